This design comes from an exercise in tuning for small area, a short achievable clock period and few clock cycles per item on the open sky130 flow, not from production work.
Function was checked by simulation only, so behaviour that the tests miss may differ from the original.
Runs are listed by start time; runs that overlapped did not see each other's results, and the first one shown may already differ from the original design.
Not every run is shown, and edits may drop behaviour that the tests do not exercise.
Power figures rest on the tool's default switching activity, not on a simulated workload.

==> design/flow/design.v <==
package ofc_pkg;
    localparam int SAMPLE_BITS = 16;
    localparam int FRAC_BITS   = 2 * (SAMPLE_BITS - 1);
    localparam int OUT_W       = 38;
    localparam int TAP_IDX_W   = 6;
    localparam int TAP_CNT_W   = 7;
    localparam int MAX_TAPS_DEF = 64;
    localparam int CFG_IDX_W  = 2;
    localparam int CFG_DATA_W = 7;
    localparam logic [CFG_IDX_W-1:0] CFG_TAP_COUNT  = 2'd0;
    localparam logic [CFG_IDX_W-1:0] CFG_INT_OUTPUT = 2'd1;
    localparam logic OP_PUSH = 1'b0;
    localparam logic OP_LOAD = 1'b1;
    typedef struct packed {
        logic push;       
        logic coef_wr;    
        logic issue;      
        logic load_out;   
        logic int_mode;   
    } t_cmd;
    typedef struct packed {
        logic out_valid;  
    } t_status;
endpackage
module ofc_ctrl #(
    parameter int MAX_TAPS = ofc_pkg::MAX_TAPS_DEF
) (
    input  logic                               i_clk,
    input  logic                               i_rst_n,
    input  logic                               i_in_valid,
    output logic                               o_in_stall,
    input  logic                               i_operation,
    input  logic [ofc_pkg::TAP_IDX_W-1:0]      i_tap_index,
    input  logic                               i_out_stall,
    input  logic                               i_cfg_valid,
    output logic                               o_cfg_ready,
    input  logic [ofc_pkg::CFG_IDX_W-1:0]      i_cfg_index,
    input  logic [ofc_pkg::CFG_DATA_W-1:0]     i_cfg_data,
    output ofc_pkg::t_cmd                      o_cmd,
    input  ofc_pkg::t_status                   i_status
);
    localparam int KW = $clog2(MAX_TAPS + 1);
    localparam logic [1:0] S_IDLE  = 2'd0;
    localparam logic [1:0] S_MAC   = 2'd1;
    localparam logic [1:0] S_DRAIN = 2'd2;
    localparam logic [1:0] S_LOAD  = 2'd3;
    logic [1:0]                      r_state;
    logic [1:0]                      n_state;
    logic [KW-1:0]                   r_k;
    logic [KW-1:0]                   n_k;
    logic                            r_drain;
    logic                            n_drain;
    logic [ofc_pkg::TAP_CNT_W-1:0]   r_tap_count;
    logic                            r_int_mode;
    logic [KW-1:0] taps_eff;
    logic          in_acc;
    logic          out_free;
    always_ff @(posedge i_clk) begin
        if (!i_rst_n) begin
            r_tap_count <= ofc_pkg::TAP_CNT_W'(1);
            r_int_mode  <= 1'b0;
        end else if (i_cfg_valid) begin
            case (i_cfg_index)
                ofc_pkg::CFG_TAP_COUNT:  r_tap_count <= i_cfg_data;
                ofc_pkg::CFG_INT_OUTPUT: r_int_mode  <= i_cfg_data[0];
                default: ;
            endcase
        end
    end
    assign o_cfg_ready = 1'b1;
    assign taps_eff = (32'(r_tap_count) > MAX_TAPS) ? KW'(MAX_TAPS) : KW'(r_tap_count);
    assign o_in_stall = (r_state != S_IDLE);
    assign in_acc     = i_in_valid && !o_in_stall;
    assign out_free   = !i_status.out_valid || !i_out_stall;
    always_comb begin
        n_state        = r_state;
        n_k            = r_k;
        n_drain        = r_drain;
        o_cmd          = '0;
        o_cmd.int_mode = r_int_mode;
        case (r_state)
            S_IDLE: begin
                if (in_acc) begin
                    if (i_operation == ofc_pkg::OP_LOAD) begin
                        o_cmd.coef_wr = (32'(i_tap_index) < MAX_TAPS);
                    end else begin
                        o_cmd.push = 1'b1;
                        n_k        = '0;
                        n_drain    = 1'b0;
                        n_state    = (taps_eff == '0) ? S_DRAIN : S_MAC;
                    end
                end
            end
            S_MAC: begin
                o_cmd.issue = 1'b1;
                n_k         = r_k + KW'(1);
                if (n_k == taps_eff) begin
                    n_drain = 1'b0;
                    n_state = S_DRAIN;
                end
            end
            S_DRAIN: begin
                n_drain = 1'b1;
                if (r_drain) begin
                    n_state = S_LOAD;
                end
            end
            S_LOAD: begin
                if (out_free) begin
                    o_cmd.load_out = 1'b1;
                    n_state        = S_IDLE;
                end
            end
            default: begin
                n_state = S_IDLE;
            end
        endcase
    end
    always_ff @(posedge i_clk) begin
        if (!i_rst_n) begin
            r_state <= S_IDLE;
            r_k     <= '0;
            r_drain <= 1'b0;
        end else begin
            r_state <= n_state;
            r_k     <= n_k;
            r_drain <= n_drain;
        end
    end
endmodule
module ofc_datapath #(
    parameter int MAX_TAPS = ofc_pkg::MAX_TAPS_DEF
) (
    input  logic                                i_clk,
    input  logic                                i_rst_n,
    input  ofc_pkg::t_cmd                       i_cmd,
    output ofc_pkg::t_status                    o_status,
    input  logic [ofc_pkg::TAP_IDX_W-1:0]       i_tap_index,
    input  logic signed [ofc_pkg::SAMPLE_BITS-1:0] i_value,
    input  logic                                i_out_stall,
    output logic                                o_out_valid,
    output logic signed [ofc_pkg::OUT_W-1:0]    o_filtered
);
    localparam int AW     = (MAX_TAPS > 1) ? $clog2(MAX_TAPS) : 1;
    localparam int KW     = $clog2(MAX_TAPS + 1);
    localparam int SB     = ofc_pkg::SAMPLE_BITS;
    localparam int PW     = 2 * SB;
    localparam int ACC_W  = PW + KW;
    localparam int FRAC   = ofc_pkg::FRAC_BITS;
    logic signed [SB-1:0] r_coef_mem [MAX_TAPS];
    logic signed [SB-1:0] r_hist_mem [MAX_TAPS];
    logic [AW-1:0]           r_newest;
    logic [AW-1:0]           n_newest;
    logic [AW-1:0]           r_rd_slot;
    logic [KW-1:0]           r_rd_k;
    logic [KW-1:0]           r_fill;
    logic signed [SB-1:0]    r_coef_q;
    logic signed [SB-1:0]    r_hist_q;
    logic                    r_v1;
    logic signed [PW-1:0]    r_prod;
    logic                    r_v2;
    logic signed [ACC_W-1:0] r_acc;
    logic                    r_out_valid;
    logic signed [ofc_pkg::OUT_W-1:0] r_filtered;
    logic signed [ACC_W-1:0] trunc_bias;
    logic signed [ACC_W-1:0] trunc_sum;
    logic signed [ACC_W-1:0] int_part;
    logic signed [ACC_W-1:0] out_sum;
    assign n_newest = (r_newest == AW'(MAX_TAPS - 1)) ? '0 : r_newest + AW'(1);
    always_ff @(posedge i_clk) begin
        if (i_cmd.coef_wr) begin
            r_coef_mem[AW'(i_tap_index)] <= i_value;
        end
        if (i_cmd.issue) begin
            r_coef_q <= r_coef_mem[r_rd_k[AW-1:0]];
        end
    end
    always_ff @(posedge i_clk) begin
        if (i_cmd.push) begin
            r_hist_mem[n_newest] <= i_value;
        end
        if (i_cmd.issue) begin
            r_hist_q <= r_hist_mem[r_rd_slot];
        end
    end
    always_ff @(posedge i_clk) begin
        if (!i_rst_n) begin
            r_newest  <= '0;
            r_rd_slot <= '0;
            r_rd_k    <= '0;
            r_fill    <= '0;
            r_v1      <= 1'b0;
            r_v2      <= 1'b0;
        end else begin
            if (i_cmd.push) begin
                r_newest  <= n_newest;
                r_rd_slot <= n_newest;
                r_rd_k    <= '0;
                if (r_fill != KW'(MAX_TAPS)) begin
                    r_fill <= r_fill + KW'(1);
                end
            end else if (i_cmd.issue) begin
                r_rd_slot <= (r_rd_slot == '0) ? AW'(MAX_TAPS - 1) : r_rd_slot - AW'(1);
                r_rd_k    <= r_rd_k + KW'(1);
            end
            r_v1 <= i_cmd.issue && (r_rd_k < r_fill);
            r_v2 <= r_v1;
        end
    end
    always_ff @(posedge i_clk) begin
        r_prod <= r_coef_q * r_hist_q;
        if (i_cmd.push) begin
            r_acc <= '0;
        end else if (r_v2) begin
            r_acc <= r_acc + ACC_W'(r_prod);
        end
    end
    assign trunc_bias = r_acc[ACC_W-1] ? ACC_W'((64'd1 << FRAC) - 64'd1) : '0;
    assign trunc_sum  = r_acc + trunc_bias;
    assign int_part   = trunc_sum >>> FRAC;
    assign out_sum    = i_cmd.int_mode ? int_part : r_acc;
    always_ff @(posedge i_clk) begin
        if (!i_rst_n) begin
            r_out_valid <= 1'b0;
        end else if (i_cmd.load_out) begin
            r_out_valid <= 1'b1;
        end else if (!i_out_stall) begin
            r_out_valid <= 1'b0;
        end
    end
    always_ff @(posedge i_clk) begin
        if (i_cmd.load_out) begin
            r_filtered <= ofc_pkg::OUT_W'(out_sum);
        end
    end
    assign o_out_valid        = r_out_valid;
    assign o_filtered         = r_filtered;
    assign o_status.out_valid = r_out_valid;
endmodule
module overlap_add_fir_convolver #(
    parameter int MAX_TAPS = ofc_pkg::MAX_TAPS_DEF
) (
    input  logic                                   i_clk,
    input  logic                                   i_rst_n,
    input  logic                                   i_in_valid,
    output logic                                   o_in_stall,
    input  logic                                   i_operation,
    input  logic [ofc_pkg::TAP_IDX_W-1:0]          i_tap_index,
    input  logic signed [ofc_pkg::SAMPLE_BITS-1:0] i_value,
    output logic                                   o_out_valid,
    input  logic                                   i_out_stall,
    output logic signed [ofc_pkg::OUT_W-1:0]       o_filtered,
    input  logic                                   i_cfg_valid,
    output logic                                   o_cfg_ready,
    input  logic [ofc_pkg::CFG_IDX_W-1:0]          i_cfg_index,
    input  logic [ofc_pkg::CFG_DATA_W-1:0]         i_cfg_data
);
    ofc_pkg::t_cmd    cmd;
    ofc_pkg::t_status status;
    ofc_ctrl #(
        .MAX_TAPS (MAX_TAPS)
    ) u_ctrl (
        .i_clk       (i_clk),
        .i_rst_n     (i_rst_n),
        .i_in_valid  (i_in_valid),
        .o_in_stall  (o_in_stall),
        .i_operation (i_operation),
        .i_tap_index (i_tap_index),
        .i_out_stall (i_out_stall),
        .i_cfg_valid (i_cfg_valid),
        .o_cfg_ready (o_cfg_ready),
        .i_cfg_index (i_cfg_index),
        .i_cfg_data  (i_cfg_data),
        .o_cmd       (cmd),
        .i_status    (status)
    );
    ofc_datapath #(
        .MAX_TAPS (MAX_TAPS)
    ) u_datapath (
        .i_clk       (i_clk),
        .i_rst_n     (i_rst_n),
        .i_cmd       (cmd),
        .o_status    (status),
        .i_tap_index (i_tap_index),
        .i_value     (i_value),
        .i_out_stall (i_out_stall),
        .o_out_valid (o_out_valid),
        .o_filtered  (o_filtered)
    );
endmodule
==> design/flow/run.sh <==
#!/bin/bash
# synth_recipe.tcl (not shown) runs the flow's synth.tcl, then flattens the netlist and writes it again
# the make line also repeats each setting of config.mk as NAME=value (left out here)
make -C /OpenROAD-flow-scripts/flow DESIGN_CONFIG=/design/flow/config.mk WORK_HOME=/design/flow/orfs CLKGATE_MAP_FILE= SYNTH_SCRIPT=/design/flow/synth_recipe.tcl finish
==> design/flow/config.mk <==
export PLATFORM = sky130hd
export DESIGN_NAME = overlap_add_fir_convolver
export DESIGN_NICKNAME = overlap_add_fir_convolver
export VERILOG_FILES = /design/flow/design.v
export SDC_FILE = /design/flow/constraint.sdc
export NUM_CORES = 4
export LEC_CHECK = 0
export CAP_MARGIN = 20
export CORE_MARGIN = 2
export CORE_UTILIZATION = 40
export SLEW_MARGIN = 20
==> design/flow/constraint.sdc <==
create_clock -name core_clock -period 7.0 [get_ports {i_clk}]
set_input_delay 1.4000 -clock core_clock [delete_from_list [all_inputs] [get_ports {i_clk}]]
set_output_delay 1.4000 -clock core_clock [all_outputs]
set_load 0.01 [all_outputs]
==> impl_metrics.env, run 1 <==
export IMPL_ys_seq_area_share_pct=67.3
export IMPL_startpoint="u_datapath.r_hist_q[4]"
export IMPL_worst_path_max_fanout=16
export IMPL_route_detailed_drc=0
export IMPL_grt_start_max_net_pins=115
export IMPL_syn_nets=5720
export IMPL_synthMuxAreaShare_pct=15.5
export IMPL_dpl_hpwl_mm=150
export IMPL_cap_viol_max_count=0
export IMPL_clock_fmax_mhz=152
export IMPL_clock_latency_ns=0.90
export IMPL_antenna_found_initial=26
export IMPL_initial_core_util_pct=40.3
export IMPL_async_flop_share_pct=0
export IMPL_ys_flop_type="edfxtp_1"
export IMPL_fin_crit_ns=6.58
export IMPL_rsz0062_at_grt="false"
export IMPL_via_count=49100
export IMPL_root_buffer="clkbuf_16"
export IMPL_viasPerCell=5.50
export IMPL_routed_wl_mm=242
export IMPL_netlist_instances=5253
export IMPL_multi_input_area_um2=29700
export IMPL_rows=181
export IMPL_ys_warnings_count=2
export IMPL_finalHoldViolations=0
export IMPL_min_delay_start="u_ctrl.r_drain"
export IMPL_firstDrtPassIters=5
export IMPL_finalSetupTns_ns=0
export IMPL_core_um2=243000
export IMPL_worstHoldPathType="flip-flop to flip-flop"
export IMPL_synth_edf_count=2118
export IMPL_boundaryPins=78
export IMPL_io_buffer_count=76
export IMPL_area_growth_pct=13.3
export IMPL_drive_gt1_share_pct=22.8
export IMPL_regArea_um2=66000
export IMPL_cts_max_level=4
export IMPL_cts_setup_buffers=0
export IMPL_finalCritPeriodShare_pct=93.9
export IMPL_yosysTopAreaCell="edfxtp_1"
export IMPL_hold_buffers=0
export IMPL_gp_congestion=0.856
export IMPL_final_net_count=5978
export IMPL_crit_arrival_ns=7.36
export IMPL_yosys_top_cells_area="edfxtp_1 (65%), mux4_2 (14%), fa_1 (5.4%), dfxtp_1 (2.4%), ha_1 (2.1%)"
export IMPL_skew_ns=0.0828
export IMPL_cts_buffers=225
export IMPL_maxSlewViolCount=0
export IMPL_synth_simple_area_share_pct=3.57
export IMPL_r2r_start="u_datapath.r_hist_q[4]"
export IMPL_grtUsageTotal_pct=19.3
export IMPL_die_area_um2=249000
export IMPL_start_kind="flip-flop"
export IMPL_clk_pin_slew_ns=0.07
export IMPL_setup_viol=0
export IMPL_status="no timing/DRC/antenna violations"
export IMPL_wl_per_cell_um=27.1
export IMPL_synthAdderAreaFrac_pct=7.50
export IMPL_yosysUniqueCellTypes=80
export IMPL_ys_seq_elements=2236
export IMPL_grt_pass1_wl_mm=352
export IMPL_clockBufferDepth=3
export IMPL_slew_headroom_pct=28.6
export IMPL_max_slew_worst_pin_slew_ns=1.07
export IMPL_nFillCells=20500
export IMPL_synth_comb_area_leader="multiplexers"
export IMPL_final_antenna_net_count=0
export IMPL_clock_sinks=2236
export IMPL_cts_resized=0
export IMPL_cts_tree="built"
export IMPL_synth_area_um2=98000
export IMPL_die_h_um=499
export IMPL_grt_pass1_vias=50200
export IMPL_synth_compound_area_share_pct=2.69
export IMPL_avgSynthCellArea_um2=18.7
export IMPL_synth_top_area_share_pct=64.9
export IMPL_overflow=0
export IMPL_synthXorXnorAreaFrac_pct=0.943
export IMPL_die_x_um=499
export IMPL_drt_iter0_drc=4866
export IMPL_required_ns=7.79
export IMPL_path_class="flip-flop to flip-flop"
export IMPL_cp_end_kind="flip-flop"
export IMPL_regToRegSetupSlack_ns=0.42
==> placed cells by master, fill, tap and decap left out, drive strengths merged, types with 19 or more instances in the layout <==
cell / instances
clkdlybuf4s50: 60
bufinv: 26
clkinv: 119
nor2: 264
nand2: 203
nand2b: 19
edfxtp: 2118
nand3: 32
xnor2: 80
clkbuf: 260
inv: 366
and2: 126
o21ai: 105
a21oi: 126
xor2: 23
buf: 221
ha: 167
nor3: 19
fa: 263
mux4: 628
mux2i: 80
a21o: 44
dfxtp: 118
==> routing by layer <==
| layer | GRT usage [%] | vias to the layer above | wire (µm) |
|---|---|---|---|
| met5 | 0 | - | 12 |
| met1 | 28.2 | 26400 | 107000 |
| li1 | - | 21000 | - |
| met2 | 30.5 | 1483 | 114000 |
| met4 | 4.40 | 2 | 5020 |
| met3 | 3.30 | 265 | 15400 |
==> flip-flops by register name, indices dropped and copies added (netlist names), 7 cells and up <==
signal and cells:
u_datapath.r_coef_mem 1024, u_datapath.r_hist_mem 1024, u_datapath.r_acc 39, u_datapath.r_filtered 38, u_datapath.r_prod 32, u_datapath.r_coef_q 16
u_datapath.r_hist_q 16, u_ctrl.r_k 7, u_ctrl.r_tap_count 7, u_datapath.r_fill 7, u_datapath.r_rd_k 7
==> worst paths after layout <==
check | endpoint | depth (start not counted)
worst max-delay path | u_datapath.r_prod[31] | 22
worst min-delay path | u_ctrl.r_drain | 2
worst max register to register | u_datapath.r_prod[31] | 22
worst min register to register | u_ctrl.r_drain | 2
==> critical path: stages (launching register included) <==
cell and delay, ns:
edfxtp_1 0.68, and2_1 0.28, fa_1 0.54, inv_1 0.05, fa_1 0.46, fa_1 0.50
fa_1 0.55, inv_1 0.06, fa_1 0.48, inv_1 0.05, fa_1 0.47, inv_1 0.04
ha_1 0.35, and3_1 0.26, a31oi_1 0.12, o211ai_1 0.12, a41oi_1 0.08, o31ai_1 0.57
o2111ai_1 0.22, o2bb2ai_1 0.22, o21ai_0 0.19, a21oi_1 0.10, xnor2_1 0.12
==> cell usage after synthesis (72+ instances only) <==
cell      count
ha_1        167
and2_1      126
fa_1        263
edfxtp_1   2118
o21ai_0      72
inv_1       359
clkbuf_1    158
mux2i_1      80
nor2_1      264
a21oi_1     126
dfxtp_1     118
mux4_2      628
nand2_1     203
xnor2_1      80
==> layout make-up <==
class / instances / share of cell area, %
flip-flops and latches: 2236 / 59.4
multi-input cells: 2408 / 26.7
clock buffers: 260 / 5.23
well taps: 3202 / 3.61
repair buffers: 281 / 2.15
clock inverters: 166 / 1.60
inverters: 359 / 1.21
diodes: 10 / 0.0225
==> per-stage QoR <==
stage	hold slack [ns]	std cells	worst slack, ns	util (%)	cell area, µm²
after floorplan	0.412	5253	1.10	-	98000
after global placement	0.438	8485	0.359	42.5	103000
after detailed placement	0.472	8486	0.284	42.5	103000
after CTS	0.480	8912	0.371	45.6	111000
after global routing	0.499	8913	0.0202	45.6	111000
final	0.481	8922	0.424	45.6	111000
==> cells by family (layout without fill, tap and decap cells) <==
family,after synthesis,count (layout)
DFF,2236,2236
and+or+nand+nor,744,744
muxes,726,726
buffers and inverters,609,1066
adders and majority gates,430,430
AOI/OAI and AO/OA,403,403
xor gates and xnor gates,104,104
other,1,11
Testbench counts, summed over its fixed seeds: cycles 65,656, items 1,536.
Power of run 1 is not shown: default switching activity piles up to over one toggle a cycle in this logic, so the estimate is an artifact.
## Run 2: large edit since run 1, in outline
design/flow/design.v: 290 -> 15504 lines; modules unchanged: 0
  ofc_ctrl: edited, 106 -> 202 lines
  ofc_datapath: edited, 109 -> 15208 lines, shown in part
  overlap_add_fir_convolver: edited, 51 -> 75 lines
  code outside the modules changed too, not shown
==> module ofc_ctrl as of run 2 <==
module ofc_ctrl #(
    parameter int MAX_TAPS = ofc_pkg::MAX_TAPS_DEF
) (
    input  logic                               i_clk,
    input  logic                               i_rst_n,
    input  logic                               i_in_valid,
    output logic                               o_in_stall,
    input  logic                               i_operation,
    input  logic [ofc_pkg::TAP_IDX_W-1:0]      i_tap_index,
    input  logic signed [ofc_pkg::SAMPLE_BITS-1:0] i_value,
    input  logic                               i_out_stall,
    input  logic                               i_cfg_valid,
    output logic                               o_cfg_ready,
    input  logic [ofc_pkg::CFG_IDX_W-1:0]      i_cfg_index,
    input  logic [ofc_pkg::CFG_DATA_W-1:0]     i_cfg_data,
    output logic                               o_push,       
    output logic                               o_coef_wr,    
    output logic [ofc_pkg::TAP_IDX_W-1:0]      o_idx,
    output logic signed [ofc_pkg::SAMPLE_BITS-1:0] o_value,
    output logic [ofc_pkg::LANES*ofc_pkg::NPASS-1:0] o_sel,  
    output logic                               o_acc_valid,  
    output logic                               o_acc_first,  
    output logic                               o_fin,        
    output logic                               o_fin_int,    
    output logic [ofc_pkg::RQ_AW-1:0]          o_wr_ptr,     
    output logic [ofc_pkg::RQ_AW-1:0]          o_rd_ptr,     
    output logic                               o_out_valid
);
    localparam int LANES = ofc_pkg::LANES;
    localparam int NPASS = ofc_pkg::NPASS;
    localparam int KW    = $clog2(MAX_TAPS + 1);
    localparam int NST   = ofc_pkg::NST;
    localparam int RQ    = ofc_pkg::RQ_DEPTH;
    localparam int RQ_AW = ofc_pkg::RQ_AW;
    localparam int CW    = $clog2(RQ + 1);
    logic [ofc_pkg::TAP_CNT_W-1:0] r_tap_count;
    logic                          r_int_mode;
    logic                          r_q_valid;
    logic                          r_q_op;
    logic [ofc_pkg::TAP_IDX_W-1:0] r_q_idx;
    logic signed [ofc_pkg::SAMPLE_BITS-1:0] r_q_val;
    logic [KW-1:0]                 r_q_taps;
    logic                          r_q_int;
    logic                          r_busy;
    logic                          r_first;
    logic [NPASS-1:0]              r_pass_oh;
    logic [KW-1:0]                 r_rem;
    logic                          r_int_e;
    logic [LANES*NPASS-1:0]        r_sel;
    logic [KW-1:0]                 r_fill;
    logic [NST-1:0]                r_st_valid;
    logic [NST-1:0]                r_st_first;
    logic [NST-1:0]                r_st_last;
    logic [NST-1:0]                r_st_int;
    logic                          r_fin;
    logic                          r_fin_int;
    logic [CW-1:0]                 r_owed;
    logic [CW-1:0]                 r_rq_cnt;
    logic [RQ_AW-1:0]              r_wr_ptr;
    logic [RQ_AW-1:0]              r_rd_ptr;
    logic                          r_out_valid;
    logic [KW-1:0]    taps_eff;
    logic [KW-1:0]    fill_new;
    logic [KW-1:0]    lim;
    logic             last;
    logic             free;
    logic             pop;
    logic             in_acc;
    logic             take;
    logic [NPASS-1:0] pass_n;
    logic [KW-1:0]    rem_n;
    logic [CW-1:0]    rq_cnt_n;
    always_ff @(posedge i_clk) begin
        if (!i_rst_n) begin
            r_tap_count <= ofc_pkg::TAP_CNT_W'(1);
            r_int_mode  <= 1'b0;
        end else if (i_cfg_valid) begin
            case (i_cfg_index)
                ofc_pkg::CFG_TAP_COUNT:  r_tap_count <= i_cfg_data;
                ofc_pkg::CFG_INT_OUTPUT: r_int_mode  <= i_cfg_data[0];
                default: ;
            endcase
        end
    end
    assign o_cfg_ready = 1'b1;
    assign taps_eff = (32'(r_tap_count) > MAX_TAPS) ? KW'(MAX_TAPS) : KW'(r_tap_count);
    assign last   = (32'(r_rem) <= LANES);
    assign free   = !r_busy || last;
    assign pop    = r_q_valid && free && ((r_q_op == ofc_pkg::OP_LOAD) || (32'(r_owed) < RQ));
    assign in_acc = i_in_valid && !o_in_stall;
    assign o_in_stall = r_q_valid && !pop;
    always_ff @(posedge i_clk) begin
        if (!i_rst_n) begin
            r_q_valid <= 1'b0;
        end else if (in_acc) begin
            r_q_valid <= 1'b1;
        end else if (pop) begin
            r_q_valid <= 1'b0;
        end
    end
    always_ff @(posedge i_clk) begin
        if (in_acc) begin
            r_q_op   <= i_operation;
            r_q_idx  <= i_tap_index;
            r_q_val  <= i_value;
            r_q_taps <= taps_eff;
            r_q_int  <= r_int_mode;
        end
    end
    assign o_push    = pop && (r_q_op == ofc_pkg::OP_PUSH);
    assign o_coef_wr = pop && (r_q_op == ofc_pkg::OP_LOAD);
    assign o_idx     = r_q_idx;
    assign o_value   = r_q_val;
    assign fill_new = (r_fill == KW'(MAX_TAPS)) ? r_fill : r_fill + KW'(1);
    assign lim      = (r_q_taps < fill_new) ? r_q_taps : fill_new;
    always_ff @(posedge i_clk) begin
        if (!i_rst_n) begin
            r_busy     <= 1'b0;
            r_st_valid <= '0;
            r_fin      <= 1'b0;
            r_fill     <= '0;
        end else begin
            r_st_valid <= {r_st_valid[NST-2:0], r_busy};
            r_fin      <= r_st_valid[NST-1] && r_st_last[NST-1];
            if (o_push) begin
                r_busy <= 1'b1;
                r_fill <= fill_new;
            end else if (last) begin
                r_busy <= 1'b0;
            end
        end
    end
    always_comb begin
        pass_n = r_pass_oh << 1;
        rem_n  = r_rem - KW'(LANES);
        if (o_push) begin
            pass_n = NPASS'(1);
            rem_n  = lim;
        end
    end
    always_ff @(posedge i_clk) begin
        for (int j = 0; j < LANES; j++) begin
            for (int m = 0; m < NPASS; m++) begin
                r_sel[j*NPASS+m] <= (o_push || (r_busy && !last)) && pass_n[m] && (32'(rem_n) > j);
            end
        end
    end
    always_ff @(posedge i_clk) begin
        if (o_push) begin
            r_first   <= 1'b1;
            r_int_e   <= r_q_int;
        end else begin
            r_first   <= 1'b0;
        end
        r_pass_oh  <= pass_n;
        r_rem      <= rem_n;
        r_st_first <= {r_st_first[NST-2:0], r_first};
        r_st_last  <= {r_st_last[NST-2:0], last};
        r_st_int   <= {r_st_int[NST-2:0], r_int_e};
        r_fin_int  <= r_st_int[NST-1];
    end
    assign o_sel       = r_sel;
    assign o_acc_valid = r_st_valid[NST-1];
    assign o_acc_first = r_st_first[NST-1];
    assign o_fin       = r_fin;
    assign o_fin_int   = r_fin_int;
    assign take = r_out_valid && !i_out_stall;
    always_comb begin
        rq_cnt_n = r_rq_cnt;
        if (r_fin && !take) begin
            rq_cnt_n = r_rq_cnt + CW'(1);
        end else if (!r_fin && take) begin
            rq_cnt_n = r_rq_cnt - CW'(1);
        end
    end
    always_ff @(posedge i_clk) begin
        if (!i_rst_n) begin
            r_owed      <= '0;
            r_rq_cnt    <= '0;
            r_wr_ptr    <= '0;
            r_rd_ptr    <= '0;
            r_out_valid <= 1'b0;
        end else begin
            if (o_push && !take) begin
                r_owed <= r_owed + CW'(1);
            end else if (!o_push && take) begin
                r_owed <= r_owed - CW'(1);
            end
            r_rq_cnt    <= rq_cnt_n;
            r_out_valid <= (rq_cnt_n != '0);
            if (r_fin) begin
                r_wr_ptr <= (32'(r_wr_ptr) == RQ - 1) ? '0 : r_wr_ptr + RQ_AW'(1);
            end
            if (take) begin
                r_rd_ptr <= (32'(r_rd_ptr) == RQ - 1) ? '0 : r_rd_ptr + RQ_AW'(1);
            end
        end
    end
    assign o_wr_ptr    = r_wr_ptr;
    assign o_rd_ptr    = r_rd_ptr;
    assign o_out_valid = r_out_valid;
endmodule
==> module ofc_datapath, changes in run 2, first 35 of 15290 lines <==
@@ -2,108 +2,15207 @@
     parameter int MAX_TAPS = ofc_pkg::MAX_TAPS_DEF
 ) (
     input  logic                                i_clk,
-    input  logic                                i_rst_n,
-    input  ofc_pkg::t_cmd                       i_cmd,
-    output ofc_pkg::t_status                    o_status,
-    input  logic [ofc_pkg::TAP_IDX_W-1:0]       i_tap_index,
+    input  logic                                i_push,
+    input  logic                                i_coef_wr,
+    input  logic [ofc_pkg::TAP_IDX_W-1:0]       i_idx,
     input  logic signed [ofc_pkg::SAMPLE_BITS-1:0] i_value,
-    input  logic                                i_out_stall,
-    output logic                                o_out_valid,
+    input  logic [ofc_pkg::LANES*ofc_pkg::NPASS-1:0] i_sel,  
+    input  logic                                i_acc_valid,  
+    input  logic                                i_acc_first,  
+    input  logic                                i_fin,        
+    input  logic                                i_fin_int,    
+    input  logic [ofc_pkg::RQ_AW-1:0]           i_wr_ptr,
+    input  logic [ofc_pkg::RQ_AW-1:0]           i_rd_ptr,
     output logic signed [ofc_pkg::OUT_W-1:0]    o_filtered
 );
-    localparam int AW     = (MAX_TAPS > 1) ? $clog2(MAX_TAPS) : 1;
-    localparam int KW     = $clog2(MAX_TAPS + 1);
-    localparam int SB     = ofc_pkg::SAMPLE_BITS;
-    localparam int PW     = 2 * SB;
-    localparam int ACC_W  = PW + KW;
-    localparam int FRAC   = ofc_pkg::FRAC_BITS;
-    logic signed [SB-1:0] r_coef_mem [MAX_TAPS];
-    logic signed [SB-1:0] r_hist_mem [MAX_TAPS];
-    logic [AW-1:0]           r_newest;
-    logic [AW-1:0]           n_newest;
-    logic [AW-1:0]           r_rd_slot;
-    logic [KW-1:0]           r_rd_k;
==> module overlap_add_fir_convolver as of run 2 <==
module overlap_add_fir_convolver #(
    parameter int MAX_TAPS = ofc_pkg::MAX_TAPS_DEF
) (
    input  logic                                   i_clk,
    input  logic                                   i_rst_n,
    input  logic                                   i_in_valid,
    output logic                                   o_in_stall,
    input  logic                                   i_operation,
    input  logic [ofc_pkg::TAP_IDX_W-1:0]          i_tap_index,
    input  logic signed [ofc_pkg::SAMPLE_BITS-1:0] i_value,
    output logic                                   o_out_valid,
    input  logic                                   i_out_stall,
    output logic signed [ofc_pkg::OUT_W-1:0]       o_filtered,
    input  logic                                   i_cfg_valid,
    output logic                                   o_cfg_ready,
    input  logic [ofc_pkg::CFG_IDX_W-1:0]          i_cfg_index,
    input  logic [ofc_pkg::CFG_DATA_W-1:0]         i_cfg_data
);
    logic                                   push;
    logic                                   coef_wr;
    logic [ofc_pkg::TAP_IDX_W-1:0]          idx;
    logic signed [ofc_pkg::SAMPLE_BITS-1:0] value;
    logic [ofc_pkg::LANES*ofc_pkg::NPASS-1:0] sel;
    logic                                   acc_valid;
    logic                                   acc_first;
    logic                                   fin;
    logic                                   fin_int;
    logic [ofc_pkg::RQ_AW-1:0]              wr_ptr;
    logic [ofc_pkg::RQ_AW-1:0]              rd_ptr;
    ofc_ctrl #(
        .MAX_TAPS (MAX_TAPS)
    ) u_ctrl (
        .i_clk       (i_clk),
        .i_rst_n     (i_rst_n),
        .i_in_valid  (i_in_valid),
        .o_in_stall  (o_in_stall),
        .i_operation (i_operation),
        .i_tap_index (i_tap_index),
        .i_value     (i_value),
        .i_out_stall (i_out_stall),
        .i_cfg_valid (i_cfg_valid),
        .o_cfg_ready (o_cfg_ready),
        .i_cfg_index (i_cfg_index),
        .i_cfg_data  (i_cfg_data),
        .o_push      (push),
        .o_coef_wr   (coef_wr),
        .o_idx       (idx),
        .o_value     (value),
        .o_sel       (sel),
        .o_acc_valid (acc_valid),
        .o_acc_first (acc_first),
        .o_fin       (fin),
        .o_fin_int   (fin_int),
        .o_wr_ptr    (wr_ptr),
        .o_rd_ptr    (rd_ptr),
        .o_out_valid (o_out_valid)
    );
    ofc_datapath #(
        .MAX_TAPS (MAX_TAPS)
    ) u_datapath (
        .i_clk       (i_clk),
        .i_push      (push),
        .i_coef_wr   (coef_wr),
        .i_idx       (idx),
        .i_value     (value),
        .i_sel       (sel),
        .i_acc_valid (acc_valid),
        .i_acc_first (acc_first),
        .i_fin       (fin),
        .i_fin_int   (fin_int),
        .i_wr_ptr    (wr_ptr),
        .i_rd_ptr    (rd_ptr),
        .o_filtered  (o_filtered)
    );
endmodule
removed: design/flow/run.sh
==> design/flow/flow/run.sh (new file) <==
#!/bin/bash
# Layout flow: the standard flow, except that synthesis skips Yosys's generic ABC pass
# before full-adder extraction (synth -noabc), so extract_fa finds the carry-save tree's
# full adders as written instead of with inverters between them. Flattening and renaming
# are the standard synthesis's (its script with -noabc added). Without that pass a few
# registers get a different polarity suffix in their Yosys name; they are renamed to the
# standard synthesis's names, which is run beside it only for that. The rest of the flow
# is standard.sh unchanged. Each tool's output is in *.log here and under orfs/logs, ref/logs.
set -euo pipefail
W=$PWD
R=results/sky130hd/overlap_add_fir_convolver/base
sed 's/yosys synth -nofsm -noshare {\*}\$args/yosys synth -nofsm -noshare -noabc {*}$args/' \
    synth_recipe.tcl > flow_synth.tcl
grep -q -- '-noabc' flow_synth.tcl
sed "s|SYNTH_SCRIPT=[^ ]*|SYNTH_SCRIPT=$W/flow_synth.tcl|" standard.sh > flow_standard.sh
grep -q "SYNTH_SCRIPT=$W/flow_synth.tcl" flow_standard.sh
sed "s|WORK_HOME=[^ ]*|WORK_HOME=$W/ref|" standard.sh > flow_ref.sh
grep -q "WORK_HOME=$W/ref" flow_ref.sh
bash flow_ref.sh "$W/ref/$R/1_2_yosys.v" > ref_synth_make.log 2>&1 &
REF=$!
bash flow_standard.sh "$W/orfs/$R/1_2_yosys.v" > synth_make.log 2>&1
wait $REF
python3 flow/rename_regs.py "$W/ref/$R/1_2_yosys.v" "$W/orfs/$R/1_2_yosys.v" > rename_regs.log 2>&1
bash flow_standard.sh > flow_make.log 2>&1
==> design/flow/flow/rename_regs.py (new file) <==
#!/usr/bin/env python3
"""Give the registers of a synthesized netlist the instance names the standard synthesis
gives them. Yosys names a register <signal>$_<type>_, where <type> records the polarity of
its enable and reset; without the generic ABC pass some polarities differ, so only that
suffix changes. usage: rename_regs.py REFERENCE.v NETLIST.v (NETLIST.v is rewritten)"""
import re
import sys

SEQ = r'sky130_fd_sc_hd__(?:e?dfx\w+|dfr\w+|dfs\w+|dfb\w+|sdf\w+|edfx\w+)'


def regs(txt):
    return re.findall(r'(' + SEQ + r')\s+(\\\S+|\S+)\s*\(', txt)


def base(name):
    return re.sub(r'\$_[A-Z0-9_]+_$', '', name)


ref_txt = open(sys.argv[1]).read()
txt = open(sys.argv[2]).read()
ref = {}
for typ, name in regs(ref_txt):
    b = base(name)
    assert b not in ref, f"duplicate register {b}"
    ref[b] = (name, re.sub(r'_\d+$', '', typ))
mine = regs(txt)
assert len(mine) == len(ref), f"{len(mine)} registers, reference {len(ref)}"
renames = {}
for typ, name in mine:
    b = base(name)
    assert b in ref, f"register {name} not in reference"
    rname, rtyp = ref[b]
    assert rtyp == re.sub(r'_\d+$', '', typ), f"{name}: {typ} vs {rtyp}"
    if rname != name:
        renames[name] = rname
used = set(n for _, n in mine)
for old, new in renames.items():
    assert new not in used or new in renames, f"name clash {new}"


def sub(m):
    return renames.get(m.group(2), m.group(2))


n = 0
out = []
for line in txt.split('\n'):
    m = re.match(r'^(\s*' + SEQ + r'\s+)(\\\S+|\S+)(\s*\(.*)$', line)
    if m and m.group(2) in renames:
        line = m.group(1) + renames[m.group(2)] + m.group(3)
        n += 1
    out.append(line)
assert n == len(renames), f"renamed {n} of {len(renames)}"
open(sys.argv[2], 'w').write('\n'.join(out))
print(f"renamed {n} registers")
==> design/flow/standard.sh (new file) <==
#!/bin/bash
# synth_recipe.tcl (not shown) runs the flow's synth.tcl, then flattens the netlist and writes it again
# the make line also repeats each setting of config.mk as NAME=value (left out here)
make -C /OpenROAD-flow-scripts/flow DESIGN_CONFIG=/design/flow/config.mk WORK_HOME=/design/flow/orfs CLKGATE_MAP_FILE= SYNTH_SCRIPT=/design/flow/synth_recipe.tcl "${@:-finish}"
--- a/design/flow/config.mk
+++ b/design/flow/config.mk
@@ -7,5 +7,7 @@
 export LEC_CHECK = 0
 export CAP_MARGIN = 20
 export CORE_MARGIN = 2
-export CORE_UTILIZATION = 40
+export CORE_UTILIZATION = 30
+export PLACE_DENSITY = 0.4
+export SETUP_SLACK_MARGIN = 3.0
 export SLEW_MARGIN = 20
==> impl_metrics.env, run 2 <==
export IMPL_rsz0062_at_grt="true"
export IMPL_synthAdderAreaFrac_pct=22.7
export IMPL_nFillCells=71200
export IMPL_dpl_instance_area_um2=231000
export IMPL_dp_cells=24700
export IMPL_worst_slack_ns=2.39
export IMPL_slowest_delay_ns=0.62
export IMPL_firstDrtPassIters=6
export IMPL_routed_wl_mm=1090
export IMPL_synth_most_common_cell="edfxtp_1"
export IMPL_path_buf_inv=5
export IMPL_syn_nets=18400
export IMPL_cp_slowest_cell="or4_4"
export IMPL_grtUsageTotal_pct=28.6
export IMPL_cts_max_level=5
export IMPL_core_um2=731000
export IMPL_synth_commonest_cells="edfxtp_1 (2422), fa_1 (2312), xor2_1 (2059), a22o_1 (1901), dfxtp_1 (1800)"
export IMPL_route_detailed_drc=0
export IMPL_required_ns=5.60
export IMPL_status="no timing/DRC/antenna violations"
export IMPL_crit_top_cell="buf_12"
export IMPL_rows=314
export IMPL_final_net_count=18200
export IMPL_die_x_um=860
export IMPL_initial_core_util_pct=30.1
export IMPL_grt_start_max_net_pins=181
export IMPL_worst_path_max_fanout=8
export IMPL_slew_headroom_pct=12.7
export IMPL_avgSynthCellArea_um2=13.9
export IMPL_synth_compound_area_share_pct=13.4
export IMPL_final_antenna_net_count=0
export IMPL_path_delay_family="buffers and inverters"
export IMPL_drive_gt1_share_pct=10.2
export IMPL_grt_pass1_wl_mm=1390
export IMPL_hold_buffers=0
export IMPL_synth_simple_area_share_pct=2.75
export IMPL_dpl_hpwl_mm=890
export IMPL_start_kind="flip-flop"
export IMPL_power_density_nw_per_um2=319
export IMPL_final_common_cell="edfxtp_1"
export IMPL_finalHoldViolations=0
export IMPL_clock_latency_ns=1.18
export IMPL_clock_fmax_mhz=217
export IMPL_worstHoldPathType="flip-flop to flip-flop"
export IMPL_yosysUniqueCellTypes=75
export IMPL_clock_sinks=4222
export IMPL_clk_pin_slew_ns=0.06
export IMPL_cap_viol_max_count=0
export IMPL_io_buffer_count=76
export IMPL_synthMuxAreaShare_pct=0.231
export IMPL_fin_crit_ns=4.61
export IMPL_netlist_instances=15800
export IMPL_whs_ns=0.333
export IMPL_peakVddDrop_mv=0.263
export IMPL_synth_area_um2=220000
export IMPL_path_class="flip-flop to primary output"
export IMPL_die_h_um=860
export IMPL_clockBufferDepth=4
export IMPL_wl_per_cell_um=42.3
export IMPL_multi_input_area_um2=106000
export IMPL_overflow=0
export IMPL_via_count=141000
export IMPL_worstPathCellList="inv_4, ha_4, buf_12, or4_4, buf_6, buf_12, a31oi_4, buf_2"
export IMPL_leakage_nw=109
export IMPL_viasPerCell=5.49
export IMPL_cts_buffers=477
export IMPL_drt_iter0_drc=19500
export IMPL_yosysTopAreaCell="edfxtp_1"
export IMPL_crit_arrival_ns=3.21
export IMPL_final_cell_mix="edfxtp_1 (2422), fa_1 (2308), xor2_1 (2058)"
export IMPL_cts_tree="built"
export IMPL_regArea_um2=109000
export IMPL_place_ws_ns=2.32
export IMPL_ys_warnings_count=12
export IMPL_yosys_top_cells_area="edfxtp_1 (33%), fa_1 (21%), dfxtp_1 (16%), xor2_1 (8.2%), a22o_1 (7.6%)"
export IMPL_grt_pass1_vias=137000
export IMPL_max_slew_worst_pin_slew_ns=1.31
export IMPL_postLayoutCellArea_um2=250000
export IMPL_ys_flop_type="edfxtp_1"
export IMPL_finalSetupTns_ns=0
export IMPL_antenna_found_initial=162
export IMPL_cp_end_kind="primary output"
export IMPL_boundaryPins=78
export IMPL_skew_ns=0.109
export IMPL_synth_top_area_share_pct=33.1
export IMPL_maxSlewViolCount=0
export IMPL_gp_congestion=1.08
export IMPL_finalCritPeriodShare_pct=65.9
export IMPL_ys_seq_area_share_pct=49.5
export IMPL_synth_edf_count=2422
export IMPL_ys_seq_elements=4222
export IMPL_root_buffer="clkbuf_16"
export IMPL_setup_viol=0
export IMPL_top_regs="u_datapath.r_coef x1024, u_datapath.r_hist x1024, u_datapath.r_cut0 x844"
export IMPL_instances_no_fill=25800
export IMPL_area_growth_pct=13.8
export IMPL_die_area_um2=740000
export IMPL_async_flop_share_pct=0
export IMPL_synth_comb_area_leader="adder cells"
export IMPL_synthXorXnorAreaFrac_pct=8.41
[run 2: changes by cell type after synthesis, moves of 507 or more]
| cell | delta |
|---|---|
| a22o_1 | +1901 |
| mux4_2 | -628 |
| fa_1 | +2049 |
| clkbuf_1 | +596 |
| a22oi_1 | +1182 |
| xor2_1 | +2036 |
| dfxtp_1 | +1682 |
| buf_1 | +507 |
[run 2: routing by layer]
layer / part of all wire [%] / global-route usage, % / up-vias / wire, µm
met5: 0.048 / 0 / - / 526
li1: - / - / 56300 / -
met4: 5.4 / 12.6 / 78 / 58700
met3: 8.1 / 6.22 / 1380 / 88700
met2: 44 / 43.4 / 6925 / 477000
met1: 43 / 39.2 / 76700 / 464000
[run 2: worst paths after layout]
check | startpoint | to | slack (ns) | depth (start not counted)
worst max-delay path | u_ctrl.r_rd_ptr[0] | o_filtered[34] | 2.39 | 8
worst min-delay path | u_ctrl.r_st_int[2] | u_ctrl.r_fin_int | 0.33 | 0
worst max register to register | u_datapath.r_x[6][1] | u_datapath.r_cut0[409] | 2.91 | 6
worst min register to register | u_ctrl.r_st_int[2] | u_ctrl.r_fin_int | 0.33 | 0
[run 2: cell families (layout without fill, tap and decap cells)]
| logic type | Yosys count | in the layout |
|---|---|---|
| compound gates | 3671 | 3671 |
| xor+xnor | 2108 | 2108 |
| fa+ha+maj | 2597 | 2597 |
| buf+inv | 1775 | 1948 |
| flops | 4222 | 4222 |
| mux | 47 | 47 |
| other cells | 1 | 144 |
| simple gates | 1386 | 1391 |
[run 2: repair_timing]
action | 4_1_cts | 5_1_grt
setup buffers | 36 | 11
pin swaps | 18 | 17
setup endpoints to repair | 630 | 422
resized for setup | 386 | 167
cloned | 13 | 2
hold endpoints to repair | 0 | 0
[run 2: power breakdown]
group	internal, mW	switching [mW]
sequential	28.7	3.08
clock	15.0	11.3
combinational	7.81	13.8
total	51.5	28.2
[run 2: area by class of cell]
cell class / count / area share [%]
sequential: 4222 / 43.5
clock inverter: 251 / 1.19
antenna: 143 / 0.143
timing repair buffer: 563 / 1.98
inverter: 481 / 0.728
multi-input combinational: 9815 / 42.3
clock buffer: 653 / 5.35
tap: 9638 / 4.82
[run 2: through the flow]
step                power [mW]  util [%]
floorplan                 41.2         -
global placement          52.8      31.7
detailed placement        52.8      31.7
CTS                       79.3      34.1
global route              82.0      34.2
finish                    79.7      34.2
Testbench counts for the RTL of run 2, summed over its fixed seeds: cycles 4,406, items 1,536.
==> run 3, diff against run 2 <==
--- a/design/flow/design.v
+++ b/design/flow/design.v
@@ -43,6 +43,7 @@
     output logic                               o_fin_int,    
     output logic [ofc_pkg::RQ_AW-1:0]          o_wr_ptr,     
     output logic [ofc_pkg::RQ_AW-1:0]          o_rd_ptr,     
+    output logic                               o_out_load,   
     output logic                               o_out_valid
 );
     localparam int LANES = ofc_pkg::LANES;
@@ -51,7 +52,7 @@
     localparam int NST   = ofc_pkg::NST;
     localparam int RQ    = ofc_pkg::RQ_DEPTH;
     localparam int RQ_AW = ofc_pkg::RQ_AW;
-    localparam int CW    = $clog2(RQ + 1);
+    localparam int CW    = $clog2(RQ + 2);
     logic [ofc_pkg::TAP_CNT_W-1:0] r_tap_count;
     logic                          r_int_mode;
     logic                          r_q_valid;
@@ -78,6 +79,8 @@
     logic [RQ_AW-1:0]              r_wr_ptr;
     logic [RQ_AW-1:0]              r_rd_ptr;
     logic                          r_out_valid;
+    logic                          r_can_pop;    
+    logic                          r_in_stall;
     logic [KW-1:0]    taps_eff;
     logic [KW-1:0]    fill_new;
     logic [KW-1:0]    lim;
@@ -89,6 +92,13 @@
     logic [NPASS-1:0] pass_n;
     logic [KW-1:0]    rem_n;
     logic [CW-1:0]    rq_cnt_n;
+    logic             out_load;
+    logic             busy_n;
+    logic             last_n;
+    logic             q_valid_n;
+    logic             q_op_n;
+    logic [CW-1:0]    owed_n;
+    logic             can_pop_n;
     always_ff @(posedge i_clk) begin
         if (!i_rst_n) begin
             r_tap_count <= ofc_pkg::TAP_CNT_W'(1);
@@ -105,9 +115,24 @@
     assign taps_eff = (32'(r_tap_count) > MAX_TAPS) ? KW'(MAX_TAPS) : KW'(r_tap_count);
     assign last   = (32'(r_rem) <= LANES);
     assign free   = !r_busy || last;
-    assign pop    = r_q_valid && free && ((r_q_op == ofc_pkg::OP_LOAD) || (32'(r_owed) < RQ));
-    assign in_acc = i_in_valid && !o_in_stall;
-    assign o_in_stall = r_q_valid && !pop;
+    assign pop    = r_q_valid && r_can_pop;
+    assign in_acc = i_in_valid && !r_in_stall;
+    assign o_in_stall = r_in_stall;
+    assign busy_n    = o_push || (r_busy && !last);
+    assign last_n    = (32'(rem_n) <= LANES);
+    assign q_valid_n = in_acc || (r_q_valid && !pop);
+    assign q_op_n    = in_acc ? i_operation : r_q_op;
+    assign owed_n    = r_owed + CW'(o_push) - CW'(take);
+    assign can_pop_n = (!busy_n || last_n) && ((q_op_n == ofc_pkg::OP_LOAD) || (32'(owed_n) <= RQ));
+    always_ff @(posedge i_clk) begin
+        if (!i_rst_n) begin
+            r_can_pop  <= 1'b1;
+            r_in_stall <= 1'b0;
+        end else begin
+            r_can_pop  <= can_pop_n;
+            r_in_stall <= q_valid_n && !can_pop_n;
+        end
+    end
     always_ff @(posedge i_clk) begin
         if (!i_rst_n) begin
             r_q_valid <= 1'b0;
@@ -183,12 +208,13 @@
     assign o_acc_first = r_st_first[NST-1];
     assign o_fin       = r_fin;
     assign o_fin_int   = r_fin_int;
-    assign take = r_out_valid && !i_out_stall;
+    assign take     = r_out_valid && !i_out_stall;
+    assign out_load = (r_rq_cnt != '0) && (!r_out_valid || take);
     always_comb begin
         rq_cnt_n = r_rq_cnt;
-        if (r_fin && !take) begin
+        if (r_fin && !out_load) begin
             rq_cnt_n = r_rq_cnt + CW'(1);
-        end else if (!r_fin && take) begin
+        end else if (!r_fin && out_load) begin
             rq_cnt_n = r_rq_cnt - CW'(1);
         end
     end
@@ -200,23 +226,20 @@
             r_rd_ptr    <= '0;
             r_out_valid <= 1'b0;
         end else begin
-            if (o_push && !take) begin
-                r_owed <= r_owed + CW'(1);
-            end else if (!o_push && take) begin
-                r_owed <= r_owed - CW'(1);
-            end
+            r_owed      <= owed_n;
             r_rq_cnt    <= rq_cnt_n;
-            r_out_valid <= (rq_cnt_n != '0);
+            r_out_valid <= out_load || (r_out_valid && !take);
             if (r_fin) begin
                 r_wr_ptr <= (32'(r_wr_ptr) == RQ - 1) ? '0 : r_wr_ptr + RQ_AW'(1);
             end
-            if (take) begin
+            if (out_load) begin
                 r_rd_ptr <= (32'(r_rd_ptr) == RQ - 1) ? '0 : r_rd_ptr + RQ_AW'(1);
             end
         end
     end
     assign o_wr_ptr    = r_wr_ptr;
     assign o_rd_ptr    = r_rd_ptr;
+    assign o_out_load  = out_load;
     assign o_out_valid = r_out_valid;
 endmodule
 module ofc_datapath #(
@@ -234,6 +257,7 @@
     input  logic                                i_fin_int,    
     input  logic [ofc_pkg::RQ_AW-1:0]           i_wr_ptr,
     input  logic [ofc_pkg::RQ_AW-1:0]           i_rd_ptr,
+    input  logic                                i_out_load,
     output logic signed [ofc_pkg::OUT_W-1:0]    o_filtered
 );
     localparam int LANES = ofc_pkg::LANES;
@@ -15425,7 +15449,13 @@
             end
         end
     end
-    assign o_filtered = r_rq[i_rd_ptr];
+    logic signed [ACC_W-1:0] r_out;
+    always_ff @(posedge i_clk) begin
+        if (i_out_load) begin
+            r_out <= r_rq[i_rd_ptr];
+        end
+    end
+    assign o_filtered = r_out;
 endmodule
 module overlap_add_fir_convolver #(
     parameter int MAX_TAPS = ofc_pkg::MAX_TAPS_DEF
@@ -15456,6 +15486,7 @@
     logic                                   fin_int;
     logic [ofc_pkg::RQ_AW-1:0]              wr_ptr;
     logic [ofc_pkg::RQ_AW-1:0]              rd_ptr;
+    logic                                   out_load;
     ofc_ctrl #(
         .MAX_TAPS (MAX_TAPS)
     ) u_ctrl (
@@ -15482,6 +15513,7 @@
         .o_fin_int   (fin_int),
         .o_wr_ptr    (wr_ptr),
         .o_rd_ptr    (rd_ptr),
+        .o_out_load  (out_load),
         .o_out_valid (o_out_valid)
     );
     ofc_datapath #(
@@ -15499,6 +15531,7 @@
         .i_fin_int   (fin_int),
         .i_wr_ptr    (wr_ptr),
         .i_rd_ptr    (rd_ptr),
+        .i_out_load  (out_load),
         .o_filtered  (o_filtered)
     );
 endmodule
--- a/design/flow/config.mk
+++ b/design/flow/config.mk
@@ -7,7 +7,9 @@
 export LEC_CHECK = 0
 export CAP_MARGIN = 20
 export CORE_MARGIN = 2
-export CORE_UTILIZATION = 30
-export PLACE_DENSITY = 0.4
-export SETUP_SLACK_MARGIN = 3.0
+export CORE_UTILIZATION = 25
+export CTS_CLUSTER_DIAMETER = 80
+export CTS_CLUSTER_SIZE = 25
+export PLACE_DENSITY = 0.35
+export SETUP_SLACK_MARGIN = 3.5
 export SLEW_MARGIN = 20
==> impl_metrics.env, run 3 <==
export IMPL_power_density_nw_per_um2=356
export IMPL_skew_ns=0.0870
export IMPL_fin_crit_ns=3.84
export IMPL_yosysTopAreaCell="edfxtp_1"
export IMPL_die_x_um=945
export IMPL_nFillCells=89200
export IMPL_cts_max_level=5
export IMPL_synth_commonest_cells="edfxtp_1 (2459), fa_1 (2313), xor2_1 (2061), a22o_1 (1916), dfxtp_1 (1805)"
export IMPL_top_regs="u_datapath.r_coef x1024, u_datapath.r_hist x1024, u_datapath.r_cut0 x844"
export IMPL_leakage_nw=109
export IMPL_crit_arrival_ns=4.81
export IMPL_drive_gt1_share_pct=12.5
export IMPL_async_flop_share_pct=0
export IMPL_area_growth_pct=14.6
export IMPL_synth_area_um2=221000
export IMPL_crit_top_cell="fa_2"
export IMPL_worstPathCellList="xor2_2, a22o_1, fa_2, fa_2, fa_2, fa_2"
export IMPL_p_clk_share_pct=24.7
export IMPL_synth_edf_count=2459
export IMPL_boundaryPins=78
export IMPL_seq_power_share_pct=39.3
export IMPL_max_slew_worst_pin_slew_ns=1.29
export IMPL_overflow=0
export IMPL_yosys_top_cells_area="edfxtp_1 (33%), fa_1 (21%), dfxtp_1 (16%), xor2_1 (8.2%), a22o_1 (7.6%)"
export IMPL_rsz0062_at_grt="true"
export IMPL_core_um2=883000
export IMPL_clock_latency_ns=1.12
export IMPL_rows=345
export IMPL_swShare_pct=42.5
export IMPL_hold_buffers=0
export IMPL_initial_core_util_pct=25.1
export IMPL_syn_nets=18500
export IMPL_ys_warnings_count=12
export IMPL_yosysUniqueCellTypes=84
export IMPL_status="no timing/DRC/antenna violations"
export IMPL_final_net_count=18200
export IMPL_grt_pass1_wl_mm=1480
export IMPL_start_kind="flip-flop"
export IMPL_maxSlewViolCount=0
export IMPL_ys_seq_elements=4264
export IMPL_synth_top_area_share_pct=33.3
export IMPL_required_ns=7.96
export IMPL_routed_wl_mm=1160
export IMPL_antenna_found_initial=209
export IMPL_slew_headroom_pct=14.0
export IMPL_avgSynthCellArea_um2=13.9
export IMPL_die_h_um=945
export IMPL_p_sw_mw=38.4
export IMPL_cts_buffers=337
export IMPL_cp_slowest_cell="fa_2"
export IMPL_regToRegSetupSlack_ns=3.16
export IMPL_clk_pin_slew_ns=0.11
export IMPL_synth_most_common_cell="edfxtp_1"
export IMPL_firstDrtPassIters=5
export IMPL_whs_ns=0.330
export IMPL_p_int_mw=52.0
export IMPL_power_total_mw=90.5
export IMPL_clock_sinks=4264
export IMPL_clockBufferDepth=4
export IMPL_wl_per_cell_um=41.5
export IMPL_cts_tree="built"
export IMPL_final_antenna_net_count=0
export IMPL_grt_pass1_vias=139000
export IMPL_gp_congestion=1.03
export IMPL_path_class="flip-flop to flip-flop"
export IMPL_viasPerCell=5.01
export IMPL_final_cell_mix="edfxtp_1 (2459), fa_1 (2221), xor2_1 (2036)"
export IMPL_worstHoldPathType="flip-flop to flip-flop"
export IMPL_finalSetupTns_ns=0
export IMPL_cp_end_kind="flip-flop"
export IMPL_drt_iter0_drc=17600
export IMPL_ys_flop_type="edfxtp_1"
export IMPL_io_buffer_count=76
export IMPL_dpl_instance_area_um2=236000
export IMPL_finalHoldViolations=0
export IMPL_clock_fmax_mhz=260
export IMPL_route_detailed_drc=0
export IMPL_final_common_cell="edfxtp_1"
export IMPL_power_frac_comb_pct=36.1
export IMPL_die_area_um2=893000
export IMPL_postLayoutCellArea_um2=254000
export IMPL_slowest_delay_ns=0.90
export IMPL_worst_path_max_fanout=2
export IMPL_via_count=141000
export IMPL_root_buffer="clkbuf_16"
export IMPL_dpl_hpwl_mm=957
export IMPL_cap_viol_max_count=0
export IMPL_setup_viol=0
export IMPL_peakVddDrop_mv=0.260
export IMPL_netlist_instances=15900
export IMPL_finalCritPeriodShare_pct=54.9
export IMPL_grtUsageTotal_pct=25.4
export IMPL_grt_start_max_net_pins=161
export IMPL_ys_seq_area_share_pct=49.7
-- run 3: logic make-up (layout without fill, tap and decap cells) --
kind of cell / after synthesis / count (layout) / synth area share [%]
flops: 4264 / 4264 / 49.7
compound gates: 3698 / 3698 / 13.4
simple gates: 1387 / 1388 / 2.71
other cells: 1 / 367 / 0.00169
mux: 46 / 46 / 0.231
xor+xnor: 2109 / 2109 / 8.34
fa+ha+maj: 2602 / 2602 / 22.5
buf+inv: 1789 / 1784 / 3.06
-- run 3: cell type report --
| class | instances | area (µm²) | area share (%) |
|---|---|---|---|
| Antenna cell | 366 | 916 | 0.361 |
| Clock buffer | 363 | 8740 | 3.44 |
| Clock inverter | 267 | 3870 | 1.53 |
| Inverter | 492 | 1880 | 0.741 |
| Multi-Input combinational cell | 9844 | 107000 | 42.1 |
| Sequential cell | 4264 | 111000 | 43.7 |
| Tap cell | 11800 | 14800 | 5.82 |
| Timing Repair Buffer | 662 | 5970 | 2.35 |
-- run 3: worst max-delay path: cells and delay by family, from the launching register on --
kind	cells	cell delay [ns]
xor+xnor	1	0.17
compound gates	1	0.26
fa+ha+maj	4	2.83
flops	1	0.42
-- run 3: path summary, 6_finish.rpt --
kind	start	to	depth (start not counted)
setup reg to reg	u_datapath.r_x[0][9]	u_datapath.r_cut0[409]	6
setup / recovery	u_datapath.r_x[0][9]	u_datapath.r_cut0[409]	6
hold reg to reg	u_ctrl.r_st_last[1]	u_ctrl.r_st_last[2]	0
hold / removal	u_ctrl.r_st_last[1]	u_ctrl.r_st_last[2]	0
-- run 3: power groups by stage --
stage / Sequential, mW / Combinational [mW] / Clock [mW]
after floorplan: 32.1 / 16.6 / 0
after global placement: 35.9 / 30.9 / 0
after detailed placement: 35.9 / 30.9 / 0
after CTS: 35.4 / 31.6 / 22.8
after global routing: 35.7 / 33.9 / 23.6
final: 35.5 / 32.6 / 22.3
-- run 3: what timing repair did --
item                       CTS  global route
setup endpoints to repair  726           488
setup buffers               71            76
gates resized for setup    746           274
cloned                       4             0
pin swaps                   56            63
-- run 3: through the flow --
step                setup WS, ns  cells  util (%)
finish                      3.16  28100      28.8
global route                3.21  27900      28.7
CTS                         3.19  27600      28.5
detailed placement          1.97  26900      26.7
global placement            2.00  26900      26.7
floorplan                   2.48  15900         -
-- run 3: per-layer routing --
metal  vias to the layer above  global-route usage [%]  part of all wire (%)  wire length (µm)
li1                      56500                       -                     -                 -
met1                     76500                    34.8                    44            506000
met2                      6192                    38.1                    43            500000
met3                      1395                    4.21                   6.5             76000
met4                        54                    14.2                   6.9             80700
met5                         -                       0                 0.031               361
Testbench counts for the RTL of run 3, summed over its fixed seeds: cycles 4,360, items 1,536.
==> run 4, diff against run 3 <==
--- a/design/flow/design.v
+++ b/design/flow/design.v
@@ -327,7 +327,7 @@
     logic [ACC_W-1:0] acc_s_in;
     logic [ACC_W-1:0] acc_c_in;
     logic [849:0] r_cut0;
-    logic [201:0] r_cut1;
+    logic [137:0] r_cut1;
     logic pp1;
     logic pp2;
     logic pp3;
@@ -13936,274 +13936,274 @@
     assign c6594 = (c6156 & c6158) | (c6156 & c6396) | (c6158 & c6396);
     assign s6595 = c6398 ^ c6400 ^ s6405;
     assign c6596 = (c6398 & c6400) | (c6398 & s6405) | (c6400 & s6405);
-    assign s6597 = r_cut1[0] ^ r_cut1[1] ^ r_cut1[2];
-    assign c6598 = (r_cut1[0] & r_cut1[1]) | (r_cut1[0] & r_cut1[2]) | (r_cut1[1] & r_cut1[2]);
-    assign s6599 = r_cut1[6] ^ r_cut1[7] ^ r_cut1[8];
-    assign c6600 = (r_cut1[6] & r_cut1[7]) | (r_cut1[6] & r_cut1[8]) | (r_cut1[7] & r_cut1[8]);
-    assign s6601 = r_cut1[9] ^ r_cut1[10];
-    assign c6602 = r_cut1[9] & r_cut1[10];
-    assign s6603 = r_cut1[12] ^ r_cut1[13] ^ r_cut1[14];
-    assign c6604 = (r_cut1[12] & r_cut1[13]) | (r_cut1[12] & r_cut1[14]) | (r_cut1[13] & r_cut1[14]);
-    assign s6605 = r_cut1[15] ^ r_cut1[16] ^ r_cut1[17];
-    assign c6606 = (r_cut1[15] & r_cut1[16]) | (r_cut1[15] & r_cut1[17]) | (r_cut1[16] & r_cut1[17]);
-    assign s6607 = r_cut1[18] ^ r_cut1[19] ^ r_cut1[20];
-    assign c6608 = (r_cut1[18] & r_cut1[19]) | (r_cut1[18] & r_cut1[20]) | (r_cut1[19] & r_cut1[20]);
-    assign s6609 = r_cut1[21] ^ r_cut1[22] ^ r_cut1[23];
-    assign c6610 = (r_cut1[21] & r_cut1[22]) | (r_cut1[21] & r_cut1[23]) | (r_cut1[22] & r_cut1[23]);
-    assign s6611 = r_cut1[24] ^ r_cut1[25] ^ r_cut1[26];
-    assign c6612 = (r_cut1[24] & r_cut1[25]) | (r_cut1[24] & r_cut1[26]) | (r_cut1[25] & r_cut1[26]);
-    assign s6613 = r_cut1[27] ^ r_cut1[28] ^ r_cut1[29];
-    assign c6614 = (r_cut1[27] & r_cut1[28]) | (r_cut1[27] & r_cut1[29]) | (r_cut1[28] & r_cut1[29]);
-    assign s6615 = r_cut1[30] ^ r_cut1[31] ^ r_cut1[32];
-    assign c6616 = (r_cut1[30] & r_cut1[31]) | (r_cut1[30] & r_cut1[32]) | (r_cut1[31] & r_cut1[32]);
-    assign s6617 = r_cut1[33] ^ r_cut1[34] ^ r_cut1[35];
-    assign c6618 = (r_cut1[33] & r_cut1[34]) | (r_cut1[33] & r_cut1[35]) | (r_cut1[34] & r_cut1[35]);
-    assign s6619 = r_cut1[36] ^ r_cut1[37] ^ r_cut1[38];
-    assign c6620 = (r_cut1[36] & r_cut1[37]) | (r_cut1[36] & r_cut1[38]) | (r_cut1[37] & r_cut1[38]);
-    assign s6621 = r_cut1[39] ^ r_cut1[40] ^ r_cut1[41];
-    assign c6622 = (r_cut1[39] & r_cut1[40]) | (r_cut1[39] & r_cut1[41]) | (r_cut1[40] & r_cut1[41]);
-    assign s6623 = r_cut1[42] ^ r_cut1[43] ^ r_cut1[44];
-    assign c6624 = (r_cut1[42] & r_cut1[43]) | (r_cut1[42] & r_cut1[44]) | (r_cut1[43] & r_cut1[44]);
-    assign s6625 = r_cut1[45] ^ r_cut1[46] ^ r_cut1[47];
-    assign c6626 = (r_cut1[45] & r_cut1[46]) | (r_cut1[45] & r_cut1[47]) | (r_cut1[46] & r_cut1[47]);
-    assign s6627 = r_cut1[48] ^ r_cut1[49] ^ r_cut1[50];
-    assign c6628 = (r_cut1[48] & r_cut1[49]) | (r_cut1[48] & r_cut1[50]) | (r_cut1[49] & r_cut1[50]);
-    assign s6629 = r_cut1[51] ^ r_cut1[52] ^ r_cut1[53];
-    assign c6630 = (r_cut1[51] & r_cut1[52]) | (r_cut1[51] & r_cut1[53]) | (r_cut1[52] & r_cut1[53]);
-    assign s6631 = r_cut1[54] ^ r_cut1[55] ^ r_cut1[56];
-    assign c6632 = (r_cut1[54] & r_cut1[55]) | (r_cut1[54] & r_cut1[56]) | (r_cut1[55] & r_cut1[56]);
-    assign s6633 = r_cut1[57] ^ r_cut1[58] ^ r_cut1[59];
-    assign c6634 = (r_cut1[57] & r_cut1[58]) | (r_cut1[57] & r_cut1[59]) | (r_cut1[58] & r_cut1[59]);
-    assign s6635 = r_cut1[60] ^ r_cut1[61] ^ r_cut1[62];
-    assign c6636 = (r_cut1[60] & r_cut1[61]) | (r_cut1[60] & r_cut1[62]) | (r_cut1[61] & r_cut1[62]);
-    assign s6637 = r_cut1[63] ^ r_cut1[64] ^ r_cut1[65];
-    assign c6638 = (r_cut1[63] & r_cut1[64]) | (r_cut1[63] & r_cut1[65]) | (r_cut1[64] & r_cut1[65]);
-    assign s6639 = r_cut1[66] ^ r_cut1[67] ^ r_cut1[68];
-    assign c6640 = (r_cut1[66] & r_cut1[67]) | (r_cut1[66] & r_cut1[68]) | (r_cut1[67] & r_cut1[68]);
-    assign s6641 = r_cut1[69] ^ r_cut1[70] ^ r_cut1[71];
-    assign c6642 = (r_cut1[69] & r_cut1[70]) | (r_cut1[69] & r_cut1[71]) | (r_cut1[70] & r_cut1[71]);
-    assign s6643 = r_cut1[72] ^ r_cut1[73] ^ r_cut1[74];
-    assign c6644 = (r_cut1[72] & r_cut1[73]) | (r_cut1[72] & r_cut1[74]) | (r_cut1[73] & r_cut1[74]);
-    assign s6645 = r_cut1[75] ^ r_cut1[76] ^ r_cut1[77];
-    assign c6646 = (r_cut1[75] & r_cut1[76]) | (r_cut1[75] & r_cut1[77]) | (r_cut1[76] & r_cut1[77]);
-    assign s6647 = r_cut1[78] ^ r_cut1[79] ^ r_cut1[80];
-    assign c6648 = (r_cut1[78] & r_cut1[79]) | (r_cut1[78] & r_cut1[80]) | (r_cut1[79] & r_cut1[80]);
-    assign s6649 = r_cut1[81] ^ r_cut1[82] ^ r_cut1[83];
-    assign c6650 = (r_cut1[81] & r_cut1[82]) | (r_cut1[81] & r_cut1[83]) | (r_cut1[82] & r_cut1[83]);
-    assign s6651 = r_cut1[84] ^ r_cut1[85] ^ r_cut1[86];
-    assign c6652 = (r_cut1[84] & r_cut1[85]) | (r_cut1[84] & r_cut1[86]) | (r_cut1[85] & r_cut1[86]);
-    assign s6653 = r_cut1[87] ^ r_cut1[88] ^ r_cut1[89];
-    assign c6654 = (r_cut1[87] & r_cut1[88]) | (r_cut1[87] & r_cut1[89]) | (r_cut1[88] & r_cut1[89]);
-    assign s6655 = r_cut1[90] ^ r_cut1[91] ^ r_cut1[92];
-    assign c6656 = (r_cut1[90] & r_cut1[91]) | (r_cut1[90] & r_cut1[92]) | (r_cut1[91] & r_cut1[92]);
-    assign s6657 = r_cut1[93] ^ r_cut1[94] ^ r_cut1[95];
-    assign c6658 = (r_cut1[93] & r_cut1[94]) | (r_cut1[93] & r_cut1[95]) | (r_cut1[94] & r_cut1[95]);
-    assign s6659 = r_cut1[96] ^ r_cut1[97] ^ r_cut1[98];
-    assign c6660 = (r_cut1[96] & r_cut1[97]) | (r_cut1[96] & r_cut1[98]) | (r_cut1[97] & r_cut1[98]);
-    assign s6661 = r_cut1[99] ^ r_cut1[100] ^ r_cut1[101];
-    assign c6662 = (r_cut1[99] & r_cut1[100]) | (r_cut1[99] & r_cut1[101]) | (r_cut1[100] & r_cut1[101]);
-    assign s6663 = r_cut1[102] ^ r_cut1[103] ^ r_cut1[104];
-    assign c6664 = (r_cut1[102] & r_cut1[103]) | (r_cut1[102] & r_cut1[104]) | (r_cut1[103] & r_cut1[104]);
-    assign s6665 = r_cut1[105] ^ r_cut1[106] ^ r_cut1[107];
-    assign c6666 = (r_cut1[105] & r_cut1[106]) | (r_cut1[105] & r_cut1[107]) | (r_cut1[106] & r_cut1[107]);
-    assign s6667 = r_cut1[108] ^ r_cut1[109] ^ r_cut1[110];
-    assign c6668 = (r_cut1[108] & r_cut1[109]) | (r_cut1[108] & r_cut1[110]) | (r_cut1[109] & r_cut1[110]);
-    assign s6669 = r_cut1[111] ^ r_cut1[112] ^ r_cut1[113];
-    assign c6670 = (r_cut1[111] & r_cut1[112]) | (r_cut1[111] & r_cut1[113]) | (r_cut1[112] & r_cut1[113]);
-    assign s6671 = r_cut1[114] ^ r_cut1[115] ^ r_cut1[116];
-    assign c6672 = (r_cut1[114] & r_cut1[115]) | (r_cut1[114] & r_cut1[116]) | (r_cut1[115] & r_cut1[116]);
-    assign s6673 = r_cut1[117] ^ r_cut1[118] ^ r_cut1[119];
-    assign c6674 = (r_cut1[117] & r_cut1[118]) | (r_cut1[117] & r_cut1[119]) | (r_cut1[118] & r_cut1[119]);
-    assign s6675 = r_cut1[120] ^ r_cut1[121] ^ r_cut1[122];
-    assign c6676 = (r_cut1[120] & r_cut1[121]) | (r_cut1[120] & r_cut1[122]) | (r_cut1[121] & r_cut1[122]);
-    assign s6677 = r_cut1[123] ^ r_cut1[124] ^ r_cut1[125];
-    assign c6678 = (r_cut1[123] & r_cut1[124]) | (r_cut1[123] & r_cut1[125]) | (r_cut1[124] & r_cut1[125]);
-    assign s6679 = r_cut1[126] ^ r_cut1[127] ^ r_cut1[128];
-    assign c6680 = (r_cut1[126] & r_cut1[127]) | (r_cut1[126] & r_cut1[128]) | (r_cut1[127] & r_cut1[128]);
-    assign s6681 = r_cut1[129] ^ r_cut1[130] ^ r_cut1[131];
-    assign c6682 = (r_cut1[129] & r_cut1[130]) | (r_cut1[129] & r_cut1[131]) | (r_cut1[130] & r_cut1[131]);
-    assign s6683 = r_cut1[132] ^ r_cut1[133] ^ r_cut1[134];
-    assign c6684 = (r_cut1[132] & r_cut1[133]) | (r_cut1[132] & r_cut1[134]) | (r_cut1[133] & r_cut1[134]);
-    assign s6685 = r_cut1[135] ^ r_cut1[136] ^ r_cut1[137];
-    assign c6686 = (r_cut1[135] & r_cut1[136]) | (r_cut1[135] & r_cut1[137]) | (r_cut1[136] & r_cut1[137]);
-    assign s6687 = r_cut1[138] ^ r_cut1[139] ^ r_cut1[140];
-    assign c6688 = (r_cut1[138] & r_cut1[139]) | (r_cut1[138] & r_cut1[140]) | (r_cut1[139] & r_cut1[140]);
-    assign s6689 = r_cut1[141] ^ r_cut1[142] ^ r_cut1[143];
-    assign c6690 = (r_cut1[141] & r_cut1[142]) | (r_cut1[141] & r_cut1[143]) | (r_cut1[142] & r_cut1[143]);
-    assign s6691 = r_cut1[144] ^ r_cut1[145] ^ r_cut1[146];
-    assign c6692 = (r_cut1[144] & r_cut1[145]) | (r_cut1[144] & r_cut1[146]) | (r_cut1[145] & r_cut1[146]);
-    assign s6693 = r_cut1[147] ^ r_cut1[148] ^ r_cut1[149];
-    assign c6694 = (r_cut1[147] & r_cut1[148]) | (r_cut1[147] & r_cut1[149]) | (r_cut1[148] & r_cut1[149]);
-    assign s6695 = r_cut1[150] ^ r_cut1[151] ^ r_cut1[152];
-    assign c6696 = (r_cut1[150] & r_cut1[151]) | (r_cut1[150] & r_cut1[152]) | (r_cut1[151] & r_cut1[152]);
-    assign s6697 = r_cut1[153] ^ r_cut1[154] ^ r_cut1[155];
-    assign c6698 = (r_cut1[153] & r_cut1[154]) | (r_cut1[153] & r_cut1[155]) | (r_cut1[154] & r_cut1[155]);
-    assign s6699 = r_cut1[156] ^ r_cut1[157] ^ r_cut1[158];
-    assign c6700 = (r_cut1[156] & r_cut1[157]) | (r_cut1[156] & r_cut1[158]) | (r_cut1[157] & r_cut1[158]);
-    assign s6701 = r_cut1[159] ^ r_cut1[160] ^ r_cut1[161];
-    assign c6702 = (r_cut1[159] & r_cut1[160]) | (r_cut1[159] & r_cut1[161]) | (r_cut1[160] & r_cut1[161]);
-    assign s6703 = r_cut1[162] ^ r_cut1[163] ^ r_cut1[164];
-    assign c6704 = (r_cut1[162] & r_cut1[163]) | (r_cut1[162] & r_cut1[164]) | (r_cut1[163] & r_cut1[164]);
-    assign s6705 = r_cut1[165] ^ r_cut1[166] ^ r_cut1[167];
-    assign c6706 = (r_cut1[165] & r_cut1[166]) | (r_cut1[165] & r_cut1[167]) | (r_cut1[166] & r_cut1[167]);
-    assign s6707 = r_cut1[168] ^ r_cut1[169] ^ r_cut1[170];
-    assign c6708 = (r_cut1[168] & r_cut1[169]) | (r_cut1[168] & r_cut1[170]) | (r_cut1[169] & r_cut1[170]);
-    assign s6709 = r_cut1[171] ^ r_cut1[172] ^ r_cut1[173];
-    assign c6710 = (r_cut1[171] & r_cut1[172]) | (r_cut1[171] & r_cut1[173]) | (r_cut1[172] & r_cut1[173]);
-    assign s6711 = r_cut1[174] ^ r_cut1[175] ^ r_cut1[176];
-    assign c6712 = (r_cut1[174] & r_cut1[175]) | (r_cut1[174] & r_cut1[176]) | (r_cut1[175] & r_cut1[176]);
-    assign s6713 = r_cut1[177] ^ r_cut1[178] ^ r_cut1[179];
-    assign c6714 = (r_cut1[177] & r_cut1[178]) | (r_cut1[177] & r_cut1[179]) | (r_cut1[178] & r_cut1[179]);
-    assign s6715 = r_cut1[180] ^ r_cut1[181] ^ r_cut1[182];
-    assign c6716 = (r_cut1[180] & r_cut1[181]) | (r_cut1[180] & r_cut1[182]) | (r_cut1[181] & r_cut1[182]);
-    assign s6717 = r_cut1[183] ^ r_cut1[184] ^ r_cut1[185];
-    assign c6718 = (r_cut1[183] & r_cut1[184]) | (r_cut1[183] & r_cut1[185]) | (r_cut1[184] & r_cut1[185]);
-    assign s6719 = r_cut1[186] ^ r_cut1[187] ^ r_cut1[188];
-    assign c6720 = (r_cut1[186] & r_cut1[187]) | (r_cut1[186] & r_cut1[188]) | (r_cut1[187] & r_cut1[188]);
-    assign s6721 = r_cut1[189] ^ r_cut1[190] ^ r_cut1[191];
-    assign c6722 = (r_cut1[189] & r_cut1[190]) | (r_cut1[189] & r_cut1[191]) | (r_cut1[190] & r_cut1[191]);
-    assign s6723 = r_cut1[192] ^ r_cut1[193] ^ r_cut1[194];
-    assign c6724 = (r_cut1[192] & r_cut1[193]) | (r_cut1[192] & r_cut1[194]) | (r_cut1[193] & r_cut1[194]);
-    assign s6725 = r_cut1[195] ^ r_cut1[196] ^ r_cut1[197];
-    assign c6726 = (r_cut1[195] & r_cut1[196]) | (r_cut1[195] & r_cut1[197]) | (r_cut1[196] & r_cut1[197]);
-    assign s6727 = r_cut1[3] ^ r_cut1[4] ^ r_cut1[5];
-    assign c6728 = (r_cut1[3] & r_cut1[4]) | (r_cut1[3] & r_cut1[5]) | (r_cut1[4] & r_cut1[5]);
-    assign s6729 = r_cut1[11] ^ acc_s_in[1] ^ acc_c_in[1];
-    assign c6730 = (r_cut1[11] & acc_s_in[1]) | (r_cut1[11] & acc_c_in[1]) | (acc_s_in[1] & acc_c_in[1]);
-    assign s6731 = c6598 ^ s6599;
-    assign c6732 = c6598 & s6599;
-    assign s6733 = acc_s_in[2] ^ acc_c_in[2] ^ c6600;
-    assign c6734 = (acc_s_in[2] & acc_c_in[2]) | (acc_s_in[2] & c6600) | (acc_c_in[2] & c6600);
-    assign s6735 = c6602 ^ s6603 ^ s6605;
-    assign c6736 = (c6602 & s6603) | (c6602 & s6605) | (s6603 & s6605);
-    assign s6737 = acc_s_in[3] ^ acc_c_in[3] ^ c6604;
-    assign c6738 = (acc_s_in[3] & acc_c_in[3]) | (acc_s_in[3] & c6604) | (acc_c_in[3] & c6604);
-    assign s6739 = c6606 ^ s6607 ^ s6609;
-    assign c6740 = (c6606 & s6607) | (c6606 & s6609) | (s6607 & s6609);
-    assign s6741 = acc_s_in[4] ^ acc_c_in[4] ^ c6608;
-    assign c6742 = (acc_s_in[4] & acc_c_in[4]) | (acc_s_in[4] & c6608) | (acc_c_in[4] & c6608);
-    assign s6743 = c6610 ^ s6611 ^ s6613;
-    assign c6744 = (c6610 & s6611) | (c6610 & s6613) | (s6611 & s6613);
-    assign s6745 = acc_s_in[5] ^ acc_c_in[5] ^ c6612;
-    assign c6746 = (acc_s_in[5] & acc_c_in[5]) | (acc_s_in[5] & c6612) | (acc_c_in[5] & c6612);
-    assign s6747 = c6614 ^ s6615 ^ s6617;
-    assign c6748 = (c6614 & s6615) | (c6614 & s6617) | (s6615 & s6617);
-    assign s6749 = acc_s_in[6] ^ acc_c_in[6] ^ c6616;
-    assign c6750 = (acc_s_in[6] & acc_c_in[6]) | (acc_s_in[6] & c6616) | (acc_c_in[6] & c6616);
-    assign s6751 = c6618 ^ s6619 ^ s6621;
-    assign c6752 = (c6618 & s6619) | (c6618 & s6621) | (s6619 & s6621);
-    assign s6753 = acc_s_in[7] ^ acc_c_in[7] ^ c6620;
-    assign c6754 = (acc_s_in[7] & acc_c_in[7]) | (acc_s_in[7] & c6620) | (acc_c_in[7] & c6620);
-    assign s6755 = c6622 ^ s6623 ^ s6625;
-    assign c6756 = (c6622 & s6623) | (c6622 & s6625) | (s6623 & s6625);
-    assign s6757 = acc_s_in[8] ^ acc_c_in[8] ^ c6624;
-    assign c6758 = (acc_s_in[8] & acc_c_in[8]) | (acc_s_in[8] & c6624) | (acc_c_in[8] & c6624);
-    assign s6759 = c6626 ^ s6627 ^ s6629;
-    assign c6760 = (c6626 & s6627) | (c6626 & s6629) | (s6627 & s6629);
-    assign s6761 = acc_s_in[9] ^ acc_c_in[9] ^ c6628;
-    assign c6762 = (acc_s_in[9] & acc_c_in[9]) | (acc_s_in[9] & c6628) | (acc_c_in[9] & c6628);
-    assign s6763 = c6630 ^ s6631 ^ s6633;
-    assign c6764 = (c6630 & s6631) | (c6630 & s6633) | (s6631 & s6633);
-    assign s6765 = acc_s_in[10] ^ acc_c_in[10] ^ c6632;
-    assign c6766 = (acc_s_in[10] & acc_c_in[10]) | (acc_s_in[10] & c6632) | (acc_c_in[10] & c6632);
-    assign s6767 = c6634 ^ s6635 ^ s6637;
-    assign c6768 = (c6634 & s6635) | (c6634 & s6637) | (s6635 & s6637);
-    assign s6769 = acc_s_in[11] ^ acc_c_in[11] ^ c6636;
-    assign c6770 = (acc_s_in[11] & acc_c_in[11]) | (acc_s_in[11] & c6636) | (acc_c_in[11] & c6636);
-    assign s6771 = c6638 ^ s6639 ^ s6641;
-    assign c6772 = (c6638 & s6639) | (c6638 & s6641) | (s6639 & s6641);
-    assign s6773 = acc_s_in[12] ^ acc_c_in[12] ^ c6640;
-    assign c6774 = (acc_s_in[12] & acc_c_in[12]) | (acc_s_in[12] & c6640) | (acc_c_in[12] & c6640);
-    assign s6775 = c6642 ^ s6643 ^ s6645;
-    assign c6776 = (c6642 & s6643) | (c6642 & s6645) | (s6643 & s6645);
-    assign s6777 = acc_s_in[13] ^ acc_c_in[13] ^ c6644;
-    assign c6778 = (acc_s_in[13] & acc_c_in[13]) | (acc_s_in[13] & c6644) | (acc_c_in[13] & c6644);
-    assign s6779 = c6646 ^ s6647 ^ s6649;
-    assign c6780 = (c6646 & s6647) | (c6646 & s6649) | (s6647 & s6649);
-    assign s6781 = acc_s_in[14] ^ acc_c_in[14] ^ c6648;
-    assign c6782 = (acc_s_in[14] & acc_c_in[14]) | (acc_s_in[14] & c6648) | (acc_c_in[14] & c6648);
-    assign s6783 = c6650 ^ s6651 ^ s6653;
-    assign c6784 = (c6650 & s6651) | (c6650 & s6653) | (s6651 & s6653);
-    assign s6785 = acc_s_in[15] ^ acc_c_in[15] ^ c6652;
-    assign c6786 = (acc_s_in[15] & acc_c_in[15]) | (acc_s_in[15] & c6652) | (acc_c_in[15] & c6652);
-    assign s6787 = c6654 ^ s6655 ^ s6657;
-    assign c6788 = (c6654 & s6655) | (c6654 & s6657) | (s6655 & s6657);
-    assign s6789 = acc_s_in[16] ^ acc_c_in[16] ^ c6656;
-    assign c6790 = (acc_s_in[16] & acc_c_in[16]) | (acc_s_in[16] & c6656) | (acc_c_in[16] & c6656);
-    assign s6791 = c6658 ^ s6659 ^ s6661;
-    assign c6792 = (c6658 & s6659) | (c6658 & s6661) | (s6659 & s6661);
-    assign s6793 = acc_s_in[17] ^ acc_c_in[17] ^ c6660;
-    assign c6794 = (acc_s_in[17] & acc_c_in[17]) | (acc_s_in[17] & c6660) | (acc_c_in[17] & c6660);
-    assign s6795 = c6662 ^ s6663 ^ s6665;
-    assign c6796 = (c6662 & s6663) | (c6662 & s6665) | (s6663 & s6665);
-    assign s6797 = acc_s_in[18] ^ acc_c_in[18] ^ c6664;
-    assign c6798 = (acc_s_in[18] & acc_c_in[18]) | (acc_s_in[18] & c6664) | (acc_c_in[18] & c6664);
-    assign s6799 = c6666 ^ s6667 ^ s6669;
-    assign c6800 = (c6666 & s6667) | (c6666 & s6669) | (s6667 & s6669);
-    assign s6801 = acc_s_in[19] ^ acc_c_in[19] ^ c6668;
-    assign c6802 = (acc_s_in[19] & acc_c_in[19]) | (acc_s_in[19] & c6668) | (acc_c_in[19] & c6668);
-    assign s6803 = c6670 ^ s6671 ^ s6673;
-    assign c6804 = (c6670 & s6671) | (c6670 & s6673) | (s6671 & s6673);
-    assign s6805 = acc_s_in[20] ^ acc_c_in[20] ^ c6672;
-    assign c6806 = (acc_s_in[20] & acc_c_in[20]) | (acc_s_in[20] & c6672) | (acc_c_in[20] & c6672);
-    assign s6807 = c6674 ^ s6675 ^ s6677;
-    assign c6808 = (c6674 & s6675) | (c6674 & s6677) | (s6675 & s6677);
-    assign s6809 = acc_s_in[21] ^ acc_c_in[21] ^ c6676;
-    assign c6810 = (acc_s_in[21] & acc_c_in[21]) | (acc_s_in[21] & c6676) | (acc_c_in[21] & c6676);
-    assign s6811 = c6678 ^ s6679 ^ s6681;
-    assign c6812 = (c6678 & s6679) | (c6678 & s6681) | (s6679 & s6681);
-    assign s6813 = acc_s_in[22] ^ acc_c_in[22] ^ c6680;
-    assign c6814 = (acc_s_in[22] & acc_c_in[22]) | (acc_s_in[22] & c6680) | (acc_c_in[22] & c6680);
-    assign s6815 = c6682 ^ s6683 ^ s6685;
-    assign c6816 = (c6682 & s6683) | (c6682 & s6685) | (s6683 & s6685);
-    assign s6817 = acc_s_in[23] ^ acc_c_in[23] ^ c6684;
-    assign c6818 = (acc_s_in[23] & acc_c_in[23]) | (acc_s_in[23] & c6684) | (acc_c_in[23] & c6684);
-    assign s6819 = c6686 ^ s6687 ^ s6689;
-    assign c6820 = (c6686 & s6687) | (c6686 & s6689) | (s6687 & s6689);
-    assign s6821 = acc_s_in[24] ^ acc_c_in[24] ^ c6688;
-    assign c6822 = (acc_s_in[24] & acc_c_in[24]) | (acc_s_in[24] & c6688) | (acc_c_in[24] & c6688);
-    assign s6823 = c6690 ^ s6691 ^ s6693;
-    assign c6824 = (c6690 & s6691) | (c6690 & s6693) | (s6691 & s6693);
-    assign s6825 = acc_s_in[25] ^ acc_c_in[25] ^ c6692;
-    assign c6826 = (acc_s_in[25] & acc_c_in[25]) | (acc_s_in[25] & c6692) | (acc_c_in[25] & c6692);
-    assign s6827 = c6694 ^ s6695 ^ s6697;
-    assign c6828 = (c6694 & s6695) | (c6694 & s6697) | (s6695 & s6697);
-    assign s6829 = acc_s_in[26] ^ acc_c_in[26] ^ c6696;
-    assign c6830 = (acc_s_in[26] & acc_c_in[26]) | (acc_s_in[26] & c6696) | (acc_c_in[26] & c6696);
-    assign s6831 = c6698 ^ s6699 ^ s6701;
-    assign c6832 = (c6698 & s6699) | (c6698 & s6701) | (s6699 & s6701);
-    assign s6833 = acc_s_in[27] ^ acc_c_in[27] ^ c6700;
-    assign c6834 = (acc_s_in[27] & acc_c_in[27]) | (acc_s_in[27] & c6700) | (acc_c_in[27] & c6700);
-    assign s6835 = c6702 ^ s6703 ^ s6705;
-    assign c6836 = (c6702 & s6703) | (c6702 & s6705) | (s6703 & s6705);
-    assign s6837 = acc_s_in[28] ^ acc_c_in[28] ^ c6704;
-    assign c6838 = (acc_s_in[28] & acc_c_in[28]) | (acc_s_in[28] & c6704) | (acc_c_in[28] & c6704);
-    assign s6839 = c6706 ^ s6707 ^ s6709;
-    assign c6840 = (c6706 & s6707) | (c6706 & s6709) | (s6707 & s6709);
-    assign s6841 = acc_s_in[29] ^ acc_c_in[29] ^ c6708;
-    assign c6842 = (acc_s_in[29] & acc_c_in[29]) | (acc_s_in[29] & c6708) | (acc_c_in[29] & c6708);
-    assign s6843 = c6710 ^ s6711 ^ s6713;
-    assign c6844 = (c6710 & s6711) | (c6710 & s6713) | (s6711 & s6713);
-    assign s6845 = acc_s_in[30] ^ acc_c_in[30] ^ c6712;
-    assign c6846 = (acc_s_in[30] & acc_c_in[30]) | (acc_s_in[30] & c6712) | (acc_c_in[30] & c6712);
-    assign s6847 = c6714 ^ s6715 ^ s6717;
-    assign c6848 = (c6714 & s6715) | (c6714 & s6717) | (s6715 & s6717);
-    assign s6849 = acc_s_in[31] ^ acc_c_in[31] ^ c6716;
-    assign c6850 = (acc_s_in[31] & acc_c_in[31]) | (acc_s_in[31] & c6716) | (acc_c_in[31] & c6716);
-    assign s6851 = c6718 ^ s6719 ^ s6721;
-    assign c6852 = (c6718 & s6719) | (c6718 & s6721) | (s6719 & s6721);
-    assign s6853 = acc_s_in[32] ^ acc_c_in[32] ^ c6720;
-    assign c6854 = (acc_s_in[32] & acc_c_in[32]) | (acc_s_in[32] & c6720) | (acc_c_in[32] & c6720);
-    assign s6855 = c6722 ^ s6723 ^ s6725;
-    assign c6856 = (c6722 & s6723) | (c6722 & s6725) | (s6723 & s6725);
-    assign s6857 = r_cut1[198] ^ acc_s_in[33] ^ acc_c_in[33];
-    assign c6858 = (r_cut1[198] & acc_s_in[33]) | (r_cut1[198] & acc_c_in[33]) | (acc_s_in[33] & acc_c_in[33]);
-    assign s6859 = c6724 ^ c6726;
-    assign c6860 = c6724 & c6726;
-    assign s6861 = acc_s_in[0] ^ acc_c_in[0];
-    assign c6862 = acc_s_in[0] & acc_c_in[0];
-    assign s6863 = c6728 ^ s6729 ^ s6601;
-    assign c6864 = (c6728 & s6729) | (c6728 & s6601) | (s6729 & s6601);
+    assign s6597 = s5283 ^ s5285 ^ s5287;
+    assign c6598 = (s5283 & s5285) | (s5283 & s5287) | (s5285 & s5287);
+    assign s6599 = c6408 ^ c6410 ^ s6411;
+    assign c6600 = (c6408 & c6410) | (c6408 & s6411) | (c6410 & s6411);
+    assign s6601 = s5809 ^ s6413;
+    assign c6602 = s5809 & s6413;
+    assign s6603 = c6412 ^ c6414 ^ c6416;
+    assign c6604 = (c6412 & c6414) | (c6412 & c6416) | (c6414 & c6416);
+    assign s6605 = s6417 ^ s6419 ^ s6421;
+    assign c6606 = (s6417 & s6419) | (s6417 & s6421) | (s6419 & s6421);
+    assign s6607 = c6418 ^ c6420 ^ s6423;
+    assign c6608 = (c6418 & c6420) | (c6418 & s6423) | (c6420 & s6423);
+    assign s6609 = c6422 ^ s6425 ^ s6427;
+    assign c6610 = (c6422 & s6425) | (c6422 & s6427) | (s6425 & s6427);
+    assign s6611 = c6424 ^ c6426 ^ c6428;
+    assign c6612 = (c6424 & c6426) | (c6424 & c6428) | (c6426 & c6428);
+    assign s6613 = s6429 ^ s6431 ^ s6433;
+    assign c6614 = (s6429 & s6431) | (s6429 & s6433) | (s6431 & s6433);
+    assign s6615 = c6430 ^ c6432 ^ c6434;
+    assign c6616 = (c6430 & c6432) | (c6430 & c6434) | (c6432 & c6434);
+    assign s6617 = s6435 ^ s6437 ^ s6439;
+    assign c6618 = (s6435 & s6437) | (s6435 & s6439) | (s6437 & s6439);
+    assign s6619 = c6436 ^ c6438 ^ c6440;
+    assign c6620 = (c6436 & c6438) | (c6436 & c6440) | (c6438 & c6440);
+    assign s6621 = s6441 ^ s6443 ^ s6445;
+    assign c6622 = (s6441 & s6443) | (s6441 & s6445) | (s6443 & s6445);
+    assign s6623 = c6442 ^ c6444 ^ c6446;
+    assign c6624 = (c6442 & c6444) | (c6442 & c6446) | (c6444 & c6446);
+    assign s6625 = s6447 ^ s6449 ^ s6451;
+    assign c6626 = (s6447 & s6449) | (s6447 & s6451) | (s6449 & s6451);
+    assign s6627 = c6448 ^ c6450 ^ c6452;
+    assign c6628 = (c6448 & c6450) | (c6448 & c6452) | (c6450 & c6452);
+    assign s6629 = s6453 ^ s6455 ^ s6457;
+    assign c6630 = (s6453 & s6455) | (s6453 & s6457) | (s6455 & s6457);
+    assign s6631 = c6454 ^ c6456 ^ c6458;
+    assign c6632 = (c6454 & c6456) | (c6454 & c6458) | (c6456 & c6458);
+    assign s6633 = s6459 ^ s6461 ^ s6463;
+    assign c6634 = (s6459 & s6461) | (s6459 & s6463) | (s6461 & s6463);
+    assign s6635 = c6460 ^ c6462 ^ c6464;
+    assign c6636 = (c6460 & c6462) | (c6460 & c6464) | (c6462 & c6464);
+    assign s6637 = s6465 ^ s6467 ^ s6469;
+    assign c6638 = (s6465 & s6467) | (s6465 & s6469) | (s6467 & s6469);
+    assign s6639 = c6466 ^ c6468 ^ c6470;
+    assign c6640 = (c6466 & c6468) | (c6466 & c6470) | (c6468 & c6470);
+    assign s6641 = s6471 ^ s6473 ^ s6475;
+    assign c6642 = (s6471 & s6473) | (s6471 & s6475) | (s6473 & s6475);
+    assign s6643 = c6472 ^ c6474 ^ c6476;
+    assign c6644 = (c6472 & c6474) | (c6472 & c6476) | (c6474 & c6476);
+    assign s6645 = s6477 ^ s6479 ^ s6481;
+    assign c6646 = (s6477 & s6479) | (s6477 & s6481) | (s6479 & s6481);
+    assign s6647 = c6478 ^ c6480 ^ c6482;
+    assign c6648 = (c6478 & c6480) | (c6478 & c6482) | (c6480 & c6482);
+    assign s6649 = s6483 ^ s6485 ^ s6487;
+    assign c6650 = (s6483 & s6485) | (s6483 & s6487) | (s6485 & s6487);
+    assign s6651 = c6484 ^ c6486 ^ c6488;
+    assign c6652 = (c6484 & c6486) | (c6484 & c6488) | (c6486 & c6488);
+    assign s6653 = s6489 ^ s6491 ^ s6493;
+    assign c6654 = (s6489 & s6491) | (s6489 & s6493) | (s6491 & s6493);
+    assign s6655 = c6490 ^ c6492 ^ c6494;
+    assign c6656 = (c6490 & c6492) | (c6490 & c6494) | (c6492 & c6494);
+    assign s6657 = s6495 ^ s6497 ^ s6499;
+    assign c6658 = (s6495 & s6497) | (s6495 & s6499) | (s6497 & s6499);
+    assign s6659 = c6496 ^ c6498 ^ c6500;
+    assign c6660 = (c6496 & c6498) | (c6496 & c6500) | (c6498 & c6500);
+    assign s6661 = s6501 ^ s6503 ^ s6505;
+    assign c6662 = (s6501 & s6503) | (s6501 & s6505) | (s6503 & s6505);
+    assign s6663 = c6502 ^ c6504 ^ c6506;
+    assign c6664 = (c6502 & c6504) | (c6502 & c6506) | (c6504 & c6506);
+    assign s6665 = s6507 ^ s6509 ^ s6511;
+    assign c6666 = (s6507 & s6509) | (s6507 & s6511) | (s6509 & s6511);
+    assign s6667 = c6508 ^ c6510 ^ c6512;
+    assign c6668 = (c6508 & c6510) | (c6508 & c6512) | (c6510 & c6512);
+    assign s6669 = s6513 ^ s6515 ^ s6517;
+    assign c6670 = (s6513 & s6515) | (s6513 & s6517) | (s6515 & s6517);
+    assign s6671 = c6514 ^ c6516 ^ c6518;
+    assign c6672 = (c6514 & c6516) | (c6514 & c6518) | (c6516 & c6518);
+    assign s6673 = s6519 ^ s6521 ^ s6523;
+    assign c6674 = (s6519 & s6521) | (s6519 & s6523) | (s6521 & s6523);
+    assign s6675 = c6520 ^ c6522 ^ c6524;
+    assign c6676 = (c6520 & c6522) | (c6520 & c6524) | (c6522 & c6524);
+    assign s6677 = s6525 ^ s6527 ^ s6529;
+    assign c6678 = (s6525 & s6527) | (s6525 & s6529) | (s6527 & s6529);
+    assign s6679 = c6526 ^ c6528 ^ c6530;
+    assign c6680 = (c6526 & c6528) | (c6526 & c6530) | (c6528 & c6530);
+    assign s6681 = s6531 ^ s6533 ^ s6535;
+    assign c6682 = (s6531 & s6533) | (s6531 & s6535) | (s6533 & s6535);
+    assign s6683 = c6532 ^ c6534 ^ c6536;
+    assign c6684 = (c6532 & c6534) | (c6532 & c6536) | (c6534 & c6536);
+    assign s6685 = s6537 ^ s6539 ^ s6541;
+    assign c6686 = (s6537 & s6539) | (s6537 & s6541) | (s6539 & s6541);
+    assign s6687 = c6538 ^ c6540 ^ c6542;
+    assign c6688 = (c6538 & c6540) | (c6538 & c6542) | (c6540 & c6542);
+    assign s6689 = s6543 ^ s6545 ^ s6547;
+    assign c6690 = (s6543 & s6545) | (s6543 & s6547) | (s6545 & s6547);
+    assign s6691 = c6544 ^ c6546 ^ c6548;
+    assign c6692 = (c6544 & c6546) | (c6544 & c6548) | (c6546 & c6548);
+    assign s6693 = s6549 ^ s6551 ^ s6553;
+    assign c6694 = (s6549 & s6551) | (s6549 & s6553) | (s6551 & s6553);
+    assign s6695 = c6550 ^ c6552 ^ c6554;
+    assign c6696 = (c6550 & c6552) | (c6550 & c6554) | (c6552 & c6554);
+    assign s6697 = s6555 ^ s6557 ^ s6559;
+    assign c6698 = (s6555 & s6557) | (s6555 & s6559) | (s6557 & s6559);
+    assign s6699 = c6556 ^ c6558 ^ c6560;
+    assign c6700 = (c6556 & c6558) | (c6556 & c6560) | (c6558 & c6560);
+    assign s6701 = s6561 ^ s6563 ^ s6565;
+    assign c6702 = (s6561 & s6563) | (s6561 & s6565) | (s6563 & s6565);
+    assign s6703 = c6562 ^ c6564 ^ c6566;
+    assign c6704 = (c6562 & c6564) | (c6562 & c6566) | (c6564 & c6566);
+    assign s6705 = s6567 ^ s6569 ^ s6571;
+    assign c6706 = (s6567 & s6569) | (s6567 & s6571) | (s6569 & s6571);
+    assign s6707 = c6568 ^ c6570 ^ c6572;
+    assign c6708 = (c6568 & c6570) | (c6568 & c6572) | (c6570 & c6572);
+    assign s6709 = s6573 ^ s6575 ^ s6577;
+    assign c6710 = (s6573 & s6575) | (s6573 & s6577) | (s6575 & s6577);
+    assign s6711 = c6574 ^ c6576 ^ c6578;
+    assign c6712 = (c6574 & c6576) | (c6574 & c6578) | (c6576 & c6578);
+    assign s6713 = s6579 ^ s6581 ^ s6583;
+    assign c6714 = (s6579 & s6581) | (s6579 & s6583) | (s6581 & s6583);
+    assign s6715 = c6580 ^ c6582 ^ c6584;
+    assign c6716 = (c6580 & c6582) | (c6580 & c6584) | (c6582 & c6584);
+    assign s6717 = s6585 ^ s6587 ^ s6589;
+    assign c6718 = (s6585 & s6587) | (s6585 & s6589) | (s6587 & s6589);
+    assign s6719 = s6591 ^ c6586 ^ c6588;
+    assign c6720 = (s6591 & c6586) | (s6591 & c6588) | (c6586 & c6588);
+    assign s6721 = c6590 ^ s6593 ^ s6595;
+    assign c6722 = (c6590 & s6593) | (c6590 & s6595) | (s6593 & s6595);
+    assign s6723 = c6402 ^ c6404 ^ c6592;
+    assign c6724 = (c6402 & c6404) | (c6402 & c6592) | (c6404 & c6592);
+    assign s6725 = c6406 ^ c6594 ^ c6596;
+    assign c6726 = (c6406 & c6594) | (c6406 & c6596) | (c6594 & c6596);
+    assign s6727 = r_cut1[0] ^ r_cut1[1] ^ r_cut1[2];
+    assign c6728 = (r_cut1[0] & r_cut1[1]) | (r_cut1[0] & r_cut1[2]) | (r_cut1[1] & r_cut1[2]);
+    assign s6729 = r_cut1[4] ^ r_cut1[5] ^ r_cut1[6];
+    assign c6730 = (r_cut1[4] & r_cut1[5]) | (r_cut1[4] & r_cut1[6]) | (r_cut1[5] & r_cut1[6]);
+    assign s6731 = r_cut1[7] ^ acc_s_in[1];
+    assign c6732 = r_cut1[7] & acc_s_in[1];
+    assign s6733 = r_cut1[8] ^ r_cut1[9] ^ r_cut1[10];
+    assign c6734 = (r_cut1[8] & r_cut1[9]) | (r_cut1[8] & r_cut1[10]) | (r_cut1[9] & r_cut1[10]);
+    assign s6735 = r_cut1[11] ^ acc_s_in[2] ^ acc_c_in[2];
+    assign c6736 = (r_cut1[11] & acc_s_in[2]) | (r_cut1[11] & acc_c_in[2]) | (acc_s_in[2] & acc_c_in[2]);
+    assign s6737 = r_cut1[12] ^ r_cut1[13] ^ r_cut1[14];
+    assign c6738 = (r_cut1[12] & r_cut1[13]) | (r_cut1[12] & r_cut1[14]) | (r_cut1[13] & r_cut1[14]);
+    assign s6739 = r_cut1[15] ^ acc_s_in[3] ^ acc_c_in[3];
+    assign c6740 = (r_cut1[15] & acc_s_in[3]) | (r_cut1[15] & acc_c_in[3]) | (acc_s_in[3] & acc_c_in[3]);
+    assign s6741 = r_cut1[16] ^ r_cut1[17] ^ r_cut1[18];
+    assign c6742 = (r_cut1[16] & r_cut1[17]) | (r_cut1[16] & r_cut1[18]) | (r_cut1[17] & r_cut1[18]);
+    assign s6743 = r_cut1[19] ^ acc_s_in[4] ^ acc_c_in[4];
+    assign c6744 = (r_cut1[19] & acc_s_in[4]) | (r_cut1[19] & acc_c_in[4]) | (acc_s_in[4] & acc_c_in[4]);
+    assign s6745 = r_cut1[20] ^ r_cut1[21] ^ r_cut1[22];
+    assign c6746 = (r_cut1[20] & r_cut1[21]) | (r_cut1[20] & r_cut1[22]) | (r_cut1[21] & r_cut1[22]);
+    assign s6747 = r_cut1[23] ^ acc_s_in[5] ^ acc_c_in[5];
+    assign c6748 = (r_cut1[23] & acc_s_in[5]) | (r_cut1[23] & acc_c_in[5]) | (acc_s_in[5] & acc_c_in[5]);
+    assign s6749 = r_cut1[24] ^ r_cut1[25] ^ r_cut1[26];
+    assign c6750 = (r_cut1[24] & r_cut1[25]) | (r_cut1[24] & r_cut1[26]) | (r_cut1[25] & r_cut1[26]);
+    assign s6751 = r_cut1[27] ^ acc_s_in[6] ^ acc_c_in[6];
+    assign c6752 = (r_cut1[27] & acc_s_in[6]) | (r_cut1[27] & acc_c_in[6]) | (acc_s_in[6] & acc_c_in[6]);
+    assign s6753 = r_cut1[28] ^ r_cut1[29] ^ r_cut1[30];
+    assign c6754 = (r_cut1[28] & r_cut1[29]) | (r_cut1[28] & r_cut1[30]) | (r_cut1[29] & r_cut1[30]);
+    assign s6755 = r_cut1[31] ^ acc_s_in[7] ^ acc_c_in[7];
+    assign c6756 = (r_cut1[31] & acc_s_in[7]) | (r_cut1[31] & acc_c_in[7]) | (acc_s_in[7] & acc_c_in[7]);
+    assign s6757 = r_cut1[32] ^ r_cut1[33] ^ r_cut1[34];
+    assign c6758 = (r_cut1[32] & r_cut1[33]) | (r_cut1[32] & r_cut1[34]) | (r_cut1[33] & r_cut1[34]);
+    assign s6759 = r_cut1[35] ^ acc_s_in[8] ^ acc_c_in[8];
+    assign c6760 = (r_cut1[35] & acc_s_in[8]) | (r_cut1[35] & acc_c_in[8]) | (acc_s_in[8] & acc_c_in[8]);
+    assign s6761 = r_cut1[36] ^ r_cut1[37] ^ r_cut1[38];
+    assign c6762 = (r_cut1[36] & r_cut1[37]) | (r_cut1[36] & r_cut1[38]) | (r_cut1[37] & r_cut1[38]);
+    assign s6763 = r_cut1[39] ^ acc_s_in[9] ^ acc_c_in[9];
+    assign c6764 = (r_cut1[39] & acc_s_in[9]) | (r_cut1[39] & acc_c_in[9]) | (acc_s_in[9] & acc_c_in[9]);
+    assign s6765 = r_cut1[40] ^ r_cut1[41] ^ r_cut1[42];
+    assign c6766 = (r_cut1[40] & r_cut1[41]) | (r_cut1[40] & r_cut1[42]) | (r_cut1[41] & r_cut1[42]);
+    assign s6767 = r_cut1[43] ^ acc_s_in[10] ^ acc_c_in[10];
+    assign c6768 = (r_cut1[43] & acc_s_in[10]) | (r_cut1[43] & acc_c_in[10]) | (acc_s_in[10] & acc_c_in[10]);
+    assign s6769 = r_cut1[44] ^ r_cut1[45] ^ r_cut1[46];
+    assign c6770 = (r_cut1[44] & r_cut1[45]) | (r_cut1[44] & r_cut1[46]) | (r_cut1[45] & r_cut1[46]);
+    assign s6771 = r_cut1[47] ^ acc_s_in[11] ^ acc_c_in[11];
+    assign c6772 = (r_cut1[47] & acc_s_in[11]) | (r_cut1[47] & acc_c_in[11]) | (acc_s_in[11] & acc_c_in[11]);
+    assign s6773 = r_cut1[48] ^ r_cut1[49] ^ r_cut1[50];
+    assign c6774 = (r_cut1[48] & r_cut1[49]) | (r_cut1[48] & r_cut1[50]) | (r_cut1[49] & r_cut1[50]);
+    assign s6775 = r_cut1[51] ^ acc_s_in[12] ^ acc_c_in[12];
+    assign c6776 = (r_cut1[51] & acc_s_in[12]) | (r_cut1[51] & acc_c_in[12]) | (acc_s_in[12] & acc_c_in[12]);
+    assign s6777 = r_cut1[52] ^ r_cut1[53] ^ r_cut1[54];
+    assign c6778 = (r_cut1[52] & r_cut1[53]) | (r_cut1[52] & r_cut1[54]) | (r_cut1[53] & r_cut1[54]);
+    assign s6779 = r_cut1[55] ^ acc_s_in[13] ^ acc_c_in[13];
+    assign c6780 = (r_cut1[55] & acc_s_in[13]) | (r_cut1[55] & acc_c_in[13]) | (acc_s_in[13] & acc_c_in[13]);
+    assign s6781 = r_cut1[56] ^ r_cut1[57] ^ r_cut1[58];
+    assign c6782 = (r_cut1[56] & r_cut1[57]) | (r_cut1[56] & r_cut1[58]) | (r_cut1[57] & r_cut1[58]);
+    assign s6783 = r_cut1[59] ^ acc_s_in[14] ^ acc_c_in[14];
+    assign c6784 = (r_cut1[59] & acc_s_in[14]) | (r_cut1[59] & acc_c_in[14]) | (acc_s_in[14] & acc_c_in[14]);
+    assign s6785 = r_cut1[60] ^ r_cut1[61] ^ r_cut1[62];
+    assign c6786 = (r_cut1[60] & r_cut1[61]) | (r_cut1[60] & r_cut1[62]) | (r_cut1[61] & r_cut1[62]);
+    assign s6787 = r_cut1[63] ^ acc_s_in[15] ^ acc_c_in[15];
+    assign c6788 = (r_cut1[63] & acc_s_in[15]) | (r_cut1[63] & acc_c_in[15]) | (acc_s_in[15] & acc_c_in[15]);
+    assign s6789 = r_cut1[64] ^ r_cut1[65] ^ r_cut1[66];
+    assign c6790 = (r_cut1[64] & r_cut1[65]) | (r_cut1[64] & r_cut1[66]) | (r_cut1[65] & r_cut1[66]);
+    assign s6791 = r_cut1[67] ^ acc_s_in[16] ^ acc_c_in[16];
+    assign c6792 = (r_cut1[67] & acc_s_in[16]) | (r_cut1[67] & acc_c_in[16]) | (acc_s_in[16] & acc_c_in[16]);
+    assign s6793 = r_cut1[68] ^ r_cut1[69] ^ r_cut1[70];
+    assign c6794 = (r_cut1[68] & r_cut1[69]) | (r_cut1[68] & r_cut1[70]) | (r_cut1[69] & r_cut1[70]);
+    assign s6795 = r_cut1[71] ^ acc_s_in[17] ^ acc_c_in[17];
+    assign c6796 = (r_cut1[71] & acc_s_in[17]) | (r_cut1[71] & acc_c_in[17]) | (acc_s_in[17] & acc_c_in[17]);
+    assign s6797 = r_cut1[72] ^ r_cut1[73] ^ r_cut1[74];
+    assign c6798 = (r_cut1[72] & r_cut1[73]) | (r_cut1[72] & r_cut1[74]) | (r_cut1[73] & r_cut1[74]);
+    assign s6799 = r_cut1[75] ^ acc_s_in[18] ^ acc_c_in[18];
+    assign c6800 = (r_cut1[75] & acc_s_in[18]) | (r_cut1[75] & acc_c_in[18]) | (acc_s_in[18] & acc_c_in[18]);
+    assign s6801 = r_cut1[76] ^ r_cut1[77] ^ r_cut1[78];
+    assign c6802 = (r_cut1[76] & r_cut1[77]) | (r_cut1[76] & r_cut1[78]) | (r_cut1[77] & r_cut1[78]);
+    assign s6803 = r_cut1[79] ^ acc_s_in[19] ^ acc_c_in[19];
+    assign c6804 = (r_cut1[79] & acc_s_in[19]) | (r_cut1[79] & acc_c_in[19]) | (acc_s_in[19] & acc_c_in[19]);
+    assign s6805 = r_cut1[80] ^ r_cut1[81] ^ r_cut1[82];
+    assign c6806 = (r_cut1[80] & r_cut1[81]) | (r_cut1[80] & r_cut1[82]) | (r_cut1[81] & r_cut1[82]);
+    assign s6807 = r_cut1[83] ^ acc_s_in[20] ^ acc_c_in[20];
+    assign c6808 = (r_cut1[83] & acc_s_in[20]) | (r_cut1[83] & acc_c_in[20]) | (acc_s_in[20] & acc_c_in[20]);
+    assign s6809 = r_cut1[84] ^ r_cut1[85] ^ r_cut1[86];
+    assign c6810 = (r_cut1[84] & r_cut1[85]) | (r_cut1[84] & r_cut1[86]) | (r_cut1[85] & r_cut1[86]);
+    assign s6811 = r_cut1[87] ^ acc_s_in[21] ^ acc_c_in[21];
+    assign c6812 = (r_cut1[87] & acc_s_in[21]) | (r_cut1[87] & acc_c_in[21]) | (acc_s_in[21] & acc_c_in[21]);
+    assign s6813 = r_cut1[88] ^ r_cut1[89] ^ r_cut1[90];
+    assign c6814 = (r_cut1[88] & r_cut1[89]) | (r_cut1[88] & r_cut1[90]) | (r_cut1[89] & r_cut1[90]);
+    assign s6815 = r_cut1[91] ^ acc_s_in[22] ^ acc_c_in[22];
+    assign c6816 = (r_cut1[91] & acc_s_in[22]) | (r_cut1[91] & acc_c_in[22]) | (acc_s_in[22] & acc_c_in[22]);
+    assign s6817 = r_cut1[92] ^ r_cut1[93] ^ r_cut1[94];
+    assign c6818 = (r_cut1[92] & r_cut1[93]) | (r_cut1[92] & r_cut1[94]) | (r_cut1[93] & r_cut1[94]);
+    assign s6819 = r_cut1[95] ^ acc_s_in[23] ^ acc_c_in[23];
+    assign c6820 = (r_cut1[95] & acc_s_in[23]) | (r_cut1[95] & acc_c_in[23]) | (acc_s_in[23] & acc_c_in[23]);
+    assign s6821 = r_cut1[96] ^ r_cut1[97] ^ r_cut1[98];
+    assign c6822 = (r_cut1[96] & r_cut1[97]) | (r_cut1[96] & r_cut1[98]) | (r_cut1[97] & r_cut1[98]);
+    assign s6823 = r_cut1[99] ^ acc_s_in[24] ^ acc_c_in[24];
+    assign c6824 = (r_cut1[99] & acc_s_in[24]) | (r_cut1[99] & acc_c_in[24]) | (acc_s_in[24] & acc_c_in[24]);
+    assign s6825 = r_cut1[100] ^ r_cut1[101] ^ r_cut1[102];
+    assign c6826 = (r_cut1[100] & r_cut1[101]) | (r_cut1[100] & r_cut1[102]) | (r_cut1[101] & r_cut1[102]);
+    assign s6827 = r_cut1[103] ^ acc_s_in[25] ^ acc_c_in[25];
+    assign c6828 = (r_cut1[103] & acc_s_in[25]) | (r_cut1[103] & acc_c_in[25]) | (acc_s_in[25] & acc_c_in[25]);
+    assign s6829 = r_cut1[104] ^ r_cut1[105] ^ r_cut1[106];
+    assign c6830 = (r_cut1[104] & r_cut1[105]) | (r_cut1[104] & r_cut1[106]) | (r_cut1[105] & r_cut1[106]);
+    assign s6831 = r_cut1[107] ^ acc_s_in[26] ^ acc_c_in[26];
+    assign c6832 = (r_cut1[107] & acc_s_in[26]) | (r_cut1[107] & acc_c_in[26]) | (acc_s_in[26] & acc_c_in[26]);
+    assign s6833 = r_cut1[108] ^ r_cut1[109] ^ r_cut1[110];
+    assign c6834 = (r_cut1[108] & r_cut1[109]) | (r_cut1[108] & r_cut1[110]) | (r_cut1[109] & r_cut1[110]);
+    assign s6835 = r_cut1[111] ^ acc_s_in[27] ^ acc_c_in[27];
+    assign c6836 = (r_cut1[111] & acc_s_in[27]) | (r_cut1[111] & acc_c_in[27]) | (acc_s_in[27] & acc_c_in[27]);
+    assign s6837 = r_cut1[112] ^ r_cut1[113] ^ r_cut1[114];
+    assign c6838 = (r_cut1[112] & r_cut1[113]) | (r_cut1[112] & r_cut1[114]) | (r_cut1[113] & r_cut1[114]);
+    assign s6839 = r_cut1[115] ^ acc_s_in[28] ^ acc_c_in[28];
+    assign c6840 = (r_cut1[115] & acc_s_in[28]) | (r_cut1[115] & acc_c_in[28]) | (acc_s_in[28] & acc_c_in[28]);
+    assign s6841 = r_cut1[116] ^ r_cut1[117] ^ r_cut1[118];
+    assign c6842 = (r_cut1[116] & r_cut1[117]) | (r_cut1[116] & r_cut1[118]) | (r_cut1[117] & r_cut1[118]);
+    assign s6843 = r_cut1[119] ^ acc_s_in[29] ^ acc_c_in[29];
+    assign c6844 = (r_cut1[119] & acc_s_in[29]) | (r_cut1[119] & acc_c_in[29]) | (acc_s_in[29] & acc_c_in[29]);
+    assign s6845 = r_cut1[120] ^ r_cut1[121] ^ r_cut1[122];
+    assign c6846 = (r_cut1[120] & r_cut1[121]) | (r_cut1[120] & r_cut1[122]) | (r_cut1[121] & r_cut1[122]);
+    assign s6847 = r_cut1[123] ^ acc_s_in[30] ^ acc_c_in[30];
+    assign c6848 = (r_cut1[123] & acc_s_in[30]) | (r_cut1[123] & acc_c_in[30]) | (acc_s_in[30] & acc_c_in[30]);
+    assign s6849 = r_cut1[124] ^ r_cut1[125] ^ r_cut1[126];
+    assign c6850 = (r_cut1[124] & r_cut1[125]) | (r_cut1[124] & r_cut1[126]) | (r_cut1[125] & r_cut1[126]);
+    assign s6851 = r_cut1[127] ^ acc_s_in[31] ^ acc_c_in[31];
+    assign c6852 = (r_cut1[127] & acc_s_in[31]) | (r_cut1[127] & acc_c_in[31]) | (acc_s_in[31] & acc_c_in[31]);
+    assign s6853 = r_cut1[128] ^ r_cut1[129] ^ r_cut1[130];
+    assign c6854 = (r_cut1[128] & r_cut1[129]) | (r_cut1[128] & r_cut1[130]) | (r_cut1[129] & r_cut1[130]);
+    assign s6855 = r_cut1[131] ^ acc_s_in[32] ^ acc_c_in[32];
+    assign c6856 = (r_cut1[131] & acc_s_in[32]) | (r_cut1[131] & acc_c_in[32]) | (acc_s_in[32] & acc_c_in[32]);
+    assign s6857 = r_cut1[132] ^ r_cut1[133] ^ r_cut1[134];
+    assign c6858 = (r_cut1[132] & r_cut1[133]) | (r_cut1[132] & r_cut1[134]) | (r_cut1[133] & r_cut1[134]);
+    assign s6859 = acc_s_in[33] ^ acc_c_in[33];
+    assign c6860 = acc_s_in[33] & acc_c_in[33];
+    assign s6861 = r_cut1[3] ^ acc_s_in[0];
+    assign c6862 = r_cut1[3] & acc_s_in[0];
+    assign s6863 = acc_c_in[1] ^ c6728 ^ s6729;
+    assign c6864 = (acc_c_in[1] & c6728) | (acc_c_in[1] & s6729) | (c6728 & s6729);
     assign s6865 = c6730 ^ c6732 ^ s6733;
     assign c6866 = (c6730 & c6732) | (c6730 & s6733) | (c6732 & s6733);
     assign s6867 = c6734 ^ c6736 ^ s6737;
@@ -14266,22 +14266,22 @@
     assign c6924 = (c6846 & c6848) | (c6846 & s6849) | (c6848 & s6849);
     assign s6925 = c6850 ^ c6852 ^ s6853;
     assign c6926 = (c6850 & c6852) | (c6850 & s6853) | (c6852 & s6853);
-    assign s6927 = s6857 ^ c6854 ^ c6856;
-    assign c6928 = (s6857 & c6854) | (s6857 & c6856) | (c6854 & c6856);
+    assign s6927 = c6854 ^ c6856 ^ s6857;
+    assign c6928 = (c6854 & c6856) | (c6854 & s6857) | (c6856 & s6857);
     assign s6929 = acc_s_in[34] ^ acc_c_in[34] ^ c6858;
     assign c6930 = (acc_s_in[34] & acc_c_in[34]) | (acc_s_in[34] & c6858) | (acc_c_in[34] & c6858);
-    assign s6931 = r_cut1[199] ^ acc_s_in[35];
-    assign c6932 = r_cut1[199] & acc_s_in[35];
-    assign s6933 = r_cut1[200] ^ acc_s_in[36];
-    assign c6934 = r_cut1[200] & acc_s_in[36];
-    assign s6935 = r_cut1[201] ^ acc_s_in[37];
-    assign c6936 = r_cut1[201] & acc_s_in[37];
-    assign s6937 = s6861 ^ s6727;
-    assign c6938 = s6861 & s6727;
-    assign s6939 = c6862 ^ s6863 ^ s6731;
-    assign c6940 = (c6862 & s6863) | (c6862 & s6731) | (s6863 & s6731);
-    assign s6941 = c6864 ^ s6735 ^ s6865;
-    assign c6942 = (c6864 & s6735) | (c6864 & s6865) | (s6735 & s6865);
+    assign s6931 = r_cut1[135] ^ acc_s_in[35];
+    assign c6932 = r_cut1[135] & acc_s_in[35];
+    assign s6933 = r_cut1[136] ^ acc_s_in[36];
+    assign c6934 = r_cut1[136] & acc_s_in[36];
+    assign s6935 = r_cut1[137] ^ acc_s_in[37];
+    assign c6936 = r_cut1[137] & acc_s_in[37];
+    assign s6937 = acc_c_in[0] ^ s6861;
+    assign c6938 = acc_c_in[0] & s6861;
+    assign s6939 = c6862 ^ s6731 ^ s6863;
+    assign c6940 = (c6862 & s6731) | (c6862 & s6863) | (s6731 & s6863);
+    assign s6941 = s6735 ^ c6864 ^ s6865;
+    assign c6942 = (s6735 & c6864) | (s6735 & s6865) | (c6864 & s6865);
     assign s6943 = s6739 ^ c6866 ^ s6867;
     assign c6944 = (s6739 & c6866) | (s6739 & s6867) | (c6866 & s6867);
     assign s6945 = s6743 ^ c6868 ^ s6869;
@@ -14344,8 +14344,8 @@
     assign c7002 = (s6855 & c6924) | (s6855 & s6925) | (c6924 & s6925);
     assign s7003 = s6859 ^ c6926 ^ s6927;
     assign c7004 = (s6859 & c6926) | (s6859 & s6927) | (c6926 & s6927);
-    assign s7005 = s6929 ^ c6860 ^ c6928;
-    assign c7006 = (s6929 & c6860) | (s6929 & c6928) | (c6860 & c6928);
+    assign s7005 = c6860 ^ c6928 ^ s6929;
+    assign c7006 = (c6860 & c6928) | (c6860 & s6929) | (c6928 & s6929);
     assign s7007 = acc_c_in[35] ^ s6931 ^ c6930;
     assign c7008 = (acc_c_in[35] & s6931) | (acc_c_in[35] & c6930) | (s6931 & c6930);
     assign s7009 = acc_c_in[36] ^ c6932 ^ s6933;
@@ -15208,208 +15208,144 @@
     end
     always_ff @(posedge i_clk) begin
         begin
-            r_cut1[0] <= s6407;
-            r_cut1[1] <= s6409;
-            r_cut1[2] <= s5283;
-            r_cut1[3] <= s5285;
-            r_cut1[4] <= s5287;
-            r_cut1[5] <= s6161;
-            r_cut1[6] <= c6408;
-            r_cut1[7] <= c6410;
-            r_cut1[8] <= s6411;
-            r_cut1[9] <= s6413;
-            r_cut1[10] <= s6415;
-            r_cut1[11] <= s5809;
-            r_cut1[12] <= c6412;
-            r_cut1[13] <= c6414;
-            r_cut1[14] <= c6416;
-            r_cut1[15] <= s6417;
-            r_cut1[16] <= s6419;
-            r_cut1[17] <= s6421;
-            r_cut1[18] <= c6418;
-            r_cut1[19] <= c6420;
-            r_cut1[20] <= c6422;
-            r_cut1[21] <= s6423;
-            r_cut1[22] <= s6425;
-            r_cut1[23] <= s6427;
-            r_cut1[24] <= c6424;
-            r_cut1[25] <= c6426;
-            r_cut1[26] <= c6428;
-            r_cut1[27] <= s6429;
-            r_cut1[28] <= s6431;
-            r_cut1[29] <= s6433;
-            r_cut1[30] <= c6430;
-            r_cut1[31] <= c6432;
-            r_cut1[32] <= c6434;
-            r_cut1[33] <= s6435;
-            r_cut1[34] <= s6437;
-            r_cut1[35] <= s6439;
-            r_cut1[36] <= c6436;
-            r_cut1[37] <= c6438;
-            r_cut1[38] <= c6440;
-            r_cut1[39] <= s6441;
-            r_cut1[40] <= s6443;
-            r_cut1[41] <= s6445;
-            r_cut1[42] <= c6442;
-            r_cut1[43] <= c6444;
-            r_cut1[44] <= c6446;
-            r_cut1[45] <= s6447;
-            r_cut1[46] <= s6449;
-            r_cut1[47] <= s6451;
-            r_cut1[48] <= c6448;
-            r_cut1[49] <= c6450;
-            r_cut1[50] <= c6452;
-            r_cut1[51] <= s6453;
-            r_cut1[52] <= s6455;
-            r_cut1[53] <= s6457;
-            r_cut1[54] <= c6454;
-            r_cut1[55] <= c6456;
-            r_cut1[56] <= c6458;
-            r_cut1[57] <= s6459;
-            r_cut1[58] <= s6461;
-            r_cut1[59] <= s6463;
-            r_cut1[60] <= c6460;
-            r_cut1[61] <= c6462;
-            r_cut1[62] <= c6464;
-            r_cut1[63] <= s6465;
-            r_cut1[64] <= s6467;
-            r_cut1[65] <= s6469;
-            r_cut1[66] <= c6466;
-            r_cut1[67] <= c6468;
-            r_cut1[68] <= c6470;
-            r_cut1[69] <= s6471;
-            r_cut1[70] <= s6473;
-            r_cut1[71] <= s6475;
-            r_cut1[72] <= c6472;
-            r_cut1[73] <= c6474;
-            r_cut1[74] <= c6476;
-            r_cut1[75] <= s6477;
-            r_cut1[76] <= s6479;
-            r_cut1[77] <= s6481;
-            r_cut1[78] <= c6478;
-            r_cut1[79] <= c6480;
-            r_cut1[80] <= c6482;
-            r_cut1[81] <= s6483;
-            r_cut1[82] <= s6485;
-            r_cut1[83] <= s6487;
-            r_cut1[84] <= c6484;
-            r_cut1[85] <= c6486;
-            r_cut1[86] <= c6488;
-            r_cut1[87] <= s6489;
-            r_cut1[88] <= s6491;
-            r_cut1[89] <= s6493;
-            r_cut1[90] <= c6490;
-            r_cut1[91] <= c6492;
-            r_cut1[92] <= c6494;
-            r_cut1[93] <= s6495;
-            r_cut1[94] <= s6497;
-            r_cut1[95] <= s6499;
-            r_cut1[96] <= c6496;
-            r_cut1[97] <= c6498;
-            r_cut1[98] <= c6500;
-            r_cut1[99] <= s6501;
-            r_cut1[100] <= s6503;
-            r_cut1[101] <= s6505;
-            r_cut1[102] <= c6502;
-            r_cut1[103] <= c6504;
-            r_cut1[104] <= c6506;
-            r_cut1[105] <= s6507;
-            r_cut1[106] <= s6509;
-            r_cut1[107] <= s6511;
-            r_cut1[108] <= c6508;
-            r_cut1[109] <= c6510;
-            r_cut1[110] <= c6512;
-            r_cut1[111] <= s6513;
-            r_cut1[112] <= s6515;
-            r_cut1[113] <= s6517;
-            r_cut1[114] <= c6514;
-            r_cut1[115] <= c6516;
-            r_cut1[116] <= c6518;
-            r_cut1[117] <= s6519;
-            r_cut1[118] <= s6521;
-            r_cut1[119] <= s6523;
-            r_cut1[120] <= c6520;
-            r_cut1[121] <= c6522;
-            r_cut1[122] <= c6524;
-            r_cut1[123] <= s6525;
-            r_cut1[124] <= s6527;
-            r_cut1[125] <= s6529;
-            r_cut1[126] <= c6526;
-            r_cut1[127] <= c6528;
-            r_cut1[128] <= c6530;
-            r_cut1[129] <= s6531;
-            r_cut1[130] <= s6533;
-            r_cut1[131] <= s6535;
-            r_cut1[132] <= c6532;
-            r_cut1[133] <= c6534;
-            r_cut1[134] <= c6536;
-            r_cut1[135] <= s6537;
-            r_cut1[136] <= s6539;
-            r_cut1[137] <= s6541;
-            r_cut1[138] <= c6538;
-            r_cut1[139] <= c6540;
-            r_cut1[140] <= c6542;
-            r_cut1[141] <= s6543;
-            r_cut1[142] <= s6545;
-            r_cut1[143] <= s6547;
-            r_cut1[144] <= c6544;
-            r_cut1[145] <= c6546;
-            r_cut1[146] <= c6548;
-            r_cut1[147] <= s6549;
-            r_cut1[148] <= s6551;
-            r_cut1[149] <= s6553;
-            r_cut1[150] <= c6550;
-            r_cut1[151] <= c6552;
-            r_cut1[152] <= c6554;
-            r_cut1[153] <= s6555;
-            r_cut1[154] <= s6557;
-            r_cut1[155] <= s6559;
-            r_cut1[156] <= c6556;
-            r_cut1[157] <= c6558;
-            r_cut1[158] <= c6560;
-            r_cut1[159] <= s6561;
-            r_cut1[160] <= s6563;
-            r_cut1[161] <= s6565;
-            r_cut1[162] <= c6562;
-            r_cut1[163] <= c6564;
-            r_cut1[164] <= c6566;
-            r_cut1[165] <= s6567;
-            r_cut1[166] <= s6569;
-            r_cut1[167] <= s6571;
-            r_cut1[168] <= c6568;
-            r_cut1[169] <= c6570;
-            r_cut1[170] <= c6572;
-            r_cut1[171] <= s6573;
-            r_cut1[172] <= s6575;
-            r_cut1[173] <= s6577;
-            r_cut1[174] <= c6574;
-            r_cut1[175] <= c6576;
-            r_cut1[176] <= c6578;
-            r_cut1[177] <= s6579;
-            r_cut1[178] <= s6581;
-            r_cut1[179] <= s6583;
-            r_cut1[180] <= c6580;
-            r_cut1[181] <= c6582;
-            r_cut1[182] <= c6584;
-            r_cut1[183] <= s6585;
-            r_cut1[184] <= s6587;
-            r_cut1[185] <= s6589;
-            r_cut1[186] <= c6586;
-            r_cut1[187] <= c6588;
-            r_cut1[188] <= c6590;
-            r_cut1[189] <= s6591;
-            r_cut1[190] <= s6593;
-            r_cut1[191] <= s6595;
-            r_cut1[192] <= c6592;
-            r_cut1[193] <= c6594;
-            r_cut1[194] <= c6596;
-            r_cut1[195] <= c6402;
-            r_cut1[196] <= c6404;
-            r_cut1[197] <= c6406;
-            r_cut1[198] <= r_cut0[846];
-            r_cut1[199] <= r_cut0[847];
-            r_cut1[200] <= r_cut0[848];
-            r_cut1[201] <= r_cut0[849];
+            r_cut1[0] <= s6597;
+            r_cut1[1] <= s6407;
+            r_cut1[2] <= s6409;
+            r_cut1[3] <= s6161;
+            r_cut1[4] <= c6598;
+            r_cut1[5] <= s6599;
+            r_cut1[6] <= s6601;
+            r_cut1[7] <= s6415;
+            r_cut1[8] <= c6600;
+            r_cut1[9] <= c6602;
+            r_cut1[10] <= s6603;
+            r_cut1[11] <= s6605;
+            r_cut1[12] <= c6604;
+            r_cut1[13] <= c6606;
+            r_cut1[14] <= s6607;
+            r_cut1[15] <= s6609;
+            r_cut1[16] <= c6608;
+            r_cut1[17] <= c6610;
+            r_cut1[18] <= s6611;
+            r_cut1[19] <= s6613;
+            r_cut1[20] <= c6612;
+            r_cut1[21] <= c6614;
+            r_cut1[22] <= s6615;
+            r_cut1[23] <= s6617;
+            r_cut1[24] <= c6616;
+            r_cut1[25] <= c6618;
+            r_cut1[26] <= s6619;
+            r_cut1[27] <= s6621;
+            r_cut1[28] <= c6620;
+            r_cut1[29] <= c6622;
+            r_cut1[30] <= s6623;
+            r_cut1[31] <= s6625;
+            r_cut1[32] <= c6624;
+            r_cut1[33] <= c6626;
+            r_cut1[34] <= s6627;
+            r_cut1[35] <= s6629;
+            r_cut1[36] <= c6628;
+            r_cut1[37] <= c6630;
+            r_cut1[38] <= s6631;
+            r_cut1[39] <= s6633;
+            r_cut1[40] <= c6632;
+            r_cut1[41] <= c6634;
+            r_cut1[42] <= s6635;
+            r_cut1[43] <= s6637;
+            r_cut1[44] <= c6636;
+            r_cut1[45] <= c6638;
+            r_cut1[46] <= s6639;
+            r_cut1[47] <= s6641;
+            r_cut1[48] <= c6640;
+            r_cut1[49] <= c6642;
+            r_cut1[50] <= s6643;
+            r_cut1[51] <= s6645;
+            r_cut1[52] <= c6644;
+            r_cut1[53] <= c6646;
+            r_cut1[54] <= s6647;
+            r_cut1[55] <= s6649;
+            r_cut1[56] <= c6648;
+            r_cut1[57] <= c6650;
+            r_cut1[58] <= s6651;
+            r_cut1[59] <= s6653;
+            r_cut1[60] <= c6652;
+            r_cut1[61] <= c6654;
+            r_cut1[62] <= s6655;
+            r_cut1[63] <= s6657;
+            r_cut1[64] <= c6656;
+            r_cut1[65] <= c6658;
+            r_cut1[66] <= s6659;
+            r_cut1[67] <= s6661;
+            r_cut1[68] <= c6660;
+            r_cut1[69] <= c6662;
+            r_cut1[70] <= s6663;
+            r_cut1[71] <= s6665;
+            r_cut1[72] <= c6664;
+            r_cut1[73] <= c6666;
+            r_cut1[74] <= s6667;
+            r_cut1[75] <= s6669;
+            r_cut1[76] <= c6668;
+            r_cut1[77] <= c6670;
+            r_cut1[78] <= s6671;
+            r_cut1[79] <= s6673;
+            r_cut1[80] <= c6672;
+            r_cut1[81] <= c6674;
+            r_cut1[82] <= s6675;
+            r_cut1[83] <= s6677;
+            r_cut1[84] <= c6676;
+            r_cut1[85] <= c6678;
+            r_cut1[86] <= s6679;
+            r_cut1[87] <= s6681;
+            r_cut1[88] <= c6680;
+            r_cut1[89] <= c6682;
+            r_cut1[90] <= s6683;
+            r_cut1[91] <= s6685;
+            r_cut1[92] <= c6684;
+            r_cut1[93] <= c6686;
+            r_cut1[94] <= s6687;
+            r_cut1[95] <= s6689;
+            r_cut1[96] <= c6688;
+            r_cut1[97] <= c6690;
+            r_cut1[98] <= s6691;
+            r_cut1[99] <= s6693;
+            r_cut1[100] <= c6692;
+            r_cut1[101] <= c6694;
+            r_cut1[102] <= s6695;
+            r_cut1[103] <= s6697;
+            r_cut1[104] <= c6696;
+            r_cut1[105] <= c6698;
+            r_cut1[106] <= s6699;
+            r_cut1[107] <= s6701;
+            r_cut1[108] <= c6700;
+            r_cut1[109] <= c6702;
+            r_cut1[110] <= s6703;
+            r_cut1[111] <= s6705;
+            r_cut1[112] <= c6704;
+            r_cut1[113] <= c6706;
+            r_cut1[114] <= s6707;
+            r_cut1[115] <= s6709;
+            r_cut1[116] <= c6708;
+            r_cut1[117] <= c6710;
+            r_cut1[118] <= s6711;
+            r_cut1[119] <= s6713;
+            r_cut1[120] <= c6712;
+            r_cut1[121] <= c6714;
+            r_cut1[122] <= s6715;
+            r_cut1[123] <= s6717;
+            r_cut1[124] <= c6716;
+            r_cut1[125] <= c6718;
+            r_cut1[126] <= s6719;
+            r_cut1[127] <= s6721;
+            r_cut1[128] <= c6720;
+            r_cut1[129] <= c6722;
+            r_cut1[130] <= s6723;
+            r_cut1[131] <= s6725;
+            r_cut1[132] <= c6724;
+            r_cut1[133] <= c6726;
+            r_cut1[134] <= r_cut0[846];
+            r_cut1[135] <= r_cut0[847];
+            r_cut1[136] <= r_cut0[848];
+            r_cut1[137] <= r_cut0[849];
         end
     end
     logic [ACC_W-1:0] r_acc_s;
@@ -15419,7 +15355,7 @@
     assign acc_s_in = i_acc_first ? '0 : r_acc_s;
     assign acc_c_in = i_acc_first ? '0 : r_acc_c;
     assign acc_s_d = {c7010, c7008, c7006, c7004, c7002, c7000, c6998, c6996, c6994, c6992, c6990, c6988, c6986, c6984, c6982, c6980, c6978, c6976, c6974, c6972, c6970, c6968, c6966, c6964, c6962, c6960, c6958, c6956, c6954, c6952, c6950, c6948, c6946, c6944, c6942, c6940, c6938, s6937};
-    assign acc_c_d = {s7011, s7009, s7007, s7005, s7003, s7001, s6999, s6997, s6995, s6993, s6991, s6989, s6987, s6985, s6983, s6981, s6979, s6977, s6975, s6973, s6971, s6969, s6967, s6965, s6963, s6961, s6959, s6957, s6955, s6953, s6951, s6949, s6947, s6945, s6943, s6941, s6939, s6597};
+    assign acc_c_d = {s7011, s7009, s7007, s7005, s7003, s7001, s6999, s6997, s6995, s6993, s6991, s6989, s6987, s6985, s6983, s6981, s6979, s6977, s6975, s6973, s6971, s6969, s6967, s6965, s6963, s6961, s6959, s6957, s6955, s6953, s6951, s6949, s6947, s6945, s6943, s6941, s6939, s6727};
     always_ff @(posedge i_clk) begin
         if (i_acc_valid) begin
             r_acc_s <= acc_s_d;
--- a/design/flow/config.mk
+++ b/design/flow/config.mk
@@ -11,5 +11,5 @@
 export CTS_CLUSTER_DIAMETER = 80
 export CTS_CLUSTER_SIZE = 25
 export PLACE_DENSITY = 0.35
-export SETUP_SLACK_MARGIN = 3.5
+export SETUP_SLACK_MARGIN = 3.3
 export SLEW_MARGIN = 20
==> impl_metrics.env, run 4 <==
export IMPL_maxSlewViolCount=0
export IMPL_viasPerCell=5.05
export IMPL_final_antenna_net_count=0
export IMPL_route_detailed_drc=0
export IMPL_avgSynthCellArea_um2=13.9
export IMPL_worstHoldPathType="flip-flop to flip-flop"
export IMPL_rsz0062_at_grt="true"
export IMPL_grt_start_max_net_pins=150
export IMPL_synth_top_area_share_pct=33.5
export IMPL_synthAdderAreaFrac_pct=22.7
export IMPL_area_growth_pct=13.0
export IMPL_die_x_um=942
export IMPL_startpoint="u_datapath.r_cut0[442]"
export IMPL_clockBufferDepth=4
export IMPL_clk_pin_slew_ns=0.09
export IMPL_top_regs="u_datapath.r_coef x1024, u_datapath.r_hist x1024, u_datapath.r_cut0 x844"
export IMPL_synth_area_um2=220000
export IMPL_r2r_start="u_datapath.r_cut0[442]"
export IMPL_p_int_mw=51.4
export IMPL_power_density_nw_per_um2=361
export IMPL_netlist_instances=15800
export IMPL_finalCritPeriodShare_pct=54.0
export IMPL_synth_simple_area_share_pct=2.72
export IMPL_nFillCells=88700
export IMPL_p_sw_mw=38.5
export IMPL_cts_buffers=339
export IMPL_ys_seq_elements=4200
export IMPL_drive_gt1_share_pct=10.1
export IMPL_firstDrtPassIters=8
export IMPL_cts_max_level=5
export IMPL_synth_comb_area_leader="adder cells"
export IMPL_dpl_instance_area_um2=234000
export IMPL_final_net_count=18100
export IMPL_status="no timing/DRC/antenna violations"
export IMPL_core_um2=878000
export IMPL_seq_power_share_pct=39.6
export IMPL_p_clk_share_pct=24.4
export IMPL_final_cell_mix="edfxtp_1 (2459), fa_1 (2283), xor2_1 (2052)"
export IMPL_ys_seq_area_share_pct=49.4
export IMPL_die_area_um2=888000
export IMPL_boundaryPins=78
export IMPL_finalHoldViolations=0
export IMPL_grtUsageTotal_pct=24.8
export IMPL_synthXorXnorAreaFrac_pct=8.40
export IMPL_worst_path_max_fanout=1
export IMPL_synth_most_common_cell="edfxtp_1"
export IMPL_grt_pass1_vias=137000
export IMPL_syn_nets=18500
export IMPL_ys_warnings_count=12
export IMPL_synth_commonest_cells="edfxtp_1 (2459), fa_1 (2313), xor2_1 (2057), a22o_1 (1908), dfxtp_1 (1741)"
export IMPL_crit_arrival_ns=4.71
export IMPL_clock_latency_ns=1.12
export IMPL_whs_path_depth=0
export IMPL_final_common_cell="edfxtp_1"
export IMPL_drt_iter0_drc=17600
export IMPL_swShare_pct=42.8
export IMPL_leakage_nw=107
export IMPL_grt_pass1_wl_mm=1450
export IMPL_rows=344
export IMPL_io_buffer_count=76
export IMPL_clock_fmax_mhz=265
export IMPL_yosysTopAreaCell="edfxtp_1"
export IMPL_yosys_top_cells_area="edfxtp_1 (34%), fa_1 (21%), dfxtp_1 (16%), xor2_1 (8.2%), a22o_1 (7.6%)"
export IMPL_required_ns=7.93
export IMPL_place_ws_ns=2.49
export IMPL_cp_end_kind="flip-flop"
export IMPL_die_h_um=942
export IMPL_ys_flop_type="edfxtp_1"
export IMPL_synth_compound_area_share_pct=13.5
export IMPL_reg2reg_depth=5
export IMPL_routed_wl_mm=1130
export IMPL_synth_edf_count=2459
export IMPL_postLayoutCellArea_um2=249000
export IMPL_slew_headroom_pct=13.4
export IMPL_initial_core_util_pct=25.1
export IMPL_overflow=0
export IMPL_yosysUniqueCellTypes=78
export IMPL_start_kind="flip-flop"
export IMPL_min_delay_start="u_ctrl.r_st_last[0]"
export IMPL_max_slew_worst_pin_slew_ns=1.30
export IMPL_skew_ns=0.106
export IMPL_async_flop_share_pct=0
export IMPL_antenna_found_initial=171
export IMPL_power_frac_comb_pct=36.1
export IMPL_cap_viol_max_count=0
export IMPL_finalSetupTns_ns=0
export IMPL_setup_viol=0
export IMPL_dpl_hpwl_mm=941
export IMPL_wl_per_cell_um=41.3
export IMPL_via_count=138000
export IMPL_worst_slack_ns=3.22
export IMPL_hold_buffers=0
export IMPL_synthMuxAreaShare_pct=0.269
export IMPL_clock_sinks=4200
export IMPL_peakVddDrop_mv=0.415
export IMPL_path_class="flip-flop to flip-flop"
export IMPL_power_total_mw=89.9
export IMPL_gp_congestion=0.988
export IMPL_fin_crit_ns=3.78
export IMPL_cts_tree="built"
export IMPL_root_buffer="clkbuf_16"
## run 4: power by group through the flow
stage / clock network, mW / registers, mW / logic, mW
floorplan: 0 / 31.6 / 17.1
global placement: 0 / 35.9 / 31.2
detailed placement: 0 / 35.9 / 31.3
CTS: 22.4 / 35.4 / 31.6
global route: 23.2 / 35.7 / 33.8
finish: 21.9 / 35.5 / 32.4
## run 4: path summary, 6_finish.rpt
path                            to  slack (ns)
max reg2reg  u_datapath.r_cut1[71]        3.22
min            u_ctrl.r_st_last[1]        0.34
min reg2reg    u_ctrl.r_st_last[1]        0.34
max          u_datapath.r_cut1[71]        3.22
## run 4: area by class of cell
type | count | area (µm²) | share of cell area (%)
flip-flops and latches | 4200 | 109000 | 43.9
multi-input cells | 9853 | 106000 | 42.6
well taps | 11600 | 14500 | 5.83
clock buffers | 380 | 8880 | 3.57
repair buffers | 537 | 4530 | 1.82
clock inverters | 249 | 3450 | 1.39
inverters | 487 | 1860 | 0.747
diodes | 127 | 318 | 0.128
## run 4: logic make-up (layout without fill, tap and decap cells)
family | after synthesis | in the layout
XOR/XNOR | 2111 | 2111
buffers and inverters | 1789 | 1653
multiplexers | 54 | 54
AND/OR/NAND/NOR | 1389 | 1390
AO/OA/AOI/OAI | 3695 | 3695
flip-flops | 4200 | 4200
adder cells (fa/ha/maj) | 2602 | 2602
other | 1 | 128
## run 4: per-layer routing
| layer | vias up | global-route usage [%] | part of all wire [%] |
|---|---|---|---|
| met5 | - | 0 | 0.040 |
| met4 | 64 | 9.77 | 4.9 |
| met3 | 1108 | 4.14 | 6.1 |
| met2 | 5434 | 38.4 | 44 |
| met1 | 75900 | 34.6 | 45 |
| li1 | 55900 | - | - |
## run 4: critical path, cell delays in order (launching register included)
cell     delay, ns
dfxtp_1       0.55
fa_1          0.64
fa_1          0.57
fa_1          0.43
fa_1          0.52
fa_1          0.89
## run 4: through the flow
step                util, %  hold WS [ns]  std cells
floorplan                 -         0.310      15800
global placement       26.6         0.321      26600
detailed placement     26.6         0.317      26600
CTS                    28.2         0.339      27300
global route           28.3         0.341      27300
finish                 28.3         0.337      27400
## run 4: timing repair
action | CTS | global route
setup buffers | 23 | 27
pin swaps | 17 | 23
resized for setup | 340 | 195
cloned | 2 | 4
setup endpoints to repair | 498 | 381
Testbench counts for the RTL of run 4, summed over its fixed seeds: cycles 4,360, items 1,536.
==> run 5, diff against run 4 <==
--- a/design/flow/config.mk
+++ b/design/flow/config.mk
@@ -8,8 +8,8 @@
 export CAP_MARGIN = 20
 export CORE_MARGIN = 2
 export CORE_UTILIZATION = 25
-export CTS_CLUSTER_DIAMETER = 80
-export CTS_CLUSTER_SIZE = 25
+export CTS_CLUSTER_DIAMETER = 90
+export CTS_CLUSTER_SIZE = 28
 export PLACE_DENSITY = 0.35
-export SETUP_SLACK_MARGIN = 3.3
+export SETUP_SLACK_MARGIN = 3.5
 export SLEW_MARGIN = 20
==> impl_metrics.env, run 5 <==
export IMPL_final_cell_mix="edfxtp_1 (2459), fa_1 (2180), xor2_1 (2032)"
export IMPL_required_ns=7.94
export IMPL_syn_nets=18500
export IMPL_grt_start_max_net_pins=166
export IMPL_antenna_found_initial=181
export IMPL_synthAdderAreaFrac_pct=22.7
export IMPL_worstHoldPathType="flip-flop to flip-flop"
export IMPL_initial_core_util_pct=25.1
export IMPL_clock_latency_ns=1.11
export IMPL_viasPerCell=5.05
export IMPL_finalSetupTns_ns=0
export IMPL_clock_sinks=4200
export IMPL_nFillCells=88700
export IMPL_rsz0062_at_grt="true"
export IMPL_synth_simple_area_share_pct=2.72
export IMPL_boundaryPins=78
export IMPL_rows=344
export IMPL_synth_comb_area_leader="adder cells"
export IMPL_grt_pass1_vias=138000
export IMPL_crit_arrival_ns=4.54
export IMPL_finalHoldViolations=0
export IMPL_power_density_nw_per_um2=355
export IMPL_yosysTopAreaCell="edfxtp_1"
export IMPL_gp_congestion=1.02
export IMPL_final_core_util_pct=28.4
export IMPL_netlist_instances=15800
export IMPL_cts_buffers=285
export IMPL_synth_top_area_share_pct=33.5
export IMPL_leakage_nw=107
export IMPL_synth_most_common_cell="edfxtp_1"
export IMPL_core_um2=878000
export IMPL_finalCritPeriodShare_pct=51.3
export IMPL_drt_iter0_drc=17500
export IMPL_async_flop_share_pct=0
export IMPL_path_class="flip-flop to flip-flop"
export IMPL_firstDrtPassIters=6
export IMPL_die_x_um=942
export IMPL_cp_end_kind="flip-flop"
export IMPL_synthXorXnorAreaFrac_pct=8.40
export IMPL_grtUsageTotal_pct=25.0
export IMPL_slew_headroom_pct=8.91
export IMPL_dp_cells=26600
export IMPL_ys_warnings_count=12
export IMPL_skew_ns=0.121
export IMPL_yosysUniqueCellTypes=78
export IMPL_route_detailed_drc=0
export IMPL_drive_gt1_share_pct=12.2
export IMPL_cts_max_level=5
export IMPL_cts_tree="built"
export IMPL_root_buffer="clkbuf_16"
export IMPL_synth_commonest_cells="edfxtp_1 (2459), fa_1 (2313), xor2_1 (2057), a22o_1 (1908), dfxtp_1 (1741)"
export IMPL_die_h_um=942
export IMPL_ys_seq_elements=4200
export IMPL_clock_fmax_mhz=278
export IMPL_top_regs="u_datapath.r_coef x1024, u_datapath.r_hist x1024, u_datapath.r_cut0 x844"
export IMPL_clk_pin_slew_ns=0.10
export IMPL_area_growth_pct=13.2
export IMPL_synthMuxAreaShare_pct=0.269
export IMPL_wl_per_cell_um=41.7
export IMPL_routed_wl_mm=1140
export IMPL_final_common_cell="edfxtp_1"
export IMPL_ys_seq_area_share_pct=49.4
export IMPL_grt_pass1_wl_mm=1460
export IMPL_final_net_count=18100
export IMPL_start_kind="flip-flop"
export IMPL_max_slew_worst_pin_slew_ns=1.36
export IMPL_instances_no_fill=27400
export IMPL_synth_compound_area_share_pct=13.5
export IMPL_maxSlewViolCount=0
export IMPL_die_area_um2=888000
export IMPL_overflow=0
export IMPL_setup_viol=0
export IMPL_synth_edf_count=2459
export IMPL_avgSynthCellArea_um2=13.9
export IMPL_clockBufferDepth=4
export IMPL_final_antenna_net_count=0
export IMPL_yosys_top_cells_area="edfxtp_1 (34%), fa_1 (21%), dfxtp_1 (16%), xor2_1 (8.2%), a22o_1 (7.6%)"
export IMPL_fin_crit_ns=3.59
export IMPL_status="no timing/DRC/antenna violations"
export IMPL_peakVddDrop_mv=0.533
export IMPL_via_count=138000
export IMPL_cap_viol_max_count=0
export IMPL_hold_buffers=0
export IMPL_synth_area_um2=220000
export IMPL_dpl_hpwl_mm=945
export IMPL_ys_flop_type="edfxtp_1"
export IMPL_io_buffer_count=76
export IMPL_worst_path_max_fanout=11
## run 5: logic make-up (layout without fill, tap and decap cells)
kind of cell,Yosys count,in the layout
xor+xnor,2111,2111
other cells,1,113
flops,4200,4200
fa+ha+maj,2602,2602
simple gates,1389,1390
mux,54,54
compound gates,3695,3695
buf+inv,1789,1649
## run 5: what timing repair did
action | in CTS | in global routing
pin swaps | 71 | 55
setup buffers | 52 | 91
resized for setup | 813 | 276
endpoints found under the setup margin | 699 | 472
gates cloned | 4 | 2
## run 5: final timing paths
check | startpoint | to | slack [ns] | cells past startpoint
setup / recovery | u_ctrl.r_fill[3] | u_ctrl.r_sel[2] | 3.41 | 17
setup reg to reg | u_ctrl.r_fill[3] | u_ctrl.r_sel[2] | 3.41 | 17
hold / removal | u_ctrl.r_st_int[2] | u_ctrl.r_fin_int | 0.33 | 0
hold reg to reg | u_ctrl.r_st_int[2] | u_ctrl.r_fin_int | 0.33 | 0
## run 5: stage by stage
stage,power (mW),cell area [µm²],setup WS [ns],hold slack (ns)
6_report,88.6,249000,3.41,0.332
5_1_grt,91.3,249000,3.25,0.342
4_1_cts,88.0,247000,3.33,0.337
3_5_place_dp,67.4,234000,2.52,0.323
3_3_place_gp,67.5,234000,2.53,0.316
2_1_floorplan,48.7,220000,3.01,0.310
## run 5: routing by layer
metal,part of all wire [%],track usage (%)
met5,0.038,0
met4,5.1,10.4
met3,6.1,3.92
met2,44,38.5
met1,45,35.0
## run 5: area by class of cell
class	instances	area [µm²]	area share (%)
Clock buffer	305	7330	2.94
Timing Repair Buffer	642	5660	2.27
Clock inverter	215	3210	1.29
Multi-Input combinational cell	9853	107000	42.9
Inverter	487	1870	0.748
Tap cell	11600	14500	5.82
Sequential cell	4200	109000	43.9
Antenna cell	112	280	0.112
## run 5: worst max-delay path, cell delays in order (launching register included)
cell and delay, ns:
dfxtp_4 0.36, nor4_4 0.31, nand3_2 0.15, mux2i_2 0.23, ha_1 0.25, nor2b_1 0.13, o21a_1 0.17, o21a_1 0.19
o21ai_4 0.18, a21o_1 0.23, mux2i_2 0.10, or2_4 0.25, buf_12 0.16, buf_4 0.19, buf_6 0.11, nor3_4 0.14
buf_12 0.16, a21oi_1 0.06
## run 5: where the power goes
group	total, mW	internal, mW	switching (mW)
Combinational	33.3	11.5	21.8
Sequential	35.4	30.0	5.44
Clock	19.8	8.70	11.1

## separate check: timing with driven ports
In the flow no input, the clock included, has a driving cell. The finished layouts below were timed again as built, in two steps. Step 1 (the two cells are an assumption about what drives the block):
set clk [get_ports {i_clk}]
set_driving_cell -lib_cell sky130_fd_sc_hd__clkbuf_16 $clk
set_driving_cell -lib_cell sky130_fd_sc_hd__buf_2 [delete_from_list [all_inputs] $clk]
Step 2 moves the port delays by t, midway between the first and last clock arrival at a register: inputs arrive t later, outputs are due t later. That takes back most of the time a late clock gives input paths. Three values: no drivers, after step 1, after step 2; two values: the first two.
run | t (ns) | slack for setup (ns) | hold WS [ns] | worst setup path at the end | latest minus earliest clock arrival (ns)
run 1 | 0.943 | 0.424 / 0.424 / 0.424 | 0.481 / 0.481 / 0.481 | register to register | 0.096 / 0.095
run 2 | 1.240 | 2.386 / 2.276 / 2.908 | 0.333 / 0.333 / 0.333 | register to register | 0.131 / 0.131
run 3 | 1.220 | 3.157 / 3.157 / 3.157 | 0.330 / 0.330 / 0.330 | register to register | 0.108 / 0.108
run 4 | 1.212 | 3.220 / 3.220 / 2.955 | 0.337 / 0.337 / 0.337 | input to register | 0.111 / 0.111
run 5 | 1.212 | 3.409 / 3.409 / 2.665 | 0.332 / 0.332 / 0.332 | input to register | 0.123 / 0.124
After both steps every run listed still meets setup and hold. The setup slack of run 5, which loses most, moves by 0.000 ns with the drivers and by -0.744 ns with both steps.
